Background: an optimization exercise with open tools, aiming at small area, a short achievable clock period and few clock cycles per item. Do not read the settings as production practice.
The RTL was checked by simulation tests, not by an equivalence proof against the original design.
Runs are listed by start time; runs that overlapped did not see each other's results, and the first one shown may already differ from the original design.
The series may have gaps, and a smaller design here may also do less where the tests do not look.
Power and IR drop assume default switching activity.

[design/flow/run.sh]
#!/bin/bash
# synth_recipe.tcl (not shown) runs the flow's synth.tcl, then flattens the netlist and writes it again
# the make line also repeats each setting of config.mk as NAME=value (left out here)
make -C /OpenROAD-flow-scripts/flow DESIGN_CONFIG=/design/flow/config.mk WORK_HOME=/design/flow/orfs CLKGATE_MAP_FILE= SYNTH_SCRIPT=/design/flow/synth_recipe.tcl finish
[design/flow/config.mk]
export PLATFORM = sky130hd
export DESIGN_NAME = rv32_exec_cluster
export DESIGN_NICKNAME = rv32_exec_cluster
export VERILOG_FILES = /design/flow/design.v
export SDC_FILE = /design/flow/constraint.sdc
export NUM_CORES = 4
export LEC_CHECK = 0
export CAP_MARGIN = 20
export CORE_MARGIN = 2
export CORE_UTILIZATION = 40
export SLEW_MARGIN = 20
[design/flow/constraint.sdc]
create_clock -name core_clock -period 10.0 [get_ports {clk_i}]
set_input_delay 2.0000 -clock core_clock [delete_from_list [all_inputs] [get_ports {clk_i}]]
set_output_delay 2.0000 -clock core_clock [all_outputs]
set_load 0.01 [all_outputs]
[design/flow/design.v]
package rv32_isa_pkg;
    typedef enum logic [4:0] {
        OP_ADD    = 5'b00000,
        OP_SLL    = 5'b00001,
        OP_SLT    = 5'b00010,
        OP_SLTU   = 5'b00011,
        OP_XOR    = 5'b00100,
        OP_SRL    = 5'b00101,
        OP_OR     = 5'b00110,
        OP_AND    = 5'b00111,
        OP_SUB    = 5'b01000,
        OP_SRA    = 5'b01101,
        OP_MUL    = 5'b10000,
        OP_MULH   = 5'b10001,
        OP_MULHSU = 5'b10010,
        OP_MULHU  = 5'b10011,
        OP_DIV    = 5'b10100,
        OP_DIVU   = 5'b10101,
        OP_REM    = 5'b10110,
        OP_REMU   = 5'b10111
    } exec_op_e;
    function automatic logic is_muldiv(input exec_op_e op);
        is_muldiv = op[4];
    endfunction
endpackage
package rv32_flow_pkg;
    typedef logic [4-1:0] tag_t;
    typedef logic [$clog2(4 + 2)-1:0] credit_t;
    typedef enum logic [1:0] {
        MD_IDLE = 2'b00,
        MD_MUL  = 2'b01,
        MD_DIV  = 2'b10,
        MD_DONE = 2'b11   
    } md_state_e;
endpackage
`timescale 1ns/1ns
module rv32_alu_pipe (
    input  logic                   clk_i,
    input  logic                   rst_n_i,
    input  logic                   op_valid_i,
    input  rv32_isa_pkg::exec_op_e op_i,
    input  logic [32-1:0]       op_a_i,
    input  logic [32-1:0]       op_b_i,
    input  rv32_flow_pkg::tag_t    op_tag_i,
    output logic                   res_valid_o,
    output rv32_flow_pkg::tag_t    res_tag_o,
    output logic [32-1:0]       res_data_o
);
    logic             s1_valid;
    rv32_isa_pkg::exec_op_e         s1_op;
    logic [32-1:0] s1_a, s1_b;
    rv32_flow_pkg::tag_t             s1_tag;
    logic [4:0]       shamt;
    logic [32-1:0] alu_result;
    always_ff @(posedge clk_i) begin
        if (!rst_n_i) begin
            s1_valid <= 1'b0;
        end else begin
            s1_valid <= op_valid_i && !rv32_isa_pkg::is_muldiv(op_i);
        end
    end
    always_ff @(posedge clk_i) begin
        s1_op  <= op_i;
        s1_a   <= op_a_i;
        s1_b   <= op_b_i;
        s1_tag <= op_tag_i;
    end
    assign shamt = s1_b[4:0];
    always_comb begin
        case (s1_op)
            rv32_isa_pkg::OP_ADD:  alu_result = s1_a + s1_b;
            rv32_isa_pkg::OP_SUB:  alu_result = s1_a - s1_b;
            rv32_isa_pkg::OP_SLL:  alu_result = s1_a << shamt;
            rv32_isa_pkg::OP_SLT:  alu_result = 32'($signed(s1_a) < $signed(s1_b));
            rv32_isa_pkg::OP_SLTU: alu_result = 32'(s1_a < s1_b);
            rv32_isa_pkg::OP_XOR:  alu_result = s1_a ^ s1_b;
            rv32_isa_pkg::OP_SRL:  alu_result = s1_a >> shamt;
            rv32_isa_pkg::OP_SRA:  alu_result = $signed(s1_a) >>> shamt;   
            rv32_isa_pkg::OP_OR:   alu_result = s1_a | s1_b;
            rv32_isa_pkg::OP_AND:  alu_result = s1_a & s1_b;
            default: alu_result = '0;
        endcase
    end
    always_ff @(posedge clk_i) begin
        if (!rst_n_i) begin
            res_valid_o <= 1'b0;
        end else begin
            res_valid_o <= s1_valid;
        end
    end
    always_ff @(posedge clk_i) begin
        res_tag_o  <= s1_tag;
        res_data_o <= alu_result;
    end
endmodule
`timescale 1ns/1ns
module rv32_mul_div (
    input  logic                   clk_i,
    input  logic                   rst_n_i,
    input  logic                   op_valid_i,
    input  rv32_isa_pkg::exec_op_e op_i,
    input  logic [32-1:0]       op_a_i,
    input  logic [32-1:0]       op_b_i,
    input  rv32_flow_pkg::tag_t    op_tag_i,
    output logic                   res_valid_o,
    output rv32_flow_pkg::tag_t    res_tag_o,
    output logic [32-1:0]       res_data_o
);
    localparam int QDEPTH = 4;
    localparam int QPTR_W = $clog2(QDEPTH);
    localparam int QCNT_W = QPTR_W + 1;
    rv32_isa_pkg::exec_op_e           q_op  [QDEPTH];
    logic [32-1:0]   q_a   [QDEPTH];
    logic [32-1:0]   q_b   [QDEPTH];
    rv32_flow_pkg::tag_t               q_tag [QDEPTH];
    logic [QPTR_W-1:0]  q_wr_ptr, q_rd_ptr;
    logic [QCNT_W-1:0]  q_count;
    logic               q_push, q_pop;
    rv32_isa_pkg::exec_op_e           h_op;
    logic [32-1:0]   h_a, h_b;
    logic               h_signed, h_div0, h_ovf;
    rv32_flow_pkg::md_state_e          state;
    rv32_isa_pkg::exec_op_e           cur_op;
    logic [32-1:0]   cur_a, cur_b;
    logic [32-1:0]   quo, rem, divisor;
    logic               neg_q, neg_r;
    logic [$clog2(32):0] step;
    logic [32:0]     rem_shift, rem_trial;
    logic [32:0]     mul_a, mul_b;
    logic [2*32+1:0] product;
    assign q_push = op_valid_i && rv32_isa_pkg::is_muldiv(op_i);
    assign q_pop  = (state == rv32_flow_pkg::MD_IDLE) && (q_count != '0);
    always_ff @(posedge clk_i) begin
        if (q_push) begin
            q_op[q_wr_ptr]  <= op_i;
            q_a[q_wr_ptr]   <= op_a_i;
            q_b[q_wr_ptr]   <= op_b_i;
            q_tag[q_wr_ptr] <= op_tag_i;
        end
    end
    always_ff @(posedge clk_i) begin
        if (!rst_n_i) begin
            q_wr_ptr <= '0;
            q_rd_ptr <= '0;
            q_count  <= '0;
        end else begin
            if (q_push) q_wr_ptr <= q_wr_ptr + 1'b1;
            if (q_pop)  q_rd_ptr <= q_rd_ptr + 1'b1;
            q_count <= q_count + QCNT_W'(q_push) - QCNT_W'(q_pop);
        end
    end
    assign h_op     = q_op[q_rd_ptr];
    assign h_a      = q_a[q_rd_ptr];
    assign h_b      = q_b[q_rd_ptr];
    assign h_signed = (h_op == rv32_isa_pkg::OP_DIV) || (h_op == rv32_isa_pkg::OP_REM);
    assign h_div0   = (h_b == '0);
    assign h_ovf    = h_signed && (h_a == {1'b1, {(32-1){1'b0}}}) && (h_b == '1);
    assign mul_a   = {(cur_op != rv32_isa_pkg::OP_MULHU) && cur_a[32-1], cur_a};
    assign mul_b   = {(cur_op == rv32_isa_pkg::OP_MULH) && cur_b[32-1], cur_b};
    assign product = $signed(mul_a) * $signed(mul_b);
    assign rem_shift = {rem, quo[32-1]};
    assign rem_trial = rem_shift - {1'b0, divisor};   
    always_ff @(posedge clk_i) begin
        if (!rst_n_i) begin
            state <= rv32_flow_pkg::MD_IDLE;
        end else begin
            case (state)
                rv32_flow_pkg::MD_IDLE: if (q_pop) begin
                    if (!h_op[2])               state <= rv32_flow_pkg::MD_MUL;
                    else if (h_div0 || h_ovf)   state <= rv32_flow_pkg::MD_DONE;
                    else                        state <= rv32_flow_pkg::MD_DIV;
                end
                rv32_flow_pkg::MD_MUL:  state <= rv32_flow_pkg::MD_DONE;
                rv32_flow_pkg::MD_DIV:  if (step == 32) state <= rv32_flow_pkg::MD_DONE;
                default: state <= rv32_flow_pkg::MD_IDLE;
            endcase
        end
    end
    always_ff @(posedge clk_i) begin
        case (state)
            rv32_flow_pkg::MD_IDLE: if (q_pop) begin
                cur_op    <= h_op;
                cur_a     <= h_a;
                cur_b     <= h_b;
                res_tag_o <= q_tag[q_rd_ptr];
                quo       <= (h_signed && h_a[32-1]) ? -h_a : h_a;
                divisor   <= (h_signed && h_b[32-1]) ? -h_b : h_b;
                rem       <= '0;
                step      <= '0;
                neg_q     <= h_signed && (h_a[32-1] ^ h_b[32-1]);
                neg_r     <= h_signed && h_a[32-1];
                if (h_div0) begin
                    res_data_o <= (h_op == rv32_isa_pkg::OP_DIV || h_op == rv32_isa_pkg::OP_DIVU) ? '1 : h_a;
                end else if (h_ovf) begin
                    res_data_o <= (h_op == rv32_isa_pkg::OP_DIV) ? h_a : '0;
                end
            end
            rv32_flow_pkg::MD_MUL: begin
                res_data_o <= (cur_op == rv32_isa_pkg::OP_MUL) ? product[32-1:0]
                                                 : product[2*32-1:32];
            end
            rv32_flow_pkg::MD_DIV: begin
                if (step != 32) begin
                    rem  <= rem_trial[32] ? rem_shift[32-1:0] : rem_trial[32-1:0];
                    quo  <= {quo[32-2:0], ~rem_trial[32]};
                    step <= step + 1'b1;
                end else if (cur_op == rv32_isa_pkg::OP_REM || cur_op == rv32_isa_pkg::OP_REMU) begin
                    res_data_o <= neg_r ? -rem : rem;   
                end else begin
                    res_data_o <= neg_q ? -quo : quo;
                end
            end
            default: ;
        endcase
    end
    assign res_valid_o = (state == rv32_flow_pkg::MD_DONE);
endmodule
`timescale 1ns/1ns
module rv32_result_merge (
    input  logic                clk_i,
    input  logic                rst_n_i,
    input  logic                alu_valid_i,
    input  rv32_flow_pkg::tag_t alu_tag_i,
    input  logic [32-1:0]    alu_data_i,
    input  logic                md_valid_i,
    input  rv32_flow_pkg::tag_t md_tag_i,
    input  logic [32-1:0]    md_data_i,
    input  logic                res_credit_i,
    output logic                res_valid_o,
    output rv32_flow_pkg::tag_t res_tag_o,
    output logic [32-1:0]    res_data_o,
    output logic                issue_credit_o
);
    localparam int PTR_W = $clog2(4);
    rv32_flow_pkg::tag_t             buf_tag  [4];
    logic [32-1:0] buf_data [4];
    logic [PTR_W-1:0] wr_ptr, rd_ptr;
    logic [PTR_W-1:0] md_slot;
    rv32_flow_pkg::credit_t          fill;
    rv32_flow_pkg::credit_t          credits;   
    logic             pop;
    assign md_slot = alu_valid_i ? wr_ptr + 1'b1 : wr_ptr;
    always_ff @(posedge clk_i) begin
        if (alu_valid_i) begin
            buf_tag[wr_ptr]  <= alu_tag_i;
            buf_data[wr_ptr] <= alu_data_i;
        end
        if (md_valid_i) begin
            buf_tag[md_slot]  <= md_tag_i;
            buf_data[md_slot] <= md_data_i;
        end
    end
    assign pop = (fill != '0) && (credits != '0);
    always_ff @(posedge clk_i) begin
        if (!rst_n_i) begin
            wr_ptr  <= '0;
            rd_ptr  <= '0;
            fill    <= '0;
            credits <= '0;
        end else begin
            wr_ptr  <= wr_ptr + PTR_W'(alu_valid_i) + PTR_W'(md_valid_i);
            if (pop) begin
                rd_ptr <= rd_ptr + 1'b1;
            end
            fill    <= fill + rv32_flow_pkg::credit_t'(alu_valid_i) + rv32_flow_pkg::credit_t'(md_valid_i)
                       - rv32_flow_pkg::credit_t'(pop);
            credits <= credits + rv32_flow_pkg::credit_t'(res_credit_i) - rv32_flow_pkg::credit_t'(pop);
        end
    end
    assign res_valid_o    = pop;
    assign res_tag_o      = buf_tag[rd_ptr];
    assign res_data_o     = buf_data[rd_ptr];
    assign issue_credit_o = pop;
endmodule
`timescale 1ns/1ns
module rv32_exec_cluster (
    input  logic                   clk_i,
    input  logic                   rst_n_i,
    input  logic                   issue_valid_i,
    input  rv32_isa_pkg::exec_op_e issue_op_i,
    input  logic [32-1:0]       issue_a_i,
    input  logic [32-1:0]       issue_b_i,
    input  rv32_flow_pkg::tag_t    issue_tag_i,
    output logic                   issue_credit_o,
    input  logic                   res_credit_i,
    output logic                   res_valid_o,
    output rv32_flow_pkg::tag_t    res_tag_o,
    output logic [32-1:0]       res_data_o
);
    logic             alu_valid, md_valid;
    rv32_flow_pkg::tag_t             alu_tag, md_tag;
    logic [32-1:0] alu_data, md_data;
    rv32_alu_pipe rv32_alu_pipe_i (.clk_i(clk_i),
                                   .rst_n_i(rst_n_i),
                                   .op_valid_i(issue_valid_i),
                                   .op_i(issue_op_i),
                                   .op_a_i(issue_a_i),
                                   .op_b_i(issue_b_i),
                                   .op_tag_i(issue_tag_i),
                                   .res_valid_o(alu_valid),
                                   .res_tag_o(alu_tag),
                                   .res_data_o(alu_data));
    rv32_mul_div rv32_mul_div_i (.clk_i(clk_i),
                                 .rst_n_i(rst_n_i),
                                 .op_valid_i(issue_valid_i),
                                 .op_i(issue_op_i),
                                 .op_a_i(issue_a_i),
                                 .op_b_i(issue_b_i),
                                 .op_tag_i(issue_tag_i),
                                 .res_valid_o(md_valid),
                                 .res_tag_o(md_tag),
                                 .res_data_o(md_data));
    rv32_result_merge rv32_result_merge_i (.clk_i(clk_i),
                                           .rst_n_i(rst_n_i),
                                           .alu_valid_i(alu_valid),
                                           .alu_tag_i(alu_tag),
                                           .alu_data_i(alu_data),
                                           .md_valid_i(md_valid),
                                           .md_tag_i(md_tag),
                                           .md_data_i(md_data),
                                           .res_credit_i(res_credit_i),
                                           .res_valid_o(res_valid_o),
                                           .res_tag_o(res_tag_o),
                                           .res_data_o(res_data_o),
                                           .issue_credit_o(issue_credit_o));
endmodule
==> results of run 1 <==
flip-flops by register name (all words and copies together) (netlist names), 6 cells and up, named ones only:
register	flops
rv32_mul_div_i.divisor	32
rv32_mul_div_i.q_a	128
rv32_mul_div_i.q_tag	16
rv32_result_merge_i.buf_data	128
rv32_mul_div_i.cur_a	32
rv32_mul_div_i.quo	32
rv32_alu_pipe_i.s1_a	32
rv32_mul_div_i.cur_b	31
rv32_mul_div_i.res_data_o	32
rv32_mul_div_i.step	6
rv32_mul_div_i.q_op	20
rv32_result_merge_i.buf_tag	16
rv32_mul_div_i.rem	32
rv32_mul_div_i.q_b	128
rv32_alu_pipe_i.s1_b	32
rv32_alu_pipe_i.res_data_o	32
metrics by stage:
step | setup WS, ns | hold slack [ns]
detailed placement | 0.8632 | 0.3157
global placement | 0.7569 | 0.3126
finish | 0.8483 | 0.3287
CTS | 0.8535 | 0.3299
global route | 0.2682 | 0.3341
floorplan | 1.432 | 0.3096
synth_stat cells (14+ instances only):
| master | instances | share of area |
|---|---|---|
| fa_1 | 1133 | 0.28 |
| mux2_2 | 150 | 0.021 |
| a31oi_1 | 24 | 0.0019 |
| nand4_1 | 32 | 0.0025 |
| nor3_1 | 66 | 0.0041 |
| o31ai_1 | 37 | 0.0035 |
| o221ai_1 | 20 | 0.0022 |
| ha_1 | 365 | 0.057 |
| and3_1 | 16 | 0.0013 |
| o22ai_1 | 18 | 0.0014 |
| nand2b_1 | 24 | 0.0019 |
| or3_1 | 40 | 0.0031 |
| a211o_1 | 14 | 0.0015 |
| o211ai_1 | 46 | 0.0043 |
| o41ai_1 | 16 | 0.0018 |
| a221o_1 | 17 | 0.0021 |
| a211oi_1 | 75 | 0.0071 |
| nand3_1 | 57 | 0.0036 |
| nor2_1 | 350 | 0.017 |
| mux2i_1 | 60 | 0.0075 |
| a221oi_1 | 15 | 0.0017 |
| nor2b_1 | 25 | 0.0020 |
| inv_1 | 1309 | 0.062 |
| and2_1 | 356 | 0.028 |
| buf_1 | 25 | 0.0012 |
| a21o_1 | 72 | 0.0068 |
| nor4_1 | 21 | 0.0017 |
| o21ai_0 | 283 | 0.018 |
| clkbuf_1 | 390 | 0.018 |
| o21bai_1 | 26 | 0.0025 |
| dfxtp_1 | 134 | 0.034 |
| xnor2_1 | 148 | 0.016 |
| xor2_1 | 80 | 0.0088 |
| or4_1 | 15 | 0.0014 |
| nand2_1 | 1036 | 0.049 |
| or2_2 | 22 | 0.0017 |
| a21oi_1 | 289 | 0.018 |
| mux4_2 | 134 | 0.038 |
| o21a_1 | 20 | 0.0019 |
| edfxtp_1 | 644 | 0.24 |
cell usage in the layout, fill, tap and decap left out, types with 20 or more instances in the layout:
cell type        count
a211oi_1            74
a21o_1              72
a21oi_1            288
a31oi_1             24
and2_1             354
buf_4              149
clkbuf_16           85
clkdlybuf4s50_1    114
dfxtp_1            126
edfxtp_1           644
fa_1              1132
ha_1               364
inv_1             1309
mux2_2             150
mux2i_1             60
mux4_2             134
nand2_1           1036
nand2b_1            24
nand3_1             57
nand4_1             32
nor2_1             349
nor2b_1             24
nor3_1              66
nor4_1              21
o211ai_1            46
o21a_1              20
o21ai_0            283
o21bai_1            26
o221ai_1            20
o31ai_1             37
or2_2               22
or3_1               40
xnor2_1            147
xor2_1              79
worst max-delay path, cell delays in order (launching register included):
cell and delay, ns:
edfxtp_1 1.13, buf_4 0.39, nand2_1 0.11, fa_1 0.57, inv_1 0.05, fa_1 0.39, fa_1 0.51, fa_1 0.43
fa_1 0.49, fa_1 0.58, inv_1 0.06, fa_1 0.48, inv_1 0.05, fa_1 0.45, ha_1 0.54, a21oi_1 0.14
nand2_1 0.10, a2bb2oi_1 0.18, o41ai_1 0.16, o21ai_0 0.29, a21oi_1 0.21, o41a_1 0.55, or4bb_1 0.55, nand3_1 0.10
o21ai_0 0.08, a211o_1 0.29
final cells by class:
class	instances	area share
multi-input cells	5248	0.5895
flip-flops and latches	778	0.2540
inverters	1311	0.05672
well taps	2640	0.03807
repair buffers	269	0.02717
clock buffers	114	0.02704
clock inverters	44	0.007254
diodes	9	0.0002596
worst paths after layout:
path	to	start	slack, ns	cells past startpoint
min reg2reg	rv32_alu_pipe_i.res_tag_o[2]	rv32_alu_pipe_i.s1_tag[2]	0.33	0
max reg2reg	rv32_mul_div_i.res_data_o[30]	rv32_mul_div_i.cur_b[12]	0.85	25
max	rv32_mul_div_i.res_data_o[30]	rv32_mul_div_i.cur_b[12]	0.85	25
min	rv32_alu_pipe_i.res_tag_o[2]	rv32_alu_pipe_i.s1_tag[2]	0.33	0
cells by family (layout without fill, tap and decap cells):
kind of cell    Yosys count  in the layout  share of synthesized area
fa+ha+maj              1498           1498                     0.3423
mux                     344            344                    0.06667
buf+inv                1742           1738                    0.08248
simple gates           2092           2092                     0.1200
compound gates         1086           1086                    0.08683
flops                   778            778                     0.2766
xor+xnor                228            228                    0.02508
other cells               0              9                          0
routing by layer:
layer | GRT usage | up-vias
met5 | 0 | -
met2 | 0.3944 | 1956
met1 | 0.3366 | 29540
met4 | 0.06722 | 16
li1 | - | 25160
met3 | 0.03068 | 357
==> flow_summary.yaml, run 1 <==
sta:
  finalHoldViolations: 0
  report.final.slew_viol_count: 0
  setup_viol: 0
  max-slew-margin-rel: 0.1005
  tightest_slew_ns: 1.335
  tns_ns: 0
  rsz0062_at_grt: "no"
  fmax_mhz: 109.3
  fin_crit_ns: 9.152
  finalCritPeriodShare: 0.9152
  clock_skew_ns: 0.03523
global_routing:
  grt_max_degree: 75
  antenna_found_initial: 32
  grt.total_usage: 0.2410
  overflow: 0
  grt_pass1_wl_um: 374200
  grt_pass1_vias: 59210
clocking:
  clock-root-buffer: "clkbuf_16"
  hold_buffers: 0
  cts_buffers: 85
  cts_resized: 0
  h-tree-depth: 3
  clkTransAtPathRegs_ns: 0.06
  clock-sinks: 778
  clk_latency_ns: 0.67
  clockBufferDepth: 3
  cts_tree: "built"
  post_cts_buffers: 0
yosys:
  ys_seq_area_frac: 0.2766
  synthFlopType: "edfxtp_1"
  async_reset_ff_frac: 0
  netlist_instances: 7768
  synth-edff-count: 644
  netlist_area_um2: 79610
  ys_seq_elements: 778
  avgSynthCellArea_um2: 10.25
  synth_cell_types: 83
  yosysWarnings: 3
  syn_nets: 9343
worst_setup_path:
  critPathRequiredTime_ns: 10.40
  cp.arrival_ns: 9.55
  crit_fanout: 14
  worstSetupPathType: "reg2reg"
  endpoint_kind: "flop"
  start_kind: "flop"
detailed_routing:
  routed.top_layer: "met5"
  antenna_left: 0
  wl_met3_um: 17100
  wl_per_cell_um: 23.30
  met1Wirelength_um: 103800
  drt_first_iter_violations: 4881
  dr_wl_met2_um: 114300
  firstDrtPassIters: 6
  drc_errors: 0
  vias: 57040
  drt_wl_total_um: 242600
  avgViaCountPerCell: 5.477
die:
  core_area_um2: 197600
  start_util: 0.4028
  num_rows: 163
  die-area_um2: 202600
  die_w_um: 450.1
  die_y_um: 450.1
  boundaryPins: 115
placement:
  placed_area_um2: 83730
  placed_cells: 10240
  numPortBuffers: 114
  gp_congestion: 0.9386
  dp_hpwl_um: 192300
outcome:
  status: "complete, no violations"
final_layout:
  nFillCells: 18710
  finalNonFillerCells: 10410
  fin_nets: 9268
  final_cell_area_um2: 86760
  post-route-util: 0.4390
  register_area_um2: 22040
  drive_above_1_share: 0.08192
  area_growth_pct: 8.985
  multi_input_area_um2: 51150
hold_path:
  hold_class: "reg2reg"
job:
  drv_cap: 0
Testbench counts, summed over its fixed seeds: cycles 46,543, items 12,000.
Power of run 1 is not shown: default switching activity piles up to over one toggle a cycle in this logic, so the estimate is an artifact.
==> run 2: too many edits to list; what changed since run 1 <==
design/flow/design.v: 326 -> 2238 lines; modules unchanged: 0
  rv32_alu_pipe: edited, 59 -> 39 lines
  rv32_mul_pipe: new, 32 lines
  rv32_clz32: new, 33 lines
  rv32_div: new, 86 lines
  rv32_mul_tree: new, 1816 lines, shown in part
  rv32_result_merge: edited, 56 -> 92 lines
  rv32_exec_cluster: edited, 51 -> 100 lines
  removed: rv32_mul_div
  code outside the modules changed too, not shown
==> module rv32_alu_pipe as of run 2 <==
module rv32_alu_pipe (
    input  rv32_isa_pkg::exec_op_e op_i,
    input  logic [32-1:0]       a_i,
    input  logic [32-1:0]       b_i,
    output logic [32-1:0]       res_o
);
    logic             sub;
    logic [32:0]   sum;
    logic             ltu, lt;
    logic             sll, fill;
    logic [32-1:0] sh_in, sh_out, sh_rev;
    logic [32:0]   sh_ext;
    assign sub = op_i[3] | op_i[1];
    assign sum = {1'b0, a_i} + {1'b0, b_i ^ {32{sub}}} + {{32{1'b0}}, sub};
    assign ltu = ~sum[32];
    assign lt  = (a_i[32-1] ^ b_i[32-1]) ? a_i[32-1] : sum[32-1];
    assign sll  = (op_i[2:0] == 3'b001);
    assign fill = op_i[3] & a_i[32-1];
    always_comb begin
        for (int i = 0; i < 32; i++) sh_in[i] = sll ? a_i[32-1-i] : a_i[i];
    end
    assign sh_ext = $signed({fill, sh_in}) >>> b_i[4:0];
    assign sh_out = sh_ext[32-1:0];
    always_comb begin
        for (int i = 0; i < 32; i++) sh_rev[i] = sh_out[32-1-i];
    end
    always_comb begin
        case (op_i[2:0])
            3'b000:  res_o = sum[32-1:0];
            3'b001:  res_o = sh_rev;
            3'b010:  res_o = {{(32-1){1'b0}}, lt};
            3'b011:  res_o = {{(32-1){1'b0}}, ltu};
            3'b100:  res_o = a_i ^ b_i;
            3'b101:  res_o = sh_out;
            3'b110:  res_o = a_i | b_i;
            default: res_o = a_i & b_i;
        endcase
    end
endmodule
==> module rv32_mul_pipe as of run 2 <==
module rv32_mul_pipe (
    input  logic                   clk_i,
    input  logic                   rst_n_i,
    input  logic                   valid_i,
    input  rv32_isa_pkg::exec_op_e op_i,
    input  logic [32-1:0]       a_i,
    input  logic [32-1:0]       b_i,
    input  rv32_flow_pkg::slot_t   slot_i,
    output logic                   valid_o,
    output rv32_flow_pkg::slot_t   slot_o,
    output logic [32-1:0]       res_o
);
    logic [32:0]     mul_a, mul_b;
    logic [2*32-1:0] t_s, t_c;
    logic [2*32-1:0] m_s, m_c, prod;
    logic               m_hi;
    assign mul_a = {(op_i != rv32_isa_pkg::OP_MULHU) && a_i[32-1], a_i};
    assign mul_b = {(op_i == rv32_isa_pkg::OP_MULH) && b_i[32-1], b_i};
    rv32_mul_tree rv32_mul_tree_i (.x(mul_a), .y(mul_b), .s(t_s), .c(t_c));
    always_ff @(posedge clk_i) begin
        if (!rst_n_i) valid_o <= 1'b0;
        else          valid_o <= valid_i;
    end
    always_ff @(posedge clk_i) begin
        m_s    <= t_s;
        m_c    <= t_c;
        m_hi   <= (op_i[1:0] != 2'b00);
        slot_o <= slot_i;
    end
    assign prod  = m_s + m_c;
    assign res_o = m_hi ? prod[2*32-1:32] : prod[32-1:0];
endmodule
==> module rv32_clz32 as of run 2 <==
module rv32_clz32 (
    input  logic [31:0] x_i,
    output logic [5:0]  n_o
);
    logic [15:0]      nz1, c1;
    logic [7:0]       nz2;
    logic [7:0][1:0]  c2;
    logic [3:0]       nz3;
    logic [3:0][2:0]  c3;
    logic [1:0]       nz4;
    logic [1:0][3:0]  c4;
    logic [4:0]       c5;
    always_comb begin
        for (int i = 0; i < 16; i++) begin
            nz1[i] = x_i[2*i+1] | x_i[2*i];
            c1[i]  = ~x_i[2*i+1];
        end
        for (int i = 0; i < 8; i++) begin
            nz2[i] = nz1[2*i+1] | nz1[2*i];
            c2[i]  = nz1[2*i+1] ? {1'b0, c1[2*i+1]} : {1'b1, c1[2*i]};
        end
        for (int i = 0; i < 4; i++) begin
            nz3[i] = nz2[2*i+1] | nz2[2*i];
            c3[i]  = nz2[2*i+1] ? {1'b0, c2[2*i+1]} : {1'b1, c2[2*i]};
        end
        for (int i = 0; i < 2; i++) begin
            nz4[i] = nz3[2*i+1] | nz3[2*i];
            c4[i]  = nz3[2*i+1] ? {1'b0, c3[2*i+1]} : {1'b1, c3[2*i]};
        end
        c5  = nz4[1] ? {1'b0, c4[1]} : {1'b1, c4[0]};
        n_o = (nz4[1] | nz4[0]) ? {1'b0, c5} : 6'd32;
    end
endmodule
==> module rv32_div as of run 2 <==
module rv32_div (
    input  logic                                       clk_i,
    input  logic                                       rst_n_i,
    input  logic [rv32_flow_pkg::NSLOT-1:0]            wait_i,    
    input  logic [rv32_flow_pkg::NSLOT-1:0][32-1:0] a_i,       
    input  logic [rv32_flow_pkg::NSLOT-1:0][32-1:0] b_i,       
    input  logic [rv32_flow_pkg::NSLOT-1:0]            negq_i,
    input  logic [rv32_flow_pkg::NSLOT-1:0]            negr_i,
    input  logic [rv32_flow_pkg::NSLOT-1:0]            rem_i,
    output logic [rv32_flow_pkg::NSLOT-1:0]            take_o,    
    output logic                                       fin_o,     
    output rv32_flow_pkg::slot_t                       fin_slot_o,
    output logic [32-1:0]                           res_o
);
    rv32_flow_pkg::dv_state_e state;
    logic                 start;
    rv32_flow_pkg::slot_t pick;
    logic [32-1:0]     pa, pb;
    logic [5:0]           za, zb, sh;
    logic                 div0, qzero;
    logic [32-1:0]     r, q, d;
    logic [3:0]           cnt;
    logic                 negq, negr, is_rem;
    logic [32+2:0]     t1, t2, t3;
    logic [1:0]           qq;
    logic [32-1:0]     r_nx;
    logic [32-1:0]     fin_val;
    logic                 fin_neg;
    always_comb begin
        pick = '0;
        for (int i = rv32_flow_pkg::NSLOT - 1; i >= 0; i--) if (wait_i[i]) pick = rv32_flow_pkg::slot_t'(i);
    end
    assign start = (wait_i != '0) && (state != rv32_flow_pkg::DV_ITER);
    always_comb begin
        take_o = '0;
        if (start) take_o[pick] = 1'b1;
    end
    assign pa = a_i[pick];
    assign pb = b_i[pick];
    rv32_clz32 rv32_clz32_a (.x_i(pa), .n_o(za));
    rv32_clz32 rv32_clz32_b (.x_i(pb), .n_o(zb));
    assign div0  = (zb == 6'd32);
    assign qzero = (zb < za);
    assign sh    = zb - za;
    assign t1 = {3'b0, r} - {3'b0, d};
    assign t2 = {3'b0, r} - {2'b0, d, 1'b0};
    assign t3 = {3'b0, r} - {3'b0, d} - {2'b0, d, 1'b0};
    always_comb begin
        if (!t3[32+2])      begin qq = 2'd3; r_nx = t3[32-1:0]; end
        else if (!t2[32+2]) begin qq = 2'd2; r_nx = t2[32-1:0]; end
        else if (!t1[32+2]) begin qq = 2'd1; r_nx = t1[32-1:0]; end
        else                   begin qq = 2'd0; r_nx = r; end
    end
    always_ff @(posedge clk_i) begin
        if (!rst_n_i) begin
            state <= rv32_flow_pkg::DV_IDLE;
        end else if (start) begin
            state <= (div0 || qzero) ? rv32_flow_pkg::DV_FIN : rv32_flow_pkg::DV_ITER;
        end else if (state == rv32_flow_pkg::DV_ITER) begin
            if (cnt == 4'd0) state <= rv32_flow_pkg::DV_FIN;
        end else begin
            state <= rv32_flow_pkg::DV_IDLE;
        end
    end
    always_ff @(posedge clk_i) begin
        if (start) begin
            fin_slot_o <= pick;
            r          <= pa;
            q          <= div0 ? '1 : '0;
            d          <= pb << {sh[4:1], 1'b0};
            cnt        <= sh[4:1];
            negq       <= negq_i[pick] && !div0;
            negr       <= negr_i[pick];
            is_rem     <= rem_i[pick];
        end else if (state == rv32_flow_pkg::DV_ITER) begin
            r   <= r_nx;
            q   <= {q[32-3:0], qq};
            d   <= {2'b0, d[32-1:2]};
            cnt <= cnt - 4'd1;
        end
    end
    assign fin_o   = (state == rv32_flow_pkg::DV_FIN);
    assign fin_val = is_rem ? r : q;
    assign fin_neg = is_rem ? negr : negq;
    assign res_o   = (fin_val ^ {32{fin_neg}}) + {{(32-1){1'b0}}, fin_neg};
endmodule
==> module rv32_mul_tree as of run 2, first 38 of 1816 lines <==
module rv32_mul_tree (
    input  logic [32:0] x,
    input  logic [32:0] y,
    output logic [63:0] s,
    output logic [63:0] c
);
    wire w0 = y[0] ^ 1'b0;
    wire w1 = (y[1] & ~y[0] & ~1'b0) | (~y[1] & y[0] & 1'b0);
    wire w2 = y[1];
    wire w3 = (((w0 & x[0]) | (w1 & 1'b0)) ^ w2);
    wire w4 = (((w0 & x[1]) | (w1 & x[0])) ^ w2);
    wire w5 = (((w0 & x[2]) | (w1 & x[1])) ^ w2);
    wire w6 = (((w0 & x[3]) | (w1 & x[2])) ^ w2);
    wire w7 = (((w0 & x[4]) | (w1 & x[3])) ^ w2);
    wire w8 = (((w0 & x[5]) | (w1 & x[4])) ^ w2);
    wire w9 = (((w0 & x[6]) | (w1 & x[5])) ^ w2);
    wire w10 = (((w0 & x[7]) | (w1 & x[6])) ^ w2);
    wire w11 = (((w0 & x[8]) | (w1 & x[7])) ^ w2);
    wire w12 = (((w0 & x[9]) | (w1 & x[8])) ^ w2);
    wire w13 = (((w0 & x[10]) | (w1 & x[9])) ^ w2);
    wire w14 = (((w0 & x[11]) | (w1 & x[10])) ^ w2);
    wire w15 = (((w0 & x[12]) | (w1 & x[11])) ^ w2);
    wire w16 = (((w0 & x[13]) | (w1 & x[12])) ^ w2);
    wire w17 = (((w0 & x[14]) | (w1 & x[13])) ^ w2);
    wire w18 = (((w0 & x[15]) | (w1 & x[14])) ^ w2);
    wire w19 = (((w0 & x[16]) | (w1 & x[15])) ^ w2);
    wire w20 = (((w0 & x[17]) | (w1 & x[16])) ^ w2);
    wire w21 = (((w0 & x[18]) | (w1 & x[17])) ^ w2);
    wire w22 = (((w0 & x[19]) | (w1 & x[18])) ^ w2);
    wire w23 = (((w0 & x[20]) | (w1 & x[19])) ^ w2);
    wire w24 = (((w0 & x[21]) | (w1 & x[20])) ^ w2);
    wire w25 = (((w0 & x[22]) | (w1 & x[21])) ^ w2);
    wire w26 = (((w0 & x[23]) | (w1 & x[22])) ^ w2);
    wire w27 = (((w0 & x[24]) | (w1 & x[23])) ^ w2);
    wire w28 = (((w0 & x[25]) | (w1 & x[24])) ^ w2);
    wire w29 = (((w0 & x[26]) | (w1 & x[25])) ^ w2);
    wire w30 = (((w0 & x[27]) | (w1 & x[26])) ^ w2);
    wire w31 = (((w0 & x[28]) | (w1 & x[27])) ^ w2);
==> module rv32_result_merge as of run 2 <==
module rv32_result_merge (
    input  logic                                       clk_i,
    input  logic                                       rst_n_i,
    input  logic                                       x_valid_i,
    input  logic                                       x_done_i,    
    input  logic                                       x_div_i,     
    input  logic [32-1:0]                           x_a_i,
    input  logic [32-1:0]                           x_b_i,
    input  logic                                       x_negq_i,
    input  logic                                       x_negr_i,
    input  logic                                       x_rem_i,
    input  rv32_flow_pkg::tag_t                        x_tag_i,
    output rv32_flow_pkg::slot_t                       x_slot_o,
    input  logic                                       m_valid_i,
    input  rv32_flow_pkg::slot_t                       m_slot_i,
    input  logic [32-1:0]                           m_data_i,
    output logic [rv32_flow_pkg::NSLOT-1:0]            d_wait_o,
    output logic [rv32_flow_pkg::NSLOT-1:0][32-1:0] d_a_o,
    output logic [rv32_flow_pkg::NSLOT-1:0][32-1:0] d_b_o,
    output logic [rv32_flow_pkg::NSLOT-1:0]            d_negq_o,
    output logic [rv32_flow_pkg::NSLOT-1:0]            d_negr_o,
    output logic [rv32_flow_pkg::NSLOT-1:0]            d_rem_o,
    input  logic [rv32_flow_pkg::NSLOT-1:0]            d_take_i,
    input  logic                                       d_fin_i,
    input  rv32_flow_pkg::slot_t                       d_slot_i,
    input  logic [32-1:0]                           d_data_i,
    input  logic                                       res_credit_i,
    output logic                                       res_valid_o,
    output rv32_flow_pkg::tag_t                        res_tag_o,
    output logic [32-1:0]                           res_data_o,
    output logic                                       issue_credit_o
);
    localparam int NS = rv32_flow_pkg::NSLOT;
    logic [NS-1:0]         busy, done;
    rv32_flow_pkg::tag_t   tag [NS];
    rv32_flow_pkg::credit_t credits;   
    rv32_flow_pkg::slot_t  out_slot;
    logic                  pop;
    always_comb begin
        x_slot_o = '0;
        out_slot = '0;
        for (int i = NS - 1; i >= 0; i--) begin
            if (!busy[i]) x_slot_o = rv32_flow_pkg::slot_t'(i);
            if (done[i])  out_slot = rv32_flow_pkg::slot_t'(i);
        end
    end
    assign pop = (done != '0) && (credits != '0);
    always_ff @(posedge clk_i) begin
        if (!rst_n_i) begin
            busy     <= '0;
            done     <= '0;
            d_wait_o <= '0;
            credits  <= '0;
        end else begin
            for (int i = 0; i < NS; i++) begin
                if (x_valid_i && x_slot_o == rv32_flow_pkg::slot_t'(i)) begin
                    busy[i]     <= 1'b1;
                    done[i]     <= x_done_i;
                    d_wait_o[i] <= x_div_i;
                end
                if (m_valid_i && m_slot_i == rv32_flow_pkg::slot_t'(i)) done[i] <= 1'b1;
                if (d_fin_i && d_slot_i == rv32_flow_pkg::slot_t'(i))   done[i] <= 1'b1;
                if (d_take_i[i]) d_wait_o[i] <= 1'b0;
                if (pop && out_slot == rv32_flow_pkg::slot_t'(i)) begin
                    busy[i] <= 1'b0;
                    done[i] <= 1'b0;
                end
            end
            credits <= credits + rv32_flow_pkg::credit_t'(res_credit_i) - rv32_flow_pkg::credit_t'(pop);
        end
    end
    always_ff @(posedge clk_i) begin
        for (int i = 0; i < NS; i++) begin
            if (x_valid_i && x_slot_o == rv32_flow_pkg::slot_t'(i)) begin
                d_a_o[i]    <= x_a_i;
                d_b_o[i]    <= x_b_i;
                d_negq_o[i] <= x_negq_i;
                d_negr_o[i] <= x_negr_i;
                d_rem_o[i]  <= x_rem_i;
                tag[i]      <= x_tag_i;
            end else if (m_valid_i && m_slot_i == rv32_flow_pkg::slot_t'(i)) begin
                d_a_o[i]    <= m_data_i;
            end else if (d_fin_i && d_slot_i == rv32_flow_pkg::slot_t'(i)) begin
                d_a_o[i]    <= d_data_i;
            end
        end
    end
    assign res_valid_o    = pop;
    assign res_tag_o      = tag[out_slot];
    assign res_data_o     = d_a_o[out_slot];
    assign issue_credit_o = pop;
endmodule
==> module rv32_exec_cluster as of run 2 <==
module rv32_exec_cluster (
    input  logic                   clk_i,
    input  logic                   rst_n_i,
    input  logic                   issue_valid_i,
    input  rv32_isa_pkg::exec_op_e issue_op_i,
    input  logic [32-1:0]       issue_a_i,
    input  logic [32-1:0]       issue_b_i,
    input  rv32_flow_pkg::tag_t    issue_tag_i,
    output logic                   issue_credit_o,
    input  logic                   res_credit_i,
    output logic                   res_valid_o,
    output rv32_flow_pkg::tag_t    res_tag_o,
    output logic [32-1:0]       res_data_o
);
    localparam int NS = rv32_flow_pkg::NSLOT;
    logic                   i_valid;
    rv32_isa_pkg::exec_op_e i_op;
    logic [32-1:0]       i_a, i_b;
    rv32_flow_pkg::tag_t    i_tag;
    always_ff @(posedge clk_i) begin
        if (!rst_n_i) i_valid <= 1'b0;
        else          i_valid <= issue_valid_i;
    end
    always_ff @(posedge clk_i) begin
        i_op  <= issue_op_i;
        i_a   <= issue_a_i;
        i_b   <= issue_b_i;
        i_tag <= issue_tag_i;
    end
    logic                 is_mul, is_div, div_signed;
    logic [32-1:0]     alu_res, abs_a, abs_b, x_a;
    rv32_flow_pkg::slot_t x_slot;
    assign is_mul     = rv32_isa_pkg::is_muldiv(i_op) && !i_op[2];
    assign is_div     = rv32_isa_pkg::is_muldiv(i_op) && i_op[2];
    assign div_signed = !i_op[0];
    rv32_alu_pipe rv32_alu_pipe_i (.op_i(i_op), .a_i(i_a), .b_i(i_b), .res_o(alu_res));
    assign abs_a = (div_signed && i_a[32-1]) ? -i_a : i_a;
    assign abs_b = (div_signed && i_b[32-1]) ? -i_b : i_b;
    assign x_a   = is_div ? abs_a : alu_res;
    logic                 m_valid;
    rv32_flow_pkg::slot_t m_slot;
    logic [32-1:0]     m_data;
    rv32_mul_pipe rv32_mul_pipe_i (.clk_i(clk_i),
                                   .rst_n_i(rst_n_i),
                                   .valid_i(i_valid && is_mul),
                                   .op_i(i_op),
                                   .a_i(i_a),
                                   .b_i(i_b),
                                   .slot_i(x_slot),
                                   .valid_o(m_valid),
                                   .slot_o(m_slot),
                                   .res_o(m_data));
    logic [NS-1:0]            d_wait, d_negq, d_negr, d_rem, d_take;
    logic [NS-1:0][32-1:0] d_a, d_b;
    logic                     d_fin;
    rv32_flow_pkg::slot_t     d_slot;
    logic [32-1:0]         d_data;
    rv32_div rv32_div_i (.clk_i(clk_i),
                         .rst_n_i(rst_n_i),
                         .wait_i(d_wait),
                         .a_i(d_a),
                         .b_i(d_b),
                         .negq_i(d_negq),
                         .negr_i(d_negr),
                         .rem_i(d_rem),
                         .take_o(d_take),
                         .fin_o(d_fin),
                         .fin_slot_o(d_slot),
                         .res_o(d_data));
    rv32_result_merge rv32_result_merge_i (.clk_i(clk_i),
                                           .rst_n_i(rst_n_i),
                                           .x_valid_i(i_valid),
                                           .x_done_i(!rv32_isa_pkg::is_muldiv(i_op)),
                                           .x_div_i(is_div),
                                           .x_a_i(x_a),
                                           .x_b_i(abs_b),
                                           .x_negq_i(div_signed && (i_a[32-1] ^ i_b[32-1])),
                                           .x_negr_i(div_signed && i_a[32-1]),
                                           .x_rem_i(i_op[1]),
                                           .x_tag_i(i_tag),
                                           .x_slot_o(x_slot),
                                           .m_valid_i(m_valid),
                                           .m_slot_i(m_slot),
                                           .m_data_i(m_data),
                                           .d_wait_o(d_wait),
                                           .d_a_o(d_a),
                                           .d_b_o(d_b),
                                           .d_negq_o(d_negq),
                                           .d_negr_o(d_negr),
                                           .d_rem_o(d_rem),
                                           .d_take_i(d_take),
                                           .d_fin_i(d_fin),
                                           .d_slot_i(d_slot),
                                           .d_data_i(d_data),
                                           .res_credit_i(res_credit_i),
                                           .res_valid_o(res_valid_o),
                                           .res_tag_o(res_tag_o),
                                           .res_data_o(res_data_o),
                                           .issue_credit_o(issue_credit_o));
endmodule
==> run 2 against run 1 <==
Compared with the run above:
- clock skew is 0.051 ns higher
- highest routed layer unchanged
- synthesized cell count fell by 3.4%
- critical path type unchanged
- sequential cell count shrank 167
- critical endpoint is now rv32_mul_pipe_i.m_c[40]
- sequential share of layout area fell by 3.2 points
- non-clock buffer count is 26 higher
- via count is 7.9% higher
- global-route usage increased by 8.0 points
- die area is 15% lower
- register-to-register slack better by 2.4 ns
- critical path depth decreased by 8
- synthesized area shrank 16%
- final cell count shrank 8.6%
==> flow_summary.yaml, run 2 <==
clocking:
  clk_latency_ns: 0.74
  clkTransAtPathRegs_ns: 0.05
  h-tree-depth: 3
  hold_buffers: 0
  clock-sinks: 611
  post_cts_buffers: 0
  cts_buffers: 75
  cts_resized: 0
  cts_tree: "built"
  clock-root-buffer: "clkbuf_16"
  clockBufferDepth: 3
yosys:
  netlist_instances: 7504
  ys_seq_area_frac: 0.2398
  synth_area_leader_cell: "edfxtp_1"
  synth_cell_types: 105
  async_reset_ff_frac: 0
  netlist.area_leader.share: 0.1737
  synthFlopType: "edfxtp_1"
  ys_seq_elements: 611
  yosysWarnings: 7
  synth.area.top_cells: "edfxtp_1, fa_1, xnor2_1, dfxtp_1, ha_1"
  syn_nets: 8383
  netlist_area_um2: 67250
  avgSynthCellArea_um2: 8.962
  synth-edff-count: 389
  synthTopCellsByCount: "xnor2_1, inv_1, a22oi_1"
  yosysMostFrequentCell: "xnor2_1"
power_and_ir_drop:
  irDropWorstVdd_mv: 0.2593
  leakage_nw: 28.61
  powerDensity_nw_per_um2: 301.5
die:
  boundaryPins: 115
  start_util: 0.4026
  die-area_um2: 171400
  die_y_um: 414.0
  core_area_um2: 167000
  num_rows: 150
  die_w_um: 414.0
hold_path:
  hold_start: "i_tag[0]"
  hold_class: "reg2reg"
  holdPathStages: 0
  whs_endpoint: "rv32_result_merge_i.tag[0][0]"
sta:
  clock_skew_ns: 0.08590
  fin_ws_ns: 3.222
  fmax_mhz: 147.5
  finalHoldViolations: 0
  tns_ns: 0
  finalCritPeriodShare: 0.6778
  fin_crit_ns: 6.778
  tightest_slew_ns: 1.164
  report.final.slew_viol_count: 0
  setup_viol: 0
  rsz0062_at_grt: "no"
  max-slew-margin-rel: 0.2156
global_routing:
  grt_pass1_wl_um: 413400
  grt.total_usage: 0.3213
  antenna_found_initial: 10
  grt_max_degree: 69
  grt_pass1_vias: 60690
  overflow: 0
detailed_routing:
  firstDrtPassIters: 6
  antenna_left: 0
  drt_wl_total_um: 285300
  routed.top_layer: "met5"
  wl_met3_um: 34230
  vias: 61540
  dr_wl_met2_um: 122800
  avgViaCountPerCell: 6.463
  drc_errors: 0
  met1Wirelength_um: 107300
  drt_first_iter_violations: 8186
  wl_per_cell_um: 29.96
worst_setup_path:
  max_stage_delay_ns: 0.92
  critPathRequiredTime_ns: 10.54
  cp-startpoint: "i_op[1]"
  cp_cell_sequence: "buf_4, inv_1, nor2_1, nand4b_1, buf_4, and2_0, o21ai_0, xnor2_1, fa_1, fa_1, inv_1, fa_1, inv_1, fa_1, fa_1, inv_1, fa_1"
  endpoint_kind: "flop"
  path_delay_family: "adder cells"
  worstReg2RegEnd: "rv32_mul_pipe_i.m_c[40]"
  start_kind: "flop"
  r2r_start: "i_op[1]"
  r2r_setup_slack_ns: 3.22
  crit_slowest_cell: "and2_0"
  worstSetupPathType: "reg2reg"
  crit_fanout: 65
  crit_top_cell: "fa_1"
  cp.arrival_ns: 7.32
  worst-path-buf-inv: 6
  reg2reg_depth: 17
placement:
  gp_congestion: 1.002
  numPortBuffers: 114
  dp_hpwl_um: 196600
  placed_area_um2: 70240
  pre_cts_ws_ns: 3.423
final_layout:
  register_area_um2: 16200
  final_cell_area_um2: 72970
  multi_input_area_um2: 46150
  final_cell_mix: "xnor2_1, inv_1, a22oi_1"
  post-route-util: 0.4368
  top_regs: "rv32_result_merge_i.d_a_o (128), rv32_result_merge_i.d_b_o (128), rv32_mul_pipe_i.m_s (64)"
  fin_nets: 8132
  area_growth_pct: 8.504
  final_common_cell: "xnor2_1"
  nFillCells: 16180
  drive_above_1_share: 0.07410
job:
  drv_cap: 0
outcome:
  status: "complete, no violations"
## run 2: cell types whose count changed after synthesis, moves of 314 or more
cell	before	now
and2_1	356	42
fa_1	1133	465
a22oi_1	8	523
inv_1	1309	694
xnor2_1	148	780
nand2_1	1036	420
## run 2: cell families after synthesis
logic type / Yosys count / share of synthesized area
AO/OA/AOI/OAI: 2284 / 0.2317
AND/OR/NAND/NOR: 1429 / 0.1018
buffers and inverters: 1332 / 0.07749
XOR/XNOR: 849 / 0.1107
adder cells (fa/ha/maj): 802 / 0.2011
flip-flops: 611 / 0.2398
multiplexers: 197 / 0.03732
## run 2: area by class of cell
| type | count | share of cell area |
|---|---|---|
| antenna | 3 | 0.0001029 |
| timing repair buffer | 295 | 0.03481 |
| multi-input combinational | 5561 | 0.6325 |
| clock inverter | 50 | 0.009671 |
| sequential | 611 | 0.2220 |
| clock buffer | 88 | 0.02666 |
| inverter | 709 | 0.03647 |
| tap | 2204 | 0.03779 |
## run 2: per-stage QoR
step	instances	power [mW]	hold slack, ns
2_1_floorplan	7504	13.46	0.3529
3_3_place_gp	9377	18.31	0.4621
3_5_place_dp	9377	18.60	0.4629
4_1_cts	9515	21.61	0.4761
5_1_grt	9518	23.57	0.4952
6_report	9521	22.00	0.4778
## run 2: layer usage
metal / global-route usage / vias to the layer above
met3: 0.08878 / 1104
met2: 0.4901 / 4259
met1: 0.4008 / 30050
met4: 0.2041 / 10
met5: 0 / -
li1: - / 26120
## run 2: power by group
part	total (mW)	switching, mW	internal (mW)
Clock	2.99	1.26	1.73
Sequential	3.75	0.322	3.43
Combinational	15.3	9.63	5.63
Total	22.0	11.2	10.8
## run 2: worst reg2reg max path: stages (launching register included)
cell and delay, ns:
dfxtp_2 0.31, buf_4 0.33, inv_1 0.69, nor2_1 0.17
nand4b_1 0.14, buf_4 0.35, and2_0 0.94, o21ai_0 0.28
xnor2_1 0.23, fa_1 0.55, fa_1 0.56, inv_1 0.05
fa_1 0.48, inv_1 0.05, fa_1 0.42, fa_1 0.54
inv_1 0.06, fa_1 0.45
## run 2: worst max path at each step
stage,end,slack (ns),cells past startpoint
3_3_place_gp,rv32_div_i.d[1],3.50,19
6_report,rv32_mul_pipe_i.m_c[40],3.22,17
2_1_floorplan,rv32_mul_pipe_i.m_c[30],4.18,19
3_5_place_dp,rv32_mul_pipe_i.m_c[40],3.42,17
5_1_grt,rv32_mul_pipe_i.m_c[39],3.02,17
4_1_cts,rv32_mul_pipe_i.m_c[40],3.34,17
Testbench counts for the RTL of run 2, summed over its fixed seeds: cycles 12,930, items 12,000.
--- run 3: outline of the changes from run 2 ---
design/flow/design.v: 2238 -> 2231 lines; modules unchanged: 2
  rv32_booth_enc: new, 16 lines
  rv32_mul_pipe: edited, 32 -> 32 lines
  rv32_div: edited, 86 -> 79 lines
  rv32_mul_tree: edited, 1816 -> 1767 lines, shown in part
  rv32_result_merge: edited, 92 -> 107 lines
  rv32_exec_cluster: edited, 100 -> 118 lines
==> module rv32_booth_enc as of run 3 <==
module rv32_booth_enc (
    input  logic [32:0] y_i,
    output logic [16:0]    one_o,
    output logic [16:0]    two_o,
    output logic [16:0]    neg_o
);
    logic [32+2:0] ye;   
    assign ye = {y_i[32], y_i, 1'b0};
    always_comb begin
        for (int j = 0; j < 17; j++) begin
            one_o[j] = ye[2*j+1] ^ ye[2*j];
            two_o[j] = (ye[2*j+2] & ~ye[2*j+1] & ~ye[2*j]) | (~ye[2*j+2] & ye[2*j+1] & ye[2*j]);
            neg_o[j] = ye[2*j+2];
        end
    end
endmodule
==> module rv32_mul_pipe as of run 3 <==
module rv32_mul_pipe (
    input  logic                 clk_i,
    input  logic                 rst_n_i,
    input  logic                 valid_i,
    input  logic                 hi_i,       
    input  logic [32:0]       x_i,        
    input  logic [16:0]          one_i,      
    input  logic [16:0]          two_i,
    input  logic [16:0]          neg_i,
    input  rv32_flow_pkg::slot_t slot_i,
    output logic                 valid_o,
    output rv32_flow_pkg::slot_t slot_o,
    output logic [32-1:0]     res_o
);
    logic [2*32-1:0] t_s, t_c;
    logic [2*32-1:0] m_s, m_c, prod;
    logic               m_hi;
    rv32_mul_tree rv32_mul_tree_i (.x(x_i), .bone(one_i), .btwo(two_i), .bneg(neg_i),
                                   .s(t_s), .c(t_c));
    always_ff @(posedge clk_i) begin
        if (!rst_n_i) valid_o <= 1'b0;
        else          valid_o <= valid_i;
    end
    always_ff @(posedge clk_i) begin
        m_s    <= t_s;
        m_c    <= t_c;
        m_hi   <= hi_i;
        slot_o <= slot_i;
    end
    assign prod  = m_s + m_c;
    assign res_o = m_hi ? prod[2*32-1:32] : prod[32-1:0];
endmodule
==> module rv32_div as of run 3 <==
module rv32_div (
    input  logic                                       clk_i,
    input  logic                                       rst_n_i,
    input  logic                                       any_i,     
    input  rv32_flow_pkg::slot_t                       pick_i,    
    input  logic [rv32_flow_pkg::NSLOT-1:0][32-1:0] a_i,       
    input  logic [rv32_flow_pkg::NSLOT-1:0][32-1:0] b_i,       
    input  logic [rv32_flow_pkg::NSLOT-1:0]            negq_i,
    input  logic [rv32_flow_pkg::NSLOT-1:0]            negr_i,
    input  logic [rv32_flow_pkg::NSLOT-1:0]            rem_i,
    output logic                                       start_o,   
    output logic                                       fin_o,     
    output rv32_flow_pkg::slot_t                       fin_slot_o,
    output logic [32-1:0]                           res_o
);
    rv32_flow_pkg::dv_state_e state;
    logic                 start;
    logic [32-1:0]     pa, pb;
    logic [5:0]           za, zb, sh;
    logic                 div0, qzero;
    logic [32-1:0]     r, q, d;
    logic [3:0]           cnt;
    logic                 negq, negr, is_rem;
    logic [32+2:0]     t1, t2, t3;
    logic [1:0]           qq;
    logic [32-1:0]     r_nx;
    logic [32-1:0]     fin_val;
    logic                 fin_neg;
    assign start   = any_i && (state != rv32_flow_pkg::DV_ITER);
    assign start_o = start;
    assign pa = a_i[pick_i];
    assign pb = b_i[pick_i];
    rv32_clz32 rv32_clz32_a (.x_i(pa), .n_o(za));
    rv32_clz32 rv32_clz32_b (.x_i(pb), .n_o(zb));
    assign div0  = (zb == 6'd32);
    assign qzero = (zb < za);
    assign sh    = zb - za;
    assign t1 = {3'b0, r} - {3'b0, d};
    assign t2 = {3'b0, r} - {2'b0, d, 1'b0};
    assign t3 = {3'b0, r} - {3'b0, d} - {2'b0, d, 1'b0};
    always_comb begin
        if (!t3[32+2])      begin qq = 2'd3; r_nx = t3[32-1:0]; end
        else if (!t2[32+2]) begin qq = 2'd2; r_nx = t2[32-1:0]; end
        else if (!t1[32+2]) begin qq = 2'd1; r_nx = t1[32-1:0]; end
        else                   begin qq = 2'd0; r_nx = r; end
    end
    always_ff @(posedge clk_i) begin
        if (!rst_n_i) begin
            state <= rv32_flow_pkg::DV_IDLE;
        end else if (start) begin
            state <= (div0 || qzero) ? rv32_flow_pkg::DV_FIN : rv32_flow_pkg::DV_ITER;
        end else if (state == rv32_flow_pkg::DV_ITER) begin
            if (cnt == 4'd0) state <= rv32_flow_pkg::DV_FIN;
        end else begin
            state <= rv32_flow_pkg::DV_IDLE;
        end
    end
    always_ff @(posedge clk_i) begin
        if (start) begin
            fin_slot_o <= pick_i;
            r          <= pa;
            q          <= div0 ? '1 : '0;
            d          <= pb << {sh[4:1], 1'b0};
            cnt        <= sh[4:1];
            negq       <= negq_i[pick_i] && !div0;
            negr       <= negr_i[pick_i];
            is_rem     <= rem_i[pick_i];
        end else if (state == rv32_flow_pkg::DV_ITER) begin
            r   <= r_nx;
            q   <= {q[32-3:0], qq};
            d   <= {2'b0, d[32-1:2]};
            cnt <= cnt - 4'd1;
        end
    end
    assign fin_o   = (state == rv32_flow_pkg::DV_FIN);
    assign fin_val = is_rem ? r : q;
    assign fin_neg = is_rem ? negr : negq;
    assign res_o   = (fin_val ^ {32{fin_neg}}) + {{(32-1){1'b0}}, fin_neg};
endmodule
==> module rv32_mul_tree as of run 3, first 31 of 1767 lines <==
module rv32_mul_tree (
    input  logic [32:0] x,
    input  logic [16:0] bone,    
    input  logic [16:0] btwo,    
    input  logic [16:0] bneg,    
    output logic [63:0] s,
    output logic [63:0] c
);
    wire w0 = (((bone[0] & x[0]) | (btwo[0] & 1'b0)) ^ bneg[0]);
    wire w1 = (((bone[0] & x[1]) | (btwo[0] & x[0])) ^ bneg[0]);
    wire w2 = (((bone[0] & x[2]) | (btwo[0] & x[1])) ^ bneg[0]);
    wire w3 = (((bone[0] & x[3]) | (btwo[0] & x[2])) ^ bneg[0]);
    wire w4 = (((bone[0] & x[4]) | (btwo[0] & x[3])) ^ bneg[0]);
    wire w5 = (((bone[0] & x[5]) | (btwo[0] & x[4])) ^ bneg[0]);
    wire w6 = (((bone[0] & x[6]) | (btwo[0] & x[5])) ^ bneg[0]);
    wire w7 = (((bone[0] & x[7]) | (btwo[0] & x[6])) ^ bneg[0]);
    wire w8 = (((bone[0] & x[8]) | (btwo[0] & x[7])) ^ bneg[0]);
    wire w9 = (((bone[0] & x[9]) | (btwo[0] & x[8])) ^ bneg[0]);
    wire w10 = (((bone[0] & x[10]) | (btwo[0] & x[9])) ^ bneg[0]);
    wire w11 = (((bone[0] & x[11]) | (btwo[0] & x[10])) ^ bneg[0]);
    wire w12 = (((bone[0] & x[12]) | (btwo[0] & x[11])) ^ bneg[0]);
    wire w13 = (((bone[0] & x[13]) | (btwo[0] & x[12])) ^ bneg[0]);
    wire w14 = (((bone[0] & x[14]) | (btwo[0] & x[13])) ^ bneg[0]);
    wire w15 = (((bone[0] & x[15]) | (btwo[0] & x[14])) ^ bneg[0]);
    wire w16 = (((bone[0] & x[16]) | (btwo[0] & x[15])) ^ bneg[0]);
    wire w17 = (((bone[0] & x[17]) | (btwo[0] & x[16])) ^ bneg[0]);
    wire w18 = (((bone[0] & x[18]) | (btwo[0] & x[17])) ^ bneg[0]);
    wire w19 = (((bone[0] & x[19]) | (btwo[0] & x[18])) ^ bneg[0]);
    wire w20 = (((bone[0] & x[20]) | (btwo[0] & x[19])) ^ bneg[0]);
    wire w21 = (((bone[0] & x[21]) | (btwo[0] & x[20])) ^ bneg[0]);
    wire w22 = (((bone[0] & x[22]) | (btwo[0] & x[21])) ^ bneg[0]);
==> module rv32_result_merge as of run 3 <==
module rv32_result_merge (
    input  logic                                       clk_i,
    input  logic                                       rst_n_i,
    input  logic                                       x_valid_i,
    input  logic                                       x_done_i,    
    input  logic                                       x_div_i,     
    input  logic [32-1:0]                           x_a_i,
    input  logic [32-1:0]                           x_b_i,
    input  logic                                       x_negq_i,
    input  logic                                       x_negr_i,
    input  logic                                       x_rem_i,
    input  rv32_flow_pkg::tag_t                        x_tag_i,
    output rv32_flow_pkg::slot_t                       x_slot_o,
    input  logic                                       m_valid_i,
    input  rv32_flow_pkg::slot_t                       m_slot_i,
    input  logic [32-1:0]                           m_data_i,
    output logic                                       d_any_o,     
    output rv32_flow_pkg::slot_t                       d_pick_o,    
    output logic [rv32_flow_pkg::NSLOT-1:0][32-1:0] d_a_o,
    output logic [rv32_flow_pkg::NSLOT-1:0][32-1:0] d_b_o,
    output logic [rv32_flow_pkg::NSLOT-1:0]            d_negq_o,
    output logic [rv32_flow_pkg::NSLOT-1:0]            d_negr_o,
    output logic [rv32_flow_pkg::NSLOT-1:0]            d_rem_o,
    input  logic                                       d_start_i,   
    input  logic                                       d_fin_i,
    input  rv32_flow_pkg::slot_t                       d_slot_i,
    input  logic [32-1:0]                           d_data_i,
    input  logic                                       res_credit_i,
    output logic                                       res_valid_o,
    output rv32_flow_pkg::tag_t                        res_tag_o,
    output logic [32-1:0]                           res_data_o,
    output logic                                       issue_credit_o
);
    localparam int NS = rv32_flow_pkg::NSLOT;
    logic [NS-1:0]          busy, done, dwait;
    logic [NS-1:0]          busy_nx, done_nx, dwait_nx;
    rv32_flow_pkg::tag_t    tag [NS];
    rv32_flow_pkg::credit_t credits;   
    rv32_flow_pkg::slot_t   out_slot, out_nx, pick_nx;
    logic                   pop;
    always_comb begin
        x_slot_o = '0;
        for (int i = NS - 1; i >= 0; i--) if (!busy[i]) x_slot_o = rv32_flow_pkg::slot_t'(i);
    end
    assign pop = (done != '0) && (credits != '0);
    always_comb begin
        busy_nx  = busy;
        done_nx  = done;
        dwait_nx = dwait;
        if (pop) begin
            busy_nx[out_slot] = 1'b0;
            done_nx[out_slot] = 1'b0;
        end
        if (d_start_i) dwait_nx[d_pick_o] = 1'b0;
        if (m_valid_i) done_nx[m_slot_i] = 1'b1;
        if (d_fin_i)   done_nx[d_slot_i] = 1'b1;
        if (x_valid_i) begin
            busy_nx[x_slot_o]  = 1'b1;
            done_nx[x_slot_o]  = x_done_i;
            dwait_nx[x_slot_o] = x_div_i;
        end
        out_nx  = '0;
        pick_nx = '0;
        for (int i = NS - 1; i >= 0; i--) begin
            if (done_nx[i])  out_nx  = rv32_flow_pkg::slot_t'(i);
            if (dwait_nx[i]) pick_nx = rv32_flow_pkg::slot_t'(i);
        end
    end
    always_ff @(posedge clk_i) begin
        if (!rst_n_i) begin
            busy    <= '0;
            done    <= '0;
            dwait   <= '0;
            credits <= '0;
        end else begin
            busy    <= busy_nx;
            done    <= done_nx;
            dwait   <= dwait_nx;
            credits <= credits + rv32_flow_pkg::credit_t'(res_credit_i) - rv32_flow_pkg::credit_t'(pop);
        end
    end
    always_ff @(posedge clk_i) begin
        out_slot <= out_nx;
        d_pick_o <= pick_nx;
    end
    assign d_any_o = (dwait != '0);
    always_ff @(posedge clk_i) begin
        for (int i = 0; i < NS; i++) begin
            if (x_valid_i && x_slot_o == rv32_flow_pkg::slot_t'(i)) begin
                d_a_o[i]    <= x_a_i;
                d_b_o[i]    <= x_b_i;
                d_negq_o[i] <= x_negq_i;
                d_negr_o[i] <= x_negr_i;
                d_rem_o[i]  <= x_rem_i;
                tag[i]      <= x_tag_i;
            end else if (m_valid_i && m_slot_i == rv32_flow_pkg::slot_t'(i)) begin
                d_a_o[i]    <= m_data_i;
            end else if (d_fin_i && d_slot_i == rv32_flow_pkg::slot_t'(i)) begin
                d_a_o[i]    <= d_data_i;
            end
        end
    end
    assign res_valid_o    = pop;
    assign res_tag_o      = tag[out_slot];
    assign res_data_o     = d_a_o[out_slot];
    assign issue_credit_o = pop;
endmodule
==> module rv32_exec_cluster as of run 3 <==
module rv32_exec_cluster (
    input  logic                   clk_i,
    input  logic                   rst_n_i,
    input  logic                   issue_valid_i,
    input  rv32_isa_pkg::exec_op_e issue_op_i,
    input  logic [32-1:0]       issue_a_i,
    input  logic [32-1:0]       issue_b_i,
    input  rv32_flow_pkg::tag_t    issue_tag_i,
    output logic                   issue_credit_o,
    input  logic                   res_credit_i,
    output logic                   res_valid_o,
    output rv32_flow_pkg::tag_t    res_tag_o,
    output logic [32-1:0]       res_data_o
);
    localparam int NS = rv32_flow_pkg::NSLOT;
    logic                   i_valid, i_mul, i_div, i_mhi, i_sx;
    rv32_isa_pkg::exec_op_e i_op;
    logic [32-1:0]       i_a, i_b;
    rv32_flow_pkg::tag_t    i_tag;
    logic [16:0]            i_bone, i_btwo, i_bneg;
    logic [16:0]            e_one, e_two, e_neg;
    rv32_booth_enc rv32_booth_enc_i (.y_i({(issue_op_i == rv32_isa_pkg::OP_MULH) && issue_b_i[32-1],
                                           issue_b_i}),
                                     .one_o(e_one),
                                     .two_o(e_two),
                                     .neg_o(e_neg));
    always_ff @(posedge clk_i) begin
        if (!rst_n_i) i_valid <= 1'b0;
        else          i_valid <= issue_valid_i;
    end
    always_ff @(posedge clk_i) begin
        i_op   <= issue_op_i;
        i_a    <= issue_a_i;
        i_b    <= issue_b_i;
        i_tag  <= issue_tag_i;
        i_mul  <= rv32_isa_pkg::is_muldiv(issue_op_i) && !issue_op_i[2];
        i_div  <= rv32_isa_pkg::is_muldiv(issue_op_i) && issue_op_i[2];
        i_mhi  <= (issue_op_i[1:0] != 2'b00);
        i_sx   <= (issue_op_i != rv32_isa_pkg::OP_MULHU) && issue_a_i[32-1];
        i_bone <= e_one;
        i_btwo <= e_two;
        i_bneg <= e_neg;
    end
    logic                 div_signed;
    logic [32-1:0]     alu_res, abs_a, abs_b, x_a;
    rv32_flow_pkg::slot_t x_slot;
    assign div_signed = !i_op[0];
    rv32_alu_pipe rv32_alu_pipe_i (.op_i(i_op), .a_i(i_a), .b_i(i_b), .res_o(alu_res));
    assign abs_a = (div_signed && i_a[32-1]) ? -i_a : i_a;
    assign abs_b = (div_signed && i_b[32-1]) ? -i_b : i_b;
    assign x_a   = i_div ? abs_a : alu_res;
    logic                 m_valid;
    rv32_flow_pkg::slot_t m_slot;
    logic [32-1:0]     m_data;
    rv32_mul_pipe rv32_mul_pipe_i (.clk_i(clk_i),
                                   .rst_n_i(rst_n_i),
                                   .valid_i(i_valid && i_mul),
                                   .hi_i(i_mhi),
                                   .x_i({i_sx, i_a}),
                                   .one_i(i_bone),
                                   .two_i(i_btwo),
                                   .neg_i(i_bneg),
                                   .slot_i(x_slot),
                                   .valid_o(m_valid),
                                   .slot_o(m_slot),
                                   .res_o(m_data));
    logic                     d_any, d_start;
    rv32_flow_pkg::slot_t     d_pick;
    logic [NS-1:0]            d_negq, d_negr, d_rem;
    logic [NS-1:0][32-1:0] d_a, d_b;
    logic                     d_fin;
    rv32_flow_pkg::slot_t     d_slot;
    logic [32-1:0]         d_data;
    rv32_div rv32_div_i (.clk_i(clk_i),
                         .rst_n_i(rst_n_i),
                         .any_i(d_any),
                         .pick_i(d_pick),
                         .a_i(d_a),
                         .b_i(d_b),
                         .negq_i(d_negq),
                         .negr_i(d_negr),
                         .rem_i(d_rem),
                         .start_o(d_start),
                         .fin_o(d_fin),
                         .fin_slot_o(d_slot),
                         .res_o(d_data));
    rv32_result_merge rv32_result_merge_i (.clk_i(clk_i),
                                           .rst_n_i(rst_n_i),
                                           .x_valid_i(i_valid),
                                           .x_done_i(!i_mul && !i_div),
                                           .x_div_i(i_div),
                                           .x_a_i(x_a),
                                           .x_b_i(abs_b),
                                           .x_negq_i(div_signed && (i_a[32-1] ^ i_b[32-1])),
                                           .x_negr_i(div_signed && i_a[32-1]),
                                           .x_rem_i(i_op[1]),
                                           .x_tag_i(i_tag),
                                           .x_slot_o(x_slot),
                                           .m_valid_i(m_valid),
                                           .m_slot_i(m_slot),
                                           .m_data_i(m_data),
                                           .d_any_o(d_any),
                                           .d_pick_o(d_pick),
                                           .d_a_o(d_a),
                                           .d_b_o(d_b),
                                           .d_negq_o(d_negq),
                                           .d_negr_o(d_negr),
                                           .d_rem_o(d_rem),
                                           .d_start_i(d_start),
                                           .d_fin_i(d_fin),
                                           .d_slot_i(d_slot),
                                           .d_data_i(d_data),
                                           .res_credit_i(res_credit_i),
                                           .res_valid_o(res_valid_o),
                                           .res_tag_o(res_tag_o),
                                           .res_data_o(res_data_o),
                                           .issue_credit_o(issue_credit_o));
endmodule
--- a/design/flow/config.mk
+++ b/design/flow/config.mk
@@ -8,4 +8,5 @@
 export CAP_MARGIN = 20
 export CORE_MARGIN = 2
 export CORE_UTILIZATION = 40
+export SETUP_SLACK_MARGIN = 5
 export SLEW_MARGIN = 20
==> run 3 against run 2 <==
Compared with the run above:
- still clean
- wire length is 5.1% lower
- register-to-register slack improved by 1.5 ns
- die area fell by 0.24%
- critical path depth increased by 8
- total power decreased by 7.5%
- hold slack got worse by 0.15 ns
- synthesized area shrank 0.24%
- fmax up 29%
- sequential cell count is 40 higher
- largest power group unchanged
- highest routed layer unchanged
==> flow_summary.yaml, run 3 <==
worst_setup_path:
  worstSetupPathType: "reg2reg"
  reg2reg_depth: 25
  endpoint_kind: "flop"
  crit_slowest_cell: "o41ai_4"
  worst-path-buf-inv: 6
  cp.arrival_ns: 5.74
  crit_fanout: 5
  crit_cells: 25
  max_stage_delay_ns: 0.44
  path_delay_family: "compound AO/OA/AOI/OAI gates"
  critPathRequiredTime_ns: 10.51
  start_kind: "flop"
  r2r_setup_slack_ns: 4.76
yosys:
  synthTopCellsByCount: "xnor2_1, inv_1, a22oi_1"
  synth_area_leader_cell: "edfxtp_1"
  netlist_area_um2: 67090
  netlist.area_leader.share: 0.1741
  ys_seq_area_frac: 0.2523
  synth.area.top_cells: "edfxtp_1, fa_1, xnor2_1, dfxtp_1, ha_1"
  async_reset_ff_frac: 0
  netlist_instances: 7214
  ys_seq_elements: 651
  synth_cell_types: 93
  yosysWarnings: 8
  yosysMostFrequentCell: "xnor2_1"
  avgSynthCellArea_um2: 9.299
  synthFlopType: "edfxtp_1"
  synth-edff-count: 389
  syn_nets: 8085
final_layout:
  area_growth_pct: 12.65
  final_common_cell: "xnor2_1"
  final_cell_mix: "xnor2_1, inv_1, a22oi_1"
  drive_above_1_share: 0.1229
  final_cell_area_um2: 75570
  top_regs: "rv32_result_merge_i.d_a_o (128), rv32_result_merge_i.d_b_o (128), rv32_mul_pipe_i.m_s (64)"
  fin_nets: 8018
clocking:
  cts_tree: "built"
  cts_buffers: 78
  clock-sinks: 651
  clkTransAtPathRegs_ns: 0.06
  clockBufferDepth: 3
  h-tree-depth: 3
  clk_latency_ns: 0.74
  clock-root-buffer: "clkbuf_16"
die:
  num_rows: 150
  die_y_um: 413.5
  die-area_um2: 171000
  boundaryPins: 115
  die_w_um: 413.5
  core_area_um2: 166800
  start_util: 0.4021
power_and_ir_drop:
  switchingPower_mw: 9.960
  irDropWorstVdd_mv: 0.4126
  sequentialPowerShare: 0.182
  clkPwrFrac: 0.153
  p_int_mw: 10.39
  swShare: 0.4893
  leakage_nw: 29.98
  pwr-share-comb: 0.665
  powerDensity_nw_per_um2: 269.3
sta:
  clock_skew_ns: 0.07710
  setup_viol: 0
  tns_ns: 0
  fmax_mhz: 191.0
  finalHoldViolations: 0
  report.final.slew_viol_count: 0
  max-slew-margin-rel: 0.1812
  rsz0062_at_grt: "yes"
  tightest_slew_ns: 1.228
  finalCritPeriodShare: 0.5236
  fin_crit_ns: 5.236
global_routing:
  grt_pass1_vias: 57910
  grt_max_degree: 86
  grt_pass1_wl_um: 392100
  overflow: 0
  grt.total_usage: 0.3093
  antenna_found_initial: 4
detailed_routing:
  avgViaCountPerCell: 6.245
  drt_wl_total_um: 270800
  drc_errors: 0
  antenna_left: 0
  vias: 58820
  drt_first_iter_violations: 7030
  wl_per_cell_um: 28.75
  firstDrtPassIters: 9
placement:
  numPortBuffers: 114
  gp_congestion: 0.9702
  placed_area_um2: 70240
  dp_hpwl_um: 185300
outcome:
  status: "complete, no violations"
hold_path:
  hold_class: "reg2reg"
  holdPathStages: 0
job:
  drv_cap: 0
-- run 3: layout make-up --
cell class | count | area (um^2)
Clock buffer | 101 | 2120
Timing Repair Buffer | 419 | 3935
Sequential cell | 651 | 17020
Clock inverter | 44 | 648.1
Fill cell | 15750 | 91280
Tap cell | 2204 | 2758
Timing Repair inverter | 2 | 15.01
Inverter | 736 | 2770
Antenna cell | 3 | 7.507
Multi-Input combinational cell | 5259 | 46300
-- run 3: power groups by stage --
stage          Combinational (mW)  Sequential [mW]  Clock (mW)
2_1_floorplan                8.32             3.61           0
3_3_place_gp                 12.7             3.75           0
3_5_place_dp                 12.9             3.75           0
4_1_cts                      13.1             3.70        3.15
5_1_grt                      14.8             3.73        3.25
6_report                     13.5             3.70        3.11
-- run 3: timing repair --
| item | in CTS | in global routing |
|---|---|---|
| setup endpoints to repair | 186 | 195 |
| pin swaps | 62 | 57 |
| resized for setup | 157 | 146 |
| hold endpoints to repair | 0 | 0 |
| gates cloned | 8 | 4 |
| hold buffers | 0 | 0 |
| setup buffers | 64 | 63 |
-- run 3: path summary, 6_finish.rpt --
kind | start | endpoint
hold reg to reg | i_mhi | rv32_mul_pipe_i.m_hi
setup / recovery | rv32_div_i.r[0] | rv32_div_i.r[29]
setup reg to reg | rv32_div_i.r[0] | rv32_div_i.r[29]
hold / removal | i_mhi | rv32_mul_pipe_i.m_hi
-- run 3: metrics by stage --
stage,power [mW],hold WS (ns),setup WS (ns),cells,utilization
after CTS,19.98,0.3276,4.878,9349,0.4457
after global routing,21.81,0.3302,4.649,9416,0.4529
after floorplan,11.93,0.3096,4.954,7214,-
after global placement,16.48,0.3150,3.573,9132,0.4209
after detailed placement,16.68,0.3138,3.525,9132,0.4210
final,20.35,0.3266,4.764,9419,0.4529
-- run 3: cells by family after synthesis --
kind of cell	after synthesis	synth area share
AO/OA/AOI/OAI	1947	0.1920
XOR/XNOR	899	0.1174
adder cells (fa/ha/maj)	794	0.2001
buffers and inverters	1305	0.07449
flip-flops	651	0.2523
multiplexers	291	0.07253
AND/OR/NAND/NOR	1327	0.09117
-- run 3: layer usage --
metal  up-vias  track usage  share of wire
li1      25160            -              -
met1     29040       0.3884           0.38
met2      3750       0.4850           0.45
met3       868      0.06862           0.10
met4         4       0.1881          0.071
met5         -            0        0.00010
Testbench counts for the RTL of run 3, summed over its fixed seeds: cycles 12,930, items 12,000.
==> inputs of run 4 (changes only) <==
--- a/design/flow/design.v
+++ b/design/flow/design.v
@@ -216,14 +216,18 @@
     always_ff @(posedge clk_i) begin
         if (start) begin
             fin_slot_o <= pick_i;
-            r          <= pa;
-            q          <= div0 ? '1 : '0;
-            d          <= pb << {sh[4:1], 1'b0};
-            cnt        <= sh[4:1];
             negq       <= negq_i[pick_i] && !div0;
             negr       <= negr_i[pick_i];
             is_rem     <= rem_i[pick_i];
-        end else if (state == rv32_flow_pkg::DV_ITER) begin
+        end
+    end
+    always_ff @(posedge clk_i) begin
+        if (start) begin
+            r   <= pa;
+            q   <= div0 ? '1 : '0;
+            d   <= pb << {sh[4:1], 1'b0};
+            cnt <= sh[4:1];
+        end else begin
             r   <= r_nx;
             q   <= {q[32-3:0], qq};
             d   <= {2'b0, d[32-1:2]};
--- a/design/flow/config.mk
+++ b/design/flow/config.mk
@@ -7,6 +7,6 @@
 export LEC_CHECK = 0
 export CAP_MARGIN = 20
 export CORE_MARGIN = 2
-export CORE_UTILIZATION = 40
+export CORE_UTILIZATION = 55
 export SETUP_SLACK_MARGIN = 5
 export SLEW_MARGIN = 20
==> run 4 against run 3 <==
Compared with the run above:
- register-to-register slack got worse by 0.36 ns
- design area fell by 2.0%
- synthesized cell count barely moved
- global-route usage rose by 12 points
- wire length rose by 0.61%
- sequential cell count did not move
- critical path type unchanged
==> flow_summary.yaml, run 4 <==
yosys:
  netlist_instances: 7216
  ys_seq_area_frac: 0.2433
  synth-edff-count: 321
  yosysMostFrequentCell: "xnor2_1"
  netlist.area_leader.share: 0.1444
  synth.area.top_cells: "edfxtp_1, fa_1, xnor2_1, dfxtp_1, ha_1"
  ys_seq_elements: 651
  syn_nets: 8087
  synth_cell_types: 88
  async_reset_ff_frac: 0
  synthTopCellsByCount: "xnor2_1, inv_1, a22oi_1"
  netlist_area_um2: 66770
  synth_area_leader_cell: "edfxtp_1"
  yosysWarnings: 8
  synthFlopType: "dfxtp_1"
  avgSynthCellArea_um2: 9.253
final_layout:
  fin_nets: 7984
  final_common_cell: "xnor2_1"
  area_growth_pct: 10.89
  top_regs: "rv32_result_merge_i.d_a_o (128), rv32_result_merge_i.d_b_o (128), rv32_mul_pipe_i.m_s (64)"
  drive_above_1_share: 0.1182
  final_cell_mix: "xnor2_1, inv_1, a22oi_1"
sta:
  fmax_mhz: 178.8
  clock_skew_ns: 0.04578
  fin_ws_ns: 4.408
  rsz0062_at_grt: "yes"
  max-slew-margin-rel: 0.2071
  report.final.slew_viol_count: 0
  finalHoldViolations: 0
  setup_viol: 0
  whs_ns: 0.3338
  finalCritPeriodShare: 0.5592
  fin_crit_ns: 5.592
  tightest_slew_ns: 1.177
  tns_ns: 0
worst_setup_path:
  cp.arrival_ns: 5.99
  r2r_setup_slack_ns: 4.41
  worstSetupPathType: "reg2reg"
  start_kind: "flop"
  critPathRequiredTime_ns: 10.40
  endpoint_kind: "flop"
  crit_fanout: 3
clocking:
  cts_tree: "built"
  h-tree-depth: 3
  clk_latency_ns: 0.71
  clockBufferDepth: 3
  cts_buffers: 76
  clock-sinks: 651
  clkTransAtPathRegs_ns: 0.06
  clock-root-buffer: "clkbuf_16"
global_routing:
  antenna_found_initial: 8
  grt_max_degree: 59
  grt.total_usage: 0.4274
  grt_pass1_vias: 58160
  grt_pass1_wl_um: 392600
  overflow: 0
detailed_routing:
  avgViaCountPerCell: 6.759
  firstDrtPassIters: 9
  antenna_left: 0
  drt_first_iter_violations: 7986
  vias: 59450
  drc_errors: 0
  wl_per_cell_um: 30.97
  drt_wl_total_um: 272400
outcome:
  status: "complete, no violations"
placement:
  pre_cts_ws_ns: 3.205
  dp_hpwl_um: 186800
  numPortBuffers: 114
  gp_congestion: 1.020
die:
  die-area_um2: 124200
  core_area_um2: 120100
  die_y_um: 352.4
  boundaryPins: 115
  start_util: 0.5558
  die_w_um: 352.4
  num_rows: 127
hold_path:
  hold_class: "reg2reg"
job:
  drv_cap: 0
[run 4: cell types whose count changed in the layout (fill, tap and decap cells not counted), moves of 30 or more]
cell	previous run	this run
o21ai_0	332	277
nand2_1	522	469
dfxtp_1	206	278
edfxtp_1	389	321
buf_4	247	209
nor2_1	308	338
[run 4: cell families (layout without fill, tap and decap cells)]
group / after synthesis / count (layout) / share of synthesized area
mux: 306 / 306 / 0.07421
buf+inv: 1309 / 1269 / 0.07509
fa+ha+maj: 794 / 794 / 0.2011
other cells: 0 / 8 / 0
xor+xnor: 913 / 913 / 0.1198
compound gates: 1916 / 1916 / 0.1932
flops: 651 / 651 / 0.2433
simple gates: 1327 / 1327 / 0.09334
[run 4: metrics by stage]
step	cell area (um^2)	instances	util
3_5_place_dp	69110	8532	0.5753
5_1_grt	74020	8788	0.6162
3_3_place_gp	69110	8532	0.5753
4_1_cts	72970	8744	0.6075
6_report	74040	8796	0.6163
2_1_floorplan	66920	7216	-
[run 4: critical path, stage by stage (launching register included)]
cell,delay [ns]
edfxtp_1,0.42
inv_2,0.10
ha_4,0.14
inv_2,0.04
fa_2,0.37
a211o_1,0.31
a211oi_2,0.31
o211ai_1,0.16
a21oi_2,0.19
nor2b_1,0.08
o31a_1,0.27
o21a_1,0.20
nor2_2,0.13
xnor2_2,0.14
ha_1,0.29
a21o_1,0.16
a21o_1,0.17
a221o_1,0.35
a31oi_4,0.22
o21ai_4,0.10
a221o_1,0.37
a31oi_4,0.19
o21ai_1,0.07
a21oi_1,0.17
xor2_1,0.22
a311oi_1,0.13
[run 4: cell type report]
cell class | instances | area (um^2)
clock inverter | 43 | 515.5
multi-input combinational | 5256 | 46610
fill | 10370 | 46090
clock buffer | 98 | 2092
sequential | 651 | 16330
timing repair buffer | 380 | 3636
tap | 1612 | 2017
antenna | 8 | 20.02
inverter | 748 | 2816
[run 4: path summary, 6_finish.rpt]
kind,startpoint,cells past startpoint,to
worst max register to register,rv32_div_i.r[0],25,rv32_div_i.r[31]
worst min register to register,i_mhi,0,rv32_mul_pipe_i.m_hi
worst min-delay path,i_mhi,0,rv32_mul_pipe_i.m_hi
worst max-delay path,rv32_div_i.r[0],25,rv32_div_i.r[31]
[run 4: timing repair]
item,CTS,global route
endpoints found under the setup margin,140,136
gates cloned,5,3
gates resized for setup,107,151
pin swaps,37,62
hold buffers,0,0
setup buffers,66,41
[run 4: routing by layer]
layer / vias up / share of wire / global-route usage
li1: 25080 / - / -
met1: 28910 / 0.36 / 0.5246
met2: 4208 / 0.44 / 0.6589
met3: 1235 / 0.12 / 0.1171
met4: 16 / 0.086 / 0.2845
met5: - / 0.00091 / 0.006923
Testbench counts for the RTL of run 4, summed over its fixed seeds: cycles 12,930, items 12,000.
Power of run 4 is not shown: the default activity estimate is doubtful for this run.
==> inputs of run 5 (changes only) <==
--- a/design/flow/design.v
+++ b/design/flow/design.v
@@ -35,6 +35,36 @@
     } dv_state_e;
 endpackage
 `timescale 1ns/1ns
+module rv32_add #(
+    parameter int W = 32
+) (
+    input  logic [W-1:0] a_i,
+    input  logic [W-1:0] b_i,
+    input  logic         ci_i,
+    output logic [W-1:0] s_o,
+    output logic         co_o
+);
+    localparam int L = $clog2(W);
+    logic [L:0][W-1:0] g, p;
+    always_comb begin
+        g[0]    = a_i & b_i;
+        p[0]    = a_i ^ b_i;
+        g[0][0] = g[0][0] | (p[0][0] & ci_i);
+        for (int l = 0; l < L; l++) begin
+            for (int i = 0; i < W; i++) begin
+                if (((i >> l) & 1) == 1) begin
+                    g[l+1][i] = g[l][i] | (p[l][i] & g[l][((i >> l) << l) - 1]);
+                    p[l+1][i] = p[l][i] & p[l][((i >> l) << l) - 1];
+                end else begin
+                    g[l+1][i] = g[l][i];
+                    p[l+1][i] = p[l][i];
+                end
+            end
+        end
+        s_o  = (a_i ^ b_i) ^ {g[L][W-2:0], ci_i};
+        co_o = g[L][W-1];
+    end
+endmodule
 module rv32_alu_pipe (
     input  rv32_isa_pkg::exec_op_e op_i,
     input  logic [32-1:0]       a_i,
@@ -48,7 +78,8 @@
     logic [32-1:0] sh_in, sh_out, sh_rev;
     logic [32:0]   sh_ext;
     assign sub = op_i[3] | op_i[1];
-    assign sum = {1'b0, a_i} + {1'b0, b_i ^ {32{sub}}} + {{32{1'b0}}, sub};
+    rv32_add #(.W(32)) rv32_add_i (.a_i(a_i), .b_i(b_i ^ {32{sub}}), .ci_i(sub),
+                                      .s_o(sum[32-1:0]), .co_o(sum[32]));
     assign ltu = ~sum[32];
     assign lt  = (a_i[32-1] ^ b_i[32-1]) ? a_i[32-1] : sum[32-1];
     assign sll  = (op_i[2:0] == 3'b001);
@@ -87,7 +118,7 @@
         for (int j = 0; j < 17; j++) begin
             one_o[j] = ye[2*j+1] ^ ye[2*j];
             two_o[j] = (ye[2*j+2] & ~ye[2*j+1] & ~ye[2*j]) | (~ye[2*j+2] & ye[2*j+1] & ye[2*j]);
-            neg_o[j] = ye[2*j+2];
+            neg_o[j] = ye[2*j+2] & ~(ye[2*j+1] & ye[2*j]);   
         end
     end
 endmodule
@@ -105,11 +136,11 @@
     output rv32_flow_pkg::slot_t slot_o,
     output logic [32-1:0]     res_o
 );
-    logic [2*32-1:0] t_s, t_c;
-    logic [2*32-1:0] m_s, m_c, prod;
+    logic [2*32-1:0] t_s, t_c, t_e;
+    logic [2*32-1:0] m_s, m_c, m_e, f_s, f_c, prod;
     logic               m_hi;
     rv32_mul_tree rv32_mul_tree_i (.x(x_i), .bone(one_i), .btwo(two_i), .bneg(neg_i),
-                                   .s(t_s), .c(t_c));
+                                   .s(t_s), .c(t_c), .e(t_e));
     always_ff @(posedge clk_i) begin
         if (!rst_n_i) valid_o <= 1'b0;
         else          valid_o <= valid_i;
@@ -117,10 +148,15 @@
     always_ff @(posedge clk_i) begin
         m_s    <= t_s;
         m_c    <= t_c;
+        m_e    <= t_e;
         m_hi   <= hi_i;
         slot_o <= slot_i;
     end
-    assign prod  = m_s + m_c;
+    logic prod_co;
+    assign f_s = m_s ^ m_c ^ m_e;
+    assign f_c = {((m_s[2*32-2:0] & m_c[2*32-2:0]) | (m_s[2*32-2:0] & m_e[2*32-2:0]) |
+                   (m_c[2*32-2:0] & m_e[2*32-2:0])), 1'b0};
+    rv32_add #(.W(2*32)) rv32_add_i (.a_i(f_s), .b_i(f_c), .ci_i(1'b0), .s_o(prod), .co_o(prod_co));
     assign res_o = m_hi ? prod[2*32-1:32] : prod[32-1:0];
 endmodule
 module rv32_clz32 (
@@ -166,6 +202,9 @@
     input  logic [rv32_flow_pkg::NSLOT-1:0]            negq_i,
     input  logic [rv32_flow_pkg::NSLOT-1:0]            negr_i,
     input  logic [rv32_flow_pkg::NSLOT-1:0]            rem_i,
+    input  logic [rv32_flow_pkg::NSLOT-1:0][3:0]       sh_i,      
+    input  logic [rv32_flow_pkg::NSLOT-1:0]            short_i,   
+    input  logic [rv32_flow_pkg::NSLOT-1:0]            div0_i,    
     output logic                                       start_o,   
     output logic                                       fin_o,     
     output rv32_flow_pkg::slot_t                       fin_slot_o,
@@ -174,39 +213,43 @@
     rv32_flow_pkg::dv_state_e state;
     logic                 start;
     logic [32-1:0]     pa, pb;
-    logic [5:0]           za, zb, sh;
-    logic                 div0, qzero;
+    logic [3:0]           psh;
+    logic                 pdiv0;
     logic [32-1:0]     r, q, d;
     logic [3:0]           cnt;
     logic                 negq, negr, is_rem;
-    logic [32+2:0]     t1, t2, t3;
     logic [1:0]           qq;
     logic [32-1:0]     r_nx;
     logic [32-1:0]     fin_val;
     logic                 fin_neg;
     assign start   = any_i && (state != rv32_flow_pkg::DV_ITER);
     assign start_o = start;
-    assign pa = a_i[pick_i];
-    assign pb = b_i[pick_i];
-    rv32_clz32 rv32_clz32_a (.x_i(pa), .n_o(za));
-    rv32_clz32 rv32_clz32_b (.x_i(pb), .n_o(zb));
-    assign div0  = (zb == 6'd32);
-    assign qzero = (zb < za);
-    assign sh    = zb - za;
-    assign t1 = {3'b0, r} - {3'b0, d};
-    assign t2 = {3'b0, r} - {2'b0, d, 1'b0};
-    assign t3 = {3'b0, r} - {3'b0, d} - {2'b0, d, 1'b0};
+    assign pa    = a_i[pick_i];
+    assign pb    = b_i[pick_i];
+    assign psh   = sh_i[pick_i];
+    assign pdiv0 = div0_i[pick_i];
+    logic [32-1:0] t1;
+    logic [32:0]   t2;
+    logic [32+1:0] t3, c3s, c3c;
+    logic             ge1, ge2, ge3;
+    rv32_add #(.W(32)) rv32_add_t1 (.a_i(r), .b_i(~d), .ci_i(1'b1), .s_o(t1), .co_o(ge1));
+    rv32_add #(.W(32+1)) rv32_add_t2 (.a_i({1'b0, r}), .b_i(~{d, 1'b0}), .ci_i(1'b1),
+                                         .s_o(t2), .co_o(ge2));
+    assign c3s = {2'b0, r} ^ ~{2'b0, d} ^ ~{1'b0, d, 1'b0};
+    assign c3c = ({2'b0, r} & ~{2'b0, d}) | ({2'b0, r} & ~{1'b0, d, 1'b0}) | (~{2'b0, d} & ~{1'b0, d, 1'b0});
+    rv32_add #(.W(32+2)) rv32_add_t3 (.a_i(c3s), .b_i({c3c[32:0], 1'b1}), .ci_i(1'b1),
+                                         .s_o(t3), .co_o(ge3));
     always_comb begin
-        if (!t3[32+2])      begin qq = 2'd3; r_nx = t3[32-1:0]; end
-        else if (!t2[32+2]) begin qq = 2'd2; r_nx = t2[32-1:0]; end
-        else if (!t1[32+2]) begin qq = 2'd1; r_nx = t1[32-1:0]; end
-        else                   begin qq = 2'd0; r_nx = r; end
+        if (ge3)      begin qq = 2'd3; r_nx = t3[32-1:0]; end
+        else if (ge2) begin qq = 2'd2; r_nx = t2[32-1:0]; end
+        else if (ge1) begin qq = 2'd1; r_nx = t1; end
+        else          begin qq = 2'd0; r_nx = r; end
     end
     always_ff @(posedge clk_i) begin
         if (!rst_n_i) begin
             state <= rv32_flow_pkg::DV_IDLE;
         end else if (start) begin
-            state <= (div0 || qzero) ? rv32_flow_pkg::DV_FIN : rv32_flow_pkg::DV_ITER;
+            state <= short_i[pick_i] ? rv32_flow_pkg::DV_FIN : rv32_flow_pkg::DV_ITER;
         end else if (state == rv32_flow_pkg::DV_ITER) begin
             if (cnt == 4'd0) state <= rv32_flow_pkg::DV_FIN;
         end else begin
@@ -216,28 +259,35 @@
     always_ff @(posedge clk_i) begin
         if (start) begin
             fin_slot_o <= pick_i;
-            negq       <= negq_i[pick_i] && !div0;
+            negq       <= negq_i[pick_i] && !pdiv0;
             negr       <= negr_i[pick_i];
             is_rem     <= rem_i[pick_i];
         end
     end
     always_ff @(posedge clk_i) begin
         if (start) begin
-            r   <= pa;
-            q   <= div0 ? '1 : '0;
-            d   <= pb << {sh[4:1], 1'b0};
-            cnt <= sh[4:1];
+            r <= pa;
+        end else if (state == rv32_flow_pkg::DV_ITER) begin
+            r <= r_nx;
+        end
+    end
+    always_ff @(posedge clk_i) begin
+        if (start) begin
+            d   <= pb << {psh, 1'b0};
+            q   <= pdiv0 ? '1 : '0;
+            cnt <= psh;
         end else begin
-            r   <= r_nx;
-            q   <= {q[32-3:0], qq};
             d   <= {2'b0, d[32-1:2]};
+            q   <= {q[32-3:0], qq};
             cnt <= cnt - 4'd1;
         end
     end
     assign fin_o   = (state == rv32_flow_pkg::DV_FIN);
     assign fin_val = is_rem ? r : q;
     assign fin_neg = is_rem ? negr : negq;
-    assign res_o   = (fin_val ^ {32{fin_neg}}) + {{(32-1){1'b0}}, fin_neg};
+    logic fin_co;
+    rv32_add #(.W(32)) rv32_add_fin (.a_i(fin_val ^ {32{fin_neg}}), .b_i('0), .ci_i(fin_neg),
+                                        .s_o(res_o), .co_o(fin_co));
 endmodule
 module rv32_mul_tree (
     input  logic [32:0] x,
@@ -245,7 +295,8 @@
     input  logic [16:0] btwo,    
     input  logic [16:0] bneg,    
     output logic [63:0] s,
-    output logic [63:0] c
+    output logic [63:0] c,
+    output logic [63:0] e
 );
     wire w0 = (((bone[0] & x[0]) | (btwo[0] & 1'b0)) ^ bneg[0]);
     wire w1 = (((bone[0] & x[1]) | (btwo[0] & x[0])) ^ bneg[0]);
@@ -1753,258 +1804,198 @@
     wire w1503 = (w1387 & w509) | (w1387 & w541) | (w509 & w541);
     wire w1504 = w542 ^ w574;
     wire w1505 = w542 & w574;
-    wire w1506 = w2 ^ w34;
-    wire w1507 = w2 & w34;
-    wire w1508 = w3 ^ w35;
-    wire w1509 = w3 & w35;
-    wire w1510 = w1388 ^ w68 ^ bneg[2];
-    wire w1511 = (w1388 & w68) | (w1388 & bneg[2]) | (w68 & bneg[2]);
-    wire w1512 = w1389 ^ w1390 ^ w69;
-    wire w1513 = (w1389 & w1390) | (w1389 & w69) | (w1390 & w69);
-    wire w1514 = w1391 ^ w1392 ^ bneg[3];
-    wire w1515 = (w1391 & w1392) | (w1391 & bneg[3]) | (w1392 & bneg[3]);
-    wire w1516 = w1393 ^ w1394 ^ w103;
-    wire w1517 = (w1393 & w1394) | (w1393 & w103) | (w1394 & w103);
-    wire w1518 = w1395 ^ w1396 ^ bneg[4];
-    wire w1519 = (w1395 & w1396) | (w1395 & bneg[4]) | (w1396 & bneg[4]);
-    wire w1520 = w1397 ^ w1398 ^ w1186;
-    wire w1521 = (w1397 & w1398) | (w1397 & w1186) | (w1398 & w1186);
-    wire w1522 = w1399 ^ w1400 ^ w1190;
-    wire w1523 = (w1399 & w1400) | (w1399 & w1190) | (w1400 & w1190);
-    wire w1524 = w1401 ^ w1402 ^ w1194;
-    wire w1525 = (w1401 & w1402) | (w1401 & w1194) | (w1402 & w1194);
-    wire w1526 = w1403 ^ w1404 ^ w1198;
-    wire w1527 = (w1403 & w1404) | (w1403 & w1198) | (w1404 & w1198);
-    wire w1528 = w1405 ^ w1406 ^ w1202;
-    wire w1529 = (w1405 & w1406) | (w1405 & w1202) | (w1406 & w1202);
-    wire w1530 = w1407 ^ w1408 ^ w1206;
-    wire w1531 = (w1407 & w1408) | (w1407 & w1206) | (w1408 & w1206);
-    wire w1532 = w1409 ^ w1410 ^ w1210;
-    wire w1533 = (w1409 & w1410) | (w1409 & w1210) | (w1410 & w1210);
-    wire w1534 = w1411 ^ w1412 ^ w1214;
-    wire w1535 = (w1411 & w1412) | (w1411 & w1214) | (w1412 & w1214);
-    wire w1536 = w1413 ^ w1414 ^ w1218;
-    wire w1537 = (w1413 & w1414) | (w1413 & w1218) | (w1414 & w1218);
-    wire w1538 = w1415 ^ w1416 ^ w1222;
-    wire w1539 = (w1415 & w1416) | (w1415 & w1222) | (w1416 & w1222);
-    wire w1540 = w1417 ^ w1418 ^ w1226;
-    wire w1541 = (w1417 & w1418) | (w1417 & w1226) | (w1418 & w1226);
-    wire w1542 = w1419 ^ w1420 ^ w1230;
-    wire w1543 = (w1419 & w1420) | (w1419 & w1230) | (w1420 & w1230);
-    wire w1544 = w1421 ^ w1422 ^ w1234;
-    wire w1545 = (w1421 & w1422) | (w1421 & w1234) | (w1422 & w1234);
-    wire w1546 = w1423 ^ w1424 ^ w1238;
-    wire w1547 = (w1423 & w1424) | (w1423 & w1238) | (w1424 & w1238);
-    wire w1548 = w1425 ^ w1426 ^ w1242;
-    wire w1549 = (w1425 & w1426) | (w1425 & w1242) | (w1426 & w1242);
-    wire w1550 = w1427 ^ w1428 ^ w1246;
-    wire w1551 = (w1427 & w1428) | (w1427 & w1246) | (w1428 & w1246);
-    wire w1552 = w1429 ^ w1430 ^ w1250;
-    wire w1553 = (w1429 & w1430) | (w1429 & w1250) | (w1430 & w1250);
-    wire w1554 = w1431 ^ w1432 ^ w1254;
-    wire w1555 = (w1431 & w1432) | (w1431 & w1254) | (w1432 & w1254);
-    wire w1556 = w1433 ^ w1434 ^ w1258;
-    wire w1557 = (w1433 & w1434) | (w1433 & w1258) | (w1434 & w1258);
-    wire w1558 = w1435 ^ w1436 ^ w1262;
-    wire w1559 = (w1435 & w1436) | (w1435 & w1262) | (w1436 & w1262);
-    wire w1560 = w1437 ^ w1438 ^ w1266;
-    wire w1561 = (w1437 & w1438) | (w1437 & w1266) | (w1438 & w1266);
-    wire w1562 = w1439 ^ w1440 ^ w1270;
-    wire w1563 = (w1439 & w1440) | (w1439 & w1270) | (w1440 & w1270);
-    wire w1564 = w1441 ^ w1442 ^ w1274;
-    wire w1565 = (w1441 & w1442) | (w1441 & w1274) | (w1442 & w1274);
-    wire w1566 = w1443 ^ w1444 ^ w1278;
-    wire w1567 = (w1443 & w1444) | (w1443 & w1278) | (w1444 & w1278);
-    wire w1568 = w1445 ^ w1446 ^ w1282;
-    wire w1569 = (w1445 & w1446) | (w1445 & w1282) | (w1446 & w1282);
-    wire w1570 = w1447 ^ w1448 ^ w1286;
-    wire w1571 = (w1447 & w1448) | (w1447 & w1286) | (w1448 & w1286);
-    wire w1572 = w1449 ^ w1450 ^ w1290;
-    wire w1573 = (w1449 & w1450) | (w1449 & w1290) | (w1450 & w1290);
-    wire w1574 = w1451 ^ w1452 ^ w1294;
-    wire w1575 = (w1451 & w1452) | (w1451 & w1294) | (w1452 & w1294);
-    wire w1576 = w1453 ^ w1454 ^ w1298;
-    wire w1577 = (w1453 & w1454) | (w1453 & w1298) | (w1454 & w1298);
-    wire w1578 = w1455 ^ w1456 ^ w1302;
-    wire w1579 = (w1455 & w1456) | (w1455 & w1302) | (w1456 & w1302);
-    wire w1580 = w1457 ^ w1458 ^ w1306;
-    wire w1581 = (w1457 & w1458) | (w1457 & w1306) | (w1458 & w1306);
-    wire w1582 = w1459 ^ w1460 ^ w1310;
-    wire w1583 = (w1459 & w1460) | (w1459 & w1310) | (w1460 & w1310);
-    wire w1584 = w1461 ^ w1462 ^ w1314;
-    wire w1585 = (w1461 & w1462) | (w1461 & w1314) | (w1462 & w1314);
-    wire w1586 = w1463 ^ w1464 ^ w1318;
-    wire w1587 = (w1463 & w1464) | (w1463 & w1318) | (w1464 & w1318);
-    wire w1588 = w1465 ^ w1466 ^ w1322;
-    wire w1589 = (w1465 & w1466) | (w1465 & w1322) | (w1466 & w1322);
-    wire w1590 = w1467 ^ w1468 ^ w1326;
-    wire w1591 = (w1467 & w1468) | (w1467 & w1326) | (w1468 & w1326);
-    wire w1592 = w1469 ^ w1470 ^ w1330;
-    wire w1593 = (w1469 & w1470) | (w1469 & w1330) | (w1470 & w1330);
-    wire w1594 = w1471 ^ w1472 ^ w1334;
-    wire w1595 = (w1471 & w1472) | (w1471 & w1334) | (w1472 & w1334);
-    wire w1596 = w1473 ^ w1474 ^ w1338;
-    wire w1597 = (w1473 & w1474) | (w1473 & w1338) | (w1474 & w1338);
-    wire w1598 = w1475 ^ w1476 ^ w1342;
-    wire w1599 = (w1475 & w1476) | (w1475 & w1342) | (w1476 & w1342);
-    wire w1600 = w1477 ^ w1478 ^ w1346;
-    wire w1601 = (w1477 & w1478) | (w1477 & w1346) | (w1478 & w1346);
-    wire w1602 = w1479 ^ w1480 ^ w1350;
-    wire w1603 = (w1479 & w1480) | (w1479 & w1350) | (w1480 & w1350);
-    wire w1604 = w1481 ^ w1482 ^ w1354;
-    wire w1605 = (w1481 & w1482) | (w1481 & w1354) | (w1482 & w1354);
-    wire w1606 = w1483 ^ w1484 ^ w1358;
-    wire w1607 = (w1483 & w1484) | (w1483 & w1358) | (w1484 & w1358);
-    wire w1608 = w1485 ^ w1486 ^ w1362;
-    wire w1609 = (w1485 & w1486) | (w1485 & w1362) | (w1486 & w1362);
-    wire w1610 = w1487 ^ w1488 ^ w1366;
-    wire w1611 = (w1487 & w1488) | (w1487 & w1366) | (w1488 & w1366);
-    wire w1612 = w1489 ^ w1490 ^ w1370;
-    wire w1613 = (w1489 & w1490) | (w1489 & w1370) | (w1490 & w1370);
-    wire w1614 = w1491 ^ w1492 ^ w1374;
-    wire w1615 = (w1491 & w1492) | (w1491 & w1374) | (w1492 & w1374);
-    wire w1616 = w1493 ^ w1494 ^ w1378;
-    wire w1617 = (w1493 & w1494) | (w1493 & w1378) | (w1494 & w1378);
-    wire w1618 = w1495 ^ w1496 ^ w1382;
-    wire w1619 = (w1495 & w1496) | (w1495 & w1382) | (w1496 & w1382);
-    wire w1620 = w1497 ^ w1498 ^ w571;
-    wire w1621 = (w1497 & w1498) | (w1497 & w571) | (w1498 & w571);
-    wire w1622 = w1499 ^ w1500 ^ 1'b1;
-    wire w1623 = (w1499 & w1500) | (w1499 & 1'b1) | (w1500 & 1'b1);
-    wire w1624 = w1501 ^ w1502 ^ w573;
-    wire w1625 = (w1501 & w1502) | (w1501 & w573) | (w1502 & w573);
-    wire w1626 = w1503 ^ w1504 ^ 1'b1;
-    wire w1627 = (w1503 & w1504) | (w1503 & 1'b1) | (w1504 & 1'b1);
-    wire w1628 = w1505 ^ w543 ^ w575;
-    wire w1629 = (w1505 & w543) | (w1505 & w575) | (w543 & w575);
     assign s[0] = w0;
     assign c[0] = bneg[0];
+    assign e[0] = 1'b0;
     assign s[1] = w1;
     assign c[1] = 1'b0;
-    assign s[2] = w1506;
-    assign c[2] = bneg[1];
-    assign s[3] = w1507;
-    assign c[3] = w1508;
-    assign s[4] = w1509;
-    assign c[4] = w1510;
-    assign s[5] = w1511;
-    assign c[5] = w1512;
-    assign s[6] = w1513;
-    assign c[6] = w1514;
-    assign s[7] = w1515;
-    assign c[7] = w1516;
-    assign s[8] = w1517;
-    assign c[8] = w1518;
-    assign s[9] = w1519;
-    assign c[9] = w1520;
-    assign s[10] = w1521;
-    assign c[10] = w1522;
-    assign s[11] = w1523;
-    assign c[11] = w1524;
-    assign s[12] = w1525;
-    assign c[12] = w1526;
-    assign s[13] = w1527;
-    assign c[13] = w1528;
-    assign s[14] = w1529;
-    assign c[14] = w1530;
-    assign s[15] = w1531;
-    assign c[15] = w1532;
-    assign s[16] = w1533;
-    assign c[16] = w1534;
-    assign s[17] = w1535;
-    assign c[17] = w1536;
-    assign s[18] = w1537;
-    assign c[18] = w1538;
-    assign s[19] = w1539;
-    assign c[19] = w1540;
-    assign s[20] = w1541;
-    assign c[20] = w1542;
-    assign s[21] = w1543;
-    assign c[21] = w1544;
-    assign s[22] = w1545;
-    assign c[22] = w1546;
-    assign s[23] = w1547;
-    assign c[23] = w1548;
-    assign s[24] = w1549;
-    assign c[24] = w1550;
-    assign s[25] = w1551;
-    assign c[25] = w1552;
-    assign s[26] = w1553;
-    assign c[26] = w1554;
-    assign s[27] = w1555;
-    assign c[27] = w1556;
-    assign s[28] = w1557;
-    assign c[28] = w1558;
-    assign s[29] = w1559;
-    assign c[29] = w1560;
-    assign s[30] = w1561;
-    assign c[30] = w1562;
-    assign s[31] = w1563;
-    assign c[31] = w1564;
-    assign s[32] = w1565;
-    assign c[32] = w1566;
-    assign s[33] = w1567;
-    assign c[33] = w1568;
-    assign s[34] = w1569;
-    assign c[34] = w1570;
-    assign s[35] = w1571;
-    assign c[35] = w1572;
-    assign s[36] = w1573;
-    assign c[36] = w1574;
-    assign s[37] = w1575;
-    assign c[37] = w1576;
-    assign s[38] = w1577;
-    assign c[38] = w1578;
-    assign s[39] = w1579;
-    assign c[39] = w1580;
-    assign s[40] = w1581;
-    assign c[40] = w1582;
-    assign s[41] = w1583;
-    assign c[41] = w1584;
-    assign s[42] = w1585;
-    assign c[42] = w1586;
-    assign s[43] = w1587;
-    assign c[43] = w1588;
-    assign s[44] = w1589;
-    assign c[44] = w1590;
-    assign s[45] = w1591;
-    assign c[45] = w1592;
-    assign s[46] = w1593;
-    assign c[46] = w1594;
-    assign s[47] = w1595;
-    assign c[47] = w1596;
-    assign s[48] = w1597;
-    assign c[48] = w1598;
-    assign s[49] = w1599;
-    assign c[49] = w1600;
-    assign s[50] = w1601;
-    assign c[50] = w1602;
-    assign s[51] = w1603;
-    assign c[51] = w1604;
-    assign s[52] = w1605;
-    assign c[52] = w1606;
-    assign s[53] = w1607;
-    assign c[53] = w1608;
-    assign s[54] = w1609;
-    assign c[54] = w1610;
-    assign s[55] = w1611;
-    assign c[55] = w1612;
-    assign s[56] = w1613;
-    assign c[56] = w1614;
-    assign s[57] = w1615;
-    assign c[57] = w1616;
-    assign s[58] = w1617;
-    assign c[58] = w1618;
-    assign s[59] = w1619;
-    assign c[59] = w1620;
-    assign s[60] = w1621;
-    assign c[60] = w1622;
-    assign s[61] = w1623;
-    assign c[61] = w1624;
-    assign s[62] = w1625;
-    assign c[62] = w1626;
-    assign s[63] = w1627;
-    assign c[63] = w1628;
+    assign e[1] = 1'b0;
+    assign s[2] = w2;
+    assign c[2] = w34;
+    assign e[2] = bneg[1];
+    assign s[3] = w3;
+    assign c[3] = w35;
+    assign e[3] = 1'b0;
+    assign s[4] = w1388;
+    assign c[4] = w68;
+    assign e[4] = bneg[2];
+    assign s[5] = w1389;
+    assign c[5] = w1390;
+    assign e[5] = w69;
+    assign s[6] = w1391;
+    assign c[6] = w1392;
+    assign e[6] = bneg[3];
+    assign s[7] = w1393;
+    assign c[7] = w1394;
+    assign e[7] = w103;
+    assign s[8] = w1395;
+    assign c[8] = w1396;
+    assign e[8] = bneg[4];
+    assign s[9] = w1397;
+    assign c[9] = w1398;
+    assign e[9] = w1186;
+    assign s[10] = w1399;
+    assign c[10] = w1400;
+    assign e[10] = w1190;
+    assign s[11] = w1401;
+    assign c[11] = w1402;
+    assign e[11] = w1194;
+    assign s[12] = w1403;
+    assign c[12] = w1404;
+    assign e[12] = w1198;
+    assign s[13] = w1405;
+    assign c[13] = w1406;
+    assign e[13] = w1202;
+    assign s[14] = w1407;
+    assign c[14] = w1408;
+    assign e[14] = w1206;
+    assign s[15] = w1409;
+    assign c[15] = w1410;
+    assign e[15] = w1210;
+    assign s[16] = w1411;
+    assign c[16] = w1412;
+    assign e[16] = w1214;
+    assign s[17] = w1413;
+    assign c[17] = w1414;
+    assign e[17] = w1218;
+    assign s[18] = w1415;
+    assign c[18] = w1416;
+    assign e[18] = w1222;
+    assign s[19] = w1417;
+    assign c[19] = w1418;
+    assign e[19] = w1226;
+    assign s[20] = w1419;
+    assign c[20] = w1420;
+    assign e[20] = w1230;
+    assign s[21] = w1421;
+    assign c[21] = w1422;
+    assign e[21] = w1234;
+    assign s[22] = w1423;
+    assign c[22] = w1424;
+    assign e[22] = w1238;
+    assign s[23] = w1425;
+    assign c[23] = w1426;
+    assign e[23] = w1242;
+    assign s[24] = w1427;
+    assign c[24] = w1428;
+    assign e[24] = w1246;
+    assign s[25] = w1429;
+    assign c[25] = w1430;
+    assign e[25] = w1250;
+    assign s[26] = w1431;
+    assign c[26] = w1432;
+    assign e[26] = w1254;
+    assign s[27] = w1433;
+    assign c[27] = w1434;
+    assign e[27] = w1258;
+    assign s[28] = w1435;
+    assign c[28] = w1436;
+    assign e[28] = w1262;
+    assign s[29] = w1437;
+    assign c[29] = w1438;
+    assign e[29] = w1266;
+    assign s[30] = w1439;
+    assign c[30] = w1440;
+    assign e[30] = w1270;
+    assign s[31] = w1441;
+    assign c[31] = w1442;
+    assign e[31] = w1274;
+    assign s[32] = w1443;
+    assign c[32] = w1444;
+    assign e[32] = w1278;
+    assign s[33] = w1445;
+    assign c[33] = w1446;
+    assign e[33] = w1282;
+    assign s[34] = w1447;
+    assign c[34] = w1448;
+    assign e[34] = w1286;
+    assign s[35] = w1449;
+    assign c[35] = w1450;
+    assign e[35] = w1290;
+    assign s[36] = w1451;
+    assign c[36] = w1452;
+    assign e[36] = w1294;
+    assign s[37] = w1453;
+    assign c[37] = w1454;
+    assign e[37] = w1298;
+    assign s[38] = w1455;
+    assign c[38] = w1456;
+    assign e[38] = w1302;
+    assign s[39] = w1457;
+    assign c[39] = w1458;
+    assign e[39] = w1306;
+    assign s[40] = w1459;
+    assign c[40] = w1460;
+    assign e[40] = w1310;
+    assign s[41] = w1461;
+    assign c[41] = w1462;
+    assign e[41] = w1314;
+    assign s[42] = w1463;
+    assign c[42] = w1464;
+    assign e[42] = w1318;
+    assign s[43] = w1465;
+    assign c[43] = w1466;
+    assign e[43] = w1322;
+    assign s[44] = w1467;
+    assign c[44] = w1468;
+    assign e[44] = w1326;
+    assign s[45] = w1469;
+    assign c[45] = w1470;
+    assign e[45] = w1330;
+    assign s[46] = w1471;
+    assign c[46] = w1472;
+    assign e[46] = w1334;
+    assign s[47] = w1473;
+    assign c[47] = w1474;
+    assign e[47] = w1338;
+    assign s[48] = w1475;
+    assign c[48] = w1476;
+    assign e[48] = w1342;
+    assign s[49] = w1477;
+    assign c[49] = w1478;
+    assign e[49] = w1346;
+    assign s[50] = w1479;
+    assign c[50] = w1480;
+    assign e[50] = w1350;
+    assign s[51] = w1481;
+    assign c[51] = w1482;
+    assign e[51] = w1354;
+    assign s[52] = w1483;
+    assign c[52] = w1484;
+    assign e[52] = w1358;
+    assign s[53] = w1485;
+    assign c[53] = w1486;
+    assign e[53] = w1362;
+    assign s[54] = w1487;
+    assign c[54] = w1488;
+    assign e[54] = w1366;
+    assign s[55] = w1489;
+    assign c[55] = w1490;
+    assign e[55] = w1370;
+    assign s[56] = w1491;
+    assign c[56] = w1492;
+    assign e[56] = w1374;
+    assign s[57] = w1493;
+    assign c[57] = w1494;
+    assign e[57] = w1378;
+    assign s[58] = w1495;
+    assign c[58] = w1496;
+    assign e[58] = w1382;
+    assign s[59] = w1497;
+    assign c[59] = w1498;
+    assign e[59] = w571;
+    assign s[60] = w1499;
+    assign c[60] = w1500;
+    assign e[60] = 1'b1;
+    assign s[61] = w1501;
+    assign c[61] = w1502;
+    assign e[61] = w573;
+    assign s[62] = w1503;
+    assign c[62] = w1504;
+    assign e[62] = 1'b1;
+    assign s[63] = w1505;
+    assign c[63] = w543;
+    assign e[63] = w575;
 endmodule
 `timescale 1ns/1ns
 module rv32_result_merge (
@@ -2018,6 +2009,9 @@
     input  logic                                       x_negq_i,
     input  logic                                       x_negr_i,
     input  logic                                       x_rem_i,
+    input  logic [3:0]                                 x_sh_i,      
+    input  logic                                       x_short_i,   
+    input  logic                                       x_div0_i,
     input  rv32_flow_pkg::tag_t                        x_tag_i,
     output rv32_flow_pkg::slot_t                       x_slot_o,
     input  logic                                       m_valid_i,
@@ -2030,6 +2024,9 @@
     output logic [rv32_flow_pkg::NSLOT-1:0]            d_negq_o,
     output logic [rv32_flow_pkg::NSLOT-1:0]            d_negr_o,
     output logic [rv32_flow_pkg::NSLOT-1:0]            d_rem_o,
+    output logic [rv32_flow_pkg::NSLOT-1:0][3:0]       d_sh_o,
+    output logic [rv32_flow_pkg::NSLOT-1:0]            d_short_o,
+    output logic [rv32_flow_pkg::NSLOT-1:0]            d_div0_o,
     input  logic                                       d_start_i,   
     input  logic                                       d_fin_i,
     input  rv32_flow_pkg::slot_t                       d_slot_i,
@@ -2101,6 +2098,9 @@
                 d_negq_o[i] <= x_negq_i;
                 d_negr_o[i] <= x_negr_i;
                 d_rem_o[i]  <= x_rem_i;
+                d_sh_o[i]   <= x_sh_i;
+                d_short_o[i] <= x_short_i;
+                d_div0_o[i] <= x_div0_i;
                 tag[i]      <= x_tag_i;
             end else if (m_valid_i && m_slot_i == rv32_flow_pkg::slot_t'(i)) begin
                 d_a_o[i]    <= m_data_i;
@@ -2130,7 +2130,7 @@
     output logic [32-1:0]       res_data_o
 );
     localparam int NS = rv32_flow_pkg::NSLOT;
-    logic                   i_valid, i_mul, i_div, i_mhi, i_sx;
+    logic                   i_valid, i_mul, i_div, i_mhi, i_sx, i_nega, i_negb;
     rv32_isa_pkg::exec_op_e i_op;
     logic [32-1:0]       i_a, i_b;
     rv32_flow_pkg::tag_t    i_tag;
@@ -2154,18 +2154,28 @@
         i_div  <= rv32_isa_pkg::is_muldiv(issue_op_i) && issue_op_i[2];
         i_mhi  <= (issue_op_i[1:0] != 2'b00);
         i_sx   <= (issue_op_i != rv32_isa_pkg::OP_MULHU) && issue_a_i[32-1];
+        i_nega <= !issue_op_i[0] && issue_a_i[32-1];
+        i_negb <= !issue_op_i[0] && issue_b_i[32-1];
         i_bone <= e_one;
         i_btwo <= e_two;
         i_bneg <= e_neg;
     end
-    logic                 div_signed;
     logic [32-1:0]     alu_res, abs_a, abs_b, x_a;
     rv32_flow_pkg::slot_t x_slot;
-    assign div_signed = !i_op[0];
     rv32_alu_pipe rv32_alu_pipe_i (.op_i(i_op), .a_i(i_a), .b_i(i_b), .res_o(alu_res));
-    assign abs_a = (div_signed && i_a[32-1]) ? -i_a : i_a;
-    assign abs_b = (div_signed && i_b[32-1]) ? -i_b : i_b;
+    logic abs_a_co, abs_b_co;
+    rv32_add #(.W(32)) rv32_add_abs_a (.a_i(i_a ^ {32{i_nega}}), .b_i('0), .ci_i(i_nega),
+                                          .s_o(abs_a), .co_o(abs_a_co));
+    rv32_add #(.W(32)) rv32_add_abs_b (.a_i(i_b ^ {32{i_negb}}), .b_i('0), .ci_i(i_negb),
+                                          .s_o(abs_b), .co_o(abs_b_co));
     assign x_a   = i_div ? abs_a : alu_res;
+    logic [5:0] za, zb, zd;
+    logic       x_div0, x_short;
+    rv32_clz32 rv32_clz32_a (.x_i(abs_a), .n_o(za));
+    rv32_clz32 rv32_clz32_b (.x_i(abs_b), .n_o(zb));
+    assign zd      = zb - za;
+    assign x_div0  = (zb == 6'd32);
+    assign x_short = x_div0 || (zb < za);
     logic                 m_valid;
     rv32_flow_pkg::slot_t m_slot;
     logic [32-1:0]     m_data;
@@ -2183,7 +2193,8 @@
                                    .res_o(m_data));
     logic                     d_any, d_start;
     rv32_flow_pkg::slot_t     d_pick;
-    logic [NS-1:0]            d_negq, d_negr, d_rem;
+    logic [NS-1:0]            d_negq, d_negr, d_rem, d_short, d_div0;
+    logic [NS-1:0][3:0]       d_sh;
     logic [NS-1:0][32-1:0] d_a, d_b;
     logic                     d_fin;
     rv32_flow_pkg::slot_t     d_slot;
@@ -2197,6 +2208,9 @@
                          .negq_i(d_negq),
                          .negr_i(d_negr),
                          .rem_i(d_rem),
+                         .sh_i(d_sh),
+                         .short_i(d_short),
+                         .div0_i(d_div0),
                          .start_o(d_start),
                          .fin_o(d_fin),
                          .fin_slot_o(d_slot),
@@ -2208,9 +2222,12 @@
                                            .x_div_i(i_div),
                                            .x_a_i(x_a),
                                            .x_b_i(abs_b),
-                                           .x_negq_i(div_signed && (i_a[32-1] ^ i_b[32-1])),
-                                           .x_negr_i(div_signed && i_a[32-1]),
+                                           .x_negq_i(i_nega ^ i_negb),
+                                           .x_negr_i(i_nega),
                                            .x_rem_i(i_op[1]),
+                                           .x_sh_i(zd[4:1]),
+                                           .x_short_i(x_short),
+                                           .x_div0_i(x_div0),
                                            .x_tag_i(i_tag),
                                            .x_slot_o(x_slot),
                                            .m_valid_i(m_valid),
@@ -2223,6 +2240,9 @@
                                            .d_negq_o(d_negq),
                                            .d_negr_o(d_negr),
                                            .d_rem_o(d_rem),
+                                           .d_sh_o(d_sh),
+                                           .d_short_o(d_short),
+                                           .d_div0_o(d_div0),
                                            .d_start_i(d_start),
                                            .d_fin_i(d_fin),
                                            .d_slot_i(d_slot),
==> run 5 against run 4 <==
Compared with the run above:
- first-iteration DRC count is 2.3% higher
- non-clock buffer count is 66 lower
- synthesized cell count is 2.5% lower
- critical path depth is 12 lower
- synthesized area is 3.7% higher
- global-route usage is 1.5 points lower
- design area is 2.0% higher
- fmax is 14% higher
- critical path type unchanged
==> flow_summary.yaml, run 5 <==
final_layout:
  register_area_um2: 18590
  final_common_cell: "a22oi_1"
  nFillCells: 10650
  multi_input_area_um2: 46690
  top_regs: "rv32_result_merge_i.d_a_o (128), rv32_result_merge_i.d_b_o (128), rv32_mul_pipe_i.m_s (64)"
  final_cell_mix: "a22oi_1, inv_1, xnor2_1"
  fin_nets: 7788
  finalNonFillerCells: 8576
  drive_above_1_share: 0.1101
  area_growth_pct: 9.122
detailed_routing:
  wl_per_cell_um: 31.26
  drt_first_iter_violations: 8166
  firstDrtPassIters: 7
  drc_errors: 0
  drt_wl_total_um: 268100
  antenna_left: 0
  vias: 58000
  avgViaCountPerCell: 6.763
worst_setup_path:
  endpoint_kind: "flop"
  cp.arrival_ns: 5.49
  cp-startpoint: "rv32_mul_pipe_i.m_e[2]"
  crit_fanout: 9
  start_kind: "flop"
  r2r_start: "rv32_mul_pipe_i.m_e[2]"
  worstSetupPathType: "reg2reg"
  critPathRequiredTime_ns: 10.59
hold_path:
  hold_start: "i_mhi"
  hold_class: "reg2reg"
clocking:
  clk_latency_ns: 0.75
  cts_buffers: 92
  hold_buffers: 0
  cts_tree: "built"
  h-tree-depth: 3
  clock-root-buffer: "clkbuf_16"
  clock-sinks: 751
  clkTransAtPathRegs_ns: 0.07
  clockBufferDepth: 3
die:
  start_util: 0.5527
  num_rows: 130
  die_y_um: 358.8
  boundaryPins: 115
  core_area_um2: 125200
  die-area_um2: 128700
  die_w_um: 358.8
sta:
  setup_viol: 0
  finalCritPeriodShare: 0.4902
  fin_crit_ns: 4.902
  fmax_mhz: 204.0
  clock_skew_ns: 0.04316
  report.final.slew_viol_count: 0
  finalHoldViolations: 0
  max-slew-margin-rel: 0.1390
  rsz0062_at_grt: "yes"
  tns_ns: 0
  tightest_slew_ns: 1.281
yosys:
  netlist.area_leader.share: 0.1497
  synth_comb_area_leader: "adder cells"
  synthXorXnorAreaFrac: 0.1120
  synthFlopType: "dfxtp_1"
  synthTopCellsByCount: "a22oi_1, inv_1, xnor2_1"
  netlist_area_um2: 69220
  synth-edff-count: 345
  syn_nets: 7982
  synthAdderAreaFrac: 0.2142
  synth_compound_area_frac: 0.1787
  yosysMostFrequentCell: "a22oi_1"
  synth_cell_types: 100
  synthMuxAreaShare: 0.08249
  yosysWarnings: 12
  avgSynthCellArea_um2: 9.843
  ys_seq_area_frac: 0.2671
  synth.area.top_cells: "edfxtp_1, fa_1, dfxtp_1, xnor2_1, ha_1"
  synth_area_leader_cell: "edfxtp_1"
  synth_simple_gate_area_frac: 0.08011
  netlist_instances: 7033
  async_reset_ff_frac: 0
  ys_seq_elements: 751
power_and_ir_drop:
  irDropWorstVdd_mv: 0.3087
  powerDensity_nw_per_um2: 295.7
  leakage_nw: 29.74
job:
  drv_cap: 0
global_routing:
  antenna_found_initial: 13
  grt_pass1_wl_um: 387300
  grt.total_usage: 0.4123
  grt_pass1_vias: 56870
  overflow: 0
  grt_max_degree: 78
placement:
  placed_cells: 8367
  dp_hpwl_um: 184500
  numPortBuffers: 114
  gp_congestion: 0.9879
outcome:
  status: "complete, no violations"
[run 5: changes by cell type after synthesis, sizes merged, moves of 41 or more]
| cell | delta |
|---|---|
| clkbuf | +41 |
| nor2 | -45 |
| mux2i | +72 |
| xor2 | +222 |
| inv | -183 |
| nand2 | -151 |
| fa | +51 |
| xnor2 | -250 |
| dfxtp | +76 |
[run 5: cell type report]
class / instances / share of cell area
Multi-Input combinational cell: 5112 / 0.6181
Sequential cell: 751 / 0.2461
Timing Repair Buffer: 314 / 0.03811
Clock buffer: 116 / 0.03386
Inverter: 567 / 0.02842
Tap cell: 1650 / 0.02733
Clock inverter: 57 / 0.007686
Antenna cell: 8 / 0.0002650
Timing Repair inverter: 1 / 0.00006626
[run 5: kinds of logic after synthesis]
family | after synthesis
flip-flops | 751
AO/OA/AOI/OAI | 1822
AND/OR/NAND/NOR | 1145
buffers and inverters | 1171
adder cells (fa/ha/maj) | 876
other | 1
XOR/XNOR | 885
multiplexers | 382
[run 5: what timing repair did]
item,CTS,global route
gates cloned,2,6
setup buffers,5,15
pin swaps,2,13
endpoints found under the setup margin,105,155
gates resized for setup,50,76
[run 5: final timing paths]
kind | to | slack (ns) | depth (start not counted)
worst max-delay path | rv32_result_merge_i.d_a_o[77] | 5.10 | 13
worst min-delay path | rv32_mul_pipe_i.m_hi | 0.32 | 0
worst max register to register | rv32_result_merge_i.d_a_o[77] | 5.10 | 13
worst min register to register | rv32_mul_pipe_i.m_hi | 0.32 | 0
[run 5: per-layer routing]
metal  global-route usage  share of wire  vias to the layer above
li1                     -              -                    24550
met1               0.5596           0.40                    28770
met2               0.6013           0.42                     3881
met3               0.1366           0.13                      789
met4               0.1771          0.052                        8
met5                    0        0.00071                        -
[run 5: metrics by stage]
stage / hold slack [ns] / instance area, um^2 / setup slack (ns) / utilization / power (mW)
6_report: 0.3228 / 75540 / 5.098 / 0.6031 / 22.34
5_1_grt: 0.3373 / 75520 / 4.945 / 0.6030 / 23.83
4_1_cts: 0.3271 / 74980 / 5.005 / 0.5987 / 21.83
3_5_place_dp: 0.3142 / 71560 / 4.527 / 0.5713 / 18.23
3_3_place_gp: 0.3135 / 71560 / 4.535 / 0.5713 / 18.07
2_1_floorplan: 0.3096 / 69440 / 5.002 / - / 13.33
[run 5: worst max-delay path, cell delays in order (launching register included)]
cell	delay, ns
dfxtp_1	0.32
fa_1	0.42
ha_1	0.32
a31oi_1	0.15
o21bai_1	0.23
nand4_1	0.20
a211oi_1	0.45
o2111ai_2	0.37
and2_2	0.41
o31ai_1	0.55
nor2_1	0.11
xnor2_1	0.82
a22oi_1	0.22
a21oi_1	0.18
[run 5: where the power goes]
part	switching [mW]	internal (mW)	total, mW
logic	9.09	5.32	14.4
registers	0.387	4.00	4.39
clock network	1.52	2.01	3.53
total	11.0	11.3	22.3
Testbench counts for the RTL of run 5, summed over its fixed seeds: cycles 12,930, items 12,000.
==> inputs of run 6 (changes only) <==
--- a/design/flow/design.v
+++ b/design/flow/design.v
@@ -118,7 +118,7 @@
         for (int j = 0; j < 17; j++) begin
             one_o[j] = ye[2*j+1] ^ ye[2*j];
             two_o[j] = (ye[2*j+2] & ~ye[2*j+1] & ~ye[2*j]) | (~ye[2*j+2] & ye[2*j+1] & ye[2*j]);
-            neg_o[j] = ye[2*j+2] & ~(ye[2*j+1] & ye[2*j]);   
+            neg_o[j] = ye[2*j+2];
         end
     end
 endmodule
@@ -136,11 +136,11 @@
     output rv32_flow_pkg::slot_t slot_o,
     output logic [32-1:0]     res_o
 );
-    logic [2*32-1:0] t_s, t_c, t_e;
-    logic [2*32-1:0] m_s, m_c, m_e, f_s, f_c, prod;
+    logic [2*32-1:0] t_s, t_c;
+    logic [2*32-1:0] m_s, m_c, prod;
     logic               m_hi;
     rv32_mul_tree rv32_mul_tree_i (.x(x_i), .bone(one_i), .btwo(two_i), .bneg(neg_i),
-                                   .s(t_s), .c(t_c), .e(t_e));
+                                   .s(t_s), .c(t_c));
     always_ff @(posedge clk_i) begin
         if (!rst_n_i) valid_o <= 1'b0;
         else          valid_o <= valid_i;
@@ -148,15 +148,11 @@
     always_ff @(posedge clk_i) begin
         m_s    <= t_s;
         m_c    <= t_c;
-        m_e    <= t_e;
         m_hi   <= hi_i;
         slot_o <= slot_i;
     end
     logic prod_co;
-    assign f_s = m_s ^ m_c ^ m_e;
-    assign f_c = {((m_s[2*32-2:0] & m_c[2*32-2:0]) | (m_s[2*32-2:0] & m_e[2*32-2:0]) |
-                   (m_c[2*32-2:0] & m_e[2*32-2:0])), 1'b0};
-    rv32_add #(.W(2*32)) rv32_add_i (.a_i(f_s), .b_i(f_c), .ci_i(1'b0), .s_o(prod), .co_o(prod_co));
+    rv32_add #(.W(2*32)) rv32_add_i (.a_i(m_s), .b_i(m_c), .ci_i(1'b0), .s_o(prod), .co_o(prod_co));
     assign res_o = m_hi ? prod[2*32-1:32] : prod[32-1:0];
 endmodule
 module rv32_clz32 (
@@ -202,9 +198,6 @@
     input  logic [rv32_flow_pkg::NSLOT-1:0]            negq_i,
     input  logic [rv32_flow_pkg::NSLOT-1:0]            negr_i,
     input  logic [rv32_flow_pkg::NSLOT-1:0]            rem_i,
-    input  logic [rv32_flow_pkg::NSLOT-1:0][3:0]       sh_i,      
-    input  logic [rv32_flow_pkg::NSLOT-1:0]            short_i,   
-    input  logic [rv32_flow_pkg::NSLOT-1:0]            div0_i,    
     output logic                                       start_o,   
     output logic                                       fin_o,     
     output rv32_flow_pkg::slot_t                       fin_slot_o,
@@ -213,8 +206,8 @@
     rv32_flow_pkg::dv_state_e state;
     logic                 start;
     logic [32-1:0]     pa, pb;
-    logic [3:0]           psh;
-    logic                 pdiv0;
+    logic [5:0]           za, zb, sh;
+    logic                 div0, qzero;
     logic [32-1:0]     r, q, d;
     logic [3:0]           cnt;
     logic                 negq, negr, is_rem;
@@ -224,10 +217,13 @@
     logic                 fin_neg;
     assign start   = any_i && (state != rv32_flow_pkg::DV_ITER);
     assign start_o = start;
-    assign pa    = a_i[pick_i];
-    assign pb    = b_i[pick_i];
-    assign psh   = sh_i[pick_i];
-    assign pdiv0 = div0_i[pick_i];
+    assign pa = a_i[pick_i];
+    assign pb = b_i[pick_i];
+    rv32_clz32 rv32_clz32_a (.x_i(pa), .n_o(za));
+    rv32_clz32 rv32_clz32_b (.x_i(pb), .n_o(zb));
+    assign div0  = (zb == 6'd32);
+    assign qzero = (zb < za);
+    assign sh    = zb - za;
     logic [32-1:0] t1;
     logic [32:0]   t2;
     logic [32+1:0] t3, c3s, c3c;
@@ -249,7 +245,7 @@
         if (!rst_n_i) begin
             state <= rv32_flow_pkg::DV_IDLE;
         end else if (start) begin
-            state <= short_i[pick_i] ? rv32_flow_pkg::DV_FIN : rv32_flow_pkg::DV_ITER;
+            state <= (div0 || qzero) ? rv32_flow_pkg::DV_FIN : rv32_flow_pkg::DV_ITER;
         end else if (state == rv32_flow_pkg::DV_ITER) begin
             if (cnt == 4'd0) state <= rv32_flow_pkg::DV_FIN;
         end else begin
@@ -259,26 +255,21 @@
     always_ff @(posedge clk_i) begin
         if (start) begin
             fin_slot_o <= pick_i;
-            negq       <= negq_i[pick_i] && !pdiv0;
+            negq       <= negq_i[pick_i] && !div0;
             negr       <= negr_i[pick_i];
             is_rem     <= rem_i[pick_i];
         end
     end
     always_ff @(posedge clk_i) begin
         if (start) begin
-            r <= pa;
-        end else if (state == rv32_flow_pkg::DV_ITER) begin
-            r <= r_nx;
-        end
-    end
-    always_ff @(posedge clk_i) begin
-        if (start) begin
-            d   <= pb << {psh, 1'b0};
-            q   <= pdiv0 ? '1 : '0;
-            cnt <= psh;
+            r   <= pa;
+            q   <= div0 ? '1 : '0;
+            d   <= pb << {sh[4:1], 1'b0};
+            cnt <= sh[4:1];
         end else begin
-            d   <= {2'b0, d[32-1:2]};
+            r   <= r_nx;
             q   <= {q[32-3:0], qq};
+            d   <= {2'b0, d[32-1:2]};
             cnt <= cnt - 4'd1;
         end
     end
@@ -295,8 +286,7 @@
     input  logic [16:0] btwo,    
     input  logic [16:0] bneg,    
     output logic [63:0] s,
-    output logic [63:0] c,
-    output logic [63:0] e
+    output logic [63:0] c
 );
     wire w0 = (((bone[0] & x[0]) | (btwo[0] & 1'b0)) ^ bneg[0]);
     wire w1 = (((bone[0] & x[1]) | (btwo[0] & x[0])) ^ bneg[0]);
@@ -1804,198 +1794,258 @@
     wire w1503 = (w1387 & w509) | (w1387 & w541) | (w509 & w541);
     wire w1504 = w542 ^ w574;
     wire w1505 = w542 & w574;
+    wire w1506 = w2 ^ w34;
+    wire w1507 = w2 & w34;
+    wire w1508 = w3 ^ w35;
+    wire w1509 = w3 & w35;
+    wire w1510 = w1388 ^ w68 ^ bneg[2];
+    wire w1511 = (w1388 & w68) | (w1388 & bneg[2]) | (w68 & bneg[2]);
+    wire w1512 = w1389 ^ w1390 ^ w69;
+    wire w1513 = (w1389 & w1390) | (w1389 & w69) | (w1390 & w69);
+    wire w1514 = w1391 ^ w1392 ^ bneg[3];
+    wire w1515 = (w1391 & w1392) | (w1391 & bneg[3]) | (w1392 & bneg[3]);
+    wire w1516 = w1393 ^ w1394 ^ w103;
+    wire w1517 = (w1393 & w1394) | (w1393 & w103) | (w1394 & w103);
+    wire w1518 = w1395 ^ w1396 ^ bneg[4];
+    wire w1519 = (w1395 & w1396) | (w1395 & bneg[4]) | (w1396 & bneg[4]);
+    wire w1520 = w1397 ^ w1398 ^ w1186;
+    wire w1521 = (w1397 & w1398) | (w1397 & w1186) | (w1398 & w1186);
+    wire w1522 = w1399 ^ w1400 ^ w1190;
+    wire w1523 = (w1399 & w1400) | (w1399 & w1190) | (w1400 & w1190);
+    wire w1524 = w1401 ^ w1402 ^ w1194;
+    wire w1525 = (w1401 & w1402) | (w1401 & w1194) | (w1402 & w1194);
+    wire w1526 = w1403 ^ w1404 ^ w1198;
+    wire w1527 = (w1403 & w1404) | (w1403 & w1198) | (w1404 & w1198);
+    wire w1528 = w1405 ^ w1406 ^ w1202;
+    wire w1529 = (w1405 & w1406) | (w1405 & w1202) | (w1406 & w1202);
+    wire w1530 = w1407 ^ w1408 ^ w1206;
+    wire w1531 = (w1407 & w1408) | (w1407 & w1206) | (w1408 & w1206);
+    wire w1532 = w1409 ^ w1410 ^ w1210;
+    wire w1533 = (w1409 & w1410) | (w1409 & w1210) | (w1410 & w1210);
+    wire w1534 = w1411 ^ w1412 ^ w1214;
+    wire w1535 = (w1411 & w1412) | (w1411 & w1214) | (w1412 & w1214);
+    wire w1536 = w1413 ^ w1414 ^ w1218;
+    wire w1537 = (w1413 & w1414) | (w1413 & w1218) | (w1414 & w1218);
+    wire w1538 = w1415 ^ w1416 ^ w1222;
+    wire w1539 = (w1415 & w1416) | (w1415 & w1222) | (w1416 & w1222);
+    wire w1540 = w1417 ^ w1418 ^ w1226;
+    wire w1541 = (w1417 & w1418) | (w1417 & w1226) | (w1418 & w1226);
+    wire w1542 = w1419 ^ w1420 ^ w1230;
+    wire w1543 = (w1419 & w1420) | (w1419 & w1230) | (w1420 & w1230);
+    wire w1544 = w1421 ^ w1422 ^ w1234;
+    wire w1545 = (w1421 & w1422) | (w1421 & w1234) | (w1422 & w1234);
+    wire w1546 = w1423 ^ w1424 ^ w1238;
+    wire w1547 = (w1423 & w1424) | (w1423 & w1238) | (w1424 & w1238);
+    wire w1548 = w1425 ^ w1426 ^ w1242;
+    wire w1549 = (w1425 & w1426) | (w1425 & w1242) | (w1426 & w1242);
+    wire w1550 = w1427 ^ w1428 ^ w1246;
+    wire w1551 = (w1427 & w1428) | (w1427 & w1246) | (w1428 & w1246);
+    wire w1552 = w1429 ^ w1430 ^ w1250;
+    wire w1553 = (w1429 & w1430) | (w1429 & w1250) | (w1430 & w1250);
+    wire w1554 = w1431 ^ w1432 ^ w1254;
+    wire w1555 = (w1431 & w1432) | (w1431 & w1254) | (w1432 & w1254);
+    wire w1556 = w1433 ^ w1434 ^ w1258;
+    wire w1557 = (w1433 & w1434) | (w1433 & w1258) | (w1434 & w1258);
+    wire w1558 = w1435 ^ w1436 ^ w1262;
+    wire w1559 = (w1435 & w1436) | (w1435 & w1262) | (w1436 & w1262);
+    wire w1560 = w1437 ^ w1438 ^ w1266;
+    wire w1561 = (w1437 & w1438) | (w1437 & w1266) | (w1438 & w1266);
+    wire w1562 = w1439 ^ w1440 ^ w1270;
+    wire w1563 = (w1439 & w1440) | (w1439 & w1270) | (w1440 & w1270);
+    wire w1564 = w1441 ^ w1442 ^ w1274;
+    wire w1565 = (w1441 & w1442) | (w1441 & w1274) | (w1442 & w1274);
+    wire w1566 = w1443 ^ w1444 ^ w1278;
+    wire w1567 = (w1443 & w1444) | (w1443 & w1278) | (w1444 & w1278);
+    wire w1568 = w1445 ^ w1446 ^ w1282;
+    wire w1569 = (w1445 & w1446) | (w1445 & w1282) | (w1446 & w1282);
+    wire w1570 = w1447 ^ w1448 ^ w1286;
+    wire w1571 = (w1447 & w1448) | (w1447 & w1286) | (w1448 & w1286);
+    wire w1572 = w1449 ^ w1450 ^ w1290;
+    wire w1573 = (w1449 & w1450) | (w1449 & w1290) | (w1450 & w1290);
+    wire w1574 = w1451 ^ w1452 ^ w1294;
+    wire w1575 = (w1451 & w1452) | (w1451 & w1294) | (w1452 & w1294);
+    wire w1576 = w1453 ^ w1454 ^ w1298;
+    wire w1577 = (w1453 & w1454) | (w1453 & w1298) | (w1454 & w1298);
+    wire w1578 = w1455 ^ w1456 ^ w1302;
+    wire w1579 = (w1455 & w1456) | (w1455 & w1302) | (w1456 & w1302);
+    wire w1580 = w1457 ^ w1458 ^ w1306;
+    wire w1581 = (w1457 & w1458) | (w1457 & w1306) | (w1458 & w1306);
+    wire w1582 = w1459 ^ w1460 ^ w1310;
+    wire w1583 = (w1459 & w1460) | (w1459 & w1310) | (w1460 & w1310);
+    wire w1584 = w1461 ^ w1462 ^ w1314;
+    wire w1585 = (w1461 & w1462) | (w1461 & w1314) | (w1462 & w1314);
+    wire w1586 = w1463 ^ w1464 ^ w1318;
+    wire w1587 = (w1463 & w1464) | (w1463 & w1318) | (w1464 & w1318);
+    wire w1588 = w1465 ^ w1466 ^ w1322;
+    wire w1589 = (w1465 & w1466) | (w1465 & w1322) | (w1466 & w1322);
+    wire w1590 = w1467 ^ w1468 ^ w1326;
+    wire w1591 = (w1467 & w1468) | (w1467 & w1326) | (w1468 & w1326);
+    wire w1592 = w1469 ^ w1470 ^ w1330;
+    wire w1593 = (w1469 & w1470) | (w1469 & w1330) | (w1470 & w1330);
+    wire w1594 = w1471 ^ w1472 ^ w1334;
+    wire w1595 = (w1471 & w1472) | (w1471 & w1334) | (w1472 & w1334);
+    wire w1596 = w1473 ^ w1474 ^ w1338;
+    wire w1597 = (w1473 & w1474) | (w1473 & w1338) | (w1474 & w1338);
+    wire w1598 = w1475 ^ w1476 ^ w1342;
+    wire w1599 = (w1475 & w1476) | (w1475 & w1342) | (w1476 & w1342);
+    wire w1600 = w1477 ^ w1478 ^ w1346;
+    wire w1601 = (w1477 & w1478) | (w1477 & w1346) | (w1478 & w1346);
+    wire w1602 = w1479 ^ w1480 ^ w1350;
+    wire w1603 = (w1479 & w1480) | (w1479 & w1350) | (w1480 & w1350);
+    wire w1604 = w1481 ^ w1482 ^ w1354;
+    wire w1605 = (w1481 & w1482) | (w1481 & w1354) | (w1482 & w1354);
+    wire w1606 = w1483 ^ w1484 ^ w1358;
+    wire w1607 = (w1483 & w1484) | (w1483 & w1358) | (w1484 & w1358);
+    wire w1608 = w1485 ^ w1486 ^ w1362;
+    wire w1609 = (w1485 & w1486) | (w1485 & w1362) | (w1486 & w1362);
+    wire w1610 = w1487 ^ w1488 ^ w1366;
+    wire w1611 = (w1487 & w1488) | (w1487 & w1366) | (w1488 & w1366);
+    wire w1612 = w1489 ^ w1490 ^ w1370;
+    wire w1613 = (w1489 & w1490) | (w1489 & w1370) | (w1490 & w1370);
+    wire w1614 = w1491 ^ w1492 ^ w1374;
+    wire w1615 = (w1491 & w1492) | (w1491 & w1374) | (w1492 & w1374);
+    wire w1616 = w1493 ^ w1494 ^ w1378;
+    wire w1617 = (w1493 & w1494) | (w1493 & w1378) | (w1494 & w1378);
+    wire w1618 = w1495 ^ w1496 ^ w1382;
+    wire w1619 = (w1495 & w1496) | (w1495 & w1382) | (w1496 & w1382);
+    wire w1620 = w1497 ^ w1498 ^ w571;
+    wire w1621 = (w1497 & w1498) | (w1497 & w571) | (w1498 & w571);
+    wire w1622 = w1499 ^ w1500 ^ 1'b1;
+    wire w1623 = (w1499 & w1500) | (w1499 & 1'b1) | (w1500 & 1'b1);
+    wire w1624 = w1501 ^ w1502 ^ w573;
+    wire w1625 = (w1501 & w1502) | (w1501 & w573) | (w1502 & w573);
+    wire w1626 = w1503 ^ w1504 ^ 1'b1;
+    wire w1627 = (w1503 & w1504) | (w1503 & 1'b1) | (w1504 & 1'b1);
+    wire w1628 = w1505 ^ w543 ^ w575;
+    wire w1629 = (w1505 & w543) | (w1505 & w575) | (w543 & w575);
     assign s[0] = w0;
     assign c[0] = bneg[0];
-    assign e[0] = 1'b0;
     assign s[1] = w1;
     assign c[1] = 1'b0;
-    assign e[1] = 1'b0;
-    assign s[2] = w2;
-    assign c[2] = w34;
-    assign e[2] = bneg[1];
-    assign s[3] = w3;
-    assign c[3] = w35;
-    assign e[3] = 1'b0;
-    assign s[4] = w1388;
-    assign c[4] = w68;
-    assign e[4] = bneg[2];
-    assign s[5] = w1389;
-    assign c[5] = w1390;
-    assign e[5] = w69;
-    assign s[6] = w1391;
-    assign c[6] = w1392;
-    assign e[6] = bneg[3];
-    assign s[7] = w1393;
-    assign c[7] = w1394;
-    assign e[7] = w103;
-    assign s[8] = w1395;
-    assign c[8] = w1396;
-    assign e[8] = bneg[4];
-    assign s[9] = w1397;
-    assign c[9] = w1398;
-    assign e[9] = w1186;
-    assign s[10] = w1399;
-    assign c[10] = w1400;
-    assign e[10] = w1190;
-    assign s[11] = w1401;
-    assign c[11] = w1402;
-    assign e[11] = w1194;
-    assign s[12] = w1403;
-    assign c[12] = w1404;
-    assign e[12] = w1198;
-    assign s[13] = w1405;
-    assign c[13] = w1406;
-    assign e[13] = w1202;
-    assign s[14] = w1407;
-    assign c[14] = w1408;
-    assign e[14] = w1206;
-    assign s[15] = w1409;
-    assign c[15] = w1410;
-    assign e[15] = w1210;
-    assign s[16] = w1411;
-    assign c[16] = w1412;
-    assign e[16] = w1214;
-    assign s[17] = w1413;
-    assign c[17] = w1414;
-    assign e[17] = w1218;
-    assign s[18] = w1415;
-    assign c[18] = w1416;
-    assign e[18] = w1222;
-    assign s[19] = w1417;
-    assign c[19] = w1418;
-    assign e[19] = w1226;
-    assign s[20] = w1419;
-    assign c[20] = w1420;
-    assign e[20] = w1230;
-    assign s[21] = w1421;
-    assign c[21] = w1422;
-    assign e[21] = w1234;
-    assign s[22] = w1423;
-    assign c[22] = w1424;
-    assign e[22] = w1238;
-    assign s[23] = w1425;
-    assign c[23] = w1426;
-    assign e[23] = w1242;
-    assign s[24] = w1427;
-    assign c[24] = w1428;
-    assign e[24] = w1246;
-    assign s[25] = w1429;
-    assign c[25] = w1430;
-    assign e[25] = w1250;
-    assign s[26] = w1431;
-    assign c[26] = w1432;
-    assign e[26] = w1254;
-    assign s[27] = w1433;
-    assign c[27] = w1434;
-    assign e[27] = w1258;
-    assign s[28] = w1435;
-    assign c[28] = w1436;
-    assign e[28] = w1262;
-    assign s[29] = w1437;
-    assign c[29] = w1438;
-    assign e[29] = w1266;
-    assign s[30] = w1439;
-    assign c[30] = w1440;
-    assign e[30] = w1270;
-    assign s[31] = w1441;
-    assign c[31] = w1442;
-    assign e[31] = w1274;
-    assign s[32] = w1443;
-    assign c[32] = w1444;
-    assign e[32] = w1278;
-    assign s[33] = w1445;
-    assign c[33] = w1446;
-    assign e[33] = w1282;
-    assign s[34] = w1447;
-    assign c[34] = w1448;
-    assign e[34] = w1286;
-    assign s[35] = w1449;
-    assign c[35] = w1450;
-    assign e[35] = w1290;
-    assign s[36] = w1451;
-    assign c[36] = w1452;
-    assign e[36] = w1294;
-    assign s[37] = w1453;
-    assign c[37] = w1454;
-    assign e[37] = w1298;
-    assign s[38] = w1455;
-    assign c[38] = w1456;
-    assign e[38] = w1302;
-    assign s[39] = w1457;
-    assign c[39] = w1458;
-    assign e[39] = w1306;
-    assign s[40] = w1459;
-    assign c[40] = w1460;
-    assign e[40] = w1310;
-    assign s[41] = w1461;
-    assign c[41] = w1462;
-    assign e[41] = w1314;
-    assign s[42] = w1463;
-    assign c[42] = w1464;
-    assign e[42] = w1318;
-    assign s[43] = w1465;
-    assign c[43] = w1466;
-    assign e[43] = w1322;
-    assign s[44] = w1467;
-    assign c[44] = w1468;
-    assign e[44] = w1326;
-    assign s[45] = w1469;
-    assign c[45] = w1470;
-    assign e[45] = w1330;
-    assign s[46] = w1471;
-    assign c[46] = w1472;
-    assign e[46] = w1334;
-    assign s[47] = w1473;
-    assign c[47] = w1474;
-    assign e[47] = w1338;
-    assign s[48] = w1475;
-    assign c[48] = w1476;
-    assign e[48] = w1342;
-    assign s[49] = w1477;
-    assign c[49] = w1478;
-    assign e[49] = w1346;
-    assign s[50] = w1479;
-    assign c[50] = w1480;
-    assign e[50] = w1350;
-    assign s[51] = w1481;
-    assign c[51] = w1482;
-    assign e[51] = w1354;
-    assign s[52] = w1483;
-    assign c[52] = w1484;
-    assign e[52] = w1358;
-    assign s[53] = w1485;
-    assign c[53] = w1486;
-    assign e[53] = w1362;
-    assign s[54] = w1487;
-    assign c[54] = w1488;
-    assign e[54] = w1366;
-    assign s[55] = w1489;
-    assign c[55] = w1490;
-    assign e[55] = w1370;
-    assign s[56] = w1491;
-    assign c[56] = w1492;
-    assign e[56] = w1374;
-    assign s[57] = w1493;
-    assign c[57] = w1494;
-    assign e[57] = w1378;
-    assign s[58] = w1495;
-    assign c[58] = w1496;
-    assign e[58] = w1382;
-    assign s[59] = w1497;
-    assign c[59] = w1498;
-    assign e[59] = w571;
-    assign s[60] = w1499;
-    assign c[60] = w1500;
-    assign e[60] = 1'b1;
-    assign s[61] = w1501;
-    assign c[61] = w1502;
-    assign e[61] = w573;
-    assign s[62] = w1503;
-    assign c[62] = w1504;
-    assign e[62] = 1'b1;
-    assign s[63] = w1505;
-    assign c[63] = w543;
-    assign e[63] = w575;
+    assign s[2] = w1506;
+    assign c[2] = bneg[1];
+    assign s[3] = w1507;
+    assign c[3] = w1508;
+    assign s[4] = w1509;
+    assign c[4] = w1510;
+    assign s[5] = w1511;
+    assign c[5] = w1512;
+    assign s[6] = w1513;
+    assign c[6] = w1514;
+    assign s[7] = w1515;
+    assign c[7] = w1516;
+    assign s[8] = w1517;
+    assign c[8] = w1518;
+    assign s[9] = w1519;
+    assign c[9] = w1520;
+    assign s[10] = w1521;
+    assign c[10] = w1522;
+    assign s[11] = w1523;
+    assign c[11] = w1524;
+    assign s[12] = w1525;
+    assign c[12] = w1526;
+    assign s[13] = w1527;
+    assign c[13] = w1528;
+    assign s[14] = w1529;
+    assign c[14] = w1530;
+    assign s[15] = w1531;
+    assign c[15] = w1532;
+    assign s[16] = w1533;
+    assign c[16] = w1534;
+    assign s[17] = w1535;
+    assign c[17] = w1536;
+    assign s[18] = w1537;
+    assign c[18] = w1538;
+    assign s[19] = w1539;
+    assign c[19] = w1540;
+    assign s[20] = w1541;
+    assign c[20] = w1542;
+    assign s[21] = w1543;
+    assign c[21] = w1544;
+    assign s[22] = w1545;
+    assign c[22] = w1546;
+    assign s[23] = w1547;
+    assign c[23] = w1548;
+    assign s[24] = w1549;
+    assign c[24] = w1550;
+    assign s[25] = w1551;
+    assign c[25] = w1552;
+    assign s[26] = w1553;
+    assign c[26] = w1554;
+    assign s[27] = w1555;
+    assign c[27] = w1556;
+    assign s[28] = w1557;
+    assign c[28] = w1558;
+    assign s[29] = w1559;
+    assign c[29] = w1560;
+    assign s[30] = w1561;
+    assign c[30] = w1562;
+    assign s[31] = w1563;
+    assign c[31] = w1564;
+    assign s[32] = w1565;
+    assign c[32] = w1566;
+    assign s[33] = w1567;
+    assign c[33] = w1568;
+    assign s[34] = w1569;
+    assign c[34] = w1570;
+    assign s[35] = w1571;
+    assign c[35] = w1572;
+    assign s[36] = w1573;
+    assign c[36] = w1574;
+    assign s[37] = w1575;
+    assign c[37] = w1576;
+    assign s[38] = w1577;
+    assign c[38] = w1578;
+    assign s[39] = w1579;
+    assign c[39] = w1580;
+    assign s[40] = w1581;
+    assign c[40] = w1582;
+    assign s[41] = w1583;
+    assign c[41] = w1584;
+    assign s[42] = w1585;
+    assign c[42] = w1586;
+    assign s[43] = w1587;
+    assign c[43] = w1588;
+    assign s[44] = w1589;
+    assign c[44] = w1590;
+    assign s[45] = w1591;
+    assign c[45] = w1592;
+    assign s[46] = w1593;
+    assign c[46] = w1594;
+    assign s[47] = w1595;
+    assign c[47] = w1596;
+    assign s[48] = w1597;
+    assign c[48] = w1598;
+    assign s[49] = w1599;
+    assign c[49] = w1600;
+    assign s[50] = w1601;
+    assign c[50] = w1602;
+    assign s[51] = w1603;
+    assign c[51] = w1604;
+    assign s[52] = w1605;
+    assign c[52] = w1606;
+    assign s[53] = w1607;
+    assign c[53] = w1608;
+    assign s[54] = w1609;
+    assign c[54] = w1610;
+    assign s[55] = w1611;
+    assign c[55] = w1612;
+    assign s[56] = w1613;
+    assign c[56] = w1614;
+    assign s[57] = w1615;
+    assign c[57] = w1616;
+    assign s[58] = w1617;
+    assign c[58] = w1618;
+    assign s[59] = w1619;
+    assign c[59] = w1620;
+    assign s[60] = w1621;
+    assign c[60] = w1622;
+    assign s[61] = w1623;
+    assign c[61] = w1624;
+    assign s[62] = w1625;
+    assign c[62] = w1626;
+    assign s[63] = w1627;
+    assign c[63] = w1628;
 endmodule
 `timescale 1ns/1ns
 module rv32_result_merge (
@@ -2009,9 +2059,6 @@
     input  logic                                       x_negq_i,
     input  logic                                       x_negr_i,
     input  logic                                       x_rem_i,
-    input  logic [3:0]                                 x_sh_i,      
-    input  logic                                       x_short_i,   
-    input  logic                                       x_div0_i,
     input  rv32_flow_pkg::tag_t                        x_tag_i,
     output rv32_flow_pkg::slot_t                       x_slot_o,
     input  logic                                       m_valid_i,
@@ -2024,9 +2071,6 @@
     output logic [rv32_flow_pkg::NSLOT-1:0]            d_negq_o,
     output logic [rv32_flow_pkg::NSLOT-1:0]            d_negr_o,
     output logic [rv32_flow_pkg::NSLOT-1:0]            d_rem_o,
-    output logic [rv32_flow_pkg::NSLOT-1:0][3:0]       d_sh_o,
-    output logic [rv32_flow_pkg::NSLOT-1:0]            d_short_o,
-    output logic [rv32_flow_pkg::NSLOT-1:0]            d_div0_o,
     input  logic                                       d_start_i,   
     input  logic                                       d_fin_i,
     input  rv32_flow_pkg::slot_t                       d_slot_i,
@@ -2098,9 +2142,6 @@
                 d_negq_o[i] <= x_negq_i;
                 d_negr_o[i] <= x_negr_i;
                 d_rem_o[i]  <= x_rem_i;
-                d_sh_o[i]   <= x_sh_i;
-                d_short_o[i] <= x_short_i;
-                d_div0_o[i] <= x_div0_i;
                 tag[i]      <= x_tag_i;
             end else if (m_valid_i && m_slot_i == rv32_flow_pkg::slot_t'(i)) begin
                 d_a_o[i]    <= m_data_i;
@@ -2130,7 +2171,7 @@
     output logic [32-1:0]       res_data_o
 );
     localparam int NS = rv32_flow_pkg::NSLOT;
-    logic                   i_valid, i_mul, i_div, i_mhi, i_sx, i_nega, i_negb;
+    logic                   i_valid, i_mul, i_div, i_mhi, i_sx;
     rv32_isa_pkg::exec_op_e i_op;
     logic [32-1:0]       i_a, i_b;
     rv32_flow_pkg::tag_t    i_tag;
@@ -2154,28 +2195,23 @@
         i_div  <= rv32_isa_pkg::is_muldiv(issue_op_i) && issue_op_i[2];
         i_mhi  <= (issue_op_i[1:0] != 2'b00);
         i_sx   <= (issue_op_i != rv32_isa_pkg::OP_MULHU) && issue_a_i[32-1];
-        i_nega <= !issue_op_i[0] && issue_a_i[32-1];
-        i_negb <= !issue_op_i[0] && issue_b_i[32-1];
         i_bone <= e_one;
         i_btwo <= e_two;
         i_bneg <= e_neg;
     end
+    logic                 div_signed;
     logic [32-1:0]     alu_res, abs_a, abs_b, x_a;
     rv32_flow_pkg::slot_t x_slot;
+    assign div_signed = !i_op[0];
     rv32_alu_pipe rv32_alu_pipe_i (.op_i(i_op), .a_i(i_a), .b_i(i_b), .res_o(alu_res));
-    logic abs_a_co, abs_b_co;
-    rv32_add #(.W(32)) rv32_add_abs_a (.a_i(i_a ^ {32{i_nega}}), .b_i('0), .ci_i(i_nega),
+    logic neg_a, neg_b, abs_a_co, abs_b_co;
+    assign neg_a = div_signed && i_a[32-1];
+    assign neg_b = div_signed && i_b[32-1];
+    rv32_add #(.W(32)) rv32_add_abs_a (.a_i(i_a ^ {32{neg_a}}), .b_i('0), .ci_i(neg_a),
                                           .s_o(abs_a), .co_o(abs_a_co));
-    rv32_add #(.W(32)) rv32_add_abs_b (.a_i(i_b ^ {32{i_negb}}), .b_i('0), .ci_i(i_negb),
+    rv32_add #(.W(32)) rv32_add_abs_b (.a_i(i_b ^ {32{neg_b}}), .b_i('0), .ci_i(neg_b),
                                           .s_o(abs_b), .co_o(abs_b_co));
     assign x_a   = i_div ? abs_a : alu_res;
-    logic [5:0] za, zb, zd;
-    logic       x_div0, x_short;
-    rv32_clz32 rv32_clz32_a (.x_i(abs_a), .n_o(za));
-    rv32_clz32 rv32_clz32_b (.x_i(abs_b), .n_o(zb));
-    assign zd      = zb - za;
-    assign x_div0  = (zb == 6'd32);
-    assign x_short = x_div0 || (zb < za);
     logic                 m_valid;
     rv32_flow_pkg::slot_t m_slot;
     logic [32-1:0]     m_data;
@@ -2193,8 +2229,7 @@
                                    .res_o(m_data));
     logic                     d_any, d_start;
     rv32_flow_pkg::slot_t     d_pick;
-    logic [NS-1:0]            d_negq, d_negr, d_rem, d_short, d_div0;
-    logic [NS-1:0][3:0]       d_sh;
+    logic [NS-1:0]            d_negq, d_negr, d_rem;
     logic [NS-1:0][32-1:0] d_a, d_b;
     logic                     d_fin;
     rv32_flow_pkg::slot_t     d_slot;
@@ -2208,9 +2243,6 @@
                          .negq_i(d_negq),
                          .negr_i(d_negr),
                          .rem_i(d_rem),
-                         .sh_i(d_sh),
-                         .short_i(d_short),
-                         .div0_i(d_div0),
                          .start_o(d_start),
                          .fin_o(d_fin),
                          .fin_slot_o(d_slot),
@@ -2222,12 +2254,9 @@
                                            .x_div_i(i_div),
                                            .x_a_i(x_a),
                                            .x_b_i(abs_b),
-                                           .x_negq_i(i_nega ^ i_negb),
-                                           .x_negr_i(i_nega),
+                                           .x_negq_i(div_signed && (i_a[32-1] ^ i_b[32-1])),
+                                           .x_negr_i(div_signed && i_a[32-1]),
                                            .x_rem_i(i_op[1]),
-                                           .x_sh_i(zd[4:1]),
-                                           .x_short_i(x_short),
-                                           .x_div0_i(x_div0),
                                            .x_tag_i(i_tag),
                                            .x_slot_o(x_slot),
                                            .m_valid_i(m_valid),
@@ -2240,9 +2269,6 @@
                                            .d_negq_o(d_negq),
                                            .d_negr_o(d_negr),
                                            .d_rem_o(d_rem),
-                                           .d_sh_o(d_sh),
-                                           .d_short_o(d_short),
-                                           .d_div0_o(d_div0),
                                            .d_start_i(d_start),
                                            .d_fin_i(d_fin),
                                            .d_slot_i(d_slot),
--- a/design/flow/config.mk
+++ b/design/flow/config.mk
@@ -7,6 +7,6 @@
 export LEC_CHECK = 0
 export CAP_MARGIN = 20
 export CORE_MARGIN = 2
-export CORE_UTILIZATION = 55
+export CORE_UTILIZATION = 40
 export SETUP_SLACK_MARGIN = 5
 export SLEW_MARGIN = 20
==> run 6 against run 5 <==
Compared with the run above:
- still clean on timing, DRC and antenna
- sequential cell count decreased by 100
- sequential share of layout area decreased by 2.0 points
- setup slack got worse by 0.045 ns
- core utilization decreased by 16 points
- global-route usage decreased by 11 points
- synthesized area decreased by 5.4%
- combinational power increased by 15%
- first-iteration DRC count decreased by 15%
- die area increased by 30%
- register-to-register slack got worse by 0.05 ns
- synthesized cell count decreased by 3.0%
- clock power decreased by 11%
- critical path type unchanged
- largest cell class unchanged
- highest routed layer unchanged
==> flow_summary.yaml, run 6 <==
outcome:
  status: "complete, no violations"
yosys:
  netlist_area_um2: 65500
  avgSynthCellArea_um2: 9.606
  async_reset_ff_frac: 0
  netlist.area_leader.share: 0.1574
  synth-edff-count: 321
  syn_nets: 7753
  synthFlopType: "dfxtp_1"
  netlist_instances: 6819
  yosysMostFrequentCell: "xnor2_1"
  synth_area_leader_cell: "fa_1"
  ys_seq_area_frac: 0.2480
  synthTopCellsByCount: "xnor2_1, inv_1, a22oi_1"
  ys_seq_elements: 651
  yosysWarnings: 12
  synth_cell_types: 98
  synth.area.top_cells: "fa_1, edfxtp_1, xnor2_1, dfxtp_1, ha_1"
worst_setup_path:
  max_stage_delay_ns: 1.02
  crit_fanout: 44
  cp_cell_sequence: "a22oi_1, xnor2_1, fa_1, inv_1, fa_1, inv_1, fa_1, inv_1, fa_1, fa_1, inv_1, fa_1"
  r2r_setup_slack_ns: 5.05
  worst-path-buf-inv: 4
  critPathRequiredTime_ns: 10.58
  crit_top_cell: "fa_1"
  worstSetupPathType: "reg2reg"
  crit_slowest_cell: "dfxtp_4"
  start_kind: "flop"
  endpoint_kind: "flop"
  path_delay_family: "adder cells"
  cp.arrival_ns: 5.53
power_and_ir_drop:
  pwr-share-comb: 0.689
  p_int_mw: 12.05
  swShare: 0.4975
  irDropWorstVdd_mv: 0.3598
  sequentialPowerShare: 0.180
  leakage_nw: 28.48
  switchingPower_mw: 11.93
  powerDensity_nw_per_um2: 332.1
  clkPwrFrac: 0.131
final_layout:
  fin_nets: 7577
  final_common_cell: "xnor2_1"
  drive_above_1_share: 0.09911
  register_area_um2: 16350
  top_regs: "rv32_result_merge_i.d_a_o (128), rv32_result_merge_i.d_b_o (128), rv32_mul_pipe_i.m_s (64)"
  nFillCells: 15380
  multi_input_area_um2: 44930
  area_growth_pct: 10.25
  final_cell_mix: "xnor2_1, inv_1, a22oi_1"
placement:
  gp_congestion: 1.017
  numPortBuffers: 114
  pre_cts_ws_ns: 3.284
  dp_hpwl_um: 177100
detailed_routing:
  vias: 55590
  drt_first_iter_violations: 6981
  avgViaCountPerCell: 6.255
  wl_per_cell_um: 29.37
  drc_errors: 0
  drt_wl_total_um: 261000
  antenna_left: 0
  firstDrtPassIters: 9
clocking:
  h-tree-depth: 3
  clockBufferDepth: 3
  cts_tree: "built"
  clock-sinks: 651
  clkTransAtPathRegs_ns: 0.06
  cts_buffers: 79
  clk_latency_ns: 0.73
  clock-root-buffer: "clkbuf_16"
global_routing:
  grt.total_usage: 0.3038
  grt_pass1_wl_um: 376300
  overflow: 0
  grt_pass1_vias: 55190
  grt_max_degree: 62
  antenna_found_initial: 7
sta:
  fin_ws_ns: 5.053
  finalCritPeriodShare: 0.4947
  finalHoldViolations: 0
  fin_crit_ns: 4.947
  tns_ns: 0
  report.final.slew_viol_count: 0
  clock_skew_ns: 0.05505
  fmax_mhz: 202.1
  tightest_slew_ns: 1.171
  rsz0062_at_grt: "yes"
  setup_viol: 0
  max-slew-margin-rel: 0.1970
die:
  num_rows: 148
  start_util: 0.4024
  boundaryPins: 115
  die_w_um: 408.7
  core_area_um2: 162800
  die_y_um: 408.7
  die-area_um2: 167000
hold_path:
  hold_class: "reg2reg"
job:
  drv_cap: 0
run 6: changes by cell type after synthesis, moves of 25 or more:
cell	delta
xnor2_1	+232
a22oi_1	-29
inv_1	+117
dfxtp_1	-76
nand2_1	+65
o221ai_1	+36
a31oi_1	-25
clkbuf_1	-41
a21oi_1	-84
mux2i_1	-36
xor2_1	-227
run 6: through the flow:
step                      hold slack (ns)  instances  utilization  area, um^2  total power [mW]
final                              0.3309       8887       0.4437       72220             23.99
after global routing               0.3479       8885       0.4436       72210             25.89
after CTS                          0.3301       8870       0.4412       71820             23.67
after detailed placement           0.3221       8707       0.4211       68540             20.40
after global placement             0.3214       8707       0.4211       68540             20.09
after floorplan                    0.3096       6819            -       65520             14.99
run 6: timing repair:
| item | in CTS | in global routing |
|---|---|---|
| cloned | 1 | 2 |
| hold buffers | 0 | 0 |
| gates resized for setup | 51 | 64 |
| endpoints found under the hold margin | 0 | 0 |
| setup endpoints to repair | 200 | 157 |
| setup buffers | 14 | 13 |
| pin swaps | 5 | 6 |
run 6: logic make-up (layout without fill, tap and decap cells):
| logic type | after synthesis | in the layout | share of synthesized area |
|---|---|---|---|
| fa+ha+maj | 857 | 857 | 0.2227 |
| compound gates | 1665 | 1665 | 0.1737 |
| simple gates | 1189 | 1190 | 0.08619 |
| mux | 325 | 325 | 0.07824 |
| other cells | 0 | 2 | 0 |
| xor+xnor | 890 | 890 | 0.1190 |
| flops | 651 | 651 | 0.2480 |
| buf+inv | 1242 | 1132 | 0.07209 |
run 6: cell type report:
class / count / share of cell area
multi-input cells: 4927 / 0.6221
flip-flops and latches: 651 / 0.2264
repair buffers: 295 / 0.03843
well taps: 2175 / 0.03768
inverters: 689 / 0.03605
clock buffers: 99 / 0.02982
clock inverters: 49 / 0.009425
diodes: 2 / 0.00006930
run 6: final timing paths:
check / startpoint / endpoint / depth (start not counted)
min reg2reg: i_mhi / rv32_mul_pipe_i.m_hi / 0
max: i_a[27] / rv32_mul_pipe_i.m_c[30] / 12
min: i_mhi / rv32_mul_pipe_i.m_hi / 0
max reg2reg: i_a[27] / rv32_mul_pipe_i.m_c[30] / 12
run 6: layer usage:
layer | share of wire | global-route usage
met5 | 0.00018 | 0.002874
met4 | 0.074 | 0.1825
met3 | 0.11 | 0.07928
met2 | 0.45 | 0.4846
met1 | 0.36 | 0.3680
run 6: power by group through the flow:
stage | clock [mW] | combinational [mW] | sequential [mW]
finish | 3.15 | 16.5 | 4.32
floorplan | 0 | 10.9 | 4.05
global placement | 0 | 15.7 | 4.35
detailed placement | 0 | 16.0 | 4.35
CTS | 3.20 | 16.2 | 4.30
global route | 3.29 | 18.3 | 4.34
Testbench counts for the RTL of run 6, summed over its fixed seeds: cycles 12,930, items 12,000.
==> inputs of run 7 (changes only) <==
--- a/design/flow/design.v
+++ b/design/flow/design.v
@@ -118,7 +118,7 @@
         for (int j = 0; j < 17; j++) begin
             one_o[j] = ye[2*j+1] ^ ye[2*j];
             two_o[j] = (ye[2*j+2] & ~ye[2*j+1] & ~ye[2*j]) | (~ye[2*j+2] & ye[2*j+1] & ye[2*j]);
-            neg_o[j] = ye[2*j+2];
+            neg_o[j] = ye[2*j+2] & ~(ye[2*j+1] & ye[2*j]);   
         end
     end
 endmodule
@@ -198,6 +198,7 @@
     input  logic [rv32_flow_pkg::NSLOT-1:0]            negq_i,
     input  logic [rv32_flow_pkg::NSLOT-1:0]            negr_i,
     input  logic [rv32_flow_pkg::NSLOT-1:0]            rem_i,
+    input  logic [rv32_flow_pkg::NSLOT-1:0][3:0]       sh_i,      
     output logic                                       start_o,   
     output logic                                       fin_o,     
     output rv32_flow_pkg::slot_t                       fin_slot_o,
@@ -206,8 +207,7 @@
     rv32_flow_pkg::dv_state_e state;
     logic                 start;
     logic [32-1:0]     pa, pb;
-    logic [5:0]           za, zb, sh;
-    logic                 div0, qzero;
+    logic [3:0]           psh;
     logic [32-1:0]     r, q, d;
     logic [3:0]           cnt;
     logic                 negq, negr, is_rem;
@@ -217,13 +217,9 @@
     logic                 fin_neg;
     assign start   = any_i && (state != rv32_flow_pkg::DV_ITER);
     assign start_o = start;
-    assign pa = a_i[pick_i];
-    assign pb = b_i[pick_i];
-    rv32_clz32 rv32_clz32_a (.x_i(pa), .n_o(za));
-    rv32_clz32 rv32_clz32_b (.x_i(pb), .n_o(zb));
-    assign div0  = (zb == 6'd32);
-    assign qzero = (zb < za);
-    assign sh    = zb - za;
+    assign pa    = a_i[pick_i];
+    assign pb    = b_i[pick_i];
+    assign psh   = sh_i[pick_i];
     logic [32-1:0] t1;
     logic [32:0]   t2;
     logic [32+1:0] t3, c3s, c3c;
@@ -245,7 +241,7 @@
         if (!rst_n_i) begin
             state <= rv32_flow_pkg::DV_IDLE;
         end else if (start) begin
-            state <= (div0 || qzero) ? rv32_flow_pkg::DV_FIN : rv32_flow_pkg::DV_ITER;
+            state <= rv32_flow_pkg::DV_ITER;
         end else if (state == rv32_flow_pkg::DV_ITER) begin
             if (cnt == 4'd0) state <= rv32_flow_pkg::DV_FIN;
         end else begin
@@ -255,21 +251,26 @@
     always_ff @(posedge clk_i) begin
         if (start) begin
             fin_slot_o <= pick_i;
-            negq       <= negq_i[pick_i] && !div0;
+            negq       <= negq_i[pick_i];
             negr       <= negr_i[pick_i];
             is_rem     <= rem_i[pick_i];
         end
     end
     always_ff @(posedge clk_i) begin
         if (start) begin
-            r   <= pa;
-            q   <= div0 ? '1 : '0;
-            d   <= pb << {sh[4:1], 1'b0};
-            cnt <= sh[4:1];
+            r <= pa;
+        end else if (state == rv32_flow_pkg::DV_ITER) begin
+            r <= r_nx;
+        end
+    end
+    always_ff @(posedge clk_i) begin
+        if (start) begin
+            d   <= pb << {psh, 1'b0};
+            q   <= '0;
+            cnt <= psh;
         end else begin
-            r   <= r_nx;
-            q   <= {q[32-3:0], qq};
             d   <= {2'b0, d[32-1:2]};
+            q   <= {q[32-3:0], qq};
             cnt <= cnt - 4'd1;
         end
     end
@@ -2059,6 +2060,7 @@
     input  logic                                       x_negq_i,
     input  logic                                       x_negr_i,
     input  logic                                       x_rem_i,
+    input  logic [3:0]                                 x_sh_i,      
     input  rv32_flow_pkg::tag_t                        x_tag_i,
     output rv32_flow_pkg::slot_t                       x_slot_o,
     input  logic                                       m_valid_i,
@@ -2071,6 +2073,7 @@
     output logic [rv32_flow_pkg::NSLOT-1:0]            d_negq_o,
     output logic [rv32_flow_pkg::NSLOT-1:0]            d_negr_o,
     output logic [rv32_flow_pkg::NSLOT-1:0]            d_rem_o,
+    output logic [rv32_flow_pkg::NSLOT-1:0][3:0]       d_sh_o,
     input  logic                                       d_start_i,   
     input  logic                                       d_fin_i,
     input  rv32_flow_pkg::slot_t                       d_slot_i,
@@ -2142,6 +2145,7 @@
                 d_negq_o[i] <= x_negq_i;
                 d_negr_o[i] <= x_negr_i;
                 d_rem_o[i]  <= x_rem_i;
+                d_sh_o[i]   <= x_sh_i;
                 tag[i]      <= x_tag_i;
             end else if (m_valid_i && m_slot_i == rv32_flow_pkg::slot_t'(i)) begin
                 d_a_o[i]    <= m_data_i;
@@ -2171,7 +2175,7 @@
     output logic [32-1:0]       res_data_o
 );
     localparam int NS = rv32_flow_pkg::NSLOT;
-    logic                   i_valid, i_mul, i_div, i_mhi, i_sx;
+    logic                   i_valid, i_mul, i_div, i_mhi, i_sx, i_nega, i_negb;
     rv32_isa_pkg::exec_op_e i_op;
     logic [32-1:0]       i_a, i_b;
     rv32_flow_pkg::tag_t    i_tag;
@@ -2195,23 +2199,30 @@
         i_div  <= rv32_isa_pkg::is_muldiv(issue_op_i) && issue_op_i[2];
         i_mhi  <= (issue_op_i[1:0] != 2'b00);
         i_sx   <= (issue_op_i != rv32_isa_pkg::OP_MULHU) && issue_a_i[32-1];
+        i_nega <= !issue_op_i[0] && issue_a_i[32-1];
+        i_negb <= !issue_op_i[0] && issue_b_i[32-1];
         i_bone <= e_one;
         i_btwo <= e_two;
         i_bneg <= e_neg;
     end
-    logic                 div_signed;
     logic [32-1:0]     alu_res, abs_a, abs_b, x_a;
     rv32_flow_pkg::slot_t x_slot;
-    assign div_signed = !i_op[0];
     rv32_alu_pipe rv32_alu_pipe_i (.op_i(i_op), .a_i(i_a), .b_i(i_b), .res_o(alu_res));
-    logic neg_a, neg_b, abs_a_co, abs_b_co;
-    assign neg_a = div_signed && i_a[32-1];
-    assign neg_b = div_signed && i_b[32-1];
-    rv32_add #(.W(32)) rv32_add_abs_a (.a_i(i_a ^ {32{neg_a}}), .b_i('0), .ci_i(neg_a),
+    logic abs_a_co, abs_b_co;
+    rv32_add #(.W(32)) rv32_add_abs_a (.a_i(i_a ^ {32{i_nega}}), .b_i('0), .ci_i(i_nega),
                                           .s_o(abs_a), .co_o(abs_a_co));
-    rv32_add #(.W(32)) rv32_add_abs_b (.a_i(i_b ^ {32{neg_b}}), .b_i('0), .ci_i(neg_b),
+    rv32_add #(.W(32)) rv32_add_abs_b (.a_i(i_b ^ {32{i_negb}}), .b_i('0), .ci_i(i_negb),
                                           .s_o(abs_b), .co_o(abs_b_co));
-    assign x_a   = i_div ? abs_a : alu_res;
+    assign x_a   = !i_div ? alu_res : x_short ? short_res : abs_a;
+    logic [5:0]       za, zb, zd;
+    logic             x_div0, x_short;
+    logic [32-1:0] short_res;
+    rv32_clz32 rv32_clz32_a (.x_i(abs_a), .n_o(za));
+    rv32_clz32 rv32_clz32_b (.x_i(abs_b), .n_o(zb));
+    assign zd        = zb - za;
+    assign x_div0    = (zb == 6'd32);
+    assign x_short   = x_div0 || (zb < za);
+    assign short_res = i_op[1] ? i_a : {32{x_div0}};
     logic                 m_valid;
     rv32_flow_pkg::slot_t m_slot;
     logic [32-1:0]     m_data;
@@ -2230,6 +2241,7 @@
     logic                     d_any, d_start;
     rv32_flow_pkg::slot_t     d_pick;
     logic [NS-1:0]            d_negq, d_negr, d_rem;
+    logic [NS-1:0][3:0]       d_sh;
     logic [NS-1:0][32-1:0] d_a, d_b;
     logic                     d_fin;
     rv32_flow_pkg::slot_t     d_slot;
@@ -2243,6 +2255,7 @@
                          .negq_i(d_negq),
                          .negr_i(d_negr),
                          .rem_i(d_rem),
+                         .sh_i(d_sh),
                          .start_o(d_start),
                          .fin_o(d_fin),
                          .fin_slot_o(d_slot),
@@ -2250,13 +2263,14 @@
     rv32_result_merge rv32_result_merge_i (.clk_i(clk_i),
                                            .rst_n_i(rst_n_i),
                                            .x_valid_i(i_valid),
-                                           .x_done_i(!i_mul && !i_div),
-                                           .x_div_i(i_div),
+                                           .x_done_i(!i_mul && !(i_div && !x_short)),
+                                           .x_div_i(i_div && !x_short),
                                            .x_a_i(x_a),
                                            .x_b_i(abs_b),
-                                           .x_negq_i(div_signed && (i_a[32-1] ^ i_b[32-1])),
-                                           .x_negr_i(div_signed && i_a[32-1]),
+                                           .x_negq_i(i_nega ^ i_negb),
+                                           .x_negr_i(i_nega),
                                            .x_rem_i(i_op[1]),
+                                           .x_sh_i(zd[4:1]),
                                            .x_tag_i(i_tag),
                                            .x_slot_o(x_slot),
                                            .m_valid_i(m_valid),
@@ -2269,6 +2283,7 @@
                                            .d_negq_o(d_negq),
                                            .d_negr_o(d_negr),
                                            .d_rem_o(d_rem),
+                                           .d_sh_o(d_sh),
                                            .d_start_i(d_start),
                                            .d_fin_i(d_fin),
                                            .d_slot_i(d_slot),
==> design/flow/flow/run.sh (new file) <==
#!/bin/bash
set -euo pipefail
bash standard.sh SETUP_SLACK_MARGIN=5.8 finish > standard_flow.log 2>&1
==> design/flow/standard.sh (new file) <==
#!/bin/bash
# synth_recipe.tcl (not shown) runs the flow's synth.tcl, then flattens the netlist and writes it again
# the make line also repeats each setting of config.mk as NAME=value (left out here)
make -C /OpenROAD-flow-scripts/flow DESIGN_CONFIG=/design/flow/config.mk WORK_HOME=/design/flow/orfs CLKGATE_MAP_FILE= SYNTH_SCRIPT=/design/flow/synth_recipe.tcl "${@:-finish}"
--- a/design/flow/config.mk
+++ b/design/flow/config.mk
@@ -8,5 +8,4 @@
 export CAP_MARGIN = 20
 export CORE_MARGIN = 2
 export CORE_UTILIZATION = 40
-export SETUP_SLACK_MARGIN = 5
 export SLEW_MARGIN = 20
removed: design/flow/run.sh
==> run 7 against run 6 <==
Compared with the run above:
- hold slack better by 0.034 ns
- first-iteration DRC count up 17%
- clock-buffer cell count increased by 6
- core utilization rose by 3.2 points
- register-to-register slack got worse by 0.91 ns
- synthesized area is 5.3% higher
- design area up 13%
- total power is 8.2% lower
- via count rose by 9.3%
- critical path depth is 10 higher
- largest power group unchanged
==> flow_summary.yaml, run 7 <==
global_routing:
  grt_max_degree: 74
  antenna_found_initial: 27
  overflow: 0
  grt_pass1_wl_um: 425000
  grt_pass1_vias: 59690
  grt.total_usage: 0.3333
yosys:
  synthTopCellsByCount: "inv_1, a22oi_1, fa_1"
  yosysMostFrequentCell: "inv_1"
  netlist_instances: 7276
  synth_comb_area_leader: "adder cells"
  netlist_area_um2: 68940
  synth-edff-count: 337
  synth_cell_types: 105
  async_reset_ff_frac: 0
  synth.area.top_cells: "fa_1, edfxtp_1, dfxtp_1, ha_1, xnor2_1"
  ys_seq_area_frac: 0.2475
  netlist.area_leader.share: 0.1495
  synthMuxAreaShare: 0.08127
  avgSynthCellArea_um2: 9.475
  synth_compound_area_frac: 0.1813
  yosysWarnings: 12
  synth_area_leader_cell: "fa_1"
  synthAdderAreaFrac: 0.2134
  synth_simple_gate_area_frac: 0.09105
  ys_seq_elements: 684
  synthFlopType: "dfxtp_1"
  syn_nets: 8220
  synthXorXnorAreaFrac: 0.1111
die:
  die-area_um2: 175700
  boundaryPins: 115
  die_w_um: 419.2
  core_area_um2: 171400
  die_y_um: 419.2
  start_util: 0.4023
  num_rows: 152
clocking:
  clk_latency_ns: 0.75
  hold_buffers: 0
  clkTransAtPathRegs_ns: 0.06
  cts_buffers: 83
  clockBufferDepth: 3
  clock-root-buffer: "clkbuf_16"
  cts_tree: "built"
  h-tree-depth: 3
  clock-sinks: 684
hold_path:
  whs_endpoint: "rv32_mul_pipe_i.m_hi"
  holdPathStages: 0
  hold_class: "reg2reg"
  hold_start: "i_mhi"
sta:
  rsz0062_at_grt: "yes"
  setup_viol: 0
  fmax_mhz: 170.7
  fin_crit_ns: 5.857
  finalHoldViolations: 0
  report.final.slew_viol_count: 0
  tns_ns: 0
  max-slew-margin-rel: 0.1568
  fin_ws_ns: 4.143
  clock_skew_ns: 0.04926
  tightest_slew_ns: 1.252
  finalCritPeriodShare: 0.5857
power_and_ir_drop:
  leakage_nw: 32.19
  irDropWorstVdd_mv: 0.5390
  powerDensity_nw_per_um2: 270.2
  p_total_mw: 22.02
worst_setup_path:
  critPathRequiredTime_ns: 10.46
  crit_slowest_cell: "or4_4"
  max_stage_delay_ns: 0.59
  reg2reg_depth: 22
  cp_cell_sequence: "or4b_4, and2_4, or4_4, buf_8, nor2_2, xnor2_1, a221oi_1, nor4_2, o31ai_1, o211a_1, o211ai_1, buf_4, fa_2, a21o_1, a21oi_2, o21bai_2, a21oi_4, buf_12, nor2_4, a221o_1, a221oi_4, o21ai_1"
  r2r_setup_slack_ns: 4.14
  worstSetupPathType: "reg2reg"
  worst-path-buf-inv: 3
  crit_fanout: 6
  cp.arrival_ns: 6.32
  path_delay_family: "compound AO/OA/AOI/OAI gates"
  r2r_start: "i_nega"
  endpoint_kind: "flop"
  worstReg2RegEnd: "rv32_result_merge_i.d_a_o[0]"
  start_kind: "flop"
detailed_routing:
  drt_wl_total_um: 297800
  vias: 60770
  wl_per_cell_um: 30.78
  firstDrtPassIters: 7
  drc_errors: 0
  drt_first_iter_violations: 8165
  antenna_left: 0
  avgViaCountPerCell: 6.279
placement:
  numPortBuffers: 114
  pre_cts_ws_ns: 2.307
  placed_area_um2: 72210
  dp_hpwl_um: 191100
  gp_congestion: 0.9996
final_layout:
  fin_nets: 8226
  area_growth_pct: 18.22
  top_regs: "rv32_result_merge_i.d_a_o (128), rv32_result_merge_i.d_b_o (128), rv32_mul_pipe_i.m_s (64)"
  final_common_cell: "inv_1"
  final_cell_mix: "inv_1, a22oi_1, xnor2_1"
  final_cell_area_um2: 81510
  post-route-util: 0.4757
  drive_above_1_share: 0.1931
outcome:
  status: "complete, no violations"
job:
  drv_cap: 0
==> run 7: cell types whose count changed after synthesis, moves of 34 or more <==
cell,delta
a21oi_1,+53
a211oi_1,+40
xnor2_1,-265
o21ai_0,+46
and2_1,+39
inv_1,+48
xor2_1,+244
clkbuf_1,+38
buf_1,+34
o21ai_1,+39
==> run 7: metal layers <==
metal / part of all wire / vias to the layer above / global-route usage
met5: 0.00094 / - / 0.002501
met4: 0.084 / 31 / 0.2293
met3: 0.12 / 1108 / 0.1112
met2: 0.42 / 4164 / 0.4835
met1: 0.37 / 29910 / 0.4172
li1: - / 25550 / -
==> run 7: repair_timing <==
item / 4_1_cts / 5_1_grt
setup buffers: 171 / 61
resized for setup: 771 / 230
setup endpoints to repair: 323 / 299
pin swaps: 223 / 136
cloned: 36 / 7
==> run 7: report_power, final <==
part / switching [mW] / internal [mW]
clock network: 1.41 / 1.84
registers: 0.323 / 3.65
logic: 9.06 / 5.74
==> run 7: cell type report <==
cell class | count | area [um^2]
Antenna cell | 15 | 37.54
Clock buffer | 105 | 2335
Clock inverter | 50 | 538.0
Fill cell | 15670 | 89850
Inverter | 728 | 2759
Multi-Input combinational cell | 5247 | 49010
Sequential cell | 684 | 17260
Tap cell | 2310 | 2890
Timing Repair Buffer | 538 | 6676
==> run 7: per-stage QoR <==
| step | hold slack [ns] | instances |
|---|---|---|
| after floorplan | 0.3096 | 7276 |
| after global placement | 0.3481 | 9230 |
| after detailed placement | 0.3393 | 9230 |
| after CTS | 0.3525 | 9592 |
| after global routing | 0.3755 | 9665 |
| final | 0.3652 | 9677 |
==> run 7: logic make-up after synthesis <==
group / after synthesis
adders and majority gates: 867
xor gates and xnor gates: 871
AOI/OAI and AO/OA: 1850
DFF: 684
buffers and inverters: 1349
other: 1
and+or+nand+nor: 1291
muxes: 363
==> run 7: worst max-delay path by stage <==
stage | slack, ns | end | cells after the start | startpoint
2_1_floorplan | 3.75 | rv32_result_merge_i.d_a_o[0] | 31 | i_nega
3_3_place_gp | 2.47 | rv32_result_merge_i.d_a_o[56] | 24 | i_bone[0]
3_5_place_dp | 2.31 | rv32_result_merge_i.d_a_o[115] | 24 | i_bone[0]
4_1_cts | 4.30 | rv32_result_merge_i.d_a_o[0] | 24 | i_nega
5_1_grt | 3.93 | rv32_result_merge_i.d_a_o[64] | 23 | i_nega
6_report | 4.14 | rv32_result_merge_i.d_a_o[0] | 22 | i_nega
Testbench counts for the RTL of run 7, summed over its fixed seeds: cycles 12,584, items 12,000.
==> inputs of run 8 (changes only) <==
==> design/flow/design.v: back to that of run 6 <==
==> design/flow/flow/run.sh (replaced) <==
#!/bin/bash
set -euo pipefail
bash standard.sh SETUP_SLACK_MARGIN=5.4 finish > standard_flow.log 2>&1
==> run 8 against run 7 <==
Compared with the run above:
- still clean on timing, DRC and antenna
- global-route usage is 2.4 points lower
- clock skew up 0.0054 ns
- fmax is 25% higher
- synthesized cell count decreased by 6.3%
- design area down 8.8%
- clock power decreased by 7.1%
- wire length decreased by 10%
- first-iteration DRC count is 17% lower
- hold slack worse by 0.035 ns
- core utilization decreased by 1.9 points
- register-to-register slack improved by 1.2 ns
==> flow_summary.yaml, run 8 <==
yosys:
  netlist_area_um2: 65500
  netlist_instances: 6819
  synth_cell_types: 98
  syn_nets: 7753
  ys_seq_elements: 651
  async_reset_ff_frac: 0
  synth_area_leader_cell: "fa_1"
  synthTopCellsByCount: "xnor2_1, inv_1, a22oi_1"
  yosysMostFrequentCell: "xnor2_1"
  ys_seq_area_frac: 0.2480
  netlist.area_leader.share: 0.1574
  synth-edff-count: 321
  avgSynthCellArea_um2: 9.606
  synthFlopType: "dfxtp_1"
  yosysWarnings: 12
  synth.area.top_cells: "fa_1, edfxtp_1, xnor2_1, dfxtp_1, ha_1"
job:
  drv_cap: 0
final_layout:
  final_cell_mix: "xnor2_1, inv_1, a22oi_1"
  drive_above_1_share: 0.1252
  post-route-util: 0.4567
  area_growth_pct: 13.48
  final_common_cell: "xnor2_1"
  final_cell_area_um2: 74330
  finalNonFillerCells: 8991
  register_area_um2: 16400
  nFillCells: 15380
  top_regs: "rv32_result_merge_i.d_a_o (128), rv32_result_merge_i.d_b_o (128), rv32_mul_pipe_i.m_s (64)"
  multi_input_area_um2: 45500
  fin_nets: 7681
worst_setup_path:
  worst-path-buf-inv: 5
  crit_fanout: 8
  reg2reg_depth: 19
  worstReg2RegEnd: "rv32_div_i.d[23]"
  endpoint_kind: "flop"
  start_kind: "flop"
  max_stage_delay_ns: 0.59
  cp_cell_sequence: "buf_6, buf_16, mux4_2, or4_4, nor2b_4, nand2b_1, or4_4, nand3_4, fa_2, xor2_4, buf_12, buf_4, buf_4, mux2i_2, nand2_1, and3_4, o21ai_2, nor2_1, a221o_1"
  r2r_start: "rv32_result_merge_i.d_pick_o[0]"
  worstSetupPathType: "reg2reg"
  path_delay_family: "simple AND/OR/NAND/NOR gates"
  critPathRequiredTime_ns: 10.60
  r2r_setup_slack_ns: 5.33
  cp.arrival_ns: 5.27
  crit_slowest_cell: "or4_4"
detailed_routing:
  drc_errors: 0
  drt_first_iter_violations: 6783
  drt_wl_total_um: 266600
  wl_per_cell_um: 29.65
  firstDrtPassIters: 10
  antenna_left: 0
  avgViaCountPerCell: 6.297
  vias: 56620
power_and_ir_drop:
  powerDensity_nw_per_um2: 325.4
  clkPwrFrac: 0.125
  pwr-share-comb: 0.698
  p_int_mw: 12.21
  swShare: 0.4952
  switchingPower_mw: 11.98
  irDropWorstVdd_mv: 0.2572
  p_total_mw: 24.19
  leakage_nw: 29.37
  sequentialPowerShare: 0.178
sta:
  fmax_mhz: 214.2
  fin_crit_ns: 4.669
  whs_ns: 0.3301
  tightest_slew_ns: 1.123
  clock_skew_ns: 0.05470
  finalHoldViolations: 0
  rsz0062_at_grt: "yes"
  max-slew-margin-rel: 0.2432
  setup_viol: 0
  fin_ws_ns: 5.331
  report.final.slew_viol_count: 0
  finalCritPeriodShare: 0.4669
  tns_ns: 0
global_routing:
  antenna_found_initial: 7
  grt_pass1_wl_um: 382800
  overflow: 0
  grt.total_usage: 0.3092
  grt_pass1_vias: 56400
  grt_max_degree: 66
placement:
  dp_hpwl_um: 176700
  placed_area_um2: 68520
  pre_cts_ws_ns: 3.478
  numPortBuffers: 114
  placed_cells: 8703
  gp_congestion: 1.009
die:
  boundaryPins: 115
  num_rows: 148
  die_y_um: 408.7
  die-area_um2: 167000
  start_util: 0.4024
  core_area_um2: 162800
  die_w_um: 408.7
clocking:
  clock-root-buffer: "clkbuf_16"
  cts_buffers: 80
  clockBufferDepth: 3
  cts_tree: "built"
  clock-sinks: 651
  h-tree-depth: 3
  clk_latency_ns: 0.72
  clkTransAtPathRegs_ns: 0.06
hold_path:
  whs_endpoint: "rv32_mul_pipe_i.m_hi"
  holdPathStages: 0
  hold_class: "reg2reg"
  hold_start: "i_mhi"
outcome:
  status: "complete, no violations"
==> run 8: cell type report <==
class / instances / share of cell area
diodes: 2 / 0.00006733
clock buffers: 116 / 0.03153
clock inverters: 33 / 0.005083
inverters: 689 / 0.03537
multi-input cells: 4927 / 0.6121
flip-flops and latches: 651 / 0.2206
well taps: 2175 / 0.03661
repair buffers: 398 / 0.05868
==> run 8: worst register-to-register path, cell delays in order, from the launching register on <==
cell and delay (ns):
dfxtp_4 0.48, buf_6 0.18, buf_16 0.13, mux4_2 0.54, or4_4 0.59, nor2b_4 0.15, nand2b_1 0.11, or4_4 0.51
nand3_4 0.09, fa_2 0.29, xor2_4 0.22, buf_12 0.16, buf_4 0.11, buf_4 0.11, mux2i_2 0.24, nand2_1 0.11
and3_4 0.18, o21ai_2 0.10, nor2_1 0.05, a221o_1 0.25
==> run 8: power by group through the flow <==
stage / Clock, mW / Sequential, mW / Combinational [mW]
3_5_place_dp: 0 / 4.36 / 15.9
3_3_place_gp: 0 / 4.36 / 15.6
4_1_cts: 3.06 / 4.29 / 16.2
2_1_floorplan: 0 / 4.05 / 10.9
6_report: 3.02 / 4.30 / 16.9
5_1_grt: 3.16 / 4.33 / 18.6
==> run 8: logic make-up (layout without fill, tap and decap cells) <==
logic type / count (synthesis) / after routing / share of synthesized area
AOI/OAI and AO/OA: 1665 / 1665 / 0.1737
buffers and inverters: 1242 / 1236 / 0.07209
and+or+nand+nor: 1189 / 1190 / 0.08619
xor gates and xnor gates: 890 / 890 / 0.1190
adders and majority gates: 857 / 857 / 0.2227
DFF: 651 / 651 / 0.2480
muxes: 325 / 325 / 0.07824
other: 0 / 2 / 0
==> run 8: timing repair <==
item,CTS,global route
pin swaps,22,29
setup buffers,52,73
endpoints found under the hold margin,0,0
gates resized for setup,193,197
hold buffers,0,0
setup endpoints to repair,409,230
gates cloned,6,6
==> run 8: routing by layer <==
metal	wire length [um]	share of wire	track usage	up-vias
met3	28300	0.11	0.07970	1088
li1	-	-	-	23710
met1	95880	0.36	0.3656	28100
met4	21810	0.082	0.2123	10
met5	224	0.00084	0	-
met2	120400	0.45	0.4925	3705
==> run 8: how the worst max path moves through the flow <==
stage / from / cells past startpoint / endpoint
floorplan: rv32_result_merge_i.d_pick_o[0] / 21 / rv32_div_i.d[22]
global placement: rv32_result_merge_i.d_pick_o[0] / 13 / rv32_div_i.d[22]
detailed placement: rv32_result_merge_i.d_pick_o[0] / 13 / rv32_div_i.d[22]
finish: rv32_result_merge_i.d_pick_o[0] / 19 / rv32_div_i.d[23]
CTS: rv32_result_merge_i.d_pick_o[0] / 20 / rv32_div_i.d[22]
global route: rv32_result_merge_i.d_pick_o[0] / 22 / rv32_div_i.d[20]
Testbench counts for the RTL of run 8, summed over its fixed seeds: cycles 12,930, items 12,000.
==> inputs of run 9 (changes only) <==
==> design/flow/run.sh (new file) <==
#!/bin/bash
# synth_recipe.tcl (not shown) runs the flow's synth.tcl, then flattens the netlist and writes it again
# the make line also repeats each setting of config.mk as NAME=value (left out here)
make -C /OpenROAD-flow-scripts/flow DESIGN_CONFIG=/design/flow/config.mk WORK_HOME=/design/flow/orfs CLKGATE_MAP_FILE= SYNTH_SCRIPT=/design/flow/synth_recipe.tcl finish
--- a/design/flow/config.mk
+++ b/design/flow/config.mk
@@ -7,5 +7,6 @@
 export LEC_CHECK = 0
 export CAP_MARGIN = 20
 export CORE_MARGIN = 2
-export CORE_UTILIZATION = 40
+export CORE_UTILIZATION = 30
+export SETUP_SLACK_MARGIN = 5
 export SLEW_MARGIN = 20
removed: design/flow/flow/run.sh
removed: design/flow/standard.sh
==> run 9 against run 8 <==
Compared with the run above:
- still clean
- fmax is 5.9% lower
- register-to-register slack worse by 0.29 ns
- sequential power hardly changed
- setup slack worse by 0.29 ns
- largest power group unchanged
==> flow_summary.yaml, run 9 <==
power_and_ir_drop:
  pwr-share-comb: 0.698
  sequentialPowerShare: 0.178
  switchingPower_mw: 12.09
  irDropWorstVdd_mv: 0.3721
  clkPwrFrac: 0.125
  p_int_mw: 12.02
  swShare: 0.5014
  leakage_nw: 28.31
  powerDensity_nw_per_um2: 331.5
yosys:
  synthFlopType: "dfxtp_1"
  yosysMostFrequentCell: "xnor2_1"
  ys_seq_area_frac: 0.2480
  netlist_area_um2: 65500
  netlist_instances: 6819
  ys_seq_elements: 651
  async_reset_ff_frac: 0
  avgSynthCellArea_um2: 9.606
  synth.area.top_cells: "fa_1, edfxtp_1, xnor2_1, dfxtp_1, ha_1"
  yosysWarnings: 12
  synth-edff-count: 321
  synthTopCellsByCount: "xnor2_1, inv_1, a22oi_1"
  syn_nets: 7753
  synth_cell_types: 98
  netlist.area_leader.share: 0.1574
  synth_area_leader_cell: "fa_1"
final_layout:
  register_area_um2: 16360
  final_common_cell: "xnor2_1"
  top_regs: "rv32_result_merge_i.d_a_o (128), rv32_result_merge_i.d_b_o (128), rv32_mul_pipe_i.m_s (64)"
  drive_above_1_share: 0.09519
  final_cell_mix: "xnor2_1, inv_1, a22oi_1"
  multi_input_area_um2: 44850
  finalNonFillerCells: 9550
  area_growth_pct: 11.05
  final_cell_area_um2: 72740
  fin_nets: 7564
  nFillCells: 21910
placement:
  gp_congestion: 0.9607
  placed_cells: 9388
  placed_area_um2: 69420
  numPortBuffers: 114
  dp_hpwl_um: 181700
  pre_cts_ws_ns: 3.684
sta:
  max-slew-margin-rel: 0.1653
  fin_ws_ns: 5.039
  tns_ns: 0
  setup_viol: 0
  tightest_slew_ns: 1.245
  rsz0062_at_grt: "yes"
  finalCritPeriodShare: 0.4961
  fin_crit_ns: 4.961
  report.final.slew_viol_count: 0
  clock_skew_ns: 0.08774
  fmax_mhz: 201.6
  finalHoldViolations: 0
detailed_routing:
  drt_first_iter_violations: 6481
  antenna_left: 0
  wl_per_cell_um: 27.81
  avgViaCountPerCell: 5.831
  vias: 55680
  drt_wl_total_um: 265600
  drc_errors: 0
  firstDrtPassIters: 8
hold_path:
  hold_class: "reg2reg"
  holdPathStages: 0
clocking:
  clock-sinks: 651
  clk_latency_ns: 0.76
  cts_tree: "built"
  clkTransAtPathRegs_ns: 0.07
  clockBufferDepth: 3
  clock-root-buffer: "clkbuf_16"
  h-tree-depth: 3
  cts_buffers: 77
die:
  die_w_um: 471.3
  core_area_um2: 217200
  die-area_um2: 222100
  boundaryPins: 115
  die_y_um: 471.3
  num_rows: 171
  start_util: 0.3016
worst_setup_path:
  critPathRequiredTime_ns: 10.65
  worstSetupPathType: "reg2reg"
  cp.arrival_ns: 5.61
  reg2reg_depth: 11
  crit_fanout: 34
  start_kind: "flop"
  endpoint_kind: "flop"
global_routing:
  grt.total_usage: 0.2321
  overflow: 0
  antenna_found_initial: 20
  grt_max_degree: 75
  grt_pass1_wl_um: 383000
  grt_pass1_vias: 55730
outcome:
  status: "complete, no violations"
job:
  drv_cap: 0
-- run 9: cell counts after synthesis --
Identical to the previous run, type by type.
-- run 9: metal layers --
layer  vias up  global-route usage  part of all wire
met5         -                   0           0.00034
met4         8              0.1299             0.066
met3       923             0.06698              0.11
met2      3474              0.3626              0.44
met1     27810              0.2865              0.38
li1      23470                   -                 -
-- run 9: through the flow --
stage	utilization	hold slack, ns	total power, mW
global route	0.3349	0.3375	25.88
CTS	0.3331	0.3352	23.62
detailed placement	0.3196	0.3211	20.53
finish	0.3350	0.3332	24.12
floorplan	-	0.3096	14.99
global placement	0.3196	0.3170	20.26
-- run 9: worst paths after layout --
path,slack (ns),to,start
min,0.33,rv32_mul_pipe_i.m_hi,i_mhi
min reg2reg,0.33,rv32_mul_pipe_i.m_hi,i_mhi
max reg2reg,5.04,rv32_mul_pipe_i.m_c[33],i_bone[7]
max,5.04,rv32_mul_pipe_i.m_c[33],i_bone[7]
-- run 9: what timing repair did --
action	in CTS	in global routing
pin swaps	0	1
setup buffers	5	9
endpoints found under the hold margin	0	0
gates cloned	1	2
endpoints found under the setup margin	151	136
hold buffers	0	0
resized for setup	30	53
-- run 9: critical path, cell delays in order (launching register included) --
cell	delay [ns]
dfxtp_2	1.10
a22oi_1	0.25
xnor2_1	0.26
fa_1	0.49
fa_1	0.56
inv_1	0.06
fa_1	0.49
inv_1	0.05
fa_1	0.38
fa_1	0.51
inv_1	0.05
fa_1	0.66
-- run 9: cells by family after synthesis --
| group | count (synthesis) | synth area share |
|---|---|---|
| AO/OA/AOI/OAI | 1665 | 0.1737 |
| XOR/XNOR | 890 | 0.1190 |
| adder cells (fa/ha/maj) | 857 | 0.2227 |
| buffers and inverters | 1242 | 0.07209 |
| flip-flops | 651 | 0.2480 |
| multiplexers | 325 | 0.07824 |
| AND/OR/NAND/NOR | 1189 | 0.08619 |
-- run 9: power by group through the flow --
stage	Combinational [mW]	Clock (mW)	Sequential, mW
2_1_floorplan	10.9	0	4.05
3_3_place_gp	15.9	0	4.33
3_5_place_dp	16.2	0	4.33
4_1_cts	16.3	3.05	4.27
5_1_grt	18.4	3.15	4.33
6_report	16.8	3.00	4.29
-- run 9: layout make-up --
cell class	count	share of cell area
multi-input combinational	4926	0.6166
sequential	651	0.2249
tap	2854	0.04909
timing repair buffer	285	0.03683
inverter	689	0.03581
clock buffer	106	0.03041
clock inverter	35	0.006295
antenna	4	0.0001376
==> inputs of run 10 (changes only) <==
--- a/design/flow/config.mk
+++ b/design/flow/config.mk
@@ -7,6 +7,6 @@
 export LEC_CHECK = 0
 export CAP_MARGIN = 20
 export CORE_MARGIN = 2
-export CORE_UTILIZATION = 30
+export CORE_UTILIZATION = 20
 export SETUP_SLACK_MARGIN = 5
 export SLEW_MARGIN = 20
==> run 10 against run 9 <==
Compared with the run above:
- largest cell class unchanged
- synthesized area unchanged
- critical path type unchanged
- clock-buffer cell count down 16
- register-to-register slack better by 0.03 ns
- design area up 2.4%
- clock power up 2%
- critical endpoint is now rv32_mul_pipe_i.m_c[38]
- die area up 50%
==> flow_summary.yaml, run 10 <==
global_routing:
  grt_pass1_wl_um: 380100
  overflow: 0
  grt_pass1_vias: 53460
  antenna_found_initial: 31
  grt.total_usage: 0.1544
  grt_max_degree: 83
sta:
  fin_crit_ns: 4.936
  finalHoldViolations: 0
  setup_viol: 0
  tns_ns: 0
  fmax_mhz: 202.6
  max-slew-margin-rel: 0.1249
  rsz0062_at_grt: "yes"
  report.final.slew_viol_count: 0
  tightest_slew_ns: 1.313
  whs_ns: 0.3266
  clock_skew_ns: 0.05589
  finalCritPeriodShare: 0.4936
detailed_routing:
  drt_first_iter_violations: 7261
  antenna_left: 0
  firstDrtPassIters: 9
  wl_per_cell_um: 24.09
  drt_wl_total_um: 265600
  avgViaCountPerCell: 5.010
  drc_errors: 0
  vias: 55220
final_layout:
  nFillCells: 35220
  final_cell_mix: "xnor2_1, inv_1, a22oi_1"
  final_common_cell: "xnor2_1"
  multi_input_area_um2: 44890
  fin_nets: 7545
  post-route-util: 0.2281
  register_area_um2: 16370
  drive_above_1_share: 0.09384
  area_growth_pct: 13.72
  top_regs: "rv32_result_merge_i.d_a_o (128), rv32_result_merge_i.d_b_o (128), rv32_mul_pipe_i.m_s (64)"
yosys:
  yosysWarnings: 12
  netlist_area_um2: 65500
  synthTopCellsByCount: "xnor2_1, inv_1, a22oi_1"
  synth_area_leader_cell: "fa_1"
  netlist_instances: 6819
  synth-edff-count: 321
  synthFlopType: "dfxtp_1"
  ys_seq_area_frac: 0.2480
  async_reset_ff_frac: 0
  syn_nets: 7753
  synth_cell_types: 98
  ys_seq_elements: 651
  synth.area.top_cells: "fa_1, edfxtp_1, xnor2_1, dfxtp_1, ha_1"
  avgSynthCellArea_um2: 9.606
  netlist.area_leader.share: 0.1574
  yosysMostFrequentCell: "xnor2_1"
die:
  die_y_um: 576.3
  die-area_um2: 332100
  start_util: 0.2006
  core_area_um2: 326600
  num_rows: 210
  die_w_um: 576.3
  boundaryPins: 115
job:
  drv_cap: 0
worst_setup_path:
  worstSetupPathType: "reg2reg"
  crit_fanout: 29
  r2r_start: "i_bneg[2]"
  endpoint_kind: "flop"
  start_kind: "flop"
  cp.arrival_ns: 5.52
  reg2reg_depth: 13
  worstReg2RegEnd: "rv32_mul_pipe_i.m_c[38]"
  critPathRequiredTime_ns: 10.59
  r2r_setup_slack_ns: 5.06
clocking:
  h-tree-depth: 3
  clk_latency_ns: 0.73
  cts_tree: "built"
  clock-sinks: 651
  clkTransAtPathRegs_ns: 0.06
  clock-root-buffer: "clkbuf_16"
  hold_buffers: 0
  cts_buffers: 76
  clockBufferDepth: 3
hold_path:
  whs_endpoint: "rv32_mul_pipe_i.m_hi"
  holdPathStages: 0
  hold_start: "i_mhi"
  hold_class: "reg2reg"
placement:
  gp_congestion: 0.9829
  dp_hpwl_um: 178700
  numPortBuffers: 114
power_and_ir_drop:
  irDropWorstVdd_mv: 0.2771
  powerDensity_nw_per_um2: 321.8
  leakage_nw: 28.25
outcome:
  status: "complete, no violations"
run 10: cell counts after synthesis:
Identical to the previous run, type by type.
run 10: worst max path at each step:
stage,start,to,slack (ns),cells after the start
2_1_floorplan,rv32_result_merge_i.d_pick_o[0],rv32_div_i.d[24],5.00,21
3_3_place_gp,rv32_result_merge_i.d_pick_o[0],rv32_div_i.d[29],3.70,14
3_5_place_dp,rv32_result_merge_i.d_pick_o[0],rv32_div_i.d[13],3.70,13
4_1_cts,rv32_result_merge_i.d_pick_o[0],rv32_div_i.d[20],5.00,18
5_1_grt,rv32_result_merge_i.d_pick_o[0],rv32_div_i.d[30],4.96,16
6_report,i_bneg[2],rv32_mul_pipe_i.m_c[38],5.06,13
run 10: final cells by class:
cell class | count | share of cell area
clock inverter | 48 | 0.009255
multi-input combinational | 4926 | 0.6026
clock buffer | 90 | 0.02671
tap | 4346 | 0.07300
timing repair buffer | 267 | 0.03358
sequential | 651 | 0.2197
inverter | 689 | 0.03492
antenna | 6 | 0.0002016
run 10: logic make-up after synthesis:
kind of cell | share of synthesized area
buf+inv | 0.07209
compound gates | 0.1737
mux | 0.07824
fa+ha+maj | 0.2227
xor+xnor | 0.1190
flops | 0.2480
simple gates | 0.08619
run 10: what timing repair did:
item	CTS	global route
setup buffers	7	1
gates resized for setup	31	60
gates cloned	0	2
pin swaps	0	1
setup endpoints to repair	222	174
run 10: worst max-delay path: stages, from the launching register on:
cell	delay, ns
dfxtp_2	0.31
buf_4	0.62
clkinv_4	0.49
xnor2_1	0.29
fa_1	0.55
inv_1	0.05
fa_1	0.50
inv_1	0.05
fa_1	0.47
inv_1	0.05
fa_1	0.41
fa_1	0.52
inv_1	0.05
fa_1	0.44
run 10: report_power, final:
part	switching, mW	internal (mW)	total, mW
Combinational	10.2	6.43	16.6
Sequential	0.521	3.78	4.30
Clock	1.30	1.76	3.06
run 10: routing by layer:
| layer | GRT usage | vias to the layer above | part of all wire |
|---|---|---|---|
| li1 | - | 23410 | - |
| met1 | 0.1988 | 27470 | 0.39 |
| met2 | 0.2335 | 3536 | 0.43 |
| met3 | 0.04812 | 787 | 0.12 |
| met4 | 0.07392 | 16 | 0.055 |
| met5 | 0.0002869 | - | 0.00038 |
run 10: stage by stage:
stage                     cells  total power, mW  cell area (um^2)  setup slack, ns
final                     11020            23.97             74490            5.064
after global routing      11020            25.87             74480            4.961
after CTS                 11010            23.53             74150            5.004
after detailed placement  10870            20.36             71200            3.695
after global placement    10870            20.15             71200            3.705
after floorplan            6819            14.99             65520            5.003
==> inputs of run 11 (changes only) <==
==> design/flow/flow/run.sh (new file) <==
#!/bin/bash
set -euo pipefail
bash standard.sh SETUP_SLACK_MARGIN=5.4 finish > standard_flow.log 2>&1
==> design/flow/standard.sh (new file) <==
#!/bin/bash
# synth_recipe.tcl (not shown) runs the flow's synth.tcl, then flattens the netlist and writes it again
# the make line also repeats each setting of config.mk as NAME=value (left out here)
make -C /OpenROAD-flow-scripts/flow DESIGN_CONFIG=/design/flow/config.mk WORK_HOME=/design/flow/orfs CLKGATE_MAP_FILE= SYNTH_SCRIPT=/design/flow/synth_recipe.tcl "${@:-finish}"
--- a/design/flow/config.mk
+++ b/design/flow/config.mk
@@ -7,6 +7,5 @@
 export LEC_CHECK = 0
 export CAP_MARGIN = 20
 export CORE_MARGIN = 2
-export CORE_UTILIZATION = 20
-export SETUP_SLACK_MARGIN = 5
+export CORE_UTILIZATION = 30
 export SLEW_MARGIN = 20
removed: design/flow/run.sh
==> run 11 against run 10 <==
Compared with the run above:
- fmax increased by 4.9%
- sequential cell count unchanged
- hold slack about the same
- design area increased by 1.0%
- critical path type unchanged
- largest power group unchanged
==> flow_summary.yaml, run 11 <==
placement:
  dp_hpwl_um: 183900
  pre_cts_ws_ns: 4.105
  numPortBuffers: 114
  gp_congestion: 0.9789
yosys:
  avgSynthCellArea_um2: 9.606
  synth_simple_gate_area_frac: 0.08619
  ys_seq_elements: 651
  synth.area.top_cells: "fa_1, edfxtp_1, xnor2_1, dfxtp_1, ha_1"
  netlist_area_um2: 65500
  synth_area_leader_cell: "fa_1"
  synth_compound_area_frac: 0.1737
  synthFlopType: "dfxtp_1"
  synth_cell_types: 98
  yosysWarnings: 12
  synthAdderAreaFrac: 0.2227
  yosysMostFrequentCell: "xnor2_1"
  synthXorXnorAreaFrac: 0.1190
  netlist_instances: 6819
  synthMuxAreaShare: 0.07824
  syn_nets: 7753
  netlist.area_leader.share: 0.1574
  async_reset_ff_frac: 0
  ys_seq_area_frac: 0.2480
  synth-edff-count: 321
  synthTopCellsByCount: "xnor2_1, inv_1, a22oi_1"
  synth_comb_area_leader: "adder cells"
final_layout:
  top_regs: "rv32_result_merge_i.d_a_o (128), rv32_result_merge_i.d_b_o (128), rv32_mul_pipe_i.m_s (64)"
  final_cell_mix: "xnor2_1, inv_1, a22oi_1"
  register_area_um2: 16400
  fin_nets: 7683
  drive_above_1_share: 0.1289
  multi_input_area_um2: 45640
  final_common_cell: "xnor2_1"
  area_growth_pct: 14.90
  nFillCells: 21680
clocking:
  h-tree-depth: 3
  cts_buffers: 78
  clockBufferDepth: 3
  hold_buffers: 0
  cts_tree: "built"
  clock-sinks: 651
  clkTransAtPathRegs_ns: 0.06
  clock-root-buffer: "clkbuf_16"
  clk_latency_ns: 0.75
detailed_routing:
  avgViaCountPerCell: 5.859
  drc_errors: 0
  drt_first_iter_violations: 7004
  vias: 56680
  drt_wl_total_um: 275600
  firstDrtPassIters: 9
  wl_per_cell_um: 28.49
  antenna_left: 0
worst_setup_path:
  cp.arrival_ns: 5.35
  r2r_setup_slack_ns: 5.29
  critPathRequiredTime_ns: 10.64
  start_kind: "flop"
  max_stage_delay_ns: 0.58
  cp_cell_sequence: "buf_12, buf_16, mux4_2, or4_4, nor4b_4, nand2b_4, or4_1, nand3_2, fa_2, a21o_1, a21oi_4, xnor2_1, buf_4, a311o_1, o21ai_1, nand2_1, buf_4, o221ai_1"
  endpoint_kind: "flop"
  reg2reg_depth: 18
  r2r_start: "rv32_result_merge_i.d_pick_o[0]"
  crit_fanout: 7
  crit_slowest_cell: "or4_4"
  worstReg2RegEnd: "rv32_div_i.d[28]"
  worstSetupPathType: "reg2reg"
  crit_top_cell: "buf_4"
sta:
  setup_viol: 0
  finalCritPeriodShare: 0.4707
  fin_crit_ns: 4.707
  fmax_mhz: 212.4
  clock_skew_ns: 0.04557
  max-slew-margin-rel: 0.1750
  tns_ns: 0
  fin_ws_ns: 5.293
  tightest_slew_ns: 1.225
  report.final.slew_viol_count: 0
  rsz0062_at_grt: "yes"
  finalHoldViolations: 0
power_and_ir_drop:
  leakage_nw: 29.40
  powerDensity_nw_per_um2: 327.0
  p_int_mw: 12.25
  switchingPower_mw: 12.36
  clkPwrFrac: 0.122
  sequentialPowerShare: 0.174
  swShare: 0.5023
  pwr-share-comb: 0.703
  irDropWorstVdd_mv: 0.2822
hold_path:
  hold_class: "reg2reg"
  hold_start: "i_mhi"
  whs_endpoint: "rv32_mul_pipe_i.m_hi"
  holdPathStages: 0
die:
  start_util: 0.3016
  die_w_um: 471.3
  num_rows: 171
  boundaryPins: 115
  core_area_um2: 217200
  die-area_um2: 222100
  die_y_um: 471.3
global_routing:
  grt.total_usage: 0.2393
  grt_pass1_vias: 56440
  grt_pass1_wl_um: 393500
  overflow: 0
  antenna_found_initial: 18
  grt_max_degree: 56
outcome:
  status: "complete, no violations"
job:
  drv_cap: 0
==> run 11: cell families after synthesis <==
logic type,after synthesis
AO/OA/AOI/OAI,1665
buffers and inverters,1242
AND/OR/NAND/NOR,1189
XOR/XNOR,890
adder cells (fa/ha/maj),857
flip-flops,651
multiplexers,325
==> run 11: critical path, delay by kind of cell (launching register included) <==
kind	cells	cell delay, ns
AND/OR/NAND/NOR	6	1.47
multiplexers	1	0.54
buffers and inverters	4	0.61
adder cells (fa/ha/maj)	1	0.49
flip-flops	1	0.40
AO/OA/AOI/OAI	5	0.98
XOR/XNOR	1	0.09
==> run 11: final cells by class <==
class                      instances  share of cell area
timing repair inverter             2           0.0001662
clock buffer                     100             0.02813
antenna                           11           0.0003657
timing repair buffer             400             0.05768
clock inverter                    41            0.006949
inverter                         689             0.03499
tap                             2854             0.04744
multi-input combinational       4927              0.6064
sequential                       651              0.2179
==> run 11: what timing repair did <==
item	CTS	global route
setup buffers	60	61
resized for setup	186	217
pin swaps	18	39
gates cloned	10	6
setup endpoints to repair	309	247
==> run 11: layer usage <==
metal,track usage,vias to the layer above,routed length (um)
met2,0.3693,3842,119800
li1,-,23750,-
met1,0.2939,28020,103100
met4,0.1429,10,19990
met3,0.07148,1061,32580
met5,0.001082,-,124
==> run 11: worst max-delay path by stage <==
stage / start / cells past startpoint / endpoint / slack (ns)
5_1_grt: rv32_result_merge_i.d_pick_o[0] / 19 / rv32_div_i.d[29] / 5.18
3_3_place_gp: rv32_result_merge_i.d_pick_o[0] / 16 / rv32_div_i.d[20] / 4.02
2_1_floorplan: rv32_result_merge_i.d_pick_o[0] / 21 / rv32_div_i.d[22] / 5.40
6_report: rv32_result_merge_i.d_pick_o[0] / 18 / rv32_div_i.d[28] / 5.29
3_5_place_dp: rv32_result_merge_i.d_pick_o[0] / 13 / rv32_div_i.d[13] / 4.10
4_1_cts: rv32_result_merge_i.d_pick_o[0] / 19 / rv32_div_i.d[20] / 5.34
==> run 11: power by group through the flow <==
| stage | sequential, mW | combinational [mW] | clock (mW) |
|---|---|---|---|
| final | 4.29 | 17.3 | 3.01 |
| after global routing | 4.32 | 19.0 | 3.15 |
| after CTS | 4.27 | 16.6 | 3.05 |
| after detailed placement | 4.34 | 16.3 | 0 |
| after global placement | 4.33 | 15.9 | 0 |
| after floorplan | 4.05 | 10.9 | 0 |
==> run 11: stage by stage <==
| step | power [mW] | util | hold WS [ns] | area (um^2) | std cells |
|---|---|---|---|---|---|
| floorplan | 15.00 | - | 0.3096 | 65610 | 6819 |
| global placement | 20.25 | 0.3198 | 0.3250 | 69440 | 9386 |
| detailed placement | 20.62 | 0.3198 | 0.3127 | 69440 | 9386 |
| CTS | 23.95 | 0.3396 | 0.3259 | 73740 | 9597 |
| global route | 26.50 | 0.3465 | 0.3280 | 75250 | 9667 |
| finish | 24.61 | 0.3466 | 0.3264 | 75270 | 9675 |
==> inputs of run 12 (changes only) <==
==> design/flow/flow/run.sh (replaced) <==
#!/bin/bash
set -euo pipefail
bash standard.sh SETUP_SLACK_MARGIN=5.6 finish > standard_flow.log 2>&1
--- a/design/flow/config.mk
+++ b/design/flow/config.mk
@@ -7,5 +7,5 @@
 export LEC_CHECK = 0
 export CAP_MARGIN = 20
 export CORE_MARGIN = 2
-export CORE_UTILIZATION = 30
+export CORE_UTILIZATION = 40
 export SLEW_MARGIN = 20
==> run 12 against run 11 <==
Compared with the run above:
- still clean
- fmax grew 1.3%
- first-iteration DRC count grew 11%
- total power grew 2.8%
- design area grew 3.6%
- sequential share of layout area shrank 0.71 points
- setup slack gained 0.058 ns
- via count grew 3.7%
- combinational power grew 4%
- largest cell class unchanged
- global-route usage grew 7.9 points
- register-to-register slack gained 0.06 ns
- wire length grew 5.6%
- critical path type unchanged
- die area shrank 25%
==> flow_summary.yaml, run 12 <==
power_and_ir_drop:
  sequentialPowerShare: 0.169
  swShare: 0.5003
  pwr-share-comb: 0.713
  p_int_mw: 12.64
  leakage_nw: 31.16
  switchingPower_mw: 12.66
  powerDensity_nw_per_um2: 324.3
  clkPwrFrac: 0.118
  irDropWorstVdd_mv: 0.3471
placement:
  numPortBuffers: 114
  placed_cells: 8709
  gp_congestion: 0.9978
  placed_area_um2: 68630
  dp_hpwl_um: 177300
yosys:
  ys_seq_area_frac: 0.2480
  netlist_area_um2: 65500
  netlist.area_leader.share: 0.1574
  ys_seq_elements: 651
  yosysWarnings: 12
  synth-edff-count: 321
  synth_compound_area_frac: 0.1737
  synth_comb_area_leader: "adder cells"
  syn_nets: 7753
  synth_area_leader_cell: "fa_1"
  netlist_instances: 6819
  synthFlopType: "dfxtp_1"
  synthXorXnorAreaFrac: 0.1190
  synth.area.top_cells: "fa_1, edfxtp_1, xnor2_1, dfxtp_1, ha_1"
  avgSynthCellArea_um2: 9.606
  synthMuxAreaShare: 0.07824
  synthTopCellsByCount: "xnor2_1, inv_1, a22oi_1"
  synth_cell_types: 98
  yosysMostFrequentCell: "xnor2_1"
  async_reset_ff_frac: 0
  synthAdderAreaFrac: 0.2227
  synth_simple_gate_area_frac: 0.08619
worst_setup_path:
  endpoint_kind: "flop"
  crit_fanout: 16
  reg2reg_depth: 18
  cp.arrival_ns: 5.28
  worstSetupPathType: "reg2reg"
  start_kind: "flop"
  r2r_start: "rv32_result_merge_i.d_pick_o[0]"
  r2r_setup_slack_ns: 5.35
  cp-startpoint: "rv32_result_merge_i.d_pick_o[0]"
  endpoint: "rv32_div_i.d[21]"
  worstReg2RegEnd: "rv32_div_i.d[21]"
  critPathRequiredTime_ns: 10.63
sta:
  whs_ns: 0.3305
  report.final.slew_viol_count: 0
  setup_viol: 0
  tns_ns: 0
  finalHoldViolations: 0
  rsz0062_at_grt: "yes"
  clock_skew_ns: 0.07070
  tightest_slew_ns: 1.152
  fmax_mhz: 215.1
  fin_crit_ns: 4.649
  max-slew-margin-rel: 0.2268
  finalCritPeriodShare: 0.4649
final_layout:
  final_cell_area_um2: 78010
  final_cell_mix: "xnor2_1, inv_1, a22oi_1"
  drive_above_1_share: 0.1606
  top_regs: "rv32_result_merge_i.d_a_o (128), rv32_result_merge_i.d_b_o (128), rv32_mul_pipe_i.m_s (64)"
  final_common_cell: "xnor2_1"
  fin_nets: 7875
  finalNonFillerCells: 9186
  area_growth_pct: 19.10
  post-route-util: 0.4793
die:
  start_util: 0.4024
  boundaryPins: 115
  die_y_um: 408.7
  die-area_um2: 167000
  core_area_um2: 162800
  num_rows: 148
  die_w_um: 408.7
detailed_routing:
  drt_first_iter_violations: 7776
  antenna_left: 0
  drc_errors: 0
  avgViaCountPerCell: 6.398
  drt_wl_total_um: 291100
  vias: 58770
  firstDrtPassIters: 11
  wl_per_cell_um: 31.69
hold_path:
  hold_class: "reg2reg"
global_routing:
  antenna_found_initial: 13
  overflow: 0
  grt_pass1_vias: 57230
  grt_max_degree: 75
  grt.total_usage: 0.3180
  grt_pass1_wl_um: 391700
clocking:
  clock-sinks: 651
  hold_buffers: 0
  clk_latency_ns: 0.74
  clock-root-buffer: "clkbuf_16"
  h-tree-depth: 3
  cts_tree: "built"
  cts_buffers: 79
  clockBufferDepth: 3
  clkTransAtPathRegs_ns: 0.06
job:
  drv_cap: 0
outcome:
  status: "complete, no violations"
[run 12: power by group through the flow]
stage               registers, mW  logic, mW  clock network (mW)
global placement             4.34       15.8                   0
finish                       4.27       18.0                2.98
CTS                          4.26       16.9                3.02
global route                 4.30       19.7                3.11
detailed placement           4.35       16.1                   0
floorplan                    4.05       11.0                   0
[run 12: layer usage]
layer,global-route usage,part of all wire
met3,0.08709,0.13
met5,0.001724,0.0017
met4,0.2077,0.089
met2,0.4950,0.43
met1,0.3865,0.35
[run 12: logic make-up (layout without fill, tap and decap cells)]
kind of cell | after synthesis | in the layout
fa+ha+maj | 857 | 857
other cells | 0 | 7
simple gates | 1189 | 1191
compound gates | 1665 | 1666
buf+inv | 1242 | 1424
mux | 325 | 325
flops | 651 | 651
xor+xnor | 890 | 890
[run 12: repair_timing]
item                       CTS  global route
setup buffers              107           155
gates cloned                19            45
setup endpoints to repair  425           252
pin swaps                   56            58
resized for setup          411           278
[run 12: how the worst min path moves through the flow]
| stage | slack, ns | cells past startpoint | start | to |
|---|---|---|---|---|
| after CTS | 0.33 | 0 | i_mhi | rv32_mul_pipe_i.m_hi |
| final | 0.33 | 0 | i_mhi | rv32_mul_pipe_i.m_hi |
| after global routing | 0.34 | 0 | i_mhi | rv32_mul_pipe_i.m_hi |
| after floorplan | 0.31 | 0 | i_mhi | rv32_mul_pipe_i.m_hi |
| after detailed placement | 0.32 | 0 | i_mhi | rv32_mul_pipe_i.m_hi |
| after global placement | 0.31 | 0 | i_mhi | rv32_mul_pipe_i.m_hi |
[run 12: area by class of cell]
cell class | count | area [um^2]
Clock buffer | 100 | 2137
Sequential cell | 651 | 16450
Tap cell | 2175 | 2721
Multi-Input combinational cell | 4929 | 46030
Clock inverter | 44 | 511.7
Timing Repair Buffer | 591 | 7473
Inverter | 689 | 2670
Fill cell | 14950 | 84760
Antenna cell | 7 | 17.52
[run 12: stage by stage]
stage,power (mW),setup WS (ns)
after floorplan,15.01,5.593
after global placement,20.18,3.455
after detailed placement,20.49,3.295
after CTS,24.15,5.425
after global routing,27.09,5.191
final,25.30,5.351
[run 12: worst max-delay path, stage by stage (launching register included)]
cell and delay (ns):
dfxtp_4 0.43, buf_6 0.16, buf_12 0.16, buf_4 0.12, mux4_2 0.55, nor2_2 0.30
and4_4 0.30, o211ai_4 0.10, nor4_4 0.35, o22ai_4 0.12, fa_2 0.46, a21o_1 0.25
a21oi_4 0.19, buf_6 0.14, xor2_4 0.18, buf_12 0.18, nand2_2 0.11, or3_1 0.36
o221ai_1 0.08

==> afterwards: timing with drivers on the ports <==
In the flow no input, the clock included, has a driving cell. The finished layouts below were timed again as built, in two steps. Step 1, drivers: a clkbuf_16 drives clk_i and a buf_2 each remaining input, both assumed. Step 2 adds t to the input delays and takes it off the output delays; t is the mean of the earliest and latest rising clock arrival at the registers after step 1. Input paths then give back, and output paths get back, about the clock's delay inside the block. a / b / c = ideal / step 1 / step 2; a / b = the first two.
run	t (ns)	setup WS [ns]	pins driven straight from the clock port
run 1	0.726	0.848 / 0.848 / 0.848	1
run 2	0.784	3.222 / 3.222 / 3.222	1
run 3	0.785	4.764 / 4.764 / 4.764	1
run 4	0.770	4.408 / 4.408 / 4.408	1
run 5	0.801	5.098 / 5.039 / 5.098	1
run 6	0.789	5.053 / 4.999 / 5.053	1
run 7	0.815	4.143 / 4.143 / 4.143	1
run 8	0.780	5.331 / 5.331 / 5.331	1
run 9	0.803	5.039 / 5.039 / 5.039	1
run 10	0.800	5.064 / 5.051 / 5.064	1
run 11	0.814	5.293 / 5.293 / 5.293	1
run 12	0.785	5.351 / 5.351 / 5.351	1
After both steps every run listed still meets setup and hold.
